Background: an optimization exercise with open tools, aiming at a short achievable clock period and few clock cycles. Do not read the settings as production practice.
RTL that was checked went through simulation tests only; none was proved equivalent to the original.
Order is by start time. A run may have started before the one above it ended, and the first run may already hold edits.
Not every run is shown, and edits may drop behaviour that the tests do not exercise.
Only the layout flow was run in runs 2, 3, 5, 8, 10 and 12; the RTL was not checked for function there.
Power is estimated from default activity; no workload was simulated.

==> flow/design.v <==
package risc8_pkg;
	typedef logic [7:0] byte_t;
	typedef logic [15:0] opcode_t;
	typedef logic [15:0] pc_t;
	typedef logic [15:0] addr_t;
	typedef logic [4:0] reg_sel_t;
	typedef logic [7:0] sreg_t;
	typedef enum logic [2:0] {
		ALU_ADD,
		ALU_SUB,
		ALU_AND,
		ALU_OR,
		ALU_EOR,
		ALU_MOV
	} alu_op_t;
	typedef enum logic [2:0] {
		CLASS_ALU_REG,
		CLASS_ALU_IMM,
		CLASS_RJMP,
		CLASS_BRBX,
		CLASS_OUT,
		CLASS_INVALID
	} instr_class_t;
	localparam byte_t IO_BASE = 8'h20;
	localparam logic [2:0] FLAG_C = 3'd0;
	localparam logic [2:0] FLAG_Z = 3'd1;
	localparam logic [2:0] FLAG_N = 3'd2;
	localparam logic [2:0] FLAG_V = 3'd3;
	localparam logic [2:0] FLAG_S = 3'd4;
	localparam logic [5:0] OPC_CPC = 6'b000001;
	localparam logic [5:0] OPC_SBC = 6'b000010;
	localparam logic [5:0] OPC_ADD = 6'b000011;
	localparam logic [5:0] OPC_CP = 6'b000101;
	localparam logic [5:0] OPC_SUB = 6'b000110;
	localparam logic [5:0] OPC_ADC = 6'b000111;
	localparam logic [5:0] OPC_AND = 6'b001000;
	localparam logic [5:0] OPC_EOR = 6'b001001;
	localparam logic [5:0] OPC_OR = 6'b001010;
	localparam logic [5:0] OPC_MOV = 6'b001011;
	localparam logic [3:0] OPC_CPI = 4'b0011;
	localparam logic [3:0] OPC_SBCI = 4'b0100;
	localparam logic [3:0] OPC_SUBI = 4'b0101;
	localparam logic [3:0] OPC_ORI = 4'b0110;
	localparam logic [3:0] OPC_ANDI = 4'b0111;
	localparam logic [3:0] OPC_LDI = 4'b1110;
	localparam logic [3:0] OPC_RJMP = 4'b1100;
	localparam logic [4:0] OPC_BRBX = 5'b11110;
	localparam logic [4:0] OPC_OUT = 5'b10111;
endpackage
module risc8_alu
(
	input  risc8_pkg::alu_op_t op,
	input  logic    use_carry,
	input  risc8_pkg::byte_t   rd_in,
	input  risc8_pkg::byte_t   rr_in,
	input  risc8_pkg::sreg_t   sreg_in,
	output risc8_pkg::byte_t   result,
	output risc8_pkg::sreg_t   sreg_out
);
	logic carry_in;
	logic [8:0] wide;
	logic zero;
	assign carry_in = use_carry & sreg_in[risc8_pkg::FLAG_C];
	always_comb begin
		wide = '0;
		result = rr_in;
		sreg_out = sreg_in;
		case (op)
			risc8_pkg::ALU_ADD: begin
				wide = {1'b0, rd_in} + {1'b0, rr_in} + 9'(carry_in);
				result = wide[7:0];
				sreg_out[risc8_pkg::FLAG_C] = wide[8];
				sreg_out[risc8_pkg::FLAG_V] = (rd_in[7] & rr_in[7] & ~result[7])
					| (~rd_in[7] & ~rr_in[7] & result[7]);
			end
			risc8_pkg::ALU_SUB: begin
				wide = {1'b0, rd_in} - {1'b0, rr_in} - 9'(carry_in);
				result = wide[7:0];
				sreg_out[risc8_pkg::FLAG_C] = wide[8];
				sreg_out[risc8_pkg::FLAG_V] = (rd_in[7] & ~rr_in[7] & ~result[7])
					| (~rd_in[7] & rr_in[7] & result[7]);
			end
			risc8_pkg::ALU_AND: begin
				result = rd_in & rr_in;
				sreg_out[risc8_pkg::FLAG_V] = 1'b0;
			end
			risc8_pkg::ALU_OR: begin
				result = rd_in | rr_in;
				sreg_out[risc8_pkg::FLAG_V] = 1'b0;
			end
			risc8_pkg::ALU_EOR: begin
				result = rd_in ^ rr_in;
				sreg_out[risc8_pkg::FLAG_V] = 1'b0;
			end
			default: result = rr_in;
		endcase
		zero = (result == 8'h00);
		if (op != risc8_pkg::ALU_MOV) begin
			sreg_out[risc8_pkg::FLAG_N] = result[7];
			if (op == risc8_pkg::ALU_SUB && use_carry)
				sreg_out[risc8_pkg::FLAG_Z] = zero & sreg_in[risc8_pkg::FLAG_Z];
			else
				sreg_out[risc8_pkg::FLAG_Z] = zero;
			sreg_out[risc8_pkg::FLAG_S] = sreg_out[risc8_pkg::FLAG_N] ^ sreg_out[risc8_pkg::FLAG_V];
		end
		sreg_out[7:5] = 3'b000;
	end
endmodule
module risc8_regs
(
	input  logic     clk,
	input  logic     reset,
	input  risc8_pkg::reg_sel_t sel_a,
	input  risc8_pkg::reg_sel_t sel_b,
	output risc8_pkg::byte_t    reg_a,
	output risc8_pkg::byte_t    reg_b,
	input  risc8_pkg::reg_sel_t wr_sel,
	input  risc8_pkg::byte_t    wr_data,
	input  logic     wr_en
);
	risc8_pkg::byte_t rf [32];
	logic hit_a;
	logic hit_b;
	assign hit_a = wr_en && (wr_sel == sel_a);
	assign hit_b = wr_en && (wr_sel == sel_b);
	always_ff @(posedge clk) begin
		if (wr_en)
			rf[wr_sel] <= wr_data;
	end
	always_ff @(posedge clk) begin
		if (reset) begin
			reg_a <= '0;
			reg_b <= '0;
		end else begin
			reg_a <= hit_a ? wr_data : rf[sel_a];
			reg_b <= hit_b ? wr_data : rf[sel_b];
		end
	end
endmodule
module risc8_decode
(
	input  logic     clk,
	input  logic     reset,
	input  risc8_pkg::opcode_t  cdata,
	output risc8_pkg::pc_t      pc,
	input  risc8_pkg::sreg_t    next_sreg,
	input  risc8_pkg::byte_t    reg_a,
	output risc8_pkg::reg_sel_t sel_a,
	output risc8_pkg::reg_sel_t sel_b,
	output risc8_pkg::alu_op_t  ex_op,
	output logic     ex_use_carry,
	output logic     ex_store,
	output logic     ex_const,
	output risc8_pkg::byte_t    ex_const_value,
	output risc8_pkg::reg_sel_t ex_sel_d,
	output risc8_pkg::addr_t    data_addr,
	output logic     data_wen,
	output risc8_pkg::byte_t    data_write
);
	typedef enum logic {
		PHASE_ISSUE,
		PHASE_WRITE
	} phase_t;
	risc8_pkg::pc_t reg_pc;
	risc8_pkg::pc_t next_pc;
	phase_t phase;
	phase_t next_phase;
	logic fetch_valid;
	risc8_pkg::opcode_t saved_opcode;
	risc8_pkg::opcode_t opcode;
	risc8_pkg::instr_class_t instr_class;
	risc8_pkg::alu_op_t dec_op;
	logic dec_carry;
	logic dec_store;
	logic reg_hit;
	logic imm_hit;
	risc8_pkg::alu_op_t nx_op;
	logic nx_carry;
	logic nx_store;
	logic nx_const;
	risc8_pkg::reg_sel_t op_rd;
	risc8_pkg::reg_sel_t op_rr;
	risc8_pkg::reg_sel_t op_rdi;
	risc8_pkg::byte_t op_k;
	logic [5:0] io_addr;
	risc8_pkg::pc_t simm12;
	risc8_pkg::pc_t simm7;
	assign opcode = (phase == PHASE_WRITE) ? saved_opcode : cdata;
	assign op_rd = opcode[8:4];
	assign op_rr = {opcode[9], opcode[3:0]};
	assign op_rdi = {1'b1, opcode[7:4]};
	assign op_k = {opcode[11:8], opcode[3:0]};
	assign io_addr = {opcode[10:9], opcode[3:0]};
	assign simm12 = {{4{opcode[11]}}, opcode[11:0]};
	assign simm7 = {{9{opcode[9]}}, opcode[9:3]};
	always_comb begin
		dec_op = risc8_pkg::ALU_MOV;
		dec_carry = 1'b0;
		dec_store = 1'b1;
		reg_hit = 1'b1;
		imm_hit = 1'b1;
		case (opcode[15:10])
			risc8_pkg::OPC_ADD: dec_op = risc8_pkg::ALU_ADD;
			risc8_pkg::OPC_ADC: begin
				dec_op = risc8_pkg::ALU_ADD;
				dec_carry = 1'b1;
			end
			risc8_pkg::OPC_SUB: dec_op = risc8_pkg::ALU_SUB;
			risc8_pkg::OPC_SBC: begin
				dec_op = risc8_pkg::ALU_SUB;
				dec_carry = 1'b1;
			end
			risc8_pkg::OPC_CP: begin
				dec_op = risc8_pkg::ALU_SUB;
				dec_store = 1'b0;
			end
			risc8_pkg::OPC_CPC: begin
				dec_op = risc8_pkg::ALU_SUB;
				dec_carry = 1'b1;
				dec_store = 1'b0;
			end
			risc8_pkg::OPC_AND: dec_op = risc8_pkg::ALU_AND;
			risc8_pkg::OPC_OR: dec_op = risc8_pkg::ALU_OR;
			risc8_pkg::OPC_EOR: dec_op = risc8_pkg::ALU_EOR;
			risc8_pkg::OPC_MOV: dec_op = risc8_pkg::ALU_MOV;
			default: reg_hit = 1'b0;
		endcase
		case (opcode[15:12])
			risc8_pkg::OPC_CPI: begin
				dec_op = risc8_pkg::ALU_SUB;
				dec_store = 1'b0;
			end
			risc8_pkg::OPC_SBCI: begin
				dec_op = risc8_pkg::ALU_SUB;
				dec_carry = 1'b1;
			end
			risc8_pkg::OPC_SUBI: dec_op = risc8_pkg::ALU_SUB;
			risc8_pkg::OPC_ORI: dec_op = risc8_pkg::ALU_OR;
			risc8_pkg::OPC_ANDI: dec_op = risc8_pkg::ALU_AND;
			risc8_pkg::OPC_LDI: dec_op = risc8_pkg::ALU_MOV;
			default: imm_hit = 1'b0;
		endcase
		if (reg_hit)
			instr_class = risc8_pkg::CLASS_ALU_REG;
		else if (imm_hit)
			instr_class = risc8_pkg::CLASS_ALU_IMM;
		else if (opcode[15:12] == risc8_pkg::OPC_RJMP)
			instr_class = risc8_pkg::CLASS_RJMP;
		else if (opcode[15:11] == risc8_pkg::OPC_BRBX)
			instr_class = risc8_pkg::CLASS_BRBX;
		else if (opcode[15:11] == risc8_pkg::OPC_OUT)
			instr_class = risc8_pkg::CLASS_OUT;
		else
			instr_class = risc8_pkg::CLASS_INVALID;
	end
	always_comb begin
		next_pc = reg_pc + 16'd1;
		next_phase = PHASE_ISSUE;
		sel_a = op_rd;
		sel_b = op_rr;
		nx_op = risc8_pkg::ALU_MOV;
		nx_carry = 1'b0;
		nx_store = 1'b0;
		nx_const = 1'b0;
		data_wen = 1'b0;
		if (!fetch_valid) begin
			next_pc = reg_pc;
		end else begin
			case (instr_class)
				risc8_pkg::CLASS_ALU_REG: begin
					nx_op = dec_op;
					nx_carry = dec_carry;
					nx_store = dec_store;
				end
				risc8_pkg::CLASS_ALU_IMM: begin
					sel_a = op_rdi;
					nx_op = dec_op;
					nx_carry = dec_carry;
					nx_store = dec_store;
					nx_const = 1'b1;
				end
				risc8_pkg::CLASS_RJMP: next_pc = reg_pc + simm12 + 16'd1;
				risc8_pkg::CLASS_BRBX: begin
					if (next_sreg[opcode[2:0]] != opcode[10])
						next_pc = reg_pc + simm7 + 16'd1;
				end
				risc8_pkg::CLASS_OUT: begin
					if (phase == PHASE_ISSUE) begin
						next_phase = PHASE_WRITE;
						next_pc = reg_pc;
					end else begin
						data_wen = 1'b1;
					end
				end
				default: ;
			endcase
		end
	end
	assign pc = next_pc;
	assign data_addr = risc8_pkg::addr_t'(io_addr) + risc8_pkg::addr_t'(risc8_pkg::IO_BASE);
	assign data_write = reg_a;
	always_ff @(posedge clk) begin
		saved_opcode <= opcode;
		ex_const_value <= op_k;
		ex_sel_d <= (instr_class == risc8_pkg::CLASS_ALU_IMM) ? op_rdi : op_rd;
		if (reset) begin
			reg_pc <= '0;
			phase <= PHASE_ISSUE;
			fetch_valid <= 1'b0;
			ex_op <= risc8_pkg::ALU_MOV;
			ex_use_carry <= 1'b0;
			ex_store <= 1'b0;
			ex_const <= 1'b0;
		end else begin
			reg_pc <= next_pc;
			phase <= next_phase;
			fetch_valid <= 1'b1;
			ex_op <= nx_op;
			ex_use_carry <= nx_carry;
			ex_store <= nx_store;
			ex_const <= nx_const;
		end
	end
endmodule
module risc8_execute
(
	input  logic     clk,
	input  logic     reset,
	input  risc8_pkg::alu_op_t  ex_op,
	input  logic     ex_use_carry,
	input  logic     ex_store,
	input  logic     ex_const,
	input  risc8_pkg::byte_t    ex_const_value,
	input  risc8_pkg::reg_sel_t ex_sel_d,
	input  risc8_pkg::byte_t    reg_a,
	input  risc8_pkg::byte_t    reg_b,
	output risc8_pkg::reg_sel_t wr_sel,
	output risc8_pkg::byte_t    wr_data,
	output logic     wr_en,
	output risc8_pkg::sreg_t    next_sreg
);
	risc8_pkg::sreg_t sreg;
	risc8_pkg::byte_t operand_b;
	assign operand_b = ex_const ? ex_const_value : reg_b;
	risc8_alu alu (
		.op(ex_op),
		.use_carry(ex_use_carry),
		.rd_in(reg_a),
		.rr_in(operand_b),
		.sreg_in(sreg),
		.result(wr_data),
		.sreg_out(next_sreg)
	);
	assign wr_sel = ex_sel_d;
	assign wr_en = ex_store;
	always_ff @(posedge clk) begin
		if (reset)
			sreg <= '0;
		else
			sreg <= next_sreg;
	end
endmodule
module risc8_core
(
	input  logic    clk,
	input  logic    reset,
	output risc8_pkg::pc_t     pc,
	input  risc8_pkg::opcode_t cdata,
	output risc8_pkg::addr_t   data_addr,
	output logic    data_wen,
	output risc8_pkg::byte_t   data_write
);
	risc8_pkg::reg_sel_t sel_a;
	risc8_pkg::reg_sel_t sel_b;
	risc8_pkg::byte_t reg_a;
	risc8_pkg::byte_t reg_b;
	risc8_pkg::alu_op_t ex_op;
	logic ex_use_carry;
	logic ex_store;
	logic ex_const;
	risc8_pkg::byte_t ex_const_value;
	risc8_pkg::reg_sel_t ex_sel_d;
	risc8_pkg::reg_sel_t wr_sel;
	risc8_pkg::byte_t wr_data;
	logic wr_en;
	risc8_pkg::sreg_t next_sreg;
	risc8_decode decode (
		.clk(clk),
		.reset(reset),
		.cdata(cdata),
		.pc(pc),
		.next_sreg(next_sreg),
		.reg_a(reg_a),
		.sel_a(sel_a),
		.sel_b(sel_b),
		.ex_op(ex_op),
		.ex_use_carry(ex_use_carry),
		.ex_store(ex_store),
		.ex_const(ex_const),
		.ex_const_value(ex_const_value),
		.ex_sel_d(ex_sel_d),
		.data_addr(data_addr),
		.data_wen(data_wen),
		.data_write(data_write)
	);
	risc8_regs regs (
		.clk(clk),
		.reset(reset),
		.sel_a(sel_a),
		.sel_b(sel_b),
		.reg_a(reg_a),
		.reg_b(reg_b),
		.wr_sel(wr_sel),
		.wr_data(wr_data),
		.wr_en(wr_en)
	);
	risc8_execute execute (
		.clk(clk),
		.reset(reset),
		.ex_op(ex_op),
		.ex_use_carry(ex_use_carry),
		.ex_store(ex_store),
		.ex_const(ex_const),
		.ex_const_value(ex_const_value),
		.ex_sel_d(ex_sel_d),
		.reg_a(reg_a),
		.reg_b(reg_b),
		.wr_sel(wr_sel),
		.wr_data(wr_data),
		.wr_en(wr_en),
		.next_sreg(next_sreg)
	);
endmodule
==> flow/run.sh <==
#!/bin/bash
# synth_recipe.tcl (not shown) runs the flow's synth.tcl, then flattens the netlist and writes it again
# the make line also repeats each setting of config.mk as NAME=value (left out here)
make -C /OpenROAD-flow-scripts/flow DESIGN_CONFIG=/design/flow/config.mk WORK_HOME=/design/flow/orfs CLKGATE_MAP_FILE= SYNTH_SCRIPT=/design/flow/synth_recipe.tcl finish
==> flow/config.mk <==
export PLATFORM = sky130hd
export DESIGN_NAME = risc8_core
export DESIGN_NICKNAME = risc8_core
export VERILOG_FILES = /design/flow/design.v
export SDC_FILE = /design/flow/constraint.sdc
export NUM_CORES = 4
export LEC_CHECK = 0
export CAP_MARGIN = 20
export CORE_MARGIN = 2
export CORE_UTILIZATION = 40
export SLEW_MARGIN = 20
==> flow/constraint.sdc <==
create_clock -name core_clock -period 9.0 [get_ports {clk}]
set_input_delay 1.8000 -clock core_clock [delete_from_list [all_inputs] [get_ports {clk}]]
set_output_delay 1.8000 -clock core_clock [all_outputs]
set_load 0.01 [all_outputs]
==> results.sh, run 1 <==
export IMPL_r2r_start="decode.ex_const$_SDFF_PP0_"
export IMPL_dr_first_iter_drc_count=2296
export IMPL_worstSetupEndpointType="output port"
export IMPL_fill_cells=4496
export IMPL_dr_pass1_iters=6
export IMPL_ff2ff_path_depth=15
export IMPL_ant_nets=0
export IMPL_hold_depth=2
export IMPL_fin_crit_ns=8.136
export IMPL_rrSetupSlack_ns=3.52
export IMPL_hpwl_um=41050
export IMPL_clk_latency_ns=0.57
export IMPL_dieWidth_um=225.0
export IMPL_cts_sinks=318
export IMPL_tns_ns=0
export IMPL_grt_pass1_vias=16260
export IMPL_design_final_nets=2250
export IMPL_synthFlopType="edfxtp_1"
export IMPL_syn_inst=2208
export IMPL_antenna_cells=0
export IMPL_cts_resized_gates=0
export IMPL_track_usage=0.2501
export IMPL_num_io_pins=59
export IMPL_yosys_warnings=4
export IMPL_netlist_area_leader_share=0.3935
export IMPL_syn_area_um2=19540
export IMPL_final_util=0.4525
export IMPL_power_w=0.003986
export IMPL_synth_avg_cell_area_um2=8.849
export IMPL_yosysMostFrequentCell="nand2_1"
export IMPL_ys_seq_area_frac=0.4570
export IMPL_cts_setup_buffers=0
export IMPL_start_util=0.4075
export IMPL_synth_largest_area_cell="edfxtp_1"
export IMPL_synthTopCellsByArea="edfxtp_1 39%, nand2_1 11%, dfxtp_1 6.4%"
export IMPL_drive_gt1_frac=0.06484
export IMPL_rr_endpoint="decode.reg_pc[8]$_SDFF_PP0_"
export IMPL_io_buffers=49
export IMPL_slew_violations=0
export IMPL_multi_input_area_um2=9778
export IMPL_relSlewSlack=0.3066
export IMPL_p_leak_nw=8.063
export IMPL_syn_to_final_growth_pct=11.03
export IMPL_place_gp_congestion=0.9362
export IMPL_drt_total_wl_um=64130
export IMPL_drv_cap=0
export IMPL_ys_seq_elements=318
export IMPL_min_delay_start="execute.sreg[2]$_SDFF_PP0_"
export IMPL_synth_common_cells="568 x nand2_1, 256 x edfxtp_1, 204 x nand3_1"
export IMPL_fin_worst_skew_ns=0.02197
export IMPL_timing_fmax_mhz=122.9
export IMPL_setup_viol=0
export IMPL_avgRoutedWirePerCell_um=22.86
export IMPL_rsz0062_at_grt="false"
export IMPL_rows=80
export IMPL_grt_pass1_wl_um=97410
export IMPL_core_area_um2=47950
export IMPL_synth_edff_count=256
export IMPL_viasPerCell=6.158
export IMPL_status="complete, no violations"
export IMPL_drcViolationCount=0
export IMPL_critPathMaxFanout=35
export IMPL_peakVddDrop_v=0.0001201
export IMPL_cts_tree="done"
export IMPL_p_per_area_nw_per_um2=183.8
export IMPL_cts_buffers=37
export IMPL_synth_distinct_cells=93
export IMPL_die_y_um=225.0
export IMPL_antenna_found_initial=0
export IMPL_cts_buffer_depth=3
export IMPL_cts_root_buf="clkbuf_16"
export IMPL_final_hold_viol_count=0
export IMPL_ys_async_sr_fraction=0
export IMPL_seqCellArea_um2=8930
export IMPL_postCtsHoldBufs=0
export IMPL_critPathArrivalTime_ns=6.34
export IMPL_htreeDepth=2
export IMPL_cp_required_ns=7.20
export IMPL_hp_class="register to register"
export IMPL_grt_max_degree=68
export IMPL_die_area_um2=50630
export IMPL_finalCritPeriodShare=0.9040
export IMPL_start_kind="register"
export IMPL_min_to="execute.sreg[2]$_SDFF_PP0_"
export IMPL_clkTransAtPathRegs_ns=0.06
export IMPL_worst_slew_pin_slew_ns=1.036
export IMPL_worstSetupPathType="register to output port"
export IMPL_overflow=0
export IMPL_dr_total_vias=17270
-- cells in the final DEF (no fill, tap or decap), drive strengths merged, types with 16 or more instances in the layout --
| master | netlist | routed |
|---|---|---|
| a211oi | 24 | 24 |
| a21oi | 73 | 73 |
| a311oi | 100 | 100 |
| a31oi | 29 | 29 |
| and3 | 71 | 71 |
| buf | 39 | 34 |
| clkbuf | 137 | 49 |
| clkdlybuf4s50 | 0 | 49 |
| dfxtp | 62 | 62 |
| edfxtp | 256 | 256 |
| ha | 64 | 64 |
| inv | 51 | 56 |
| mux2i | 21 | 21 |
| nand2 | 568 | 568 |
| nand2b | 16 | 16 |
| nand3 | 205 | 205 |
| nor2 | 115 | 115 |
| nor3 | 43 | 43 |
| o21ai | 49 | 49 |
| xnor2 | 36 | 36 |
| xor2 | 27 | 27 |
-- worst max path at each step --
stage | startpoint | cells past startpoint | slack (ns) | to
final | decode.ex_const$_SDFF_PP0_ | 16 | 0.86 | pc[11]
after global routing | decode.ex_const$_SDFF_PP0_ | 14 | 0.57 | pc[8]
after CTS | decode.ex_const$_SDFF_PP0_ | 16 | 0.95 | pc[11]
after detailed placement | cdata[6] | 17 | 1.09 | pc[13]
after global placement | cdata[6] | 15 | 1.16 | pc[15]
after floorplan | cdata[1] | 16 | 2.15 | pc[15]
-- power by group --
part | total (W) | internal (W) | switching [W]
Sequential | 0.00168 | 0.00165 | 0.0000332
Clock | 0.00157 | 0.000941 | 0.000627
Combinational | 0.000734 | 0.000247 | 0.000487
-- area by class of cell --
| type | instances | area share |
|---|---|---|
| clock buffer | 49 | 0.04666 |
| clock inverter | 18 | 0.01084 |
| inverter | 58 | 0.01027 |
| multi-input combinational | 1664 | 0.4507 |
| sequential | 318 | 0.4116 |
| tap | 615 | 0.03547 |
| timing repair buffer | 83 | 0.03438 |
-- routing by layer --
metal	routed length, um	up-vias	global-route usage	part of all wire
met5	0	-	0	0
met4	2312	0	0.09677	0.036
met3	5160	149	0.03625	0.080
met2	29700	861	0.4063	0.46
met1	26960	8373	0.3375	0.42
li1	-	7889	-	-
-- through the flow --
step	hold WS, ns	cells	setup slack [ns]	instance area, um2
after CTS	0.4697	2805	0.9463	21690
after global placement	0.4584	2738	1.155	20450
final	0.4672	2805	0.8639	21690
after global routing	0.5082	2805	0.5660	21690
after floorplan	0.4445	2216	2.155	19570
after detailed placement	0.4618	2738	1.088	20450
-- state kept, by name (all words and copies together) (netlist names) --
name,flops
decode.ex_const,1
decode.ex_op,3
decode.ex_sel_d,1
decode.ex_store,1
decode.ex_use_carry,1
decode.fetch_valid,1
decode.phase,1
decode.reg_pc,16
decode.saved_opcode,16
execute.sreg,5
regs.reg_a,8
regs.reg_b,8
regs.rf,256
-- cells by family after synthesis --
logic type / share of synthesized area
compound gates: 0.1522
buf+inv: 0.04925
mux: 0.01479
simple gates: 0.2512
fa+ha+maj: 0.04713
other cells: 0.0001919
flops: 0.4570
xor+xnor: 0.02824
-- critical path: stages (launching register included) --
cell and delay [ns]:
dfxtp_1 0.59, mux2i_1 0.42, ha_1 0.41, ha_1 0.41
or4b_1 0.49, a2111oi_0 0.36, a221oi_1 0.14, a32oi_2 0.20
buf_4 0.42, or3b_1 0.23, o31ai_4 0.09, o211a_4 0.27
nor2_1 0.67, nor3b_1 0.12, a31oi_1 0.24, nand3_1 0.16
clkdlybuf4s50_1 0.52
Testbench counts, summed over its fixed seeds: cycles 20,980.
==> run 2, diff against run 1 <==
==> flow/design.v (replaced) <==
package risc8_pkg;
	typedef logic [7:0] byte_t;
	typedef logic [15:0] opcode_t;
	typedef logic [15:0] pc_t;
	typedef logic [15:0] addr_t;
	typedef logic [4:0] reg_sel_t;
	typedef logic [4:0] flags_t;
	localparam int FLAG_C = 0;
	localparam int FLAG_Z = 1;
	localparam int FLAG_N = 2;
	localparam int FLAG_V = 3;
	localparam int FLAG_S = 4;
endpackage
module risc8_alu
(
	input  logic              op_sub,
	input  logic              op_and,
	input  logic              op_or,
	input  logic              op_eor,
	input  logic              op_mov,
	input  logic              use_carry,
	input  risc8_pkg::byte_t  a,
	input  risc8_pkg::byte_t  b,
	input  risc8_pkg::flags_t flags_in,
	output risc8_pkg::byte_t  result,
	output risc8_pkg::flags_t flags_out
);
	logic cin;
	risc8_pkg::byte_t bx;
	logic [8:0] wide;
	logic arith;
	logic zero;
	logic v;
	assign cin = use_carry & flags_in[risc8_pkg::FLAG_C];
	assign bx = op_sub ? ~b : b;
	assign wide = {1'b0, a} + {1'b0, bx} + 9'(cin ^ op_sub);
	assign arith = ~(op_and | op_or | op_eor | op_mov);
	always_comb begin
		if (op_and)
			result = a & b;
		else if (op_or)
			result = a | b;
		else if (op_eor)
			result = a ^ b;
		else if (op_mov)
			result = b;
		else
			result = wide[7:0];
	end
	assign zero = (result == 8'h00);
	assign v = arith & (a[7] == bx[7]) & (wide[7] != a[7]);
	always_comb begin
		flags_out = flags_in;
		if (arith)
			flags_out[risc8_pkg::FLAG_C] = wide[8] ^ op_sub;
		flags_out[risc8_pkg::FLAG_Z] = (op_sub & use_carry) ? (zero & flags_in[risc8_pkg::FLAG_Z]) : zero;
		flags_out[risc8_pkg::FLAG_N] = result[7];
		flags_out[risc8_pkg::FLAG_V] = v;
		flags_out[risc8_pkg::FLAG_S] = result[7] ^ v;
	end
endmodule
module risc8_regs
(
	input  logic               clk,
	input  risc8_pkg::reg_sel_t sel_a,
	input  risc8_pkg::reg_sel_t sel_b,
	output risc8_pkg::byte_t    reg_a,
	output risc8_pkg::byte_t    reg_b,
	input  risc8_pkg::reg_sel_t wr_sel,
	input  risc8_pkg::byte_t    wr_data,
	input  logic                wr_en
);
	logic [255:0] rf;
	always_ff @(posedge clk) begin
		for (int i = 0; i < 32; i++)
			if (wr_en && wr_sel == 5'(i))
				rf[i*8 +: 8] <= wr_data;
	end
	assign reg_a = rf[sel_a*8 +: 8];
	assign reg_b = rf[sel_b*8 +: 8];
endmodule
module risc8_decode
(
	input  risc8_pkg::opcode_t  ir,
	output logic                is_alu,
	output logic                is_imm,
	output logic                is_rjmp,
	output logic                is_br,
	output logic                is_out,
	output logic                op_sub,
	output logic                op_and,
	output logic                op_or,
	output logic                op_eor,
	output logic                op_mov,
	output logic                use_carry,
	output logic                store,
	output logic                set_flags,
	output risc8_pkg::reg_sel_t sel_a,
	output risc8_pkg::reg_sel_t sel_b
);
	logic reg_hit;
	always_comb begin
		reg_hit = 1'b1;
		is_imm = 1'b1;
		op_sub = 1'b0;
		op_and = 1'b0;
		op_or = 1'b0;
		op_eor = 1'b0;
		op_mov = 1'b0;
		use_carry = 1'b0;
		store = 1'b1;
		case (ir[15:10])
			6'b000011: ;                                         
			6'b000111: use_carry = 1'b1;                         
			6'b000110: op_sub = 1'b1;                            
			6'b000010: begin op_sub = 1'b1; use_carry = 1'b1; end   
			6'b000101: begin op_sub = 1'b1; store = 1'b0; end    
			6'b000001: begin op_sub = 1'b1; use_carry = 1'b1; store = 1'b0; end   
			6'b001000: op_and = 1'b1;
			6'b001001: op_eor = 1'b1;
			6'b001010: op_or = 1'b1;
			6'b001011: op_mov = 1'b1;
			default: reg_hit = 1'b0;
		endcase
		case (ir[15:12])
			4'b0011: begin op_sub = 1'b1; store = 1'b0; end      
			4'b0100: begin op_sub = 1'b1; use_carry = 1'b1; end  
			4'b0101: op_sub = 1'b1;                              
			4'b0110: op_or = 1'b1;                               
			4'b0111: op_and = 1'b1;                              
			4'b1110: op_mov = 1'b1;                              
			default: is_imm = 1'b0;
		endcase
	end
	assign is_alu = reg_hit | is_imm;
	assign set_flags = is_alu & ~op_mov;
	assign is_rjmp = (ir[15:12] == 4'b1100);
	assign is_br = (ir[15:11] == 5'b11110);
	assign is_out = (ir[15:11] == 5'b10111);
	assign sel_a = {ir[8] | is_imm, ir[7:4]};
	assign sel_b = {ir[9], ir[3:0]};
endmodule
module risc8_execute
(
	input  risc8_pkg::flags_t flags,
	input  logic [2:0]        sel,
	input  logic              clr,
	output logic              taken
);
	logic bit_val;
	always_comb begin
		case (sel)
			3'd0: bit_val = flags[0];
			3'd1: bit_val = flags[1];
			3'd2: bit_val = flags[2];
			3'd3: bit_val = flags[3];
			3'd4: bit_val = flags[4];
			default: bit_val = 1'b0;
		endcase
	end
	assign taken = bit_val ^ clr;
endmodule
module risc8_core
(
	input  logic    clk,
	input  logic    reset,
	output risc8_pkg::pc_t     pc,
	input  risc8_pkg::opcode_t cdata,
	output risc8_pkg::addr_t   data_addr,
	output logic    data_wen,
	output risc8_pkg::byte_t   data_write
);
	risc8_pkg::pc_t fpc;
	logic s1_v;
	logic halt;
	risc8_pkg::opcode_t ir;
	logic ir_v;
	risc8_pkg::pc_t ir_pc1;
	logic [1:0] skip;
	logic e_sub;
	logic e_and;
	logic e_or;
	logic e_eor;
	logic e_mov;
	logic e_carry;
	logic e_store;
	logic e_setf;
	logic e_out;
	risc8_pkg::reg_sel_t e_dst;
	risc8_pkg::byte_t e_a;
	risc8_pkg::byte_t e_b;
	logic [5:0] e_io;
	risc8_pkg::flags_t sreg;
	logic is_alu;
	logic is_imm;
	logic is_rjmp;
	logic is_br;
	logic is_out;
	logic op_sub;
	logic op_and;
	logic op_or;
	logic op_eor;
	logic op_mov;
	logic use_carry;
	logic store;
	logic set_flags;
	risc8_pkg::reg_sel_t sel_a;
	risc8_pkg::reg_sel_t sel_b;
	risc8_pkg::byte_t rf_a;
	risc8_pkg::byte_t rf_b;
	risc8_pkg::byte_t alu_res;
	risc8_pkg::flags_t alu_flags;
	risc8_pkg::flags_t flags_d;
	logic taken;
	logic d_v;
	risc8_pkg::pc_t offset;
	risc8_pkg::pc_t target;
	logic jump;
	logic short_jump;
	logic redirect;
	logic self_jump;
	risc8_decode decode (
		.ir(ir),
		.is_alu(is_alu),
		.is_imm(is_imm),
		.is_rjmp(is_rjmp),
		.is_br(is_br),
		.is_out(is_out),
		.op_sub(op_sub),
		.op_and(op_and),
		.op_or(op_or),
		.op_eor(op_eor),
		.op_mov(op_mov),
		.use_carry(use_carry),
		.store(store),
		.set_flags(set_flags),
		.sel_a(sel_a),
		.sel_b(sel_b)
	);
	risc8_regs regs (
		.clk(clk),
		.sel_a(sel_a),
		.sel_b(sel_b),
		.reg_a(rf_a),
		.reg_b(rf_b),
		.wr_sel(e_dst),
		.wr_data(alu_res),
		.wr_en(e_store)
	);
	risc8_alu alu (
		.op_sub(e_sub),
		.op_and(e_and),
		.op_or(e_or),
		.op_eor(e_eor),
		.op_mov(e_mov),
		.use_carry(e_carry),
		.a(e_a),
		.b(e_b),
		.flags_in(sreg),
		.result(alu_res),
		.flags_out(alu_flags)
	);
	assign flags_d = e_setf ? alu_flags : sreg;
	risc8_execute cond (
		.flags(flags_d),
		.sel(ir[2:0]),
		.clr(ir[10]),
		.taken(taken)
	);
	assign d_v = ir_v & (skip == 2'd0);
	assign offset = is_rjmp ? {{4{ir[11]}}, ir[11:0]} : {{9{ir[9]}}, ir[9:3]};
	assign target = ir_pc1 + offset;
	assign jump = d_v & (is_rjmp | (is_br & taken));
	assign short_jump = (offset[15:2] == 14'd0) & (offset[1:0] != 2'd3);
	assign redirect = jump & ~short_jump;
	assign self_jump = d_v & is_rjmp & (ir[11:0] == 12'hfff);
	assign pc = fpc;
	assign data_wen = e_out;
	assign data_write = e_a;
	assign data_addr = {9'd0, e_io[5], ~e_io[5], e_io[4:0]};
	always_ff @(posedge clk) begin
		if (reset) begin
			fpc <= '0;
			s1_v <= 1'b0;
			halt <= 1'b0;
			ir_v <= 1'b0;
			skip <= 2'd0;
			e_store <= 1'b0;
			e_setf <= 1'b0;
			e_out <= 1'b0;
			sreg <= '0;
		end else begin
			if (halt)
				fpc <= fpc;
			else if (redirect)
				fpc <= target;
			else
				fpc <= fpc + 16'd1;
			s1_v <= ~redirect & ~halt;
			halt <= halt | self_jump;
			ir_v <= s1_v & ~redirect & ~halt;
			if (jump & short_jump)
				skip <= offset[1:0];
			else if (ir_v && skip != 2'd0)
				skip <= skip - 2'd1;
			e_store <= d_v & is_alu & store;
			e_setf <= d_v & set_flags;
			e_out <= d_v & is_out;
			if (e_setf)
				sreg <= alu_flags;
		end
	end
	always_ff @(posedge clk) begin
		ir <= cdata;
		ir_pc1 <= fpc;
		e_sub <= op_sub;
		e_and <= op_and;
		e_or <= op_or;
		e_eor <= op_eor;
		e_mov <= op_mov;
		e_carry <= use_carry;
		e_dst <= sel_a;
		e_io <= {ir[10:9], ir[3:0]};
		e_a <= (e_store && e_dst == sel_a) ? alu_res : rf_a;
		if (is_imm)
			e_b <= {ir[11:8], ir[3:0]};
		else
			e_b <= (e_store && e_dst == sel_b) ? alu_res : rf_b;
	end
endmodule
--- a/flow/config.mk
+++ b/flow/config.mk
@@ -5,7 +5,9 @@
 export SDC_FILE = /design/flow/constraint.sdc
 export NUM_CORES = 4
 export LEC_CHECK = 0
+export ABC_CLOCK_PERIOD_IN_PS = 2500
 export CAP_MARGIN = 20
 export CORE_MARGIN = 2
 export CORE_UTILIZATION = 40
+export SETUP_SLACK_MARGIN = 5
 export SLEW_MARGIN = 20
==> run 2 against run 1 <==
Still clean on timing, DRC and antenna. Via count decreased by 36%. Utilization rose by 3.1 points. Final area is 3.9% lower. Register-to-register slack better by 1.2 ns. Clock skew hardly changed. Combinational power is 8.3% higher. Sequential share of layout area rose by 5.6 points. Synthesized area decreased by 10%. Fmax grew 88%. Synthesized cell count fell by 45%. Flip-flop and latch count rose by 40. Global-route usage down 4.3 points. Critical endpoint is now fpc[0]$_SDFFE_PP0N_. Largest cell class is now flip-flops and latches. Largest power group unchanged.
==> results.sh, run 2 <==
export IMPL_status="complete, no violations"
export IMPL_setup_viol=0
export IMPL_placed_cells=1778
export IMPL_syn_to_final_growth_pct=18.87
export IMPL_finalCritPeriodShare=0.4808
export IMPL_fin_worst_skew_ns=0.02206
export IMPL_drv_cap=0
export IMPL_dr_total_vias=10980
export IMPL_rows=76
export IMPL_die_y_um=213.4
export IMPL_grt_max_degree=58
export IMPL_cts_buffer_depth=3
export IMPL_synth_edff_count=256
export IMPL_fill_cells=3709
export IMPL_largest_register_ffs=256
export IMPL_cts_buffers=40
export IMPL_htreeDepth=2
export IMPL_drcViolationCount=0
export IMPL_fin_crit_ns=4.327
export IMPL_cts_root_buf="clkbuf_16"
export IMPL_place_gp_congestion=0.8319
export IMPL_fin_cells=1888
export IMPL_tns_ns=0
export IMPL_syn_inst=1204
export IMPL_top_register="regs.rf"
export IMPL_worstSetupPathType="register to register"
export IMPL_syn_area_um2=17550
export IMPL_start_kind="register"
export IMPL_final_hold_viol_count=0
export IMPL_antenna_found_initial=0
export IMPL_cts_tree="done"
export IMPL_hp_class="register to register"
export IMPL_synth_avg_cell_area_um2=14.57
export IMPL_layout_commonest_cell="edfxtp_1"
export IMPL_peakVddDrop_v=0.0001522
export IMPL_p_leak_nw=7.127
export IMPL_track_usage=0.2068
export IMPL_avgRoutedWirePerCell_um=24.64
export IMPL_rsz0062_at_grt="true"
export IMPL_seqCellArea_um2=9756
export IMPL_whs_ns=0.4033
export IMPL_ys_seq_area_frac=0.5545
export IMPL_final_util=0.4831
export IMPL_yosys_warnings=5
export IMPL_layout_common_cells="256 x edfxtp_1, 160 x mux4_2, 91 x dfxtp_1"
export IMPL_synthFlopType="edfxtp_1"
export IMPL_start_util=0.4064
export IMPL_grt_pass1_wl_um=68500
export IMPL_worst_slew_pin_slew_ns=1.162
export IMPL_drt_total_wl_um=46530
export IMPL_cts_sinks=358
export IMPL_viasPerCell=5.813
export IMPL_p_per_area_nw_per_um2=217.1
export IMPL_io_buffers=49
export IMPL_dr_first_iter_drc_count=1144
export IMPL_overflow=0
export IMPL_synth_common_cells="256 x edfxtp_1, 160 x mux4_2, 102 x dfxtp_1"
export IMPL_yosysMostFrequentCell="edfxtp_1"
export IMPL_postCtsHoldBufs=0
export IMPL_worstSetupEndpointType="register"
export IMPL_slew_violations=0
export IMPL_dieWidth_um=213.4
export IMPL_design_final_nets=1335
export IMPL_multi_input_area_um2=7926
export IMPL_synthTopCellsByArea="edfxtp_1 44%, mux4_2 21%, dfxtp_1 12%"
export IMPL_cp_required_ns=9.48
export IMPL_synth_distinct_cells=63
export IMPL_core_area_um2=43170
export IMPL_num_io_pins=59
export IMPL_timing_fmax_mhz=231.1
export IMPL_ys_async_sr_fraction=0
export IMPL_ys_seq_elements=358
export IMPL_critPathMaxFanout=19
export IMPL_die_area_um2=45550
export IMPL_clkTransAtPathRegs_ns=0.06
export IMPL_power_w=0.004527
export IMPL_hpwl_um=27690
export IMPL_critPathArrivalTime_ns=4.80
export IMPL_relSlewSlack=0.2223
export IMPL_dr_pass1_iters=7
export IMPL_clk_latency_ns=0.57
export IMPL_ant_nets=0
export IMPL_grt_pass1_vias=10900
export IMPL_netlist_area_leader_share=0.4381
export IMPL_antenna_cells=0
export IMPL_synth_largest_area_cell="edfxtp_1"
export IMPL_drive_gt1_frac=0.2832
==> run 2: kinds of logic after synthesis <==
family,Yosys count,share of synthesized area
other,1,0.0002137
buffers and inverters,119,0.02753
xor gates and xnor gates,36,0.01797
and+or+nand+nor,305,0.08643
DFF,358,0.5545
adders and majority gates,46,0.03409
AOI/OAI and AO/OA,144,0.05334
muxes,195,0.2259
==> run 2: worst paths after layout <==
path,from,slack (ns),end,cells past startpoint
worst min register to register,fpc[15]$_SDFFE_PP0N_,0.40,ir_pc1[15]$_DFF_P_,0
worst min-delay path,fpc[15]$_SDFFE_PP0N_,0.40,ir_pc1[15]$_DFF_P_,0
worst max-delay path,e_sub$_SDFF_PP1_,4.67,fpc[0]$_SDFFE_PP0N_,16
worst max register to register,e_sub$_SDFF_PP1_,4.67,fpc[0]$_SDFFE_PP0N_,16
==> run 2: repair_timing <==
item / in CTS / in global routing
setup buffers: 16 / 8
cloned: 8 / 2
setup endpoints to repair: 21 / 20
resized for setup: 21 / 50
pin swaps: 22 / 23
hold endpoints to repair: 0 / 0
==> run 2: layout make-up <==
type	instances	share of cell area
multi-input cells	743	0.3800
well taps	585	0.03510
inverters	34	0.006119
repair buffers	94	0.04457
clock inverters	18	0.01092
flip-flops and latches	358	0.4678
clock buffers	56	0.05549
==> run 2: worst max-delay path, stage by stage, from the launching register on <==
cell      delay (ns)
dfxtp_4         0.39
buf_12          0.14
xor2_1          0.15
ha_1            0.34
or3_1           0.37
a21o_1          0.21
o21ai_4         0.09
a211oi_4        0.10
buf_12          0.17
or4_1           0.52
a31oi_2         0.25
a21oi_2         0.10
or4_4           0.54
a21oi_4         0.21
o21bai_4        0.16
or3b_1          0.38
a31oi_1         0.14
==> run 2: metal layers <==
metal	vias to the layer above	part of all wire	global-route usage
met3	65	0.069	0.03222
met1	5640	0.41	0.2721
met5	-	0	0
li1	4883	-	-
met4	0	0.025	0.06585
met2	387	0.50	0.3533
==> run 2: power by group <==
| part | internal, W | switching [W] | total [W] |
|---|---|---|---|
| sequential | 0.00196 | 0.0000499 | 0.00201 |
| clock | 0.00104 | 0.000675 | 0.00172 |
| combinational | 0.000319 | 0.000476 | 0.000795 |
| total | 0.00333 | 0.00120 | 0.00453 |
==> run 2: metrics by stage <==
stage          worst slack (ns)  area [um2]
6_report                  4.673       20860
5_1_grt                   4.531       20860
4_1_cts                   4.543       20460
3_5_place_dp              3.869       18750
3_3_place_gp              4.019       18730
2_1_floorplan             4.888       17720
==> run 3, diff against run 2 <==
--- a/flow/design.v
+++ b/flow/design.v
@@ -190,7 +190,16 @@
 	risc8_pkg::byte_t e_a;
 	risc8_pkg::byte_t e_b;
 	logic [5:0] e_io;
+	logic e_br;
+	logic [2:0] e_br_sel;
+	logic e_br_clr;
+	logic e_br_short;
+	logic [1:0] e_br_off;
+	risc8_pkg::pc_t e_target;
 	risc8_pkg::flags_t sreg;
+	logic w_store;
+	risc8_pkg::reg_sel_t w_dst;
+	risc8_pkg::byte_t w_res;
 	logic is_alu;
 	logic is_imm;
 	logic is_rjmp;
@@ -210,11 +219,15 @@
 	risc8_pkg::byte_t rf_b;
 	risc8_pkg::byte_t alu_res;
 	risc8_pkg::flags_t alu_flags;
-	risc8_pkg::flags_t flags_d;
 	logic taken;
+	logic e_jump;
+	logic e_redirect;
+	logic e_annul;
+	logic kill_d;
 	logic d_v;
 	risc8_pkg::pc_t offset;
 	risc8_pkg::pc_t target;
+	risc8_pkg::pc_t br_target;
 	logic jump;
 	logic short_jump;
 	logic redirect;
@@ -243,9 +256,9 @@
 		.sel_b(sel_b),
 		.reg_a(rf_a),
 		.reg_b(rf_b),
-		.wr_sel(e_dst),
-		.wr_data(alu_res),
-		.wr_en(e_store)
+		.wr_sel(w_dst),
+		.wr_data(w_res),
+		.wr_en(w_store)
 	);
 	risc8_alu alu (
 		.op_sub(e_sub),
@@ -260,19 +273,23 @@
 		.result(alu_res),
 		.flags_out(alu_flags)
 	);
-	assign flags_d = e_setf ? alu_flags : sreg;
 	risc8_execute cond (
-		.flags(flags_d),
-		.sel(ir[2:0]),
-		.clr(ir[10]),
+		.flags(sreg),
+		.sel(e_br_sel),
+		.clr(e_br_clr),
 		.taken(taken)
 	);
-	assign d_v = ir_v & (skip == 2'd0);
-	assign offset = is_rjmp ? {{4{ir[11]}}, ir[11:0]} : {{9{ir[9]}}, ir[9:3]};
+	assign e_jump = e_br & taken;
+	assign e_annul = e_jump & e_br_short & (e_br_off != 2'd0);
+	assign e_redirect = e_jump & ~e_br_short;
+	assign kill_d = (skip != 2'd0) | e_annul | e_redirect;
+	assign d_v = ir_v & ~kill_d;
+	assign offset = {{4{ir[11]}}, ir[11:0]};
 	assign target = ir_pc1 + offset;
-	assign jump = d_v & (is_rjmp | (is_br & taken));
+	assign br_target = ir_pc1 + {{9{ir[9]}}, ir[9:3]};
+	assign jump = d_v & is_rjmp;
 	assign short_jump = (offset[15:2] == 14'd0) & (offset[1:0] != 2'd3);
-	assign redirect = jump & ~short_jump;
+	assign redirect = e_redirect | (jump & ~short_jump);
 	assign self_jump = d_v & is_rjmp & (ir[11:0] == 12'hfff);
 	assign pc = fpc;
 	assign data_wen = e_out;
@@ -286,12 +303,16 @@
 			ir_v <= 1'b0;
 			skip <= 2'd0;
 			e_store <= 1'b0;
+			w_store <= 1'b0;
 			e_setf <= 1'b0;
 			e_out <= 1'b0;
+			e_br <= 1'b0;
 			sreg <= '0;
 		end else begin
 			if (halt)
 				fpc <= fpc;
+			else if (e_redirect)
+				fpc <= e_target;
 			else if (redirect)
 				fpc <= target;
 			else
@@ -299,11 +320,15 @@
 			s1_v <= ~redirect & ~halt;
 			halt <= halt | self_jump;
 			ir_v <= s1_v & ~redirect & ~halt;
-			if (jump & short_jump)
+			if (e_annul)
+				skip <= e_br_off - 2'(ir_v);
+			else if (jump & short_jump)
 				skip <= offset[1:0];
 			else if (ir_v && skip != 2'd0)
 				skip <= skip - 2'd1;
+			e_br <= d_v & is_br;
 			e_store <= d_v & is_alu & store;
+			w_store <= e_store;
 			e_setf <= d_v & set_flags;
 			e_out <= d_v & is_out;
 			if (e_setf)
@@ -321,10 +346,26 @@
 		e_carry <= use_carry;
 		e_dst <= sel_a;
 		e_io <= {ir[10:9], ir[3:0]};
-		e_a <= (e_store && e_dst == sel_a) ? alu_res : rf_a;
+		e_br_sel <= ir[2:0];
+		e_br_clr <= ir[10];
+		e_br_short <= ~ir[9] & (ir[8:5] == 4'd0);
+		e_br_off <= ir[4:3];
+		e_target <= br_target;
+		w_dst <= e_dst;
+		w_res <= alu_res;
+		if (e_store && e_dst == sel_a)
+			e_a <= alu_res;
+		else if (w_store && w_dst == sel_a)
+			e_a <= w_res;
+		else
+			e_a <= rf_a;
 		if (is_imm)
 			e_b <= {ir[11:8], ir[3:0]};
+		else if (e_store && e_dst == sel_b)
+			e_b <= alu_res;
+		else if (w_store && w_dst == sel_b)
+			e_b <= w_res;
 		else
-			e_b <= (e_store && e_dst == sel_b) ? alu_res : rf_b;
+			e_b <= rf_b;
 	end
 endmodule
==> run 3 against run 2 <==
Non-clock buffer count fell by 18. Total power fell by 0.99%. Sequential power rose by 13%. Routed wire length rose by 6.8%. Register-to-register slack improved by 0.68 ns. Final cell count rose by 8.4%. Combinational power fell by 27%. Hold slack got worse by 0.010 ns. Count of clock-buffer cells in the layout rose by 1. Utilization fell by 2.7 points. Global-route usage fell by 0.72 points. Worst setup slack improved by 0.68 ns. Largest cell class unchanged.
==> results.sh, run 3 <==
export IMPL_synthTopCellsByArea="edfxtp_1 40%, mux4_2 19%, dfxtp_1 14%"
export IMPL_ant_nets=0
export IMPL_min_to="w_dst[1]$_DFF_P_"
export IMPL_path_cells="xor2_1 > fa_1 > fa_1 > a211oi_1 > o21ai_0 > and3_1 > o311ai_0 > nand2_1 > a221oi_1"
export IMPL_syn_inst=1360
export IMPL_synth_avg_cell_area_um2=14.27
export IMPL_ys_seq_area_frac=0.5345
export IMPL_relSlewSlack=0.2272
export IMPL_cts_root_buf="clkbuf_16"
export IMPL_core_area_um2=47850
export IMPL_synth_distinct_cells=79
export IMPL_p_int_w=0.003306
export IMPL_layout_commonest_cell="edfxtp_1"
export IMPL_synth_common_cells="256 x edfxtp_1, 160 x mux4_2, 134 x dfxtp_1"
export IMPL_htreeDepth=2
export IMPL_switching_power_w=0.001177
export IMPL_grt_pass1_wl_um=75610
export IMPL_die_y_um=224.2
export IMPL_worstSetupEndpointType="register"
export IMPL_grt_pass1_vias=12220
export IMPL_rrSetupSlack_ns=5.36
export IMPL_crit_top_cell="fa_1"
export IMPL_drt_total_wl_um=49710
export IMPL_final_hold_viol_count=0
export IMPL_drive_gt1_frac=0.2032
export IMPL_cts_buffers=41
export IMPL_crit_slowest_cell="dfxtp_1"
export IMPL_cts_sinks=390
export IMPL_max_stage_delay_ns=0.71
export IMPL_overflow=0
export IMPL_fin_crit_ns=3.643
export IMPL_cp_required_ns=9.40
export IMPL_p_sw_frac=0.2625
export IMPL_yosys_warnings=5
export IMPL_yosysMostFrequentCell="edfxtp_1"
export IMPL_min_delay_start="e_dst[1]$_DFF_P_"
export IMPL_postLayoutCellArea_um2=21830
export IMPL_p_leak_nw=7.531
export IMPL_io_buffers=49
export IMPL_start_util=0.4055
export IMPL_dr_pass1_iters=5
export IMPL_status="complete, no violations"
export IMPL_r2r_start="e_sub$_SDFF_PP1_"
export IMPL_hpwl_um=31920
export IMPL_seqPwrFrac=0.508
export IMPL_dpl_cell_area_um2=20530
export IMPL_critPathArrivalTime_ns=4.04
export IMPL_synth_largest_area_cell="edfxtp_1"
export IMPL_critPathMaxFanout=11
export IMPL_pwr_share_comb=0.129
export IMPL_syn_area_um2=19400
export IMPL_clk_latency_ns=0.55
export IMPL_worst_slew_pin_slew_ns=1.155
export IMPL_cts_tree="done"
export IMPL_ff2ff_path_depth=9
export IMPL_cts_buffer_depth=3
export IMPL_critical_path_top_delay_family="compound AO/OA/AOI/OAI gates"
export IMPL_timing_fmax_mhz=274.5
export IMPL_hold_depth=0
export IMPL_synthFlopType="edfxtp_1"
export IMPL_viasPerCell=5.936
export IMPL_top_register="regs.rf"
export IMPL_clkTransAtPathRegs_ns=0.06
export IMPL_avgRoutedWirePerCell_um=24.28
export IMPL_grt_max_degree=59
export IMPL_slew_violations=0
export IMPL_netlist_area_leader_share=0.3962
export IMPL_setup_viol=0
export IMPL_rsz0062_at_grt="false"
export IMPL_crit_buf_inv=0
export IMPL_drv_cap=0
export IMPL_place_gp_congestion=0.8194
export IMPL_dr_total_vias=12150
export IMPL_num_io_pins=59
export IMPL_peakVddDrop_v=0.0001180
export IMPL_antenna_found_initial=0
export IMPL_syn_to_final_growth_pct=12.52
export IMPL_fill_cells=4204
export IMPL_layout_common_cells="256 x edfxtp_1, 160 x mux4_2, 125 x dfxtp_1"
export IMPL_antenna_cells=0
export IMPL_design_final_nets=1481
export IMPL_largest_register_ffs=256
export IMPL_postCtsHoldBufs=0
export IMPL_p_per_area_nw_per_um2=205.3
export IMPL_finalCritPeriodShare=0.4048
export IMPL_drcViolationCount=0
export IMPL_dieWidth_um=224.2
export IMPL_track_usage=0.1996
export IMPL_hp_class="register to register"
export IMPL_fin_worst_skew_ns=0.02404
export IMPL_ys_async_sr_fraction=0
export IMPL_synth_edff_count=256
export IMPL_start_kind="register"
export IMPL_power_frac_clock=0.362
export IMPL_dr_first_iter_drc_count=1112
export IMPL_tns_ns=0
export IMPL_rr_endpoint="e_a[6]$_DFF_P_"
export IMPL_ys_seq_elements=390
export IMPL_final_util=0.4563
export IMPL_die_area_um2=50280
export IMPL_rows=80
export IMPL_worstSetupPathType="register to register"
## run 3: changes by cell type in the layout (fill, tap and decap cells not counted), sizes merged, moves of 16 or more
| cell | previous run | this run |
|---|---|---|
| nand3 | 9 | 30 |
| dfxtp | 102 | 134 |
| xor2 | 21 | 40 |
| inv | 34 | 52 |
| buf | 43 | 27 |
| xnor2 | 15 | 32 |
## run 3: final cells by class
| class | count | area (um2) | area share |
|---|---|---|---|
| Clock buffer | 57 | 1137 | 0.05210 |
| Clock inverter | 17 | 138.9 | 0.006362 |
| Inverter | 50 | 187.7 | 0.008597 |
| Multi-Input combinational cell | 842 | 8508 | 0.3897 |
| Sequential cell | 390 | 10390 | 0.4759 |
| Tap cell | 615 | 769.5 | 0.03525 |
| Timing Repair Buffer | 76 | 700.7 | 0.03210 |
## run 3: how the worst max path moves through the flow
stage                           from              endpoint  slack, ns  cells past startpoint
global route        e_sub$_SDFF_PP1_        e_a[6]$_DFF_P_       5.08                      9
floorplan           e_sub$_SDFF_PP1_        e_b[6]$_DFF_P_       5.76                     11
finish              e_sub$_SDFF_PP1_        e_a[6]$_DFF_P_       5.36                      9
global placement       ir[0]$_DFF_P_  fpc[12]$_SDFFE_PP0N_       5.16                     11
detailed placement     ir[0]$_DFF_P_  fpc[12]$_SDFFE_PP0N_       5.15                     11
CTS                    ir[0]$_DFF_P_  fpc[12]$_SDFFE_PP0N_       5.15                     11
## run 3: logic make-up after synthesis
group / count (synthesis) / synth area share
xor+xnor: 72 / 0.03250
buf+inv: 136 / 0.03134
flops: 390 / 0.5345
compound gates: 193 / 0.07177
fa+ha+maj: 62 / 0.04153
other cells: 1 / 0.0001933
mux: 198 / 0.2064
simple gates: 308 / 0.08183
## run 3: metal layers
metal	GRT usage	part of all wire	up-vias
met1	0.2609	0.42	6253
li1	-	-	5398
met4	0.07114	0.034	0
met5	0	0	-
met3	0.03449	0.059	88
met2	0.3366	0.49	413
## run 3: repair_timing
| action | 4_1_cts | 5_1_grt |
|---|---|---|
| setup buffers | 0 | 0 |
| resized for setup | 0 | 1 |
| setup endpoints to repair | 0 | 3 |
## run 3: power by group through the flow
stage,clock network (W),logic (W),registers (W)
final,0.00162,0.000580,0.00228
after floorplan,0,0.000350,0.00229
after detailed placement,0,0.000582,0.00232
after CTS,0.00166,0.000583,0.00228
after global routing,0.00173,0.000634,0.00230
after global placement,0,0.000575,0.00232
## run 3: per-stage QoR
stage | power [W] | worst slack (ns) | std cells | hold WS (ns)
floorplan | 0.002639 | 5.765 | 1368 | 0.3319
global placement | 0.002891 | 5.162 | 1971 | 0.3782
detailed placement | 0.002901 | 5.152 | 1972 | 0.3844
CTS | 0.004523 | 5.149 | 2046 | 0.3937
global route | 0.004663 | 5.079 | 2047 | 0.4056
finish | 0.004482 | 5.357 | 2047 | 0.3930
## run 3: worst reg2reg max path: cells and delay by family (launching register included)
family | cells | cell delay (ns)
adder cells (fa/ha/maj) | 2 | 0.95
AO/OA/AOI/OAI | 4 | 1.21
XOR/XNOR | 1 | 0.18
AND/OR/NAND/NOR | 2 | 0.45
flip-flops | 1 | 0.71
==> run 4, diff against run 3 <==
--- a/flow/design.v
+++ b/flow/design.v
@@ -197,6 +197,14 @@
 	logic [1:0] e_br_off;
 	risc8_pkg::pc_t e_target;
 	risc8_pkg::flags_t sreg;
+	logic e_hit;
+	risc8_pkg::opcode_t e_tw0;
+	risc8_pkg::opcode_t e_tw1;
+	localparam int HIST = 12;
+	risc8_pkg::opcode_t hist [HIST];
+	logic [4:0] hist_cnt;
+	logic inj1;
+	risc8_pkg::opcode_t inj_w;
 	logic w_store;
 	risc8_pkg::reg_sel_t w_dst;
 	risc8_pkg::byte_t w_res;
@@ -224,6 +232,9 @@
 	logic e_redirect;
 	logic e_annul;
 	logic kill_d;
+	logic e_inject;
+	logic [6:0] hidx;
+	logic d_hit;
 	logic d_v;
 	risc8_pkg::pc_t offset;
 	risc8_pkg::pc_t target;
@@ -282,6 +293,7 @@
 	assign e_jump = e_br & taken;
 	assign e_annul = e_jump & e_br_short & (e_br_off != 2'd0);
 	assign e_redirect = e_jump & ~e_br_short;
+	assign e_inject = e_redirect & e_hit;
 	assign kill_d = (skip != 2'd0) | e_annul | e_redirect;
 	assign d_v = ir_v & ~kill_d;
 	assign offset = {{4{ir[11]}}, ir[11:0]};
@@ -290,6 +302,8 @@
 	assign jump = d_v & is_rjmp;
 	assign short_jump = (offset[15:2] == 14'd0) & (offset[1:0] != 2'd3);
 	assign redirect = e_redirect | (jump & ~short_jump);
+	assign hidx = ~ir[9:3] - 7'd1;
+	assign d_hit = ir[9] && hidx >= 7'd1 && hidx < 7'(HIST) && hidx < 7'(hist_cnt);
 	assign self_jump = d_v & is_rjmp & (ir[11:0] == 12'hfff);
 	assign pc = fpc;
 	assign data_wen = e_out;
@@ -299,6 +313,8 @@
 		if (reset) begin
 			fpc <= '0;
 			s1_v <= 1'b0;
+			inj1 <= 1'b0;
+			hist_cnt <= 5'd0;
 			halt <= 1'b0;
 			ir_v <= 1'b0;
 			skip <= 2'd0;
@@ -311,6 +327,8 @@
 		end else begin
 			if (halt)
 				fpc <= fpc;
+			else if (e_inject)
+				fpc <= e_target + 16'd2;
 			else if (e_redirect)
 				fpc <= e_target;
 			else if (redirect)
@@ -319,7 +337,12 @@
 				fpc <= fpc + 16'd1;
 			s1_v <= ~redirect & ~halt;
 			halt <= halt | self_jump;
-			ir_v <= s1_v & ~redirect & ~halt;
+			ir_v <= e_inject | ((s1_v | inj1) & ~redirect & ~halt);
+			inj1 <= e_inject;
+			if (redirect)
+				hist_cnt <= 5'd0;
+			else if (ir_v && hist_cnt != 5'(HIST))
+				hist_cnt <= hist_cnt + 5'd1;
 			if (e_annul)
 				skip <= e_br_off - 2'(ir_v);
 			else if (jump & short_jump)
@@ -336,8 +359,22 @@
 		end
 	end
 	always_ff @(posedge clk) begin
-		ir <= cdata;
-		ir_pc1 <= fpc;
+		if (e_inject) begin
+			ir <= e_tw0;
+			ir_pc1 <= e_target + 16'd1;
+		end else begin
+			ir <= inj1 ? inj_w : cdata;
+			ir_pc1 <= fpc;
+		end
+		inj_w <= e_tw1;
+		if (ir_v) begin
+			hist[0] <= ir;
+			for (int i = 1; i < HIST; i++)
+				hist[i] <= hist[i-1];
+		end
+		e_hit <= d_hit;
+		e_tw0 <= hist[hidx[3:0]];
+		e_tw1 <= hist[hidx[3:0] - 4'd1];
 		e_sub <= op_sub;
 		e_and <= op_and;
 		e_or <= op_or;
==> flow/flow/run.sh (new file) <==
#!/bin/bash
# The standard layout, with the timing repair steps asked to leave
# extra setup slack so that they keep working below the design's period
export SETUP_SLACK_MARGIN=6.5
cat standard.sh > standard_copy.log
bash standard.sh > standard.log 2>&1
==> flow/standard.sh (new file) <==
#!/bin/bash
# synth_recipe.tcl (not shown) runs the flow's synth.tcl, then flattens the netlist and writes it again
# the make line also repeats each setting of config.mk as NAME=value (left out here)
make -C /OpenROAD-flow-scripts/flow DESIGN_CONFIG=/design/flow/config.mk WORK_HOME=/design/flow/orfs CLKGATE_MAP_FILE= SYNTH_SCRIPT=/design/flow/synth_recipe.tcl "${@:-finish}"
--- a/flow/config.mk
+++ b/flow/config.mk
@@ -9,5 +9,4 @@
 export CAP_MARGIN = 20
 export CORE_MARGIN = 2
 export CORE_UTILIZATION = 40
-export SETUP_SLACK_MARGIN = 5
 export SLEW_MARGIN = 20
removed: flow/run.sh
==> run 4 against run 3 <==
Largest cell class unchanged. Critical path type is now register to output port. Fmax is 25% higher. Synthesized cell count is 62% higher. Synthesized area is 54% higher. Sequential power is 61% higher. Flip-flop and latch count is 247 higher. First-iteration DRC count grew to 2.6 times the previous value. Total power is 76% higher. Via count is 75% higher. Non-clock buffer count is 233 higher.
==> results.sh, run 4 <==
export IMPL_path_cells="buf_6"
export IMPL_power_w=0.007906
export IMPL_cp_required_ns=7.20
export IMPL_overflow=0
export IMPL_core_area_um2=74200
export IMPL_num_io_pins=59
export IMPL_p_leak_nw=13.54
export IMPL_drt_total_wl_um=92670
export IMPL_start_kind="register"
export IMPL_htreeDepth=3
export IMPL_min_to="inj_w[9]$_DFF_P_"
export IMPL_crit_buf_inv=1
export IMPL_crit_slowest_cell="dfxtp_4"
export IMPL_dr_total_vias=21280
export IMPL_grt_max_degree=87
export IMPL_yosys_warnings=6
export IMPL_reg_top3="regs.rf: 256 flops, hist: 192 flops"
export IMPL_netlist_area_leader_share=0.4498
export IMPL_yosysMostFrequentCell="edfxtp_1"
export IMPL_cts_root_buf="clkbuf_16"
export IMPL_rr_endpoint="e_a[1]$_DFF_P_"
export IMPL_hp_class="register to register"
export IMPL_top_register="regs.rf"
export IMPL_syn_inst=2208
export IMPL_ff2ff_path_depth=9
export IMPL_antenna_cells=0
export IMPL_synth_distinct_cells=74
export IMPL_track_usage=0.2297
export IMPL_die_area_um2=76980
export IMPL_p_per_area_nw_per_um2=208.5
export IMPL_worstSetupPathType="register to output port"
export IMPL_drive_gt1_frac=0.3256
export IMPL_clkTransAtPathRegs_ns=0.06
export IMPL_tns_ns=0
export IMPL_synth_avg_cell_area_um2=13.55
export IMPL_cts_sinks=637
export IMPL_peakVddDrop_v=0.0001200
export IMPL_antenna_found_initial=0
export IMPL_dieWidth_um=277.5
export IMPL_design_final_nets=2551
export IMPL_layout_common_cells="448 x edfxtp_1, 160 x mux4_2, 154 x buf_4"
export IMPL_drv_cap=0
export IMPL_grt_pass1_vias=20750
export IMPL_postCtsHoldBufs=0
export IMPL_final_hold_viol_count=0
export IMPL_critical_path_top_delay_family="flip-flops"
export IMPL_syn_area_um2=29910
export IMPL_io_buffers=49
export IMPL_grt_pass1_wl_um=133400
export IMPL_drcViolationCount=0
export IMPL_finalCritPeriodShare=0.3243
export IMPL_max_stage_delay_ns=0.39
export IMPL_ys_async_sr_fraction=0
export IMPL_syn_to_final_growth_pct=26.76
export IMPL_synth_largest_area_cell="edfxtp_1"
export IMPL_rows=100
export IMPL_ys_seq_elements=637
export IMPL_worstSetupEndpointType="output port"
export IMPL_viasPerCell=6.120
export IMPL_status="complete, no violations"
export IMPL_fin_crit_ns=2.919
export IMPL_timing_fmax_mhz=342.6
export IMPL_cts_buffer_depth=3
export IMPL_synthFlopType="edfxtp_1"
export IMPL_critPathMaxFanout=5
export IMPL_r2r_start="ir[4]$_DFF_P_"
export IMPL_place_gp_congestion=0.8852
export IMPL_critPathArrivalTime_ns=1.12
export IMPL_worst_slew_pin_slew_ns=1.096
export IMPL_ys_seq_area_frac=0.5763
export IMPL_cp_startpoint="e_a[7]$_DFF_P_"
export IMPL_start_util=0.4031
export IMPL_layout_commonest_cell="edfxtp_1"
export IMPL_synthTopCellsByArea="edfxtp_1 45%, dfxtp_1 13%, mux4_2 12%"
export IMPL_hold_depth=0
export IMPL_fin_worst_skew_ns=0.03488
export IMPL_slew_violations=0
export IMPL_rrSetupSlack_ns=6.17
export IMPL_dr_first_iter_drc_count=2868
export IMPL_ant_nets=0
export IMPL_setup_viol=0
export IMPL_avgRoutedWirePerCell_um=26.65
export IMPL_cts_tree="done"
export IMPL_min_delay_start="e_tw1[9]$_DFF_P_"
export IMPL_relSlewSlack=0.2668
export IMPL_clk_latency_ns=0.63
export IMPL_hpwl_um=50510
export IMPL_die_y_um=277.5
export IMPL_synth_edff_count=448
export IMPL_dr_pass1_iters=7
export IMPL_largest_register_ffs=256
export IMPL_synth_common_cells="448 x edfxtp_1, 189 x dfxtp_1, 160 x mux4_2"
export IMPL_rsz0062_at_grt="true"
export IMPL_cts_buffers=70
==> run 4: cell types whose count changed after synthesis, moves of 27 or more <==
cell and delta:
edfxtp_1 +192, nand3_1 +30, mux2i_1 +37, a21oi_1 +60, dfxtp_1 +55, a22oi_1 +108
clkbuf_1 +50, and3_1 +27, nor2_1 +44, o21ai_0 +43, nand2_1 +77
==> run 4: layout make-up <==
| cell class | instances | area (um2) |
|---|---|---|
| Fill cell | 6025 | 36280 |
| Sequential cell | 637 | 17390 |
| Multi-Input combinational cell | 1374 | 12940 |
| Timing Repair Buffer | 309 | 3689 |
| Clock buffer | 90 | 1951 |
| Tap cell | 969 | 1212 |
| Clock inverter | 35 | 479.2 |
| Inverter | 64 | 250.2 |
==> run 4: power breakdown <==
part	internal [W]	switching, W	total, W
registers	0.00346	0.000229	0.00368
clock network	0.00181	0.00123	0.00304
logic	0.000545	0.000638	0.00118
total	0.00581	0.00210	0.00791
==> run 4: per-stage QoR <==
| step | worst slack, ns | util | hold WS [ns] | instances | area (um2) |
|---|---|---|---|---|---|
| 3_5_place_dp | 4.941 | 0.4229 | 0.3128 | 3117 | 31380 |
| 5_1_grt | 6.058 | 0.5110 | 0.3329 | 3478 | 37920 |
| 6_report | 6.081 | 0.5110 | 0.3269 | 3478 | 37920 |
| 3_3_place_gp | 5.009 | 0.4229 | 0.3209 | 3117 | 31380 |
| 2_1_floorplan | 5.996 | - | 0.3096 | 2216 | 30190 |
| 4_1_cts | 6.049 | 0.4908 | 0.3270 | 3397 | 36420 |
==> run 4: logic make-up after synthesis <==
group,synth area share
other cells,0.0001254
buf+inv,0.02949
flops,0.5763
mux,0.1496
xor+xnor,0.03392
compound gates,0.09558
simple gates,0.08178
fa+ha+maj,0.03321
==> run 4: worst max-delay path by stage <==
stage | to | depth (start not counted)
2_1_floorplan | fpc[4]$_SDFFE_PP0N_ | 7
3_5_place_dp | e_tw1[9]$_DFF_P_ | 10
5_1_grt | data_write[7] | 1
6_report | data_write[7] | 1
3_3_place_gp | e_tw1[2]$_DFF_P_ | 10
4_1_cts | data_write[7] | 1
==> run 4: worst reg2reg max path, cell delays in order, from the launching register on <==
cell and delay [ns]:
dfxtp_4 0.37, buf_12 0.15, buf_6 0.13, buf_12 0.13, buf_16 0.15, mux4_2 0.50, mux4_2 0.48, mux2_4 0.28
mux2_4 0.26, mux2_4 0.26
==> run 4: what timing repair did <==
item | 4_1_cts | 5_1_grt
setup endpoints to repair | 245 | 211
cloned | 21 | 12
setup buffers | 134 | 68
gates resized for setup | 435 | 149
pin swaps | 61 | 98
==> run 4: metal layers <==
metal	part of all wire	global-route usage
met5	0	0
met4	0.048	0.1002
met3	0.089	0.04051
met2	0.47	0.3710
met1	0.39	0.3046
Testbench counts for the RTL of run 4, summed over its fixed seeds: cycles 20,637.
==> run 5, diff against run 4 <==
==> flow/design.v: back to that of run 3 <==
==> run 5 against run 4 <==
Still clean on timing, DRC and antenna. Clock skew is 0.014 ns lower. Worst setup slack better by 0.041 ns. First-iteration DRC count is 67% lower. Routed wire length is 41% lower. Count of clock-buffer cells in the layout is 43 lower. Critical path type unchanged. Critical endpoint is now data_addr[5]. Largest cell class unchanged. Highest routed layer unchanged.
==> results.sh, run 5 <==
export IMPL_status="complete, no violations"
export IMPL_drcViolationCount=0
export IMPL_ff2ff_path_depth=12
export IMPL_rrSetupSlack_ns=6.21
export IMPL_dieWidth_um=224.2
export IMPL_synth_distinct_cells=79
export IMPL_pre_cts_slack_ns=5.412
export IMPL_io_buffers=49
export IMPL_hold_depth=0
export IMPL_synthFlopType="edfxtp_1"
export IMPL_cts_tree="done"
export IMPL_syn_inst=1360
export IMPL_layout_common_cells="256 x edfxtp_1, 160 x mux4_2, 88 x dfxtp_1"
export IMPL_cp_required_ns=7.20
export IMPL_synth_common_cells="256 x edfxtp_1, 160 x mux4_2, 134 x dfxtp_1"
export IMPL_whs_ns=0.3908
export IMPL_cts_sinks=390
export IMPL_cts_root_buf="clkbuf_16"
export IMPL_worstSetupPathType="register to output port"
export IMPL_slew_violations=0
export IMPL_drive_gt1_frac=0.3482
export IMPL_tns_ns=0
export IMPL_drv_cap=0
export IMPL_min_delay_start="e_dst[4]$_DFF_P_"
export IMPL_critPathArrivalTime_ns=1.08
export IMPL_dr_first_iter_drc_count=955
export IMPL_crit_slowest_cell="dfxtp_2"
export IMPL_place_gp_congestion=0.8387
export IMPL_peakVddDrop_v=0.0001535
export IMPL_worstSetupEndpointType="output port"
export IMPL_clk_latency_ns=0.56
export IMPL_timing_fmax_mhz=347.5
export IMPL_clkTransAtPathRegs_ns=0.07
export IMPL_fin_worst_skew_ns=0.02067
export IMPL_largest_register_ffs=256
export IMPL_grt_pass1_wl_um=80020
export IMPL_critPathMaxFanout=3
export IMPL_relSlewSlack=0.2144
export IMPL_rr_endpoint="sreg[1]$_SDFFE_PP0P_"
export IMPL_num_io_pins=59
export IMPL_min_to="w_dst[4]$_DFF_P_"
export IMPL_synth_avg_cell_area_um2=14.27
export IMPL_cts_buffers=42
export IMPL_netlist_area_leader_share=0.3962
export IMPL_setup_viol=0
export IMPL_hp_class="register to register"
export IMPL_multi_input_area_um2=8926
export IMPL_ys_seq_area_frac=0.5345
export IMPL_finalWorstSetupSlack_ns=6.123
export IMPL_finalCritPeriodShare=0.3197
export IMPL_grt_pass1_vias=12680
export IMPL_hpwl_um=32450
export IMPL_worst_slew_pin_slew_ns=1.174
export IMPL_critical_path_top_delay_family="flip-flops"
export IMPL_drt_total_wl_um=54760
export IMPL_start_kind="register"
export IMPL_yosys_warnings=5
export IMPL_seqCellArea_um2=10510
export IMPL_p_leak_nw=8.401
export IMPL_synth_largest_area_cell="edfxtp_1"
export IMPL_path_cells="inv_2 > buf_6"
export IMPL_power_w=0.004721
export IMPL_design_final_nets=1575
export IMPL_p_per_area_nw_per_um2=200.4
export IMPL_synthTopCellsByArea="edfxtp_1 40%, mux4_2 19%, dfxtp_1 14%"
export IMPL_die_y_um=224.2
export IMPL_rows=80
export IMPL_top_register="regs.rf"
export IMPL_ant_nets=0
export IMPL_htreeDepth=2
export IMPL_overflow=0
export IMPL_ys_async_sr_fraction=0
export IMPL_start_util=0.4055
export IMPL_core_area_um2=47850
export IMPL_r2r_start="sreg[0]$_SDFFE_PP0P_"
export IMPL_layout_commonest_cell="edfxtp_1"
export IMPL_grt_max_degree=62
export IMPL_die_area_um2=50280
export IMPL_dr_pass1_iters=5
export IMPL_final_hold_viol_count=0
export IMPL_dr_total_vias=12720
export IMPL_antenna_found_initial=0
export IMPL_synth_edff_count=256
export IMPL_fin_crit_ns=2.877
export IMPL_ys_seq_elements=390
export IMPL_syn_to_final_growth_pct=21.42
export IMPL_cts_buffer_depth=3
export IMPL_fill_cells=4030
export IMPL_syn_area_um2=19400
export IMPL_avgRoutedWirePerCell_um=25.55
export IMPL_crit_buf_inv=2
export IMPL_rsz0062_at_grt="true"
export IMPL_antenna_cells=0
export IMPL_yosysMostFrequentCell="edfxtp_1"
export IMPL_max_stage_delay_ns=0.36
export IMPL_track_usage=0.2134
export IMPL_viasPerCell=5.935
[run 5: changes by cell type in the layout (fill, tap and decap cells not counted), sizes merged, moves of 55 or more]
cell	previous run	this run
a22oi	109	1
dfxtp	189	134
buf	278	145
edfxtp	448	256
nand2	139	60
a21oi	104	44
[run 5: where the power goes]
part | internal (W) | leakage (nW) | switching [W]
Combinational | 0.000325 | 4.31 | 0.000411
Clock | 0.000950 | 0.664 | 0.000740
Sequential | 0.00213 | 3.43 | 0.000162
[run 5: cell families (layout without fill, tap and decap cells)]
| logic type | count (synthesis) | count (layout) | share of synthesized area |
|---|---|---|---|
| flops | 390 | 390 | 0.5345 |
| simple gates | 308 | 308 | 0.08183 |
| mux | 198 | 198 | 0.2064 |
| compound gates | 193 | 193 | 0.07177 |
| buf+inv | 136 | 296 | 0.03134 |
| xor+xnor | 72 | 72 | 0.03250 |
| fa+ha+maj | 62 | 62 | 0.04153 |
| other cells | 1 | 9 | 0.0001933 |
[run 5: worst max path at each step]
| stage | depth (start not counted) | startpoint | end |
|---|---|---|---|
| floorplan | 7 | reset | sreg[1]$_SDFFE_PP0P_ |
| global placement | 10 | ir[4]$_DFF_P_ | e_target[14]$_DFF_P_ |
| detailed placement | 6 | ir[4]$_DFF_P_ | fpc[2]$_SDFFE_PP0N_ |
| CTS | 2 | e_io[5]$_DFF_P_ | data_addr[5] |
| global route | 12 | sreg[0]$_SDFFE_PP0P_ | sreg[1]$_SDFFE_PP0P_ |
| finish | 2 | e_io[5]$_DFF_P_ | data_addr[5] |
[run 5: layout make-up]
| class | instances | share of cell area |
|---|---|---|
| clock inverters | 30 | 0.01036 |
| inverters | 50 | 0.007967 |
| clock buffers | 47 | 0.04669 |
| multi-input cells | 842 | 0.3789 |
| flip-flops and latches | 390 | 0.4460 |
| repair buffers | 169 | 0.07738 |
| well taps | 615 | 0.03266 |
[run 5: repair_timing]
item	CTS	global route
setup buffers	61	26
setup endpoints to repair	98	72
hold buffers	0	0
gates resized for setup	305	57
cloned	4	6
pin swaps	32	38
[run 5: routing by layer]
metal  vias to the layer above  GRT usage  share of wire
met2                       510     0.3599           0.49
met4                         0    0.08481          0.041
li1                       5595          -              -
met5                         -          0              0
met3                       114    0.03318          0.064
met1                      6500     0.2777           0.41
[run 5: stage by stage]
step | cells | utilization | instance area, um2
2_1_floorplan | 1368 | - | 19500
3_3_place_gp | 1967 | 0.4283 | 20490
3_5_place_dp | 1968 | 0.4286 | 20500
4_1_cts | 2110 | 0.4804 | 22990
5_1_grt | 2143 | 0.4924 | 23560
6_report | 2143 | 0.4924 | 23560
==> run 6, diff against run 5 <==
==> flow/design.v: back to that of run 4 <==
==> flow/flow/run.sh (replaced) <==
#!/bin/bash
# The standard layout, with the timing repair steps asked to leave
# extra setup slack so that they keep working below the design's period
export SETUP_SLACK_MARGIN=6.5
bash standard.sh > standard.log 2>&1
==> run 6 against run 5 <==
Synthesized area increased by 54%. Largest cell class unchanged. Die area rose by 53%. Sequential share of layout area up 1.3 points. Fmax down 1.4%. First-iteration DRC count grew to 3.0 times the previous value. Combinational power up about 60%. Final area grew 61%. Largest power group unchanged. Clock power is about 80% higher. Worst setup slack worse by 0.041 ns. Count of clock-buffer cells in the layout rose by 43.
==> results.sh, run 6 <==
export IMPL_worst_slew_pin_slew_ns=1.096
export IMPL_syn_to_final_growth_pct=26.76
export IMPL_cts_buffer_depth=3
export IMPL_drcViolationCount=0
export IMPL_final_hold_viol_count=0
export IMPL_reg_top3="regs.rf: 256 flops, hist: 192 flops"
export IMPL_overflow=0
export IMPL_synthFlopType="edfxtp_1"
export IMPL_syn_inst=2208
export IMPL_path_cells="buf_6"
export IMPL_peakVddDrop_v=0.0001200
export IMPL_synth_largest_area_cell="edfxtp_1"
export IMPL_p_leak_nw=13.54
export IMPL_drt_total_wl_um=92670
export IMPL_start_util=0.4031
export IMPL_clk_latency_ns=0.63
export IMPL_top_register="regs.rf"
export IMPL_critPathMaxFanout=5
export IMPL_cts_root_buf="clkbuf_16"
export IMPL_ant_nets=0
export IMPL_htreeDepth=3
export IMPL_cp_required_ns=7.20
export IMPL_yosys_warnings=6
export IMPL_synthTopCellsByArea="edfxtp_1 45%, dfxtp_1 13%, mux4_2 12%"
export IMPL_fin_worst_skew_ns=0.03488
export IMPL_die_area_um2=76980
export IMPL_drv_cap=0
export IMPL_critical_path_top_delay_family="flip-flops"
export IMPL_switching_power_w=0.002098
export IMPL_crit_buf_inv=1
export IMPL_synth_edff_count=448
export IMPL_slew_violations=0
export IMPL_worstSetupEndpointType="output port"
export IMPL_ys_seq_area_frac=0.5763
export IMPL_status="complete, no violations"
export IMPL_worstSetupPathType="register to output port"
export IMPL_core_area_um2=74200
export IMPL_tns_ns=0
export IMPL_layout_commonest_cell="edfxtp_1"
export IMPL_rows=100
export IMPL_whs_ns=0.3269
export IMPL_p_per_area_nw_per_um2=208.5
export IMPL_start_kind="register"
export IMPL_dieWidth_um=277.5
export IMPL_grt_max_degree=87
export IMPL_seqPwrFrac=0.466
export IMPL_place_gp_congestion=0.8852
export IMPL_dr_total_vias=21280
export IMPL_crit_slowest_cell="dfxtp_4"
export IMPL_max_stage_delay_ns=0.39
export IMPL_yosysMostFrequentCell="edfxtp_1"
export IMPL_critPathArrivalTime_ns=1.12
export IMPL_rsz0062_at_grt="true"
export IMPL_grt_pass1_vias=20750
export IMPL_synth_common_cells="448 x edfxtp_1, 189 x dfxtp_1, 160 x mux4_2"
export IMPL_p_int_w=0.005807
export IMPL_postCtsHoldBufs=0
export IMPL_clkTransAtPathRegs_ns=0.06
export IMPL_dr_pass1_iters=7
export IMPL_design_final_nets=2551
export IMPL_track_usage=0.2297
export IMPL_antenna_cells=0
export IMPL_pwr_share_comb=0.150
export IMPL_synth_avg_cell_area_um2=13.55
export IMPL_io_buffers=49
export IMPL_num_io_pins=59
export IMPL_drive_gt1_frac=0.3256
export IMPL_largest_register_ffs=256
export IMPL_dr_first_iter_drc_count=2868
export IMPL_power_frac_clock=0.384
export IMPL_viasPerCell=6.120
export IMPL_cts_tree="done"
export IMPL_grt_pass1_wl_um=133400
export IMPL_layout_common_cells="448 x edfxtp_1, 160 x mux4_2, 154 x buf_4"
export IMPL_finalCritPeriodShare=0.3243
export IMPL_synth_distinct_cells=74
export IMPL_hpwl_um=50510
export IMPL_timing_fmax_mhz=342.6
export IMPL_die_y_um=277.5
export IMPL_relSlewSlack=0.2668
export IMPL_p_sw_frac=0.2654
export IMPL_ys_seq_elements=637
export IMPL_syn_area_um2=29910
export IMPL_hp_class="register to register"
export IMPL_antenna_found_initial=0
export IMPL_netlist_area_leader_share=0.4498
export IMPL_cts_sinks=637
export IMPL_setup_viol=0
export IMPL_avgRoutedWirePerCell_um=26.65
export IMPL_ys_async_sr_fraction=0
export IMPL_fin_crit_ns=2.919
export IMPL_cts_buffers=70
run 6: kinds of logic (layout without fill, tap and decap cells):
family | Yosys count | after routing | share of synthesized area
adders and majority gates | 77 | 77 | 0.03321
DFF | 637 | 637 | 0.5763
AOI/OAI and AO/OA | 419 | 420 | 0.09558
buffers and inverters | 210 | 498 | 0.02949
xor gates and xnor gates | 115 | 115 | 0.03392
other | 1 | 9 | 0.0001254
muxes | 245 | 245 | 0.1496
and+or+nand+nor | 504 | 508 | 0.08178
run 6: final timing paths:
path | startpoint | to | slack, ns | cells after the start
setup / recovery | e_a[7]$_DFF_P_ | data_write[7] | 6.08 | 1
setup reg to reg | ir[4]$_DFF_P_ | e_a[1]$_DFF_P_ | 6.17 | 9
hold / removal | e_tw1[9]$_DFF_P_ | inj_w[9]$_DFF_P_ | 0.33 | 0
hold reg to reg | e_tw1[9]$_DFF_P_ | inj_w[9]$_DFF_P_ | 0.33 | 0
run 6: cell type report:
| cell class | count | area, um2 |
|---|---|---|
| Clock buffer | 90 | 1951 |
| Fill cell | 6025 | 36280 |
| Clock inverter | 35 | 479.2 |
| Tap cell | 969 | 1212 |
| Multi-Input combinational cell | 1374 | 12940 |
| Inverter | 64 | 250.2 |
| Timing Repair Buffer | 309 | 3689 |
| Sequential cell | 637 | 17390 |
run 6: power groups by stage:
stage	clock (W)	sequential (W)	combinational (W)
after floorplan	0	0.00368	0.000535
after global placement	0	0.00375	0.000789
after detailed placement	0	0.00376	0.000811
after CTS	0.00307	0.00368	0.00104
after global routing	0.00318	0.00371	0.00126
final	0.00304	0.00368	0.00118
run 6: what timing repair did:
item,CTS,global route
gates resized for setup,435,149
cloned,21,12
setup endpoints to repair,245,211
hold endpoints to repair,0,0
pin swaps,61,98
setup buffers,134,68
run 6: layer usage:
layer	track usage	vias to the layer above	share of wire
li1	-	9073	-
met1	0.3046	10750	0.39
met2	0.3710	1227	0.47
met3	0.04051	239	0.089
met4	0.1002	0	0.048
met5	0	-	0
run 6: stage by stage:
step	total power (W)	utilization	setup slack [ns]	cells	cell area (um2)
after floorplan	0.004217	-	5.996	2216	30190
after global placement	0.004537	0.4229	5.009	3117	31380
after detailed placement	0.004570	0.4229	4.941	3117	31380
after CTS	0.007785	0.4908	6.049	3397	36420
after global routing	0.008150	0.5110	6.058	3478	37920
final	0.007906	0.5110	6.081	3478	37920
Testbench counts for the RTL of run 6, summed over its fixed seeds: cycles 20,637.
==> run 7, diff against run 6 <==
--- a/flow/config.mk
+++ b/flow/config.mk
@@ -8,5 +8,6 @@
 export ABC_CLOCK_PERIOD_IN_PS = 2500
 export CAP_MARGIN = 20
 export CORE_MARGIN = 2
-export CORE_UTILIZATION = 40
+export CORE_UTILIZATION = 60
+export PLACE_DENSITY = 0.7
 export SLEW_MARGIN = 20
==> run 7 against run 6 <==
Largest power group unchanged. Synthesized cell count did not move. Total power fell by 2.6%. Utilization up 25 points. Worst setup slack got worse by 0.0055 ns.
==> results.sh, run 7 <==
export IMPL_drv_cap=0
export IMPL_ys_seq_elements=637
export IMPL_synth_common_cells="448 x edfxtp_1, 189 x dfxtp_1, 160 x mux4_2"
export IMPL_finalCritPeriodShare=0.3249
export IMPL_hp_class="register to register"
export IMPL_p_leak_nw=13.37
export IMPL_avgRoutedWirePerCell_um=29.82
export IMPL_cts_root_buf="clkbuf_16"
export IMPL_synth_avg_cell_area_um2=13.55
export IMPL_layout_commonest_cell="edfxtp_1"
export IMPL_yosysMostFrequentCell="edfxtp_1"
export IMPL_pre_cts_slack_ns=5.125
export IMPL_layout_common_cells="448 x edfxtp_1, 160 x mux4_2, 153 x buf_4"
export IMPL_peakVddDrop_v=0.0002240
export IMPL_htreeDepth=3
export IMPL_slew_violations=0
export IMPL_ys_seq_area_frac=0.5763
export IMPL_die_y_um=227.3
export IMPL_reg_top3="regs.rf: 256 flops, hist: 192 flops"
export IMPL_drcViolationCount=0
export IMPL_synth_edff_count=448
export IMPL_synth_largest_area_cell="edfxtp_1"
export IMPL_drt_total_wl_um=94220
export IMPL_netlist_area_leader_share=0.4498
export IMPL_syn_inst=2208
export IMPL_critPathArrivalTime_ns=1.12
export IMPL_largest_register_ffs=256
export IMPL_path_cells="inv_2 > buf_6"
export IMPL_final_hold_viol_count=0
export IMPL_tns_ns=0
export IMPL_grt_pass1_vias=21110
export IMPL_core_area_um2=49050
export IMPL_grt_pass1_wl_um=131500
export IMPL_dieWidth_um=227.3
export IMPL_clk_latency_ns=0.62
export IMPL_ys_async_sr_fraction=0
export IMPL_relSlewSlack=0.3548
export IMPL_clkTransAtPathRegs_ns=0.06
export IMPL_setup_viol=0
export IMPL_track_usage=0.3495
export IMPL_top_register="regs.rf"
export IMPL_cts_buffer_depth=3
export IMPL_worst_slew_pin_slew_ns=0.9643
export IMPL_io_buffers=49
export IMPL_die_area_um2=51650
export IMPL_cts_tree="done"
export IMPL_fill_cells=2870
export IMPL_rows=81
export IMPL_fin_worst_skew_ns=0.03429
export IMPL_ff2ff_path_depth=14
export IMPL_worstSetupEndpointType="output port"
export IMPL_hpwl_um=49200
export IMPL_critical_path_top_delay_family="flip-flops"
export IMPL_rsz0062_at_grt="true"
export IMPL_grt_max_degree=88
export IMPL_yosys_warnings=6
export IMPL_fin_crit_ns=2.924
export IMPL_syn_area_um2=29910
export IMPL_dr_pass1_iters=7
export IMPL_dr_first_iter_drc_count=3293
export IMPL_syn_to_final_growth_pct=24.20
export IMPL_start_util=0.6098
export IMPL_ant_nets=0
export IMPL_synth_distinct_cells=74
export IMPL_place_gp_congestion=0.8870
export IMPL_cts_buffers=67
export IMPL_antenna_cells=0
export IMPL_design_final_nets=2543
export IMPL_crit_slowest_cell="dfxtp_4"
export IMPL_dr_total_vias=22040
export IMPL_num_io_pins=59
export IMPL_hold_depth=0
export IMPL_cp_depth=2
export IMPL_viasPerCell=6.975
export IMPL_overflow=0
export IMPL_start_kind="register"
export IMPL_antenna_found_initial=2
export IMPL_synthTopCellsByArea="edfxtp_1 45%, dfxtp_1 13%, mux4_2 12%"
export IMPL_timing_fmax_mhz=342.0
export IMPL_finalWorstSetupSlack_ns=6.076
export IMPL_cp_required_ns=7.20
export IMPL_max_stage_delay_ns=0.36
export IMPL_cts_sinks=637
export IMPL_synthFlopType="edfxtp_1"
export IMPL_status="complete, no violations"
export IMPL_critPathMaxFanout=3
export IMPL_worstSetupPathType="register to output port"
export IMPL_p_per_area_nw_per_um2=207.2
export IMPL_drive_gt1_frac=0.3221
export IMPL_crit_buf_inv=2
-- run 7: logic make-up after synthesis --
kind of cell | count (synthesis) | synth area share
flip-flops | 637 | 0.5763
AND/OR/NAND/NOR | 504 | 0.08178
AO/OA/AOI/OAI | 419 | 0.09558
multiplexers | 245 | 0.1496
buffers and inverters | 210 | 0.02949
XOR/XNOR | 115 | 0.03392
adder cells (fa/ha/maj) | 77 | 0.03321
other | 1 | 0.0001254
-- run 7: path summary, 6_finish.rpt --
| path | end | startpoint | slack (ns) |
|---|---|---|---|
| worst max-delay path | data_addr[5] | e_io[5]$_DFF_P_ | 6.08 |
| worst min-delay path | inj_w[3]$_DFF_P_ | e_tw1[3]$_DFF_P_ | 0.33 |
| worst min register to register | inj_w[3]$_DFF_P_ | e_tw1[3]$_DFF_P_ | 0.33 |
| worst max register to register | e_tw1[8]$_DFF_P_ | ir[3]$_DFF_P_ | 6.28 |
-- run 7: what timing repair did --
item                       in CTS  in global routing
setup endpoints to repair     254                206
cloned                         21                  9
setup buffers                 146                 58
pin swaps                      67                 95
gates resized for setup       416                163
hold buffers                    0                  0
-- run 7: cell type report --
class / instances / area [um2] / share of cell area
Inverter: 64 / 265.3 / 0.007140
Clock buffer: 84 / 1813 / 0.04880
Sequential cell: 637 / 17380 / 0.4679
Timing Repair Buffer: 300 / 3511 / 0.09450
Tap cell: 664 / 830.8 / 0.02236
Clock inverter: 33 / 394.1 / 0.01061
Multi-Input combinational cell: 1378 / 12950 / 0.3487
-- run 7: report_power, final --
part	switching, W	internal (W)
Clock	0.00117	0.00164
Combinational	0.000678	0.000546
Sequential	0.000210	0.00345
-- run 7: metal layers --
metal / vias to the layer above / global-route usage / routed length, um
li1: 9056 / - / -
met1: 10860 / 0.4588 / 33570
met2: 1685 / 0.5549 / 43990
met3: 436 / 0.07034 / 10570
met4: 0 / 0.1860 / 6097
met5: - / 0 / 0
-- run 7: stage by stage --
| step | total power, W | hold WS, ns | instance area [um2] | utilization | cells |
|---|---|---|---|---|---|
| floorplan | 0.004217 | 0.3096 | 30190 | - | 2216 |
| global placement | 0.004538 | 0.3153 | 30970 | 0.6314 | 2809 |
| detailed placement | 0.004568 | 0.3136 | 30970 | 0.6314 | 2809 |
| CTS | 0.007557 | 0.3325 | 35770 | 0.7291 | 3093 |
| global route | 0.007903 | 0.3357 | 37150 | 0.7574 | 3160 |
| finish | 0.007699 | 0.3284 | 37150 | 0.7574 | 3160 |
==> run 8, diff against run 7 <==
--- a/flow/design.v
+++ b/flow/design.v
@@ -16,43 +16,73 @@
 	input  logic              op_sub,
 	input  logic              op_and,
 	input  logic              op_or,
-	input  logic              op_eor,
-	input  logic              op_mov,
+	input  logic              op_logic,
 	input  logic              use_carry,
+	input  risc8_pkg::byte_t  p,
 	input  risc8_pkg::byte_t  a,
-	input  risc8_pkg::byte_t  b,
 	input  risc8_pkg::flags_t flags_in,
 	output risc8_pkg::byte_t  result,
 	output risc8_pkg::flags_t flags_out
 );
 	logic cin;
-	risc8_pkg::byte_t bx;
-	logic [8:0] wide;
-	logic arith;
+	risc8_pkg::byte_t g;
+	logic [8:0] g0;
+	logic [8:0] p0;
+	logic [8:0] g1;
+	logic [8:0] p1;
+	logic [8:0] g2;
+	logic [8:0] p2;
+	logic [8:0] g3;
+	logic [8:0] p3;
+	logic [8:0] g4;
+	logic [8:0] c;
+	risc8_pkg::byte_t sum;
+	risc8_pkg::byte_t k;
+	logic zero_arith;
+	logic zero_logic;
 	logic zero;
 	logic v;
-	assign cin = use_carry & flags_in[risc8_pkg::FLAG_C];
-	assign bx = op_sub ? ~b : b;
-	assign wide = {1'b0, a} + {1'b0, bx} + 9'(cin ^ op_sub);
-	assign arith = ~(op_and | op_or | op_eor | op_mov);
+	assign cin = (use_carry & flags_in[risc8_pkg::FLAG_C]) ^ op_sub;
+	assign g = a & ~p;
+	assign g0 = {g, cin};
+	assign p0 = {p, 1'b0};
+	always_comb begin
+		for (int i = 0; i < 9; i++) begin
+			g1[i] = (i >= 1) ? (g0[i] | (p0[i] & g0[i-1])) : g0[i];
+			p1[i] = (i >= 1) ? (p0[i] & p0[i-1]) : p0[i];
+		end
+		for (int i = 0; i < 9; i++) begin
+			g2[i] = (i >= 2) ? (g1[i] | (p1[i] & g1[i-2])) : g1[i];
+			p2[i] = (i >= 2) ? (p1[i] & p1[i-2]) : p1[i];
+		end
+		for (int i = 0; i < 9; i++) begin
+			g3[i] = (i >= 4) ? (g2[i] | (p2[i] & g2[i-4])) : g2[i];
+			p3[i] = (i >= 4) ? (p2[i] & p2[i-4]) : p2[i];
+		end
+		for (int i = 0; i < 9; i++)
+			g4[i] = (i >= 8) ? (g3[i] | (p3[i] & g3[i-8])) : g3[i];
+	end
+	assign c = g4;
+	assign sum = p ^ c[7:0];
+	assign k = {a[6:0] | p[6:0], cin};
+	assign zero_arith = (p == k);
 	always_comb begin
 		if (op_and)
-			result = a & b;
+			result = g;
 		else if (op_or)
-			result = a | b;
-		else if (op_eor)
-			result = a ^ b;
-		else if (op_mov)
-			result = b;
+			result = g | p;
+		else if (op_logic)
+			result = p;
 		else
-			result = wide[7:0];
+			result = sum;
 	end
-	assign zero = (result == 8'h00);
-	assign v = arith & (a[7] == bx[7]) & (wide[7] != a[7]);
+	assign zero_logic = (result == 8'h00);
+	assign zero = op_logic ? zero_logic : zero_arith;
+	assign v = ~op_logic & (c[8] ^ c[7]);
 	always_comb begin
 		flags_out = flags_in;
-		if (arith)
-			flags_out[risc8_pkg::FLAG_C] = wide[8] ^ op_sub;
+		if (!op_logic)
+			flags_out[risc8_pkg::FLAG_C] = c[8] ^ op_sub;
 		flags_out[risc8_pkg::FLAG_Z] = (op_sub & use_carry) ? (zero & flags_in[risc8_pkg::FLAG_Z]) : zero;
 		flags_out[risc8_pkg::FLAG_N] = result[7];
 		flags_out[risc8_pkg::FLAG_V] = v;
@@ -170,6 +200,7 @@
 	output logic    data_wen,
 	output risc8_pkg::byte_t   data_write
 );
+	localparam int HIST = 12;
 	risc8_pkg::pc_t fpc;
 	logic s1_v;
 	logic halt;
@@ -177,18 +208,30 @@
 	logic ir_v;
 	risc8_pkg::pc_t ir_pc1;
 	logic [1:0] skip;
+	risc8_pkg::opcode_t hist [HIST];
+	logic [HIST-1:0] hist_ok;
+	logic inj1;
+	logic inj2;
+	risc8_pkg::opcode_t inj_w;
+	risc8_pkg::opcode_t inj_w2;
+	logic dinj_q;
+	risc8_pkg::pc_t tq1;
+	risc8_pkg::pc_t tq2;
+	risc8_pkg::pc_t tq3;
 	logic e_sub;
 	logic e_and;
 	logic e_or;
-	logic e_eor;
-	logic e_mov;
+	logic e_logic;
 	logic e_carry;
 	logic e_store;
 	logic e_setf;
 	logic e_out;
 	risc8_pkg::reg_sel_t e_dst;
 	risc8_pkg::byte_t e_a;
-	risc8_pkg::byte_t e_b;
+	risc8_pkg::byte_t e_ao;
+	risc8_pkg::byte_t e_p;
+	risc8_pkg::byte_t e_aon;
+	risc8_pkg::byte_t e_pn;
 	logic [5:0] e_io;
 	logic e_br;
 	logic [2:0] e_br_sel;
@@ -196,15 +239,10 @@
 	logic e_br_short;
 	logic [1:0] e_br_off;
 	risc8_pkg::pc_t e_target;
-	risc8_pkg::flags_t sreg;
 	logic e_hit;
 	risc8_pkg::opcode_t e_tw0;
 	risc8_pkg::opcode_t e_tw1;
-	localparam int HIST = 12;
-	risc8_pkg::opcode_t hist [HIST];
-	logic [4:0] hist_cnt;
-	logic inj1;
-	risc8_pkg::opcode_t inj_w;
+	risc8_pkg::flags_t sreg;
 	logic w_store;
 	risc8_pkg::reg_sel_t w_dst;
 	risc8_pkg::byte_t w_res;
@@ -227,20 +265,38 @@
 	risc8_pkg::byte_t rf_b;
 	risc8_pkg::byte_t alu_res;
 	risc8_pkg::flags_t alu_flags;
+	risc8_pkg::byte_t a_next;
+	risc8_pkg::byte_t a_op;
+	risc8_pkg::byte_t b_next;
+	risc8_pkg::byte_t bx_next;
 	logic taken;
 	logic e_jump;
-	logic e_redirect;
 	logic e_annul;
-	logic kill_d;
+	logic e_redirect;
 	logic e_inject;
-	logic [6:0] hidx;
-	logic d_hit;
+	logic kill_d;
 	logic d_v;
-	risc8_pkg::pc_t offset;
-	risc8_pkg::pc_t target;
+	risc8_pkg::pc_t rj_target;
 	risc8_pkg::pc_t br_target;
-	logic jump;
-	logic short_jump;
+	risc8_pkg::pc_t br_target1;
+	risc8_pkg::pc_t br_target2;
+	risc8_pkg::pc_t br_target3;
+	risc8_pkg::pc_t pc1;
+	risc8_pkg::opcode_t tw2;
+	logic d_hit3;
+	logic rj_short;
+	logic rj_far;
+	logic [4:0] hm;
+	risc8_pkg::opcode_t tw0;
+	risc8_pkg::opcode_t tw1;
+	logic d_hit;
+	logic z_d;
+	logic z_arith;
+	logic z_logic;
+	logic z_e;
+	logic d_pre;
+	risc8_pkg::opcode_t ir_next;
+	logic d_inject;
 	logic redirect;
 	logic self_jump;
 	risc8_decode decode (
@@ -275,11 +331,10 @@
 		.op_sub(e_sub),
 		.op_and(e_and),
 		.op_or(e_or),
-		.op_eor(e_eor),
-		.op_mov(e_mov),
+		.op_logic(e_logic),
 		.use_carry(e_carry),
-		.a(e_a),
-		.b(e_b),
+		.p(e_p),
+		.a(e_ao),
 		.flags_in(sreg),
 		.result(alu_res),
 		.flags_out(alu_flags)
@@ -296,14 +351,70 @@
 	assign e_inject = e_redirect & e_hit;
 	assign kill_d = (skip != 2'd0) | e_annul | e_redirect;
 	assign d_v = ir_v & ~kill_d;
-	assign offset = {{4{ir[11]}}, ir[11:0]};
-	assign target = ir_pc1 + offset;
-	assign br_target = ir_pc1 + {{9{ir[9]}}, ir[9:3]};
-	assign jump = d_v & is_rjmp;
-	assign short_jump = (offset[15:2] == 14'd0) & (offset[1:0] != 2'd3);
-	assign redirect = e_redirect | (jump & ~short_jump);
-	assign hidx = ~ir[9:3] - 7'd1;
-	assign d_hit = ir[9] && hidx >= 7'd1 && hidx < 7'(HIST) && hidx < 7'(hist_cnt);
+	always_comb begin
+		if (e_store && e_dst == sel_a)
+			a_next = alu_res;
+		else if (w_store && w_dst == sel_a)
+			a_next = w_res;
+		else
+			a_next = rf_a;
+	end
+	always_comb begin
+		if (is_imm)
+			b_next = {ir[11:8], ir[3:0]};
+		else if (e_store && e_dst == sel_b)
+			b_next = alu_res;
+		else if (w_store && w_dst == sel_b)
+			b_next = w_res;
+		else
+			b_next = rf_b;
+	end
+	assign a_op = op_mov ? 8'h00 : a_next;
+	assign bx_next = op_sub ? ~b_next : b_next;
+	assign pc1 = dinj_q ? tq1 : ir_pc1;
+	assign rj_target = pc1 + {{4{ir[11]}}, ir[11:0]};
+	assign br_target = pc1 + {{9{ir[9]}}, ir[9:3]};
+	assign br_target1 = pc1 + ({{9{ir[9]}}, ir[9:3]} + 16'd1);
+	assign br_target2 = pc1 + ({{9{ir[9]}}, ir[9:3]} + 16'd2);
+	assign br_target3 = pc1 + ({{9{ir[9]}}, ir[9:3]} + 16'd3);
+	assign rj_short = (ir[11:2] == 10'd0) & (ir[1:0] != 2'd3);
+	assign rj_far = d_v & is_rjmp & ~rj_short;
+	assign hm = ~ir[7:3];
+	always_comb begin
+		d_hit = 1'b0;
+		d_hit3 = 1'b0;
+		tw0 = hist[0];
+		tw1 = hist[0];
+		tw2 = hist[0];
+		for (int m = 2; m <= HIST; m++)
+			if (hm == 5'(m)) begin
+				d_hit = hist_ok[m-1];
+				d_hit3 = (m >= 3) & hist_ok[m-1];
+				tw0 = hist[m-1];
+				tw1 = hist[m-2];
+				if (m >= 3)
+					tw2 = hist[m-3];
+			end
+		d_hit = d_hit & ir[9] & ir[8] & ~inj1;
+		d_hit3 = d_hit3 & ir[9] & ir[8] & ~inj1;
+	end
+	assign z_arith = ((~e_pn[0]) == ((e_carry & sreg[risc8_pkg::FLAG_C]) ^ e_sub))
+		& ((~e_pn[7:1]) == ~(e_aon[6:0] & e_pn[6:0]))
+		& (~(e_sub & e_carry) | sreg[risc8_pkg::FLAG_Z]);
+	always_comb begin
+		if (e_and)
+			z_logic = &(e_aon | e_pn);
+		else if (e_or)
+			z_logic = &(e_aon & e_pn);
+		else
+			z_logic = &e_pn;
+	end
+	assign z_e = e_logic ? z_logic : z_arith;
+	assign z_d = e_setf ? z_e : sreg[risc8_pkg::FLAG_Z];
+	assign d_pre = d_v & is_br & (ir[2:0] == 3'd1) & d_hit3;
+	assign d_inject = d_pre & (z_d ^ ir[10]);
+	assign ir_next = inj2 ? inj_w2 : inj1 ? inj_w : cdata;
+	assign redirect = e_redirect | rj_far;
 	assign self_jump = d_v & is_rjmp & (ir[11:0] == 12'hfff);
 	assign pc = fpc;
 	assign data_wen = e_out;
@@ -314,7 +425,9 @@
 			fpc <= '0;
 			s1_v <= 1'b0;
 			inj1 <= 1'b0;
-			hist_cnt <= 5'd0;
+			inj2 <= 1'b0;
+			dinj_q <= 1'b0;
+			hist_ok <= '0;
 			halt <= 1'b0;
 			ir_v <= 1'b0;
 			skip <= 2'd0;
@@ -331,25 +444,31 @@
 				fpc <= e_target + 16'd2;
 			else if (e_redirect)
 				fpc <= e_target;
-			else if (redirect)
-				fpc <= target;
+			else if (rj_far)
+				fpc <= rj_target;
+			else if (dinj_q)
+				fpc <= tq3;
 			else
 				fpc <= fpc + 16'd1;
-			s1_v <= ~redirect & ~halt;
+			s1_v <= ~redirect & ~dinj_q & ~halt;
 			halt <= halt | self_jump;
-			ir_v <= e_inject | ((s1_v | inj1) & ~redirect & ~halt);
-			inj1 <= e_inject;
+			ir_v <= e_inject | d_inject | ((s1_v | inj1 | inj2) & ~redirect & ~halt);
+			inj1 <= e_inject | d_inject;
+			inj2 <= dinj_q & ~redirect & ~halt;
+			dinj_q <= d_inject;
 			if (redirect)
-				hist_cnt <= 5'd0;
-			else if (ir_v && hist_cnt != 5'(HIST))
-				hist_cnt <= hist_cnt + 5'd1;
+				hist_ok <= '0;
+			else if (inj1)
+				hist_ok <= HIST'(ir_v);
+			else if (ir_v)
+				hist_ok <= {hist_ok[HIST-2:0], 1'b1};
 			if (e_annul)
 				skip <= e_br_off - 2'(ir_v);
-			else if (jump & short_jump)
-				skip <= offset[1:0];
+			else if (d_v & is_rjmp & rj_short)
+				skip <= ir[1:0];
 			else if (ir_v && skip != 2'd0)
 				skip <= skip - 2'd1;
-			e_br <= d_v & is_br;
+			e_br <= d_v & is_br & ~d_inject;
 			e_store <= d_v & is_alu & store;
 			w_store <= e_store;
 			e_setf <= d_v & set_flags;
@@ -363,46 +482,41 @@
 			ir <= e_tw0;
 			ir_pc1 <= e_target + 16'd1;
 		end else begin
-			ir <= inj1 ? inj_w : cdata;
-			ir_pc1 <= fpc;
+			ir <= d_inject ? tw0 : ir_next;
+			ir_pc1 <= dinj_q ? tq2 : fpc;
 		end
-		inj_w <= e_tw1;
+		inj_w <= e_inject ? e_tw1 : tw1;
+		if (!dinj_q)
+			inj_w2 <= tw2;
+		tq1 <= br_target1;
+		tq2 <= br_target2;
+		tq3 <= br_target3;
 		if (ir_v) begin
 			hist[0] <= ir;
 			for (int i = 1; i < HIST; i++)
 				hist[i] <= hist[i-1];
 		end
 		e_hit <= d_hit;
-		e_tw0 <= hist[hidx[3:0]];
-		e_tw1 <= hist[hidx[3:0] - 4'd1];
+		e_tw0 <= tw0;
+		e_tw1 <= tw1;
+		e_br_sel <= ir[2:0];
+		e_br_clr <= ir[10];
+		e_br_short <= ~ir[9] & (ir[8:5] == 4'd0);
+		e_br_off <= ir[4:3];
+		e_target <= br_target;
 		e_sub <= op_sub;
 		e_and <= op_and;
 		e_or <= op_or;
-		e_eor <= op_eor;
-		e_mov <= op_mov;
+		e_logic <= op_and | op_or | op_eor | op_mov;
 		e_carry <= use_carry;
 		e_dst <= sel_a;
 		e_io <= {ir[10:9], ir[3:0]};
-		e_br_sel <= ir[2:0];
-		e_br_clr <= ir[10];
-		e_br_short <= ~ir[9] & (ir[8:5] == 4'd0);
-		e_br_off <= ir[4:3];
-		e_target <= br_target;
+		e_a <= a_next;
+		e_p <= a_op ^ bx_next;
+		e_ao <= a_op;
+		e_aon <= ~a_op;
+		e_pn <= ~(a_op ^ bx_next);
 		w_dst <= e_dst;
 		w_res <= alu_res;
-		if (e_store && e_dst == sel_a)
-			e_a <= alu_res;
-		else if (w_store && w_dst == sel_a)
-			e_a <= w_res;
-		else
-			e_a <= rf_a;
-		if (is_imm)
-			e_b <= {ir[11:8], ir[3:0]};
-		else if (e_store && e_dst == sel_b)
-			e_b <= alu_res;
-		else if (w_store && w_dst == sel_b)
-			e_b <= w_res;
-		else
-			e_b <= rf_b;
 	end
 endmodule
--- a/flow/config.mk
+++ b/flow/config.mk
@@ -8,6 +8,5 @@
 export ABC_CLOCK_PERIOD_IN_PS = 2500
 export CAP_MARGIN = 20
 export CORE_MARGIN = 2
-export CORE_UTILIZATION = 60
-export PLACE_DENSITY = 0.7
+export CORE_UTILIZATION = 40
 export SLEW_MARGIN = 20
==> run 8 against run 7 <==
Register-to-register slack worse by 0.69 ns. Critical path depth up 11. Sequential share of layout area decreased by 8.1 points. Total power increased by 19%. Final cell count up 56%. Fmax down 14%. Synthesized area increased by 25%. Clock power is 21% higher. Utilization is 22 points lower. Final area rose by 35%. First-iteration DRC count grew 22%. Die area grew 86%. Highest routed layer unchanged.
==> results.sh, run 8 <==
export IMPL_timing_fmax_mhz=293.1
export IMPL_cts_buffer_depth=3
export IMPL_dieWidth_um=310.3
export IMPL_cts_root_buf="clkbuf_16"
export IMPL_place_gp_congestion=0.8713
export IMPL_peakVddDrop_v=0.0001337
export IMPL_syn_to_final_growth_pct=33.62
export IMPL_overflow=0
export IMPL_ys_async_sr_fraction=0
export IMPL_syn_area_um2=37520
export IMPL_synth_simple_area_share=0.09577
export IMPL_cts_buffers=81
export IMPL_htreeDepth=3
export IMPL_viasPerCell=6.220
export IMPL_synth_distinct_cells=97
export IMPL_hpwl_um=72600
export IMPL_synth_xor_area_share=0.04255
export IMPL_drt_total_wl_um=135900
export IMPL_fin_worst_skew_ns=0.03344
export IMPL_rows=112
export IMPL_synth_compound_area_frac=0.1494
export IMPL_core_area_um2=93190
export IMPL_cp_startpoint="ir[4]$_DFF_P_"
export IMPL_clkTransAtPathRegs_ns=0.06
export IMPL_cts_sinks=731
export IMPL_final_hold_viol_count=0
export IMPL_p_per_area_nw_per_um2=182.2
export IMPL_p_leak_nw=18.21
export IMPL_status="complete, no violations"
export IMPL_die_area_um2=96260
export IMPL_synthTopCellsByArea="edfxtp_1 37%, dfxtp_1 14%, mux4_2 7.1%"
export IMPL_crit_slowest_cell="dfxtp_4"
export IMPL_worst_slew_pin_slew_ns=1.174
export IMPL_finalCritPeriodShare=0.3792
export IMPL_synth_avg_cell_area_um2=11.61
export IMPL_dr_first_iter_drc_count=4015
export IMPL_dr_total_vias=30660
export IMPL_drive_gt1_frac=0.3808
export IMPL_worstSetupPathType="register to register"
export IMPL_rsz0062_at_grt="true"
export IMPL_avgRoutedWirePerCell_um=27.57
export IMPL_grt_pass1_wl_um=190100
export IMPL_ant_nets=0
export IMPL_synth_common_cells="464 x edfxtp_1, 283 x nor2_1, 267 x dfxtp_1"
export IMPL_io_buffers=49
export IMPL_grt_pass1_vias=28710
export IMPL_yosysMostFrequentCell="edfxtp_1"
export IMPL_antenna_found_initial=2
export IMPL_critPathArrivalTime_ns=3.94
export IMPL_layout_common_cells="464 x edfxtp_1, 258 x buf_4, 245 x nor2_1"
export IMPL_hold_depth=0
export IMPL_r2r_start="ir[4]$_DFF_P_"
export IMPL_design_final_nets=3718
export IMPL_reg_top3="regs.rf: 256 flops, hist: 192 flops"
export IMPL_slew_violations=0
export IMPL_ys_seq_elements=731
export IMPL_start_util=0.4026
export IMPL_synth_comb_area_leader="compound AO/OA/AOI/OAI gates"
export IMPL_track_usage=0.2650
export IMPL_path_cells="ha_4 > buf_4 > nand4bb_1 > buf_6 > o2111a_1 > and4_4 > nand2_1 > mux2i_1 > and3_4 > nor3_4 > a211oi_4 > ha_2 > or3b_4"
export IMPL_largest_register_ffs=256
export IMPL_clk_latency_ns=0.67
export IMPL_ys_seq_area_frac=0.5138
export IMPL_worstSetupEndpointType="register"
export IMPL_start_kind="register"
export IMPL_rrSetupSlack_ns=5.59
export IMPL_synth_edff_count=464
export IMPL_top_register="regs.rf"
export IMPL_min_delay_start="e_dst[2]$_DFF_P_"
export IMPL_cp_required_ns=9.53
export IMPL_drv_cap=0
export IMPL_max_stage_delay_ns=0.38
export IMPL_fin_crit_ns=3.412
export IMPL_hp_class="register to register"
export IMPL_cts_tree="done"
export IMPL_die_y_um=310.3
export IMPL_ff2ff_path_depth=13
export IMPL_dr_pass1_iters=7
export IMPL_relSlewSlack=0.2145
export IMPL_yosys_warnings=6
export IMPL_postCtsHoldBufs=0
export IMPL_layout_commonest_cell="edfxtp_1"
export IMPL_syn_inst=3233
export IMPL_tns_ns=0
export IMPL_netlist_area_leader_share=0.3714
export IMPL_synthFlopType="edfxtp_1"
export IMPL_setup_viol=0
export IMPL_num_io_pins=59
export IMPL_synthAdderAreaFrac=0.03201
export IMPL_synthMuxAreaShare=0.1279
export IMPL_synth_largest_area_cell="edfxtp_1"
export IMPL_grt_max_degree=168
export IMPL_min_to="w_dst[2]$_DFF_P_"
export IMPL_drcViolationCount=0
export IMPL_critPathMaxFanout=9
export IMPL_final_util=0.5380
[run 8: cell count changes in the layout (fill, tap and decap cells not counted), moves of 51 or more]
cell / before / now
a211oi_2: 5 / 115
nor2_1: 121 / 245
dfxtp_1: 140 / 219
buf_4: 153 / 258
a22oi_1: 92 / 12
a21oi_1: 88 / 151
mux2i_1: 65 / 128
xnor2_1: 51 / 102
o21ai_0: 38 / 103
[run 8: metrics by stage]
step / hold slack [ns] / total power [W] / cell area, um2 / setup slack, ns / std cells
5_1_grt: 0.3924 / 0.009408 / 50130 / 5.559 / 4928
3_3_place_gp: 0.3822 / 0.005317 / 39410 / 4.588 / 4369
4_1_cts: 0.3884 / 0.008931 / 47310 / 5.943 / 4798
6_report: 0.3891 / 0.009136 / 50140 / 5.588 / 4930
3_5_place_dp: 0.3840 / 0.005332 / 39410 / 4.466 / 4369
2_1_floorplan: 0.3730 / 0.004928 / 38330 / 5.578 / 3241
[run 8: power by group]
group	leakage, nW	switching (W)	internal [W]
logic	10.4	0.000839	0.000675
clock network	1.32	0.00144	0.00197
registers	6.51	0.000276	0.00394
total	18.2	0.00255	0.00659
[run 8: worst max path at each step]
stage,slack [ns],to
detailed placement,4.47,register
finish,5.59,register
global route,5.56,register
global placement,4.59,register
floorplan,5.58,register
CTS,5.94,register
[run 8: logic make-up (layout without fill, tap and decap cells)]
group / after synthesis / in the layout
AOI/OAI and AO/OA: 846 / 846
xor gates and xnor gates: 178 / 178
adders and majority gates: 93 / 93
buffers and inverters: 307 / 730
DFF: 731 / 731
muxes: 327 / 327
other: 1 / 11
and+or+nand+nor: 750 / 760
[run 8: area by class of cell]
class / count / area [um2]
fill: 7515 / 43050
multi-input combinational: 2213 / 20320
sequential: 731 / 19410
timing repair buffer: 496 / 5777
clock buffer: 112 / 2306
tap: 1254 / 1569
clock inverter: 38 / 379.1
inverter: 83 / 359.1
timing repair inverter: 1 / 8.758
antenna: 2 / 5.005
[run 8: what timing repair did]
action                                 in CTS  in global routing
endpoints found under the hold margin       0                  0
cloned                                     42                  8
pin swaps                                 162                257
gates resized for setup                   711                370
setup endpoints to repair                 266                230
setup buffers                             237                121
[run 8: critical path, delay by kind of cell, from the launching register on]
family	cells	cell delay, ns
muxes	1	0.33
AOI/OAI and AO/OA	2	0.62
DFF	1	0.38
adders and majority gates	2	0.48
buffers and inverters	2	0.30
and+or+nand+nor	6	1.17
[run 8: routing by layer]
layer / global-route usage / routed length (um) / up-vias
met1: 0.3464 / 51680 / 15120
met5: 0 / 0 / -
met3: 0.05544 / 13110 / 490
li1: - / - / 13130
met4: 0.1225 / 8147 / 0
met2: 0.4225 / 62960 / 1930
==> run 9, diff against run 8 <==
==> flow/design.v: back to that of run 4 <==
--- a/flow/config.mk
+++ b/flow/config.mk
@@ -9,4 +9,6 @@
 export CAP_MARGIN = 20
 export CORE_MARGIN = 2
 export CORE_UTILIZATION = 40
+export CTS_CLUSTER_DIAMETER = 60
+export CTS_CLUSTER_SIZE = 25
 export SLEW_MARGIN = 20
==> run 9 against run 8 <==
Flip-flop and latch count decreased by 94. Die area decreased by 20%. First-iteration DRC count decreased by 34%. Non-clock buffer count decreased by 211. Total power decreased by 22%. Combinational power decreased by 21%. Synthesized area decreased by 20%. Clock skew increased by 0.012 ns. Largest cell class is now flip-flops and latches.
==> results.sh, run 9 <==
export IMPL_cts_sinks=637
export IMPL_setup_viol=0
export IMPL_yosys_warnings=6
export IMPL_dieWidth_um=277.5
export IMPL_ant_nets=0
export IMPL_min_delay_start="e_tw1[9]$_DFF_P_"
export IMPL_num_io_pins=59
export IMPL_synthFlopType="edfxtp_1"
export IMPL_fin_cells=3421
export IMPL_synth_common_cells="448 x edfxtp_1, 189 x dfxtp_1, 160 x mux4_2"
export IMPL_critPathArrivalTime_ns=1.11
export IMPL_antenna_found_initial=0
export IMPL_cts_root_buf="clkbuf_16"
export IMPL_hp_class="register to register"
export IMPL_cts_tree="done"
export IMPL_synth_comb_area_leader="multiplexers"
export IMPL_placed_cells=3117
export IMPL_htreeDepth=2
export IMPL_p_per_area_nw_per_um2=192.9
export IMPL_finalCritPeriodShare=0.3238
export IMPL_synth_distinct_cells=74
export IMPL_dr_pass1_iters=6
export IMPL_final_hold_viol_count=0
export IMPL_dpl_cell_area_um2=31380
export IMPL_synth_xor_area_share=0.03392
export IMPL_io_buffers=49
export IMPL_antenna_cells=0
export IMPL_netlist_area_leader_share=0.4498
export IMPL_rows=100
export IMPL_place_gp_congestion=0.8852
export IMPL_largest_register_ffs=256
export IMPL_critPathMaxFanout=5
export IMPL_worstSetupPathType="register to output port"
export IMPL_tns_ns=0
export IMPL_max_stage_delay_ns=0.39
export IMPL_cts_buffers=46
export IMPL_multi_input_area_um2=13030
export IMPL_reg_top3="regs.rf: 256 flops, hist: 192 flops"
export IMPL_grt_pass1_vias=20340
export IMPL_relSlewSlack=0.2452
export IMPL_dr_total_vias=20980
export IMPL_crit_slowest_cell="dfxtp_4"
export IMPL_viasPerCell=6.133
export IMPL_r2r_start="ir[3]$_DFF_P_"
export IMPL_status="complete, no violations"
export IMPL_syn_inst=2208
export IMPL_fin_worst_skew_ns=0.04509
export IMPL_die_y_um=277.5
export IMPL_drive_gt1_frac=0.3201
export IMPL_synthTopCellsByArea="edfxtp_1 45%, dfxtp_1 13%, mux4_2 12%"
export IMPL_synthMuxAreaShare=0.1496
export IMPL_crit_buf_inv=1
export IMPL_layout_common_cells="448 x edfxtp_1, 160 x mux4_2, 139 x buf_4"
export IMPL_peakVddDrop_v=0.0001204
export IMPL_top_register="regs.rf"
export IMPL_hpwl_um=50510
export IMPL_clk_latency_ns=0.63
export IMPL_hold_depth=0
export IMPL_p_leak_nw=13.08
export IMPL_synth_largest_area_cell="edfxtp_1"
export IMPL_die_area_um2=76980
export IMPL_fin_crit_ns=2.914
export IMPL_rsz0062_at_grt="true"
export IMPL_synthAdderAreaFrac=0.03321
export IMPL_layout_commonest_cell="edfxtp_1"
export IMPL_track_usage=0.2256
export IMPL_ys_seq_elements=637
export IMPL_clkTransAtPathRegs_ns=0.09
export IMPL_seqCellArea_um2=17390
export IMPL_worstSetupEndpointType="output port"
export IMPL_start_kind="register"
export IMPL_drv_cap=0
export IMPL_cp_depth=1
export IMPL_drt_total_wl_um=91660
export IMPL_worst_slew_pin_slew_ns=1.128
export IMPL_syn_area_um2=29910
export IMPL_power_w=0.007140
export IMPL_core_area_um2=74200
export IMPL_critical_path_top_delay_family="flip-flops"
export IMPL_grt_max_degree=87
export IMPL_synth_avg_cell_area_um2=13.55
export IMPL_postLayoutCellArea_um2=37020
export IMPL_cp_required_ns=7.20
export IMPL_fill_cells=6133
export IMPL_overflow=0
export IMPL_dr_first_iter_drc_count=2656
export IMPL_ff2ff_path_depth=14
export IMPL_cp_startpoint="e_a[7]$_DFF_P_"
export IMPL_syn_to_final_growth_pct=23.76
export IMPL_synth_compound_area_frac=0.09558
export IMPL_whs_ns=0.3340
export IMPL_drcViolationCount=0
export IMPL_path_cells="buf_6"
export IMPL_yosysMostFrequentCell="edfxtp_1"
export IMPL_synth_edff_count=448
export IMPL_slew_violations=0
export IMPL_avgRoutedWirePerCell_um=26.79
export IMPL_timing_fmax_mhz=343.1
export IMPL_cts_buffer_depth=3
export IMPL_ys_seq_area_frac=0.5763
export IMPL_design_final_nets=2510
export IMPL_ys_async_sr_fraction=0
export IMPL_synth_simple_area_share=0.08178
export IMPL_grt_pass1_wl_um=131200
export IMPL_start_util=0.4031
-- run 9: cell families (layout without fill, tap and decap cells) --
kind of cell | after synthesis | count (layout)
adder cells (fa/ha/maj) | 77 | 77
AO/OA/AOI/OAI | 419 | 420
flip-flops | 637 | 637
multiplexers | 245 | 245
XOR/XNOR | 115 | 115
other | 1 | 9
buffers and inverters | 210 | 434
AND/OR/NAND/NOR | 504 | 515
-- run 9: per-stage QoR --
stage / worst slack, ns / utilization
finish: 6.086 / 0.4989
global route: 6.053 / 0.4989
CTS: 6.052 / 0.4791
detailed placement: 4.941 / 0.4229
global placement: 5.009 / 0.4229
floorplan: 5.996 / -
-- run 9: routing by layer --
layer,GRT usage,share of wire,vias to the layer above,routed length (um)
met5,0,0,-,0
met4,0.09365,0.049,0,4500
met3,0.03655,0.086,243,7860
met2,0.3709,0.47,1194,42940
met1,0.2976,0.40,10550,36360
li1,-,-,8994,-
-- run 9: final timing paths --
check                                          to  slack (ns)
worst max-delay path                data_write[7]        6.09
worst min-delay path             inj_w[9]$_DFF_P_        0.33
worst max register to register  e_tw1[10]$_DFF_P_        6.25
worst min register to register   inj_w[9]$_DFF_P_        0.33
-- run 9: cell type report --
class | count | area share
clock buffers | 49 | 0.03255
clock inverters | 36 | 0.01207
inverters | 64 | 0.006963
multi-input cells | 1381 | 0.3520
flip-flops and latches | 637 | 0.4698
well taps | 969 | 0.03275
repair buffers | 285 | 0.09389
-- run 9: power breakdown --
group / total [W] / internal [W] / switching (W)
clock network: 0.00227 / 0.00110 / 0.00117
logic: 0.00119 / 0.000548 / 0.000638
registers: 0.00368 / 0.00345 / 0.000230
total: 0.00714 / 0.00510 / 0.00204
-- run 9: what timing repair did --
item                                    in CTS  in global routing
cloned                                      25                 11
pin swaps                                   55                100
endpoints found under the setup margin     246                199
hold buffers                                 0                  0
setup buffers                              111                 71
resized for setup                          431                168
Testbench counts for the RTL of run 9, summed over its fixed seeds: cycles 20,637.
==> run 10, diff against run 9 <==
--- a/flow/design.v
+++ b/flow/design.v
@@ -98,41 +98,52 @@
 	output risc8_pkg::reg_sel_t sel_a,
 	output risc8_pkg::reg_sel_t sel_b
 );
-	logic reg_hit;
-	always_comb begin
-		reg_hit = 1'b1;
-		is_imm = 1'b1;
-		op_sub = 1'b0;
-		op_and = 1'b0;
-		op_or = 1'b0;
-		op_eor = 1'b0;
-		op_mov = 1'b0;
-		use_carry = 1'b0;
-		store = 1'b1;
-		case (ir[15:10])
-			6'b000011: ;                                         
-			6'b000111: use_carry = 1'b1;                         
-			6'b000110: op_sub = 1'b1;                            
-			6'b000010: begin op_sub = 1'b1; use_carry = 1'b1; end   
-			6'b000101: begin op_sub = 1'b1; store = 1'b0; end    
-			6'b000001: begin op_sub = 1'b1; use_carry = 1'b1; store = 1'b0; end   
-			6'b001000: op_and = 1'b1;
-			6'b001001: op_eor = 1'b1;
-			6'b001010: op_or = 1'b1;
-			6'b001011: op_mov = 1'b1;
-			default: reg_hit = 1'b0;
-		endcase
-		case (ir[15:12])
-			4'b0011: begin op_sub = 1'b1; store = 1'b0; end      
-			4'b0100: begin op_sub = 1'b1; use_carry = 1'b1; end  
-			4'b0101: op_sub = 1'b1;                              
-			4'b0110: op_or = 1'b1;                               
-			4'b0111: op_and = 1'b1;                              
-			4'b1110: op_mov = 1'b1;                              
-			default: is_imm = 1'b0;
-		endcase
-	end
-	assign is_alu = reg_hit | is_imm;
+	logic [5:0] o6;
+	logic [3:0] o4;
+	logic r_add;
+	logic r_adc;
+	logic r_sub;
+	logic r_sbc;
+	logic r_cp;
+	logic r_cpc;
+	logic r_and;
+	logic r_eor;
+	logic r_or;
+	logic r_mov;
+	logic i_cpi;
+	logic i_sbci;
+	logic i_subi;
+	logic i_ori;
+	logic i_andi;
+	logic i_ldi;
+	assign o6 = ir[15:10];
+	assign o4 = ir[15:12];
+	assign r_cpc = (o6 == 6'b000001);
+	assign r_sbc = (o6 == 6'b000010);
+	assign r_add = (o6 == 6'b000011);
+	assign r_cp = (o6 == 6'b000101);
+	assign r_sub = (o6 == 6'b000110);
+	assign r_adc = (o6 == 6'b000111);
+	assign r_and = (o6 == 6'b001000);
+	assign r_eor = (o6 == 6'b001001);
+	assign r_or = (o6 == 6'b001010);
+	assign r_mov = (o6 == 6'b001011);
+	assign i_cpi = (o4 == 4'b0011);
+	assign i_sbci = (o4 == 4'b0100);
+	assign i_subi = (o4 == 4'b0101);
+	assign i_ori = (o4 == 4'b0110);
+	assign i_andi = (o4 == 4'b0111);
+	assign i_ldi = (o4 == 4'b1110);
+	assign is_imm = i_cpi | i_sbci | i_subi | i_ori | i_andi | i_ldi;
+	assign is_alu = is_imm | r_cpc | r_sbc | r_add | r_cp | r_sub | r_adc
+		| r_and | r_eor | r_or | r_mov;
+	assign op_sub = r_cpc | r_sbc | r_cp | r_sub | i_cpi | i_sbci | i_subi;
+	assign op_and = r_and | i_andi;
+	assign op_or = r_or | i_ori;
+	assign op_eor = r_eor;
+	assign op_mov = r_mov | i_ldi;
+	assign use_carry = r_adc | r_sbc | r_cpc | i_sbci;
+	assign store = ~(r_cp | r_cpc | i_cpi);
 	assign set_flags = is_alu & ~op_mov;
 	assign is_rjmp = (ir[15:12] == 4'b1100);
 	assign is_br = (ir[15:11] == 5'b11110);
@@ -170,6 +181,7 @@
 	output logic    data_wen,
 	output risc8_pkg::byte_t   data_write
 );
+	localparam int HIST = 12;
 	risc8_pkg::pc_t fpc;
 	logic s1_v;
 	logic halt;
@@ -177,6 +189,13 @@
 	logic ir_v;
 	risc8_pkg::pc_t ir_pc1;
 	logic [1:0] skip;
+	risc8_pkg::opcode_t hist [HIST];
+	logic [HIST-1:0] hist_ok;
+	logic inj1;
+	logic inj2;
+	risc8_pkg::opcode_t inj_w;
+	risc8_pkg::opcode_t inj_w2;
+	logic dinj_q;
 	logic e_sub;
 	logic e_and;
 	logic e_or;
@@ -189,6 +208,8 @@
 	risc8_pkg::reg_sel_t e_dst;
 	risc8_pkg::byte_t e_a;
 	risc8_pkg::byte_t e_b;
+	risc8_pkg::byte_t e_an;
+	risc8_pkg::byte_t e_bn;
 	logic [5:0] e_io;
 	logic e_br;
 	logic [2:0] e_br_sel;
@@ -196,15 +217,10 @@
 	logic e_br_short;
 	logic [1:0] e_br_off;
 	risc8_pkg::pc_t e_target;
-	risc8_pkg::flags_t sreg;
 	logic e_hit;
 	risc8_pkg::opcode_t e_tw0;
 	risc8_pkg::opcode_t e_tw1;
-	localparam int HIST = 12;
-	risc8_pkg::opcode_t hist [HIST];
-	logic [4:0] hist_cnt;
-	logic inj1;
-	risc8_pkg::opcode_t inj_w;
+	risc8_pkg::flags_t sreg;
 	logic w_store;
 	risc8_pkg::reg_sel_t w_dst;
 	risc8_pkg::byte_t w_res;
@@ -227,20 +243,36 @@
 	risc8_pkg::byte_t rf_b;
 	risc8_pkg::byte_t alu_res;
 	risc8_pkg::flags_t alu_flags;
+	risc8_pkg::byte_t a_next;
+	risc8_pkg::byte_t b_next;
+	risc8_pkg::byte_t za;
+	risc8_pkg::byte_t zbx;
+	risc8_pkg::byte_t zp;
 	logic taken;
 	logic e_jump;
-	logic e_redirect;
 	logic e_annul;
-	logic kill_d;
+	logic e_redirect;
 	logic e_inject;
-	logic [6:0] hidx;
-	logic d_hit;
+	logic kill_d;
 	logic d_v;
-	risc8_pkg::pc_t offset;
-	risc8_pkg::pc_t target;
+	risc8_pkg::pc_t rj_target;
 	risc8_pkg::pc_t br_target;
-	logic jump;
-	logic short_jump;
+	logic [HIST-1:0] hist_cf;
+	risc8_pkg::opcode_t tw2;
+	logic d_hit3;
+	logic rj_short;
+	logic rj_far;
+	logic [4:0] hm;
+	risc8_pkg::opcode_t tw0;
+	risc8_pkg::opcode_t tw1;
+	logic d_hit;
+	logic z_d;
+	logic z_arith;
+	logic z_logic;
+	logic z_e;
+	logic d_pre;
+	risc8_pkg::opcode_t ir_next;
+	logic d_inject;
 	logic redirect;
 	logic self_jump;
 	risc8_decode decode (
@@ -296,14 +328,67 @@
 	assign e_inject = e_redirect & e_hit;
 	assign kill_d = (skip != 2'd0) | e_annul | e_redirect;
 	assign d_v = ir_v & ~kill_d;
-	assign offset = {{4{ir[11]}}, ir[11:0]};
-	assign target = ir_pc1 + offset;
+	always_comb begin
+		if (e_store && e_dst == sel_a)
+			a_next = alu_res;
+		else if (w_store && w_dst == sel_a)
+			a_next = w_res;
+		else
+			a_next = rf_a;
+	end
+	always_comb begin
+		if (is_imm)
+			b_next = {ir[11:8], ir[3:0]};
+		else if (e_store && e_dst == sel_b)
+			b_next = alu_res;
+		else if (w_store && w_dst == sel_b)
+			b_next = w_res;
+		else
+			b_next = rf_b;
+	end
+	assign rj_target = ir_pc1 + {{4{ir[11]}}, ir[11:0]};
 	assign br_target = ir_pc1 + {{9{ir[9]}}, ir[9:3]};
-	assign jump = d_v & is_rjmp;
-	assign short_jump = (offset[15:2] == 14'd0) & (offset[1:0] != 2'd3);
-	assign redirect = e_redirect | (jump & ~short_jump);
-	assign hidx = ~ir[9:3] - 7'd1;
-	assign d_hit = ir[9] && hidx >= 7'd1 && hidx < 7'(HIST) && hidx < 7'(hist_cnt);
+	assign rj_short = (ir[11:2] == 10'd0) & (ir[1:0] != 2'd3);
+	assign rj_far = d_v & is_rjmp & ~rj_short;
+	assign hm = ~ir[7:3];
+	always_comb begin
+		d_hit = 1'b0;
+		d_hit3 = 1'b0;
+		tw0 = hist[0];
+		tw1 = hist[0];
+		tw2 = hist[0];
+		for (int m = 2; m <= HIST; m++)
+			if (hm == 5'(m)) begin
+				d_hit = hist_ok[m-1];
+				tw0 = hist[m-1];
+				tw1 = hist[m-2];
+				if (m >= 3) begin
+					tw2 = hist[m-3];
+					d_hit3 = hist_ok[m-1] & ~hist_cf[m-1] & ~hist_cf[m-2] & ~hist_cf[m-3];
+				end
+			end
+		d_hit = d_hit & ir[9] & ir[8] & ~inj1;
+		d_hit3 = d_hit3 & ir[9] & ir[8] & ~inj1;
+	end
+	assign za = ~e_an;
+	assign zbx = e_sub ? e_bn : ~e_bn;
+	assign zp = za ^ zbx;
+	assign z_arith = (zp == {za[6:0] | zbx[6:0], (e_carry & sreg[risc8_pkg::FLAG_C]) ^ e_sub})
+		& (~(e_sub & e_carry) | sreg[risc8_pkg::FLAG_Z]);
+	always_comb begin
+		if (e_and)
+			z_logic = &(e_an | e_bn);
+		else if (e_or)
+			z_logic = &(e_an & e_bn);
+		else
+			z_logic = (e_an == e_bn);
+	end
+	assign z_e = (e_and | e_or | e_eor) ? z_logic : z_arith;
+	assign z_d = e_setf ? z_e : sreg[risc8_pkg::FLAG_Z];
+	assign d_pre = d_v & is_br & (ir[2:0] == 3'd1) & d_hit3;
+	assign d_inject = d_pre & (z_d ^ ir[10]);
+	assign ir_next = inj2 ? inj_w2 : inj1 ? inj_w : cdata;
+	assign redirect = e_redirect | rj_far;
 	assign self_jump = d_v & is_rjmp & (ir[11:0] == 12'hfff);
 	assign pc = fpc;
 	assign data_wen = e_out;
@@ -314,7 +399,9 @@
 			fpc <= '0;
 			s1_v <= 1'b0;
 			inj1 <= 1'b0;
-			hist_cnt <= 5'd0;
+			inj2 <= 1'b0;
+			dinj_q <= 1'b0;
+			hist_ok <= '0;
 			halt <= 1'b0;
 			ir_v <= 1'b0;
 			skip <= 2'd0;
@@ -331,25 +418,31 @@
 				fpc <= e_target + 16'd2;
 			else if (e_redirect)
 				fpc <= e_target;
-			else if (redirect)
-				fpc <= target;
+			else if (rj_far)
+				fpc <= rj_target;
+			else if (dinj_q)
+				fpc <= e_target + 16'd3;
 			else
 				fpc <= fpc + 16'd1;
-			s1_v <= ~redirect & ~halt;
+			s1_v <= ~redirect & ~dinj_q & ~halt;
 			halt <= halt | self_jump;
-			ir_v <= e_inject | ((s1_v | inj1) & ~redirect & ~halt);
-			inj1 <= e_inject;
+			ir_v <= e_inject | d_inject | ((s1_v | inj1 | inj2) & ~redirect & ~halt);
+			inj1 <= e_inject | d_inject;
+			inj2 <= dinj_q & ~redirect & ~halt;
+			dinj_q <= d_inject;
 			if (redirect)
-				hist_cnt <= 5'd0;
-			else if (ir_v && hist_cnt != 5'(HIST))
-				hist_cnt <= hist_cnt + 5'd1;
+				hist_ok <= '0;
+			else if (inj1)
+				hist_ok <= HIST'(ir_v);
+			else if (ir_v)
+				hist_ok <= {hist_ok[HIST-2:0], 1'b1};
 			if (e_annul)
 				skip <= e_br_off - 2'(ir_v);
-			else if (jump & short_jump)
-				skip <= offset[1:0];
+			else if (d_v & is_rjmp & rj_short)
+				skip <= ir[1:0];
 			else if (ir_v && skip != 2'd0)
 				skip <= skip - 2'd1;
-			e_br <= d_v & is_br;
+			e_br <= d_v & is_br & ~d_inject;
 			e_store <= d_v & is_alu & store;
 			w_store <= e_store;
 			e_setf <= d_v & set_flags;
@@ -363,18 +456,28 @@
 			ir <= e_tw0;
 			ir_pc1 <= e_target + 16'd1;
 		end else begin
-			ir <= inj1 ? inj_w : cdata;
+			ir <= d_inject ? tw0 : ir_next;
 			ir_pc1 <= fpc;
 		end
-		inj_w <= e_tw1;
+		inj_w <= e_inject ? e_tw1 : tw1;
+		if (!dinj_q)
+			inj_w2 <= tw2;
 		if (ir_v) begin
 			hist[0] <= ir;
+			hist_cf[0] <= is_rjmp | is_br;
+			for (int i = 1; i < HIST; i++)
+				hist_cf[i] <= hist_cf[i-1];
 			for (int i = 1; i < HIST; i++)
 				hist[i] <= hist[i-1];
 		end
 		e_hit <= d_hit;
-		e_tw0 <= hist[hidx[3:0]];
-		e_tw1 <= hist[hidx[3:0] - 4'd1];
+		e_tw0 <= tw0;
+		e_tw1 <= tw1;
+		e_br_sel <= ir[2:0];
+		e_br_clr <= ir[10];
+		e_br_short <= ~ir[9] & (ir[8:5] == 4'd0);
+		e_br_off <= ir[4:3];
+		e_target <= br_target;
 		e_sub <= op_sub;
 		e_and <= op_and;
 		e_or <= op_or;
@@ -383,26 +486,11 @@
 		e_carry <= use_carry;
 		e_dst <= sel_a;
 		e_io <= {ir[10:9], ir[3:0]};
-		e_br_sel <= ir[2:0];
-		e_br_clr <= ir[10];
-		e_br_short <= ~ir[9] & (ir[8:5] == 4'd0);
-		e_br_off <= ir[4:3];
-		e_target <= br_target;
+		e_a <= a_next;
+		e_b <= b_next;
+		e_an <= ~a_next;
+		e_bn <= ~b_next;
 		w_dst <= e_dst;
 		w_res <= alu_res;
-		if (e_store && e_dst == sel_a)
-			e_a <= alu_res;
-		else if (w_store && w_dst == sel_a)
-			e_a <= w_res;
-		else
-			e_a <= rf_a;
-		if (is_imm)
-			e_b <= {ir[11:8], ir[3:0]};
-		else if (e_store && e_dst == sel_b)
-			e_b <= alu_res;
-		else if (w_store && w_dst == sel_b)
-			e_b <= w_res;
-		else
-			e_b <= rf_b;
 	end
 endmodule
--- a/flow/config.mk
+++ b/flow/config.mk
@@ -9,6 +9,4 @@
 export CAP_MARGIN = 20
 export CORE_MARGIN = 2
 export CORE_UTILIZATION = 40
-export CTS_CLUSTER_DIAMETER = 60
-export CTS_CLUSTER_SIZE = 25
 export SLEW_MARGIN = 20
==> run 10 against run 9 <==
Still clean. Sequential share of layout area fell by 5.6 points. Clock power rose by 41%. Sequential power rose by 8.2%. Total power rose by 20%. Routed wire length rose by 33%. Synthesized cell count rose by 32%. First-iteration DRC count rose by 17%. Worst setup slack got worse by 0.12 ns. Critical endpoint is now e_b[6]$_DFF_P_.
==> results.sh, run 10 <==
export IMPL_clk_latency_ns=0.65
export IMPL_placed_cells=3945
export IMPL_antenna_found_initial=3
export IMPL_fill_cells=6984
export IMPL_grt_use_met3=0.05671
export IMPL_grt_use_met1=0.3323
export IMPL_seqCellArea_um2=18590
export IMPL_finalCritPeriodShare=0.3367
export IMPL_die_y_um=298.4
export IMPL_syn_inst=2923
export IMPL_ys_async_sr_fraction=0
export IMPL_synth_common_cells="476 x edfxtp_1, 261 x nor2_1, 206 x dfxtp_1"
export IMPL_rsz0062_at_grt="true"
export IMPL_netlist_area_leader_share=0.4123
export IMPL_setup_viol=0
export IMPL_rows=107
export IMPL_dr_total_vias=27460
export IMPL_synthTopCellsByArea="edfxtp_1 41%, dfxtp_1 12%, mux4_2 7.3%"
export IMPL_p_leak_nw=16.11
export IMPL_tns_ns=0
export IMPL_place_gp_congestion=0.8709
export IMPL_fin_crit_ns=3.030
export IMPL_globalRouteMet2Util=0.3991
export IMPL_layout_common_cells="476 x edfxtp_1, 222 x nor2_1, 191 x nand2_1"
export IMPL_p_per_area_nw_per_um2=190.6
export IMPL_synth_edff_count=476
export IMPL_drt_total_wl_um=122100
export IMPL_yosys_warnings=5
export IMPL_cts_root_buf="clkbuf_16"
export IMPL_start_kind="register"
export IMPL_critPathMaxFanout=6
export IMPL_ant_nets=0
export IMPL_dr_first_iter_drc_count=3116
export IMPL_hp_class="register to register"
export IMPL_dr_pass1_iters=7
export IMPL_cts_tree="done"
export IMPL_htreeDepth=3
export IMPL_num_io_pins=59
export IMPL_synthFlopType="edfxtp_1"
export IMPL_timing_fmax_mhz=330.0
export IMPL_critPathArrivalTime_ns=3.56
export IMPL_core_area_um2=85550
export IMPL_yosysMostFrequentCell="edfxtp_1"
export IMPL_layout_commonest_cell="edfxtp_1"
export IMPL_fin_cells=4404
export IMPL_grt_max_degree=183
export IMPL_clkTransAtPathRegs_ns=0.06
export IMPL_viasPerCell=6.236
export IMPL_reg_top3="regs.rf: 256 flops, hist: 192 flops"
export IMPL_synth_avg_cell_area_um2=11.86
export IMPL_cts_buffer_depth=3
export IMPL_grt_pass1_vias=25910
export IMPL_relSlewSlack=0.2241
export IMPL_worstSetupPathType="register to register"
export IMPL_status="complete, no violations"
export IMPL_syn_to_final_growth_pct=29.47
export IMPL_cp_required_ns=9.53
export IMPL_top_register="regs.rf"
export IMPL_slew_violations=0
export IMPL_cts_buffers=77
export IMPL_drcViolationCount=0
export IMPL_design_final_nets=3300
export IMPL_largest_register_ffs=256
export IMPL_ys_seq_area_frac=0.5312
export IMPL_die_area_um2=89050
export IMPL_ys_seq_elements=682
export IMPL_worst_slew_pin_slew_ns=1.163
export IMPL_start_util=0.4053
export IMPL_hpwl_um=66420
export IMPL_cts_sinks=682
export IMPL_synth_distinct_cells=90
export IMPL_track_usage=0.2522
export IMPL_multi_input_area_um2=17310
export IMPL_drv_cap=0
export IMPL_io_buffers=49
export IMPL_syn_area_um2=34670
export IMPL_worstSetupEndpointType="register"
export IMPL_final_hold_viol_count=0
export IMPL_overflow=0
export IMPL_antenna_cells=0
export IMPL_busiest_layer="met2"
export IMPL_grt_pass1_wl_um=169400
export IMPL_peakVddDrop_v=0.0001516
export IMPL_postCtsHoldBufs=0
export IMPL_drive_gt1_frac=0.3141
export IMPL_synth_largest_area_cell="edfxtp_1"
export IMPL_fin_worst_skew_ns=0.04921
export IMPL_dieWidth_um=298.4
export IMPL_avgRoutedWirePerCell_um=27.72
-- run 10: changes by cell type after synthesis, moves of 30 or more --
cell,previous run,this run
nor2_1,128,261
mux2i_1,68,169
nand2_1,137,205
o221ai_1,7,63
a22oi_1,109,57
mux4_2,160,112
a21oi_1,104,144
o22ai_1,3,42
clkbuf_1,91,127
a31oi_1,5,35
-- run 10: final cells by class --
class | count | share of cell area
Clock buffer | 104 | 0.04655
Inverter | 66 | 0.005519
Sequential cell | 682 | 0.4141
Multi-Input combinational cell | 1977 | 0.3857
Timing Repair Buffer | 392 | 0.1061
Tap cell | 1144 | 0.03189
Clock inverter | 39 | 0.01017
-- run 10: final timing paths --
| check | startpoint | end | slack (ns) | depth (start not counted) |
|---|---|---|---|---|
| setup / recovery | e_sub$_DFF_P_ | e_b[6]$_DFF_P_ | 5.97 | 12 |
| hold / removal | e_dst[2]$_DFF_P_ | w_dst[2]$_DFF_P_ | 0.36 | 0 |
| setup reg to reg | e_sub$_DFF_P_ | e_b[6]$_DFF_P_ | 5.97 | 12 |
| hold reg to reg | e_dst[2]$_DFF_P_ | w_dst[2]$_DFF_P_ | 0.36 | 0 |
-- run 10: cell families after synthesis --
family          Yosys count  synth area share
compound gates          692            0.1367
xor+xnor                131           0.03309
fa+ha+maj                86           0.03190
buf+inv                 284           0.03591
flops                   682            0.5312
mux                     311            0.1313
other cells               1         0.0001082
simple gates            736           0.09975
-- run 10: worst max-delay path: stages (launching register included) --
cell      delay [ns]
dfxtp_2         0.33
buf_12          0.14
xor2_2          0.15
fa_2            0.43
fa_2            0.39
a211oi_4        0.26
nor2_2          0.09
mux2i_1         0.18
a311oi_1        0.12
a221o_1         0.37
nand2_2         0.11
o31ai_4         0.08
mux2_2          0.27
-- run 10: routing by layer --
metal  vias to the layer above  routed length, um
met1                     13610              47000
met2                      1678              56730
met3                       383              11720
met5                         -                  0
li1                      11790                  -
met4                         0               6642
-- run 10: per-stage QoR --
stage                     area (um2)  hold WS, ns  total power (W)    util  setup WS (ns)
final                          44890       0.3583         0.008554  0.5247          5.970
after global routing           44890       0.3673         0.008802  0.5247          5.859
after CTS                      42470       0.3532         0.008361  0.4965          5.950
after detailed placement       36210       0.3874         0.004929  0.4233          4.672
after global placement         36150       0.3818         0.004885  0.4226          4.759
after floorplan                34950       0.3613         0.004548       -          5.814
-- run 10: power breakdown --
group          switching [W]  internal, W
Sequential          0.000306      0.00367
Combinational       0.000708     0.000667
Clock                0.00137      0.00183
Total                0.00239      0.00617
-- run 10: timing repair --
action,in CTS,in global routing
setup buffers,186,89
cloned,27,14
setup endpoints to repair,227,199
gates resized for setup,525,287
pin swaps,90,179
hold endpoints to repair,0,0
==> run 11, diff against run 10 <==
==> flow/design.v: back to that of run 4 <==
==> flow/run.sh (new file) <==
#!/bin/bash
# synth_recipe.tcl (not shown) runs the flow's synth.tcl, then flattens the netlist and writes it again
# the make line also repeats each setting of config.mk as NAME=value (left out here)
make -C /OpenROAD-flow-scripts/flow DESIGN_CONFIG=/design/flow/config.mk WORK_HOME=/design/flow/orfs CLKGATE_MAP_FILE= SYNTH_SCRIPT=/design/flow/synth_recipe.tcl finish
--- a/flow/config.mk
+++ b/flow/config.mk
@@ -9,4 +9,5 @@
 export CAP_MARGIN = 20
 export CORE_MARGIN = 2
 export CORE_UTILIZATION = 40
+export SETUP_SLACK_MARGIN = 5
 export SLEW_MARGIN = 20
removed: flow/flow/run.sh
removed: flow/standard.sh
==> run 11 against run 10 <==
Still clean. Worst setup slack got worse by 0.80 ns. Via count fell by 30%. Clock power fell by 6.9%. Final cell count fell by 26%. Register-to-register slack got worse by 0.80 ns. Hold slack got worse by 0.024 ns. Sequential power fell by 6.3%. Combinational power fell by 43%. Non-clock buffer count fell by 316. Count of clock-buffer cells in the layout fell by 16. Die area fell by 14%. Critical path type unchanged. Critical endpoint is now e_tw1[5]$_DFF_P_. Largest cell class unchanged.
==> results.sh, run 11 <==
export IMPL_status="complete, no violations"
export IMPL_worstSetupEndpointType="register"
export IMPL_synthTopCellsByArea="edfxtp_1 45%, dfxtp_1 13%, mux4_2 12%"
export IMPL_setup_viol=0
export IMPL_layout_common_cells="448 x edfxtp_1, 174 x dfxtp_1, 160 x mux4_2"
export IMPL_grt_pass1_wl_um=122100
export IMPL_largest_register_ffs=256
export IMPL_start_kind="register"
export IMPL_p_leak_nw=11.57
export IMPL_fin_worst_skew_ns=0.02849
export IMPL_ant_nets=0
export IMPL_synthFlopType="edfxtp_1"
export IMPL_drcViolationCount=0
export IMPL_tns_ns=0
export IMPL_worst_slew_pin_slew_ns=1.174
export IMPL_cp_startpoint="ir[4]$_DFF_P_"
export IMPL_peakVddDrop_v=0.0001269
export IMPL_cts_sinks=637
export IMPL_critPathMaxFanout=36
export IMPL_track_usage=0.2065
export IMPL_top_register="regs.rf"
export IMPL_synth_largest_area_cell="edfxtp_1"
export IMPL_die_area_um2=76980
export IMPL_core_area_um2=74200
export IMPL_p_per_area_nw_per_um2=222.4
export IMPL_antenna_found_initial=0
export IMPL_dr_first_iter_drc_count=2361
export IMPL_crit_buf_inv=3
export IMPL_ys_seq_elements=637
export IMPL_hold_depth=0
export IMPL_fill_cells=6455
export IMPL_rows=100
export IMPL_synth_distinct_cells=74
export IMPL_die_y_um=277.5
export IMPL_drive_gt1_frac=0.1549
export IMPL_drt_total_wl_um=80230
export IMPL_ff2ff_path_depth=10
export IMPL_avgRoutedWirePerCell_um=24.75
export IMPL_path_cells="inv_1 > ha_1 > inv_1 > o31ai_4 > xnor2_2 > buf_4 > and3_1 > a221oi_1 > and3_1 > nand3_1"
export IMPL_cts_buffer_depth=3
export IMPL_num_io_pins=59
export IMPL_netlist_area_leader_share=0.4498
export IMPL_drv_cap=0
export IMPL_dr_total_vias=19340
export IMPL_yosys_warnings=6
export IMPL_clk_latency_ns=0.63
export IMPL_final_util=0.4538
export IMPL_fin_crit_ns=3.831
export IMPL_grt_pass1_vias=19610
export IMPL_rsz0062_at_grt="false"
export IMPL_critical_path_top_delay_family="simple AND/OR/NAND/NOR gates"
export IMPL_reg_top3="regs.rf: 256 flops, hist: 192 flops"
export IMPL_syn_area_um2=29910
export IMPL_cp_required_ns=9.57
export IMPL_synth_avg_cell_area_um2=13.55
export IMPL_finalCritPeriodShare=0.4257
export IMPL_final_hold_viol_count=0
export IMPL_ys_seq_area_frac=0.5763
export IMPL_crit_slowest_cell="dfxtp_4"
export IMPL_io_buffers=49
export IMPL_dr_pass1_iters=8
export IMPL_cts_buffers=70
export IMPL_synth_common_cells="448 x edfxtp_1, 189 x dfxtp_1, 160 x mux4_2"
export IMPL_worstSetupPathType="register to register"
export IMPL_r2r_start="ir[4]$_DFF_P_"
export IMPL_design_final_nets=2313
export IMPL_max_stage_delay_ns=0.81
export IMPL_min_delay_start="e_tw1[9]$_DFF_P_"
export IMPL_timing_fmax_mhz=261.0
export IMPL_cp_depth=10
export IMPL_overflow=0
export IMPL_ys_async_sr_fraction=0
export IMPL_clkTransAtPathRegs_ns=0.06
export IMPL_slew_violations=0
export IMPL_layout_commonest_cell="edfxtp_1"
export IMPL_cts_tree="done"
export IMPL_cts_root_buf="clkbuf_16"
export IMPL_critPathArrivalTime_ns=4.40
export IMPL_grt_max_degree=84
export IMPL_relSlewSlack=0.2173
export IMPL_syn_to_final_growth_pct=12.56
export IMPL_place_gp_congestion=0.8745
export IMPL_viasPerCell=5.966
export IMPL_synth_edff_count=448
export IMPL_htreeDepth=3
export IMPL_hp_class="register to register"
export IMPL_dieWidth_um=277.5
export IMPL_hpwl_um=50440
export IMPL_syn_inst=2208
export IMPL_yosysMostFrequentCell="edfxtp_1"
export IMPL_start_util=0.4031
## run 11: cell families after synthesis
logic type | after synthesis | share of synthesized area
AND/OR/NAND/NOR | 504 | 0.08178
other | 1 | 0.0001254
adder cells (fa/ha/maj) | 77 | 0.03321
multiplexers | 245 | 0.1496
XOR/XNOR | 115 | 0.03392
flip-flops | 637 | 0.5763
AO/OA/AOI/OAI | 419 | 0.09558
buffers and inverters | 210 | 0.02949
## run 11: what timing repair did
| item | 4_1_cts | 5_1_grt |
|---|---|---|
| endpoints found under the setup margin | 0 | 10 |
| setup buffers | 0 | 0 |
| resized for setup | 0 | 3 |
| hold buffers | 0 | 0 |
## run 11: final cells by class
| type | instances | area [um2] | share of cell area |
|---|---|---|---|
| Clock inverter | 38 | 480.5 | 0.01427 |
| Clock buffer | 88 | 1906 | 0.05660 |
| Inverter | 64 | 240.2 | 0.007135 |
| Multi-Input combinational cell | 1369 | 11860 | 0.3523 |
| Antenna cell | 1 | 2.502 | 0.00007433 |
| Sequential cell | 637 | 17270 | 0.5129 |
| Tap cell | 969 | 1212 | 0.03601 |
| Timing Repair Buffer | 76 | 696.9 | 0.02070 |
## run 11: power by group
group	leakage (nW)	total [W]	internal [W]	switching, W
clock	1.16	0.00298	0.00177	0.00121
sequential	5.68	0.00373	0.00346	0.000267
combinational	4.74	0.000781	0.000320	0.000461
## run 11: routing by layer
layer	part of all wire	wire, um	up-vias	global-route usage
met4	0.036	2854	0	0.08250
met3	0.076	6130	167	0.04110
met5	0	0	-	0
met1	0.42	33440	9726	0.2761
met2	0.47	37800	898	0.3309
li1	-	-	8550	-
## run 11: path summary, 6_finish.rpt
check | end | slack (ns)
worst max-delay path | e_tw1[5]$_DFF_P_ | 5.17
worst min-delay path | inj_w[9]$_DFF_P_ | 0.33
worst max register to register | e_tw1[5]$_DFF_P_ | 5.17
worst min register to register | inj_w[9]$_DFF_P_ | 0.33
## run 11: per-stage QoR
step / instance area [um2] / setup WS, ns / hold slack [ns] / total power [W] / instances
after floorplan: 29950 / 5.704 / 0.3096 / 0.004201 / 2216
after global placement: 31260 / 5.156 / 0.3126 / 0.004526 / 3115
after detailed placement: 31260 / 5.079 / 0.3121 / 0.004558 / 3115
after CTS: 33640 / 5.089 / 0.3322 / 0.007539 / 3241
after global routing: 33660 / 5.007 / 0.3366 / 0.007746 / 3241
final: 33670 / 5.169 / 0.3340 / 0.007488 / 3242
Testbench counts for the RTL of run 11, summed over its fixed seeds: cycles 20,637.
==> run 12, diff against run 11 <==
--- a/flow/design.v
+++ b/flow/design.v
@@ -171,6 +171,7 @@
 	output risc8_pkg::byte_t   data_write
 );
 	risc8_pkg::pc_t fpc;
+	risc8_pkg::pc_t pc_q;
 	logic s1_v;
 	logic halt;
 	risc8_pkg::opcode_t ir;
@@ -189,7 +190,8 @@
 	risc8_pkg::reg_sel_t e_dst;
 	risc8_pkg::byte_t e_a;
 	risc8_pkg::byte_t e_b;
-	logic [5:0] e_io;
+	logic [6:0] e_addr;
+	risc8_pkg::byte_t e_wd;
 	logic e_br;
 	logic [2:0] e_br_sel;
 	logic e_br_clr;
@@ -305,13 +307,14 @@
 	assign hidx = ~ir[9:3] - 7'd1;
 	assign d_hit = ir[9] && hidx >= 7'd1 && hidx < 7'(HIST) && hidx < 7'(hist_cnt);
 	assign self_jump = d_v & is_rjmp & (ir[11:0] == 12'hfff);
-	assign pc = fpc;
+	assign pc = pc_q;
 	assign data_wen = e_out;
-	assign data_write = e_a;
-	assign data_addr = {9'd0, e_io[5], ~e_io[5], e_io[4:0]};
+	assign data_write = e_wd;
+	assign data_addr = {9'd0, e_addr};
 	always_ff @(posedge clk) begin
 		if (reset) begin
 			fpc <= '0;
+			pc_q <= '0;
 			s1_v <= 1'b0;
 			inj1 <= 1'b0;
 			hist_cnt <= 5'd0;
@@ -335,6 +338,16 @@
 				fpc <= target;
 			else
 				fpc <= fpc + 16'd1;
+			if (halt)
+				pc_q <= pc_q;
+			else if (e_inject)
+				pc_q <= e_target + 16'd2;
+			else if (e_redirect)
+				pc_q <= e_target;
+			else if (redirect)
+				pc_q <= target;
+			else
+				pc_q <= pc_q + 16'd1;
 			s1_v <= ~redirect & ~halt;
 			halt <= halt | self_jump;
 			ir_v <= e_inject | ((s1_v | inj1) & ~redirect & ~halt);
@@ -382,7 +395,8 @@
 		e_mov <= op_mov;
 		e_carry <= use_carry;
 		e_dst <= sel_a;
-		e_io <= {ir[10:9], ir[3:0]};
+		e_addr <= {ir[10], ~ir[10], ir[9], ir[3:0]};
+		e_wd <= is_out ? ((e_store && e_dst == sel_a) ? alu_res : (w_store && w_dst == sel_a) ? w_res : rf_a) : 8'h00;
 		e_br_sel <= ir[2:0];
 		e_br_clr <= ir[10];
 		e_br_short <= ~ir[9] & (ir[8:5] == 4'd0);
==> flow/flow/run.sh (new file) <==
#!/bin/bash
# The standard layout, with the timing repair steps asked to leave
# extra setup slack so that they keep working below the design's period
export SETUP_SLACK_MARGIN=6.5
bash standard.sh > standard.log 2>&1
==> flow/standard.sh (new file) <==
#!/bin/bash
# synth_recipe.tcl (not shown) runs the flow's synth.tcl, then flattens the netlist and writes it again
# the make line also repeats each setting of config.mk as NAME=value (left out here)
make -C /OpenROAD-flow-scripts/flow DESIGN_CONFIG=/design/flow/config.mk WORK_HOME=/design/flow/orfs CLKGATE_MAP_FILE= SYNTH_SCRIPT=/design/flow/synth_recipe.tcl "${@:-finish}"
--- a/flow/config.mk
+++ b/flow/config.mk
@@ -9,5 +9,4 @@
 export CAP_MARGIN = 20
 export CORE_MARGIN = 2
 export CORE_UTILIZATION = 40
-export SETUP_SLACK_MARGIN = 5
 export SLEW_MARGIN = 20
removed: flow/run.sh
==> run 12 against run 11 <==
Sequential share of layout area fell by 5.4 points. Final cell count grew 12%. Register-to-register slack gained 1.0 ns. Combinational power up 37%. Synthesized area increased by 3.6%. Non-clock buffer count increased by 227. Utilization is 5.0 points higher. Flip-flop and latch count grew 25. Count of clock-buffer cells in the layout increased by 4. Clock power down 4%. Hold slack worse by 0.0068 ns. Final area is 15% higher. Critical path type is now register to output port. Largest cell class unchanged.
==> results.sh, run 12 <==
export IMPL_grt_use_met3=0.04766
export IMPL_fin_worst_skew_ns=0.02327
export IMPL_die_y_um=282.3
export IMPL_antenna_found_initial=0
export IMPL_seqPwrFrac=0.495
export IMPL_p_leak_nw=13.74
export IMPL_yosysMostFrequentCell="edfxtp_1"
export IMPL_status="complete, no violations"
export IMPL_drt_total_wl_um=97600
export IMPL_crit_slowest_cell="dfxtp_4"
export IMPL_p_int_w=0.005686
export IMPL_top_register="regs.rf"
export IMPL_slew_violations=0
export IMPL_core_area_um2=77080
export IMPL_clkTransAtPathRegs_ns=0.06
export IMPL_start_kind="register"
export IMPL_yosys_warnings=6
export IMPL_place_gp_congestion=0.8669
export IMPL_ant_nets=0
export IMPL_dr_pass1_iters=7
export IMPL_critPathMaxFanout=2
export IMPL_synth_distinct_cells=90
export IMPL_die_area_um2=79700
export IMPL_p_per_area_nw_per_um2=200.1
export IMPL_pwr_share_comb=0.138
export IMPL_worst_slew_pin_slew_ns=1.155
export IMPL_cts_root_buf="clkbuf_16"
export IMPL_switching_power_w=0.002090
export IMPL_cts_tree="done"
export IMPL_globalRouteMet2Util=0.3854
export IMPL_start_util=0.4019
export IMPL_netlist_area_leader_share=0.4342
export IMPL_relSlewSlack=0.2272
export IMPL_ys_seq_area_frac=0.5725
export IMPL_synth_common_cells="448 x edfxtp_1, 214 x dfxtp_1, 160 x mux4_2"
export IMPL_worstSetupPathType="register to output port"
export IMPL_synthTopCellsByArea="edfxtp_1 43%, dfxtp_1 14%, mux4_2 12%"
export IMPL_timing_fmax_mhz=344.7
export IMPL_ys_seq_elements=662
export IMPL_path_cells="buf_6"
export IMPL_design_final_nets=2637
export IMPL_ys_async_sr_fraction=0
export IMPL_viasPerCell=6.134
export IMPL_critical_path_top_delay_family="flip-flops"
export IMPL_synth_largest_area_cell="edfxtp_1"
export IMPL_hpwl_um=52180
export IMPL_max_stage_delay_ns=0.38
export IMPL_finalWorstSetupSlack_ns=6.099
export IMPL_io_buffers=49
export IMPL_cp_required_ns=7.20
export IMPL_drv_cap=0
export IMPL_rsz0062_at_grt="true"
export IMPL_synth_avg_cell_area_um2=13.48
export IMPL_grt_use_met1=0.3170
export IMPL_setup_viol=0
export IMPL_finalCritPeriodShare=0.3223
export IMPL_largest_register_ffs=256
export IMPL_reg_top3="regs.rf: 256 flops, hist: 192 flops"
export IMPL_syn_to_final_growth_pct=25.39
export IMPL_busiest_layer="met2"
export IMPL_dr_total_vias=22320
export IMPL_peakVddDrop_v=0.0001429
export IMPL_pre_cts_slack_ns=4.836
export IMPL_grt_pass1_vias=21920
export IMPL_power_frac_clock=0.367
export IMPL_syn_inst=2298
export IMPL_synthFlopType="edfxtp_1"
export IMPL_final_hold_viol_count=0
export IMPL_p_sw_frac=0.2687
export IMPL_hp_class="register to register"
export IMPL_synth_edff_count=448
export IMPL_grt_pass1_wl_um=141600
export IMPL_dr_first_iter_drc_count=2747
export IMPL_drive_gt1_frac=0.3241
export IMPL_grt_max_degree=82
export IMPL_worstSetupEndpointType="output port"
export IMPL_postCtsHoldBufs=0
export IMPL_tns_ns=0
export IMPL_cts_sinks=662
export IMPL_drcViolationCount=0
export IMPL_cts_buffers=70
export IMPL_overflow=0
export IMPL_crit_buf_inv=1
export IMPL_layout_common_cells="448 x edfxtp_1, 170 x dfxtp_1, 160 x mux4_2"
export IMPL_num_io_pins=59
export IMPL_cts_buffer_depth=3
export IMPL_clk_latency_ns=0.63
export IMPL_fin_crit_ns=2.901
export IMPL_track_usage=0.2397
export IMPL_rows=102
export IMPL_avgRoutedWirePerCell_um=26.82
export IMPL_dieWidth_um=282.3
export IMPL_syn_area_um2=30980
export IMPL_layout_commonest_cell="edfxtp_1"
export IMPL_critPathArrivalTime_ns=1.10
export IMPL_htreeDepth=3
==> run 12: power groups by stage <==
stage / Clock (W) / Combinational [W] / Sequential, W
3_5_place_dp: 0 / 0.000706 / 0.00393
3_3_place_gp: 0 / 0.000690 / 0.00391
6_report: 0.00285 / 0.00107 / 0.00385
2_1_floorplan: 0 / 0.000531 / 0.00380
4_1_cts: 0.00289 / 0.000961 / 0.00384
5_1_grt: 0.00301 / 0.00114 / 0.00387
==> run 12: metrics by stage <==
step                power (W)  utilization  area, um2  std cells  hold WS [ns]
detailed placement   0.004635       0.4214      32480       3279        0.3128
CTS                  0.007697       0.4909      37840       3596        0.3253
global placement     0.004600       0.4213      32470       3279        0.3139
floorplan            0.004327            -      31210       2306        0.3096
finish               0.007775       0.5040      38850       3639        0.3272
global route         0.008016       0.5040      38850       3638        0.3280
==> run 12: area by class of cell <==
cell class / instances / area (um2)
clock inverters: 37 / 324.1
inverters: 75 / 299.0
flip-flops and latches: 662 / 17840
diodes: 1 / 2.502
repair buffers: 303 / 3643
clock buffers: 92 / 1917
fillers: 6395 / 38230
well taps: 1040 / 1301
multi-input cells: 1429 / 13520
==> run 12: cells by family after synthesis <==
logic type,Yosys count,synth area share
xor gates and xnor gates,119,0.03437
and+or+nand+nor,528,0.08444
muxes,203,0.1304
buffers and inverters,221,0.03315
adders and majority gates,78,0.03247
AOI/OAI and AO/OA,486,0.1126
other,1,0.0001210
DFF,662,0.5725
==> run 12: layer usage <==
| layer | vias up | part of all wire |
|---|---|---|
| met5 | - | 0 |
| met4 | 0 | 0.048 |
| met3 | 322 | 0.094 |
| met2 | 1331 | 0.47 |
| met1 | 11150 | 0.39 |
| li1 | 9519 | - |
==> run 12: path summary, 6_finish.rpt <==
check                      start               endpoint  slack, ns  depth (start not counted)
max          e_br_off[0]$_DFF_P_           data_addr[3]       6.10                          1
max reg2reg        ir[0]$_DFF_P_  pc_q[12]$_SDFFE_PP0N_       6.18                         13
min reg2reg    e_tw1[14]$_DFF_P_      inj_w[14]$_DFF_P_       0.33                          0
min            e_tw1[14]$_DFF_P_      inj_w[14]$_DFF_P_       0.33                          0
==> run 12: what timing repair did <==
action                     in CTS  in global routing
cloned                         24                  2
pin swaps                      98                 76
setup endpoints to repair     163                139
resized for setup             400                136
setup buffers                 164                 39
==> run 13, diff against run 12 <==
--- a/flow/design.v
+++ b/flow/design.v
@@ -395,7 +395,7 @@
 		e_mov <= op_mov;
 		e_carry <= use_carry;
 		e_dst <= sel_a;
-		e_addr <= {ir[10], ~ir[10], ir[9], ir[3:0]};
+		e_addr <= is_out ? {ir[10], ~ir[10], ir[9], ir[3:0]} : 7'd0;
 		e_wd <= is_out ? ((e_store && e_dst == sel_a) ? alu_res : (w_store && w_dst == sel_a) ? w_res : rf_a) : 8'h00;
 		e_br_sel <= ir[2:0];
 		e_br_clr <= ir[10];
==> run 13 against run 12 <==
Hold slack barely moved. Synthesized area rose by 2.3%. Combinational power rose by 23%. Routed wire length rose by 6.1%. Critical endpoint is now pc[10].
==> results.sh, run 13 <==
export IMPL_dieWidth_um=285.5
export IMPL_rows=103
export IMPL_tns_ns=0
export IMPL_io_buffers=49
export IMPL_track_usage=0.2441
export IMPL_p_leak_nw=14.59
export IMPL_grt_pass1_wl_um=150500
export IMPL_reg_top3="regs.rf: 256 flops, hist: 192 flops"
export IMPL_timing_fmax_mhz=345.6
export IMPL_yosys_warnings=6
export IMPL_top_register="regs.rf"
export IMPL_htreeDepth=3
export IMPL_power_w=0.008223
export IMPL_drive_gt1_frac=0.3289
export IMPL_crit_slowest_cell="dfxtp_4"
export IMPL_cts_buffers=73
export IMPL_hpwl_um=56190
export IMPL_relSlewSlack=0.1912
export IMPL_cts_buffer_depth=3
export IMPL_yosysMostFrequentCell="edfxtp_1"
export IMPL_overflow=0
export IMPL_syn_area_um2=31690
export IMPL_start_kind="register"
export IMPL_dr_first_iter_drc_count=3243
export IMPL_die_area_um2=81480
export IMPL_netlist_area_leader_share=0.4246
export IMPL_drt_total_wl_um=103600
export IMPL_design_final_nets=2841
export IMPL_crit_buf_inv=1
export IMPL_ys_seq_elements=667
export IMPL_clk_latency_ns=0.63
export IMPL_largest_register_ffs=256
export IMPL_ys_async_sr_fraction=0
export IMPL_synth_distinct_cells=80
export IMPL_dr_pass1_iters=7
export IMPL_critPathMaxFanout=5
export IMPL_hp_class="register to register"
export IMPL_ff2ff_path_depth=16
export IMPL_status="complete, no violations"
export IMPL_synthTopCellsByArea="edfxtp_1 42%, dfxtp_1 14%, mux4_2 11%"
export IMPL_place_gp_congestion=0.9363
export IMPL_cts_root_buf="clkbuf_16"
export IMPL_core_area_um2=78740
export IMPL_hold_depth=0
export IMPL_max_stage_delay_ns=0.36
export IMPL_min_delay_start="e_tw1[1]$_DFF_P_"
export IMPL_syn_to_final_growth_pct=28.53
export IMPL_slew_violations=0
export IMPL_worstSetupPathType="register to output port"
export IMPL_setup_viol=0
export IMPL_critPathArrivalTime_ns=1.09
export IMPL_die_y_um=285.5
export IMPL_r2r_start="ir[4]$_DFF_P_"
export IMPL_start_util=0.4024
export IMPL_syn_inst=2466
export IMPL_peakVddDrop_v=0.0001400
export IMPL_grt_max_degree=94
export IMPL_cts_sinks=667
export IMPL_synth_largest_area_cell="edfxtp_1"
export IMPL_drv_cap=0
export IMPL_critical_path_top_delay_family="flip-flops"
export IMPL_postCtsHoldBufs=0
export IMPL_ant_nets=0
export IMPL_p_per_area_nw_per_um2=201.9
export IMPL_synthFlopType="edfxtp_1"
export IMPL_grt_pass1_vias=23490
export IMPL_seqCellArea_um2=17940
export IMPL_avgRoutedWirePerCell_um=26.90
export IMPL_rr_endpoint="e_tw1[12]$_DFF_P_"
export IMPL_synth_common_cells="448 x edfxtp_1, 219 x dfxtp_1, 202 x nand2_1"
export IMPL_path_cells="buf_6"
export IMPL_fill_cells=6404
export IMPL_final_hold_viol_count=0
export IMPL_clkTransAtPathRegs_ns=0.06
export IMPL_min_to="inj_w[1]$_DFF_P_"
export IMPL_synth_avg_cell_area_um2=12.85
export IMPL_rrSetupSlack_ns=6.15
export IMPL_dr_total_vias=23970
export IMPL_antenna_found_initial=1
export IMPL_cp_required_ns=7.20
export IMPL_viasPerCell=6.226
export IMPL_num_io_pins=59
export IMPL_multi_input_area_um2=14540
export IMPL_synth_edff_count=448
export IMPL_fin_crit_ns=2.893
export IMPL_rsz0062_at_grt="true"
export IMPL_worst_slew_pin_slew_ns=1.209
export IMPL_fin_worst_skew_ns=0.02724
export IMPL_layout_commonest_cell="edfxtp_1"
export IMPL_worstSetupEndpointType="output port"
export IMPL_layout_common_cells="448 x edfxtp_1, 187 x nand2_1, 172 x dfxtp_1"
export IMPL_cts_tree="done"
export IMPL_ys_seq_area_frac=0.5629
export IMPL_drcViolationCount=0
export IMPL_finalCritPeriodShare=0.3215
-- run 13: cell types whose count changed after synthesis, sizes merged, moves of 21 or more --
cell | before | now
nand2 | 132 | 202
and3 | 47 | 13
clkbuf | 74 | 109
nand3 | 70 | 105
buf | 72 | 51
mux2i | 38 | 61
-- run 13: final cells by class --
| cell class | count | area share |
|---|---|---|
| diodes | 3 | 0.0001843 |
| clock buffers | 90 | 0.04722 |
| clock inverters | 40 | 0.01207 |
| inverters | 71 | 0.007650 |
| multi-input cells | 1581 | 0.3571 |
| flip-flops and latches | 667 | 0.4405 |
| well taps | 1050 | 0.03226 |
| repair buffers | 345 | 0.1024 |
| repair inverters | 3 | 0.0006145 |
-- run 13: worst register-to-register path, stage by stage (launching register included) --
cell       delay, ns
dfxtp_4         0.39
buf_6           0.12
buf_6           0.12
ha_4            0.16
xor2_4          0.18
buf_12          0.13
inv_8           0.03
nor2_4          0.14
buf_6           0.12
xnor3_2         0.39
buf_12          0.17
buf_16          0.13
buf_6           0.11
mux2i_1         0.14
o2bb2ai_1       0.09
a221oi_2        0.21
nand4_1         0.12
-- run 13: routing by layer --
| metal | global-route usage | vias up | part of all wire |
|---|---|---|---|
| met3 | 0.04139 | 333 | 0.095 |
| met1 | 0.3252 | 12010 | 0.39 |
| li1 | - | 10150 | - |
| met5 | 0 | - | 0 |
| met4 | 0.1026 | 0 | 0.050 |
| met2 | 0.3961 | 1485 | 0.47 |
-- run 13: kinds of logic (layout without fill, tap and decap cells) --
kind of cell             count (synthesis)  count (layout)  share of synthesized area
AND/OR/NAND/NOR                        617             620                    0.09019
adder cells (fa/ha/maj)                 81              81                    0.03293
buffers and inverters                  231             549                    0.02930
AO/OA/AOI/OAI                          525             527                     0.1149
other                                    1              12                  0.0001184
multiplexers                           240             240                     0.1397
XOR/XNOR                               104             104                    0.02985
flip-flops                             667             667                     0.5629
-- run 13: worst max-delay path by stage --
stage                                from              endpoint  slack, ns  cells past startpoint
finish              pc_q[10]$_SDFFE_PP0N_                pc[10]       6.11                      1
global route                ir[4]$_DFF_P_      e_tw1[0]$_DFF_P_       6.06                     14
global placement            ir[4]$_DFF_P_     e_tw0[14]$_DFF_P_       4.98                      9
detailed placement          ir[4]$_DFF_P_     e_tw0[14]$_DFF_P_       4.85                      9
CTS                 pc_q[10]$_SDFFE_PP0N_                pc[10]       6.08                      1
floorplan                 ir_v$_SDFF_PP0_  fpc[13]$_SDFFE_PP0N_       5.82                      8
-- run 13: metrics by stage --
stage | util | instance area [um2] | hold slack [ns] | cells | setup WS (ns)
global placement | 0.4242 | 33410 | 0.3121 | 3446 | 4.977
global route | 0.5171 | 40720 | 0.3389 | 3847 | 6.064
CTS | 0.4966 | 39100 | 0.3262 | 3767 | 6.075
floorplan | - | 32150 | 0.3096 | 2474 | 5.818
detailed placement | 0.4248 | 33450 | 0.3121 | 3450 | 4.849
finish | 0.5172 | 40720 | 0.3272 | 3850 | 6.107
-- run 13: report_power, final --
group	internal [W]	total (W)	leakage, nW	switching [W]
Combinational	0.000622	0.00132	7.48	0.000702
Sequential	0.00358	0.00384	5.93	0.000254
Clock	0.00179	0.00306	1.17	0.00127
-- run 13: timing repair --
action	4_1_cts	5_1_grt
pin swaps	89	132
endpoints found under the setup margin	191	145
resized for setup	443	202
setup buffers	158	69
gates cloned	29	9
Testbench counts for the RTL of run 13, summed over its fixed seeds: cycles 20,637.
==> run 14, diff against run 13 <==
--- a/flow/design.v
+++ b/flow/design.v
@@ -202,7 +202,7 @@
 	logic e_hit;
 	risc8_pkg::opcode_t e_tw0;
 	risc8_pkg::opcode_t e_tw1;
-	localparam int HIST = 12;
+	localparam int HIST = 16;
 	risc8_pkg::opcode_t hist [HIST];
 	logic [4:0] hist_cnt;
 	logic inj1;
==> run 14 against run 13 <==
First-iteration DRC count barely moved. Largest power group unchanged. Highest routed layer unchanged. Sequential power rose by 9.6%. Hold slack improved by 0.00084 ns. Still clean. Routed wire length rose by 8.7%. Fmax fell by 0.45%. Total power rose by 8.9%. Global-route usage rose by 0.28 points.
==> results.sh, run 14 <==
export IMPL_status="complete, no violations"
export IMPL_power_frac_clock=0.374
export IMPL_design_final_nets=2997
export IMPL_min_delay_start="e_tw1[10]$_DFF_P_"
export IMPL_yosysMostFrequentCell="edfxtp_1"
export IMPL_core_area_um2=83950
export IMPL_critPathMaxFanout=2
export IMPL_crit_buf_inv=1
export IMPL_die_area_um2=87390
export IMPL_rr_endpoint="e_tw1[12]$_DFF_P_"
export IMPL_io_buffers=49
export IMPL_netlist_area_leader_share=0.4520
export IMPL_finalWorstSetupSlack_ns=6.094
export IMPL_cp_required_ns=7.20
export IMPL_synth_avg_cell_area_um2=13.10
export IMPL_path_cells="buf_6"
export IMPL_grt_pass1_wl_um=160300
export IMPL_start_util=0.4052
export IMPL_seqCellArea_um2=19850
export IMPL_syn_area_um2=34020
export IMPL_worst_slew_pin_slew_ns=1.139
export IMPL_rsz0062_at_grt="true"
export IMPL_timing_fmax_mhz=344.1
export IMPL_critPathArrivalTime_ns=1.11
export IMPL_synth_largest_area_cell="edfxtp_1"
export IMPL_whs_ns=0.3280
export IMPL_cp_startpoint="pc_q[9]$_SDFFE_PP0N_"
export IMPL_overflow=0
export IMPL_relSlewSlack=0.2379
export IMPL_worstSetupEndpointType="output port"
export IMPL_r2r_start="ir[3]$_DFF_P_"
export IMPL_yosys_warnings=6
export IMPL_pwr_share_comb=0.157
export IMPL_slew_violations=0
export IMPL_synth_common_cells="512 x edfxtp_1, 219 x dfxtp_1, 194 x nor2_1"
export IMPL_rrSetupSlack_ns=6.13
export IMPL_reg_top3="hist: 256 flops, regs.rf: 256 flops"
export IMPL_cts_root_buf="clkbuf_16"
export IMPL_pre_cts_slack_ns=3.639
export IMPL_place_gp_congestion=0.8818
export IMPL_worstSetupPathType="register to output port"
export IMPL_dr_pass1_iters=7
export IMPL_synthTopCellsByArea="edfxtp_1 45%, dfxtp_1 13%, mux4_2 11%"
export IMPL_layout_commonest_cell="edfxtp_1"
export IMPL_ys_seq_area_frac=0.5809
export IMPL_drcViolationCount=0
export IMPL_setup_viol=0
export IMPL_antenna_cells=0
export IMPL_crit_slowest_cell="dfxtp_4"
export IMPL_start_kind="register"
export IMPL_multi_input_area_um2=15240
export IMPL_antenna_found_initial=0
export IMPL_p_leak_nw=15.63
export IMPL_ff2ff_path_depth=15
export IMPL_clkTransAtPathRegs_ns=0.06
export IMPL_critical_path_top_delay_family="flip-flops"
export IMPL_synth_edff_count=512
export IMPL_fin_worst_skew_ns=0.04027
export IMPL_dr_total_vias=25520
export IMPL_hold_depth=0
export IMPL_synthFlopType="edfxtp_1"
export IMPL_cts_buffer_depth=3
export IMPL_max_stage_delay_ns=0.36
export IMPL_ys_seq_elements=731
export IMPL_cts_sinks=731
export IMPL_die_y_um=295.6
export IMPL_hpwl_um=60330
export IMPL_finalCritPeriodShare=0.3229
export IMPL_synth_distinct_cells=81
export IMPL_postCtsHoldBufs=0
export IMPL_viasPerCell=6.222
export IMPL_final_hold_viol_count=0
export IMPL_tns_ns=0
export IMPL_fin_crit_ns=2.906
export IMPL_clk_latency_ns=0.64
export IMPL_min_to="inj_w[10]$_DFF_P_"
export IMPL_drt_total_wl_um=112600
export IMPL_hp_class="register to register"
export IMPL_p_sw_frac=0.2699
export IMPL_rows=106
export IMPL_seqPwrFrac=0.470
export IMPL_fill_cells=6766
export IMPL_switching_power_w=0.002417
export IMPL_grt_pass1_vias=24790
export IMPL_num_io_pins=59
export IMPL_p_int_w=0.006540
export IMPL_avgRoutedWirePerCell_um=27.47
export IMPL_peakVddDrop_v=0.0001716
export IMPL_drv_cap=0
export IMPL_layout_common_cells="512 x edfxtp_1, 177 x dfxtp_1, 174 x nor2_1"
export IMPL_syn_inst=2596
export IMPL_drive_gt1_frac=0.3448
export IMPL_p_per_area_nw_per_um2=203.0
export IMPL_dieWidth_um=295.6
export IMPL_htreeDepth=3
export IMPL_ys_async_sr_fraction=0
export IMPL_cts_tree="done"
export IMPL_ant_nets=0
export IMPL_dr_first_iter_drc_count=3240
export IMPL_track_usage=0.2469
export IMPL_syn_to_final_growth_pct=29.74
export IMPL_grt_max_degree=84
export IMPL_cts_buffers=80
## run 14: cell types whose count changed after synthesis, moves of 16 or more
cell | before | now
xnor2_1 | 46 | 63
edfxtp_1 | 448 | 512
clkbuf_1 | 109 | 130
a22oi_1 | 34 | 75
nor2_1 | 145 | 194
inv_1 | 65 | 81
o22ai_1 | 22 | 4
a21oi_1 | 111 | 129
a221oi_1 | 25 | 68
nand3_1 | 105 | 71
nand2_1 | 202 | 148
and3_1 | 13 | 36
## run 14: how the worst max path moves through the flow
stage	depth (start not counted)	slack [ns]	end
after floorplan	9	5.27	fpc[14]$_SDFFE_PP0N_
after global placement	10	3.74	e_tw1[14]$_DFF_P_
after detailed placement	10	3.64	e_tw1[14]$_DFF_P_
after CTS	1	6.07	pc[12]
after global routing	1	6.06	pc[9]
final	1	6.09	pc[9]
## run 14: power groups by stage
stage / Combinational [W] / Sequential, W / Clock (W)
detailed placement: 0.000874 / 0.00429 / 0
finish: 0.00140 / 0.00421 / 0.00335
CTS: 0.00118 / 0.00420 / 0.00338
global placement: 0.000855 / 0.00427 / 0
floorplan: 0.000620 / 0.00418 / 0
global route: 0.00147 / 0.00423 / 0.00352
## run 14: what timing repair did
action / 4_1_cts / 5_1_grt
cloned: 27 / 8
gates resized for setup: 469 / 265
setup buffers: 174 / 86
endpoints found under the hold margin: 0 / 0
pin swaps: 118 / 179
setup endpoints to repair: 251 / 135
## run 14: metal layers
metal | track usage | part of all wire
met5 | 0 | 0
met4 | 0.1158 | 0.054
met1 | 0.3227 | 0.38
met3 | 0.06078 | 0.11
met2 | 0.3878 | 0.46
## run 14: worst reg2reg max path, cell delays in order, from the launching register on
cell and delay [ns]:
dfxtp_4 0.40, buf_12 0.12, ha_4 0.15, xor2_4 0.19, clkinvlp_4 0.15, buf_6 0.15, o21ai_4 0.17, buf_6 0.14
xor2_4 0.17, buf_12 0.17, buf_8 0.13, buf_4 0.11, buf_6 0.10, o21ai_1 0.09, a221oi_2 0.33, a41oi_2 0.15
## run 14: logic make-up after synthesis
group | after synthesis | synth area share
simple gates | 610 | 0.08398
buf+inv | 262 | 0.03156
other cells | 1 | 0.0001102
xor+xnor | 116 | 0.03031
compound gates | 576 | 0.1191
mux | 222 | 0.1245
flops | 731 | 0.5809
fa+ha+maj | 78 | 0.02957
## run 14: metrics by stage
step                std cells  power [W]    util  instance area, um2
floorplan                2604   0.004799       -               34450
global placement         3656   0.005127  0.4272               35860
detailed placement       3657   0.005163  0.4274               35880
CTS                      4006   0.008764  0.4996               41950
global route             4101   0.009219  0.5256               44130
finish                   4101   0.008957  0.5256               44130
## run 14: final cells by class
| type | instances | area share |
|---|---|---|
| flip-flops and latches | 731 | 0.4499 |
| multi-input cells | 1619 | 0.3453 |
| repair buffers | 386 | 0.1049 |
| inverters | 83 | 0.007684 |
| clock inverters | 41 | 0.01029 |
| well taps | 1134 | 0.03215 |
| clock buffers | 107 | 0.04976 |
Testbench counts for the RTL of run 14, summed over its fixed seeds: cycles 20,583.

-- what the ideal ports hide --
No port has a modelled driver above. Below, the same layouts with a new extraction and two added sets of constraints.
Step 1 (the two cells are an assumption about what drives the block):
set clk [get_ports {clk}]
set_driving_cell -lib_cell sky130_fd_sc_hd__clkbuf_16 $clk
set_driving_cell -lib_cell sky130_fd_sc_hd__buf_2 [delete_from_list [all_inputs] $clk]
Step 2 moves the port delays by t, midway between the first and last clock arrival at a register: inputs arrive t later, outputs are due t later. That takes back most of the time a late clock gives input paths.
Three values: no drivers, after step 1, after step 2; two values: the first two.
| run | shift t [ns] | slack for setup (ns) | cell pins on the clock port's net |
|---|---|---|---|
| run 1 | 0.613 | 0.864 / 0.810 / 1.018 | 1 |
| run 2 | 0.619 | 4.673 / 4.673 / 4.673 | 1 |
| run 3 | 0.590 | 5.357 / 5.357 / 5.357 | 1 |
| run 4 | 0.677 | 6.081 / 6.017 / 5.783 | 1 |
| run 5 | 0.605 | 6.123 / 6.068 / 5.983 | 1 |
| run 6 | 0.677 | 6.081 / 6.017 / 5.783 | 1 |
| run 7 | 0.669 | 6.076 / 6.014 / 5.826 | 1 |
| run 8 | 0.721 | 5.588 / 5.588 / 5.257 | 1 |
| run 9 | 0.676 | 6.086 / 6.020 / 5.923 | 1 |
| run 10 | 0.692 | 5.970 / 5.932 / 5.722 | 1 |
| run 11 | 0.679 | 5.169 / 5.169 / 5.169 | 1 |
| run 12 | 0.680 | 6.099 / 6.034 / 5.692 | 1 |
| run 13 | 0.678 | 6.107 / 6.041 / 5.886 | 1 |
| run 14 | 0.685 | 6.094 / 6.029 / 5.861 | 1 |
After both steps setup and hold are still met in every run listed. The setup slack of run 12, which loses most, moves by -0.065 ns with the drivers and by -0.407 ns with both steps.
